What follows belongs to an exercise in optimizing a design on an open flow for small area and a short achievable clock period; a production flow would make more cautious choices.
Where RTL was checked, it was by simulation tests only, not by an equivalence proof against the original.
The runs stand in the order in which they began. Some may have run side by side, so a run need not build on the results above it, and the first need not be the original design.
Some runs may be left out. An edit can pass the tests and still lose a function that they never use.
Function not checked in runs 2 to 6: the RTL went through the layout flow alone.
The flow treats the clock pin as an ideal source, which a real chip does not have.
No activity file was given, so power comes from the tool's default toggle rates.

--- flow/config.mk ---
export PLATFORM = sky130hd
export DESIGN_NAME = perf_monitor
export DESIGN_NICKNAME = perf_monitor
export VERILOG_FILES = /design/flow/design.v
export SDC_FILE = /design/flow/constraint.sdc
export NUM_CORES = 4
export LEC_CHECK = 0
export CAP_MARGIN = 20
export CORE_MARGIN = 2
export CORE_UTILIZATION = 40
export SLEW_MARGIN = 20
--- flow/constraint.sdc ---
create_clock -name core_clock -period 4.0 [get_ports {clk_i}]
set_input_delay 0.8000 -clock core_clock [delete_from_list [all_inputs] [get_ports {clk_i}]]
set_output_delay 0.8000 -clock core_clock [all_outputs]
set_load 0.01 [all_outputs]
--- flow/design.v ---
module perf_monitor #(
  parameter int          NCORES     = 4,
  parameter int          CNT_W      = 64,
  parameter int          FIFO_DEPTH = 16,
  parameter bit          FINI_ALL   = 1'b1,
  parameter logic [31:0] FINI_CODE  = 32'h0002_0000,
  parameter int          TIMEOUT    = 50000,
  localparam int         CW = (NCORES > 1) ? $clog2(NCORES) : 1
) (
  input  logic                 clk_i,
  input  logic                 rst_i,
  input  logic [NCORES-1:0]    exma_v_i,
  input  logic [NCORES-1:0]    stall_i,
  input  logic [NCORES-1:0]    stall_imem_i,
  input  logic [NCORES-1:0]    ctrl_tsfr_i,
  input  logic [NCORES-1:0]    br_misp_i,
  input  logic [NCORES-1:0]    dbus_wv_i,
  input  logic [32*NCORES-1:0] dbus_addr_i,
  input  logic [32*NCORES-1:0] dbus_wdata_i,
  input  logic                 rd_en_i,
  input  logic [CW-1:0]        rd_core_i,
  input  logic [1:0]           rd_ctr_i,
  input  logic                 wr_en_i,
  input  logic [CW-1:0]        wr_core_i,
  input  logic [1:0]           wr_ctr_i,
  input  logic [CNT_W-1:0]     wr_data_i,
  output logic [CNT_W-1:0]     rd_data_o,
  output logic                 rd_vld_o,
  output logic                 char_vld_o,
  output logic [7:0]           char_o,
  output logic [CW-1:0]        char_core_o,
  input  logic                 char_rdy_i,
  output logic [NCORES-1:0]    done_o,
  output logic                 fini_o,
  output logic                 timeout_o,
  output logic                 overflow_o
);
  localparam int AW = $clog2(FIFO_DEPTH);
  localparam int EW = CW + 8;
  logic [CNT_W-1:0] mcycle;
  logic [CNT_W-1:0] minstret [NCORES];
  logic [CNT_W-1:0] br_pred  [NCORES];
  logic [CNT_W-1:0] br_misp  [NCORES];
  logic [NCORES-1:0] slot_v;
  logic [7:0]        slot_d [NCORES];
  logic [CW-1:0]     rr_ptr;
  logic [EW-1:0] mem [FIFO_DEPTH];
  logic [AW:0]   wp;
  logic [AW:0]   rp;
  logic [NCORES-1:0] cnt_en;
  logic [NCORES-1:0] mmio;
  logic [NCORES-1:0] fin_w;
  logic [NCORES-1:0] chr_w;
  logic [NCORES-1:0] drain;
  logic              win_v;
  logic [CW-1:0]     win;
  logic              full;
  logic              empty;
  logic              push;
  logic              pop;
  logic              fini_c;
  logic [CNT_W-1:0]  rd_sel;
  logic              addr_unused;
  assign addr_unused = ^dbus_addr_i;
  function automatic logic [CW-1:0] rr_idx(
    input logic [CW-1:0] base,
    input int            off
  );
    int s;
    s = base + off;
    if (s >= NCORES) s = s - NCORES;
    rr_idx = s[CW-1:0];
  endfunction
  always_comb begin
    cnt_en = '0;
    mmio   = '0;
    fin_w  = '0;
    chr_w  = '0;
    for (int c = 0; c < NCORES; c++) begin
      cnt_en[c] = !fini_o && !done_o[c] && !stall_imem_i[c];
      mmio[c]   = dbus_wv_i[c] && dbus_addr_i[32*c+31]
                  && !done_o[c] && !fini_o;
      fin_w[c]  = mmio[c]
                  && (dbus_wdata_i[32*c +: 32] == FINI_CODE);
      chr_w[c]  = mmio[c] && !fin_w[c];
    end
  end
  always_comb begin
    win_v = 1'b0;
    win   = '0;
    for (int i = 0; i < NCORES; i++) begin
      if (!win_v && slot_v[rr_idx(rr_ptr, i)]) begin
        win_v = 1'b1;
        win   = rr_idx(rr_ptr, i);
      end
    end
  end
  assign empty = (wp == rp);
  assign full  = (wp[AW] != rp[AW])
                 && (wp[AW-1:0] == rp[AW-1:0]);
  assign pop   = !empty && char_rdy_i;
  assign push  = win_v && (!full || pop);
  always_comb begin
    drain = '0;
    if (push) drain[win] = 1'b1;
  end
  assign char_vld_o = !empty;
  assign {char_core_o, char_o} = empty ? '0 : mem[rp[AW-1:0]];
  assign fini_c = FINI_ALL ? (&done_o) : (|done_o);
  always_ff @(posedge clk_i) begin
    if (rst_i) begin
      mcycle    <= '0;
      timeout_o <= 1'b0;
      fini_o    <= 1'b0;
      done_o    <= '0;
      for (int c = 0; c < NCORES; c++) begin
        minstret[c] <= '0;
        br_pred[c]  <= '0;
        br_misp[c]  <= '0;
      end
    end else begin
      if (wr_en_i && wr_ctr_i == 2'd0)
        mcycle <= wr_data_i;
      else if (!fini_o) mcycle <= mcycle + 1'b1;
      if (TIMEOUT != 0 && mcycle == TIMEOUT - 1)
        timeout_o <= 1'b1;
      fini_o <= fini_o | fini_c;
      done_o <= done_o | fin_w;
      for (int c = 0; c < NCORES; c++) begin
        if (wr_en_i && wr_core_i == c && wr_ctr_i == 2'd1)
          minstret[c] <= wr_data_i;
        else if (cnt_en[c] && exma_v_i[c] && !stall_i[c])
          minstret[c] <= minstret[c] + 1'b1;
        if (wr_en_i && wr_core_i == c && wr_ctr_i == 2'd2)
          br_pred[c] <= wr_data_i;
        else if (cnt_en[c] && exma_v_i[c] && ctrl_tsfr_i[c])
          br_pred[c] <= br_pred[c] + 1'b1;
        if (wr_en_i && wr_core_i == c && wr_ctr_i == 2'd3)
          br_misp[c] <= wr_data_i;
        else if (cnt_en[c] && exma_v_i[c] && ctrl_tsfr_i[c] && br_misp_i[c])
          br_misp[c] <= br_misp[c] + 1'b1;
      end
    end
  end
  always_ff @(posedge clk_i) begin
    if (rst_i) begin
      slot_v     <= '0;
      rr_ptr     <= '0;
      overflow_o <= 1'b0;
      for (int c = 0; c < NCORES; c++) slot_d[c] <= '0;
    end else begin
      if (push)
        rr_ptr <= (win == NCORES - 1) ? '0 : win + 1'b1;
      for (int c = 0; c < NCORES; c++) begin
        if (chr_w[c] && (!slot_v[c] || drain[c])) begin
          slot_v[c] <= 1'b1;
          slot_d[c] <= dbus_wdata_i[32*c +: 8];
        end else begin
          if (drain[c]) slot_v[c] <= 1'b0;
          if (chr_w[c]) overflow_o <= 1'b1;
        end
      end
    end
  end
  always_ff @(posedge clk_i) begin
    if (push) mem[wp[AW-1:0]] <= {win, slot_d[win]};
  end
  always_ff @(posedge clk_i) begin
    if (rst_i) begin
      wp <= '0;
      rp <= '0;
    end else begin
      if (push) wp <= wp + 1'b1;
      if (pop)  rp <= rp + 1'b1;
    end
  end
  always_comb begin
    rd_sel = '0;
    if (rd_core_i < NCORES) begin
      case (rd_ctr_i)
        2'd0:    rd_sel = mcycle;
        2'd1:    rd_sel = minstret[rd_core_i];
        2'd2:    rd_sel = br_pred[rd_core_i];
        default: rd_sel = br_misp[rd_core_i];
      endcase
    end
  end
  always_ff @(posedge clk_i) begin
    if (rst_i) begin
      rd_vld_o  <= 1'b0;
      rd_data_o <= '0;
    end else begin
      rd_vld_o <= rd_en_i;
      if (rd_en_i) rd_data_o <= rd_sel;
    end
  end
endmodule
--- flow/run.sh ---
#!/bin/bash
# synth_recipe.tcl (not shown) runs the flow's synth.tcl, then flattens the netlist and writes it again
# the make line also repeats each setting of config.mk as NAME=value (left out here)
make -C /OpenROAD-flow-scripts/flow DESIGN_CONFIG=/design/flow/config.mk WORK_HOME=/design/flow/orfs CLKGATE_MAP_FILE= SYNTH_SCRIPT=/design/flow/synth_recipe.tcl finish
==> impl_metrics.json, run 1 <==
{
  "wirelength_um": 251200,
  "fin_ws_ps": 128.7,
  "synth.distinct_cells": 76,
  "p_total_mw": 27.85,
  "holdWs_ps": 476.5,
  "ir_drop_mv": 0.4389,
  "synth_area_leader_cell": "dfxtp_1",
  "start_util_pct": 40.13,
  "final_cell_area_um2": 74380,
  "crit_slowest_cell": "clkdlybuf4s50_1",
  "rows": 146,
  "syn_inst": 7086,
  "power_leakage_nw": 23.70,
  "ys_ff_latch": 1116,
  "dr.pass1.iters": 6,
  "grt_remaining_overflow": 0,
  "nets": 7685,
  "cts_buffers": 136,
  "die_h_um": 401.9,
  "dp.cells": 9238,
  "critPathRequiredTime_ps": 3200,
  "syn_area_um2": 63330,
  "slew_headroom_pct": 17.59,
  "grt_max_degree": 155,
  "drtIter0Drc": 6627,
  "syn_nets": 7466,
  "ys_seq_area_share_pct": 37.81,
  "tns_ps": 0,
  "endpoint": "char_o[6]",
  "status": "no timing/DRC/antenna violations",
  "final_antenna_net_count": 0,
  "place_ws_ps": 25.11,
  "holdCritStartpoint": "rd_data_o[38]",
  "powerDensity_nw_per_um2": 374.4,
  "synth.top_cell.area_share_pct": 30.22,
  "synth_area_leaders": "dfxtp_1, mux4_2, a211oi_1",
  "rsz0062_at_grt": "no",
  "r2r_setup_slack_ps": 750,
  "drive_gt1_share_pct": 11.18,
  "port_buffers": 315,
  "r2r-end": "br_pred[2][38]",
  "grt_pass1_vias": 55140,
  "cp-start-kind": "flip-flop",
  "crit_chain": "buf_4 -> mux4_2 -> mux2i_1 -> a211oi_1 -> clkdlybuf4s50_1",
  "clkLatencyLatePin_ps": 800,
  "critPathCaptureType": "primary output",
  "vias": 58640,
  "cts_sinks": 1116,
  "async_flop_share_pct": 0,
  "grt_pass1_wl_um": 366200,
  "synthToLayoutAreaGrowth_pct": 17.44,
  "worstMarginPinSlew_ps": 1232,
  "cts-root-buf": "clkbuf_16",
  "crit_type": "flip-flop to primary output",
  "cp_num_cells": 5,
  "ioPinCount": 440,
  "synth_area_per_cell_um2": 8.937,
  "via_per_inst": 6.180,
  "core_area_um2": 157800,
  "arrival_ps": 3070,
  "path_clk_slew_ps": 60,
  "finalNonFillerCells": 9488,
  "fin_crit_ps": 3871,
  "synth-edff-count": 160,
  "max_freq_mhz": 258.3,
  "cp_top_family": "buffers and inverters",
  "gp_congestion": 1.011,
  "worst_hold_path_type": "flip-flop to flip-flop",
  "die_w_um": 401.9,
  "antenna_found_initial": 27,
  "finalHoldViolCount": 0,
  "cts_tree": "done",
  "htree_levels": 4,
  "skew_ps": 29.20,
  "worst-path-buf-inv": 2,
  "dp_hpwl_um": 189400,
  "setup_viol": 0,
  "track_usage_pct": 30.21,
  "clk_path_buf_depth": 3,
  "finalCritPeriodShare_pct": 96.78,
  "reg2reg_depth": 9,
  "utilization_pct": 47.12,
  "ys_warn_count": 5,
  "rr_startpoint": "fini_o",
  "drc": 0,
  "dieArea_um2": 161500,
  "slowest_delay_ps": 610,
  "maxCapViolCount": 0,
  "synth_ff_type": "dfxtp_1",
  "crit_path_max_fanout": 40,
  "dpl_cell_area_um2": 69940,
  "wire_per_inst_um": 26.47,
  "final_max_slew_viol_count": 0
}
==> cell families after synthesis <==
| logic type | after synthesis | share of synthesized area (%) |
|---|---|---|
| adders and majority gates | 23 | 0.4544 |
| and+or+nand+nor | 3031 | 23.89 |
| xor gates and xnor gates | 730 | 10.10 |
| buffers and inverters | 660 | 3.951 |
| DFF | 1116 | 37.81 |
| muxes | 363 | 10.53 |
| AOI/OAI and AO/OA | 1163 | 13.27 |
==> power by group <==
part	switching (mW)	leakage (nW)	internal (mW)	total, mW
registers	0.403	9.18	11.7	12.1
logic	1.89	12.4	1.43	3.32
clock network	5.09	2.16	7.31	12.4
==> sequential cells by signal, indices dropped and copies added (netlist names), 2 cells and up, named ones only <==
register,cells
br_misp,256
br_pred,256
done_o,4
mcycle,64
mem,160
minstret,256
rd_data_o,64
rp,5
rr_ptr,2
slot_d,32
slot_v,4
wp,5
==> Yosys cell counts (14+ instances only) <==
| master | instances |
|---|---|
| nand2b_1 | 15 |
| nand4_1 | 306 |
| inv_1 | 122 |
| o22ai_1 | 32 |
| and3_1 | 140 |
| or3_1 | 90 |
| clkbuf_1 | 479 |
| a211oi_1 | 702 |
| and4_1 | 86 |
| a21boi_0 | 17 |
| nand3_1 | 365 |
| mux4_2 | 242 |
| xor2_1 | 361 |
| o22a_1 | 15 |
| o21ai_0 | 134 |
| ha_1 | 23 |
| buf_1 | 53 |
| dfxtp_1 | 956 |
| xnor2_1 | 369 |
| a22oi_1 | 44 |
| nor3_1 | 212 |
| edfxtp_1 | 160 |
| nor4_1 | 170 |
| nor2_1 | 1073 |
| nor4b_1 | 14 |
| nand2_1 | 381 |
| mux2i_1 | 115 |
| a311oi_1 | 99 |
| nor2b_1 | 35 |
| a31oi_1 | 18 |
| and2_1 | 49 |
| or4_1 | 28 |
| a21oi_1 | 49 |
==> how the worst min path moves through the flow <==
stage / slack, ps / endpoint / depth (start not counted)
after global placement: 470 / rd_data_o[20] / 2
after floorplan: 460 / slot_d[1][0] / 2
after detailed placement: 470 / rd_data_o[15] / 2
after global routing: 480 / overflow_o / 3
after CTS: 430 / overflow_o / 3
final: 480 / rd_data_o[38] / 2
==> routing by layer <==
layer | global-route usage [%] | part of all wire [%]
met3 | 5.357 | 8.7
met2 | 46.71 | 44
met5 | 0 | 0.027
met1 | 40.33 | 41
met4 | 15.78 | 5.6
==> cells in the final DEF, fill, tap and decap left out, types with 13 or more instances in the layout <==
cell type / Yosys / routed
ha_1: 23 / 23
inv_1: 122 / 122
and3_1: 140 / 140
a22oi_1: 44 / 44
nor4_1: 170 / 163
and4_1: 86 / 86
buf_12: 0 / 31
clkinv_2: 0 / 18
a31oi_1: 18 / 18
xor2_1: 361 / 361
and2_1: 49 / 49
buf_4: 0 / 273
a21oi_1: 49 / 49
o21ai_0: 134 / 134
a311oi_1: 99 / 99
nor4b_1: 14 / 13
mux4_2: 242 / 242
nand3_1: 365 / 361
nor2b_1: 35 / 34
dfxtp_1: 956 / 953
mux2i_1: 115 / 114
clkdlybuf4s50_1: 0 / 306
or4_1: 28 / 28
o22a_1: 15 / 15
nand2_1: 381 / 372
a21boi_0: 17 / 17
nand2b_1: 15 / 15
nor3_1: 212 / 211
o22ai_1: 32 / 32
xnor2_1: 369 / 369
clkbuf_8: 0 / 23
or3_1: 90 / 90
edfxtp_1: 160 / 160
clkbuf_16: 0 / 141
clkbuf_1: 479 / 40
nor2_1: 1073 / 1072
nand4_1: 306 / 306
a211oi_1: 702 / 699
==> timing repair <==
| item | in CTS | in global routing |
|---|---|---|
| endpoints found under the setup margin | 0 | 8 |
| resized for setup | 0 | 4 |
| hold buffers | 0 | 0 |
| setup buffers | 0 | 0 |
==> worst register-to-register path: cells and delay by family (launching register included) <==
| kind | cells | cell delay, ps |
|---|---|---|
| compound gates | 1 | 260 |
| xor+xnor | 1 | 160 |
| buf+inv | 3 | 730 |
| flops | 1 | 400 |
| simple gates | 4 | 1610 |
==> area by class of cell <==
| cell class | instances | area (um^2) |
|---|---|---|
| fill | 14930 | 83460 |
| multi-input combinational | 5310 | 37120 |
| sequential | 1116 | 23950 |
| timing repair buffer | 618 | 5846 |
| clock buffer | 203 | 3970 |
| tap | 2072 | 2592 |
| inverter | 123 | 461.7 |
| clock inverter | 37 | 416.7 |
| antenna | 9 | 22.52 |
==> inputs of run 2 (changes only) <==
==> flow/design.v (replaced) <==
module perf_monitor #(
  parameter int          NCORES     = 4,
  parameter int          CNT_W      = 64,
  parameter int          FIFO_DEPTH = 16,
  parameter bit          FINI_ALL   = 1'b1,
  parameter logic [31:0] FINI_CODE  = 32'h0002_0000,
  parameter int          TIMEOUT    = 50000,
  localparam int         CW = (NCORES > 1) ? $clog2(NCORES) : 1
) (
  input  logic                 clk_i,
  input  logic                 rst_i,
  input  logic [NCORES-1:0]    exma_v_i,
  input  logic [NCORES-1:0]    stall_i,
  input  logic [NCORES-1:0]    stall_imem_i,
  input  logic [NCORES-1:0]    ctrl_tsfr_i,
  input  logic [NCORES-1:0]    br_misp_i,
  input  logic [NCORES-1:0]    dbus_wv_i,
  input  logic [32*NCORES-1:0] dbus_addr_i,
  input  logic [32*NCORES-1:0] dbus_wdata_i,
  input  logic                 rd_en_i,
  input  logic [CW-1:0]        rd_core_i,
  input  logic [1:0]           rd_ctr_i,
  input  logic                 wr_en_i,
  input  logic [CW-1:0]        wr_core_i,
  input  logic [1:0]           wr_ctr_i,
  input  logic [CNT_W-1:0]     wr_data_i,
  output logic [CNT_W-1:0]     rd_data_o,
  output logic                 rd_vld_o,
  output logic                 char_vld_o,
  output logic [7:0]           char_o,
  output logic [CW-1:0]        char_core_o,
  input  logic                 char_rdy_i,
  output logic [NCORES-1:0]    done_o,
  output logic                 fini_o,
  output logic                 timeout_o,
  output logic                 overflow_o
);
  localparam int MD = FIFO_DEPTH - 1;            
  localparam int MA = (MD > 1) ? $clog2(MD) : 1;
  localparam int MC = $clog2(MD + 1);
  localparam int EW = CW + 8;
  logic [CNT_W-1:0] mcycle;
  logic [CNT_W-1:0] minstret [NCORES];
  logic [CNT_W-1:0] br_pred  [NCORES];
  logic [CNT_W-1:0] br_misp  [NCORES];
  logic [CNT_W-1:0] wd;
  assign wd = rst_i ? '0 : wr_data_i;
  logic ld_mc;
  assign ld_mc = rst_i || (wr_en_i && wr_ctr_i == 2'd0);
  pm_ctr #(.W(CNT_W)) u_mcycle (.clk_i, .ld_i(ld_mc), .wd_i(wd), .en_i(!fini_o), .q_o(mcycle));
  for (genvar c = 0; c < NCORES; c++) begin : g_core
    logic en, ld1, ld2, ld3;
    assign en  = !fini_o && !done_o[c] && !stall_imem_i[c] && exma_v_i[c];
    assign ld1 = rst_i || (wr_en_i && wr_core_i == c && wr_ctr_i == 2'd1);
    assign ld2 = rst_i || (wr_en_i && wr_core_i == c && wr_ctr_i == 2'd2);
    assign ld3 = rst_i || (wr_en_i && wr_core_i == c && wr_ctr_i == 2'd3);
    pm_ctr #(.W(CNT_W)) u_ret  (.clk_i, .ld_i(ld1), .wd_i(wd), .en_i(en && !stall_i[c]),
                                .q_o(minstret[c]));
    pm_ctr #(.W(CNT_W)) u_pred (.clk_i, .ld_i(ld2), .wd_i(wd), .en_i(en && ctrl_tsfr_i[c]),
                                .q_o(br_pred[c]));
    pm_ctr #(.W(CNT_W)) u_misp (.clk_i, .ld_i(ld3), .wd_i(wd),
                                .en_i(en && ctrl_tsfr_i[c] && br_misp_i[c]), .q_o(br_misp[c]));
  end
  logic [CNT_W-1:0] rd_sel;
  always_comb begin
    case (rd_ctr_i)
      2'd0:    rd_sel = mcycle;
      2'd1:    rd_sel = minstret[rd_core_i];
      2'd2:    rd_sel = br_pred[rd_core_i];
      default: rd_sel = br_misp[rd_core_i];
    endcase
  end
  always_ff @(posedge clk_i) begin
    if (rst_i) begin
      rd_vld_o  <= 1'b0;
      rd_data_o <= '0;
    end else begin
      rd_vld_o <= rd_en_i;
      if (rd_en_i) rd_data_o <= rd_sel;
    end
  end
  logic [NCORES-1:0] mmio, fin_w, chr_w;
  always_comb begin
    for (int c = 0; c < NCORES; c++) begin
      mmio[c]  = dbus_wv_i[c] && dbus_addr_i[32*c+31] && !done_o[c] && !fini_o;
      fin_w[c] = mmio[c] && (dbus_wdata_i[32*c +: 32] == FINI_CODE);
      chr_w[c] = mmio[c] && !fin_w[c];
    end
  end
  always_ff @(posedge clk_i) begin
    if (rst_i) begin
      timeout_o <= 1'b0;
      fini_o    <= 1'b0;
      done_o    <= '0;
    end else begin
      if (TIMEOUT != 0 && mcycle == TIMEOUT - 1) timeout_o <= 1'b1;
      fini_o <= fini_o | (FINI_ALL ? (&done_o) : (|done_o));
      done_o <= done_o | fin_w;
    end
  end
  logic [NCORES-1:0] slot_v;
  logic [7:0]        slot_d [NCORES];
  logic [CW-1:0]     rr_ptr;
  logic              win_v;
  logic [CW-1:0]     win;
  always_comb begin
    win_v = 1'b0;
    win   = '0;
    for (int i = 0; i < NCORES; i++) begin
      if (!win_v && slot_v[(rr_ptr + i) % NCORES]) begin
        win_v = 1'b1;
        win   = CW'((rr_ptr + i) % NCORES);
      end
    end
  end
  logic [EW-1:0] head;      
  logic          hv;        
  logic [EW-1:0] mem [MD];
  logic [MA-1:0] wp, rp;
  logic [MC-1:0] mcnt;      
  logic full, pop, push, to_head, to_mem, from_mem;
  assign full     = hv && (mcnt == MC'(MD));
  assign pop      = hv && char_rdy_i;
  assign push     = win_v && (!full || pop);
  assign from_mem = pop && (mcnt != '0);
  assign to_head  = push && (!hv || (pop && mcnt == '0));
  assign to_mem   = push && !to_head;
  logic [EW-1:0] new_e;
  assign new_e = {win, slot_d[win]};
  always_ff @(posedge clk_i) begin
    if (rst_i) begin
      slot_v     <= '0;
      rr_ptr     <= '0;
      overflow_o <= 1'b0;
    end else begin
      if (push) rr_ptr <= (win == CW'(NCORES - 1)) ? '0 : win + 1'b1;
      for (int c = 0; c < NCORES; c++) begin
        if (chr_w[c] && (!slot_v[c] || (push && win == c))) slot_v[c] <= 1'b1;
        else if (push && win == c)                          slot_v[c] <= 1'b0;
        if (chr_w[c] && slot_v[c] && !(push && win == c))   overflow_o <= 1'b1;
      end
    end
  end
  always_ff @(posedge clk_i) begin
    for (int c = 0; c < NCORES; c++)
      if (!slot_v[c] || (push && win == c)) slot_d[c] <= dbus_wdata_i[32*c +: 8];
  end
  always_ff @(posedge clk_i) begin
    if (to_mem) mem[wp] <= new_e;
  end
  always_ff @(posedge clk_i) begin
    if (rst_i) begin
      hv   <= 1'b0;
      head <= '0;
      wp   <= '0;
      rp   <= '0;
      mcnt <= '0;
    end else begin
      if (from_mem)     head <= mem[rp];
      else if (to_head) head <= new_e;
      else if (pop)     head <= '0;
      if (to_head)      hv <= 1'b1;
      else if (pop && mcnt == '0) hv <= 1'b0;
      if (to_mem)   wp <= (wp == MA'(MD - 1)) ? '0 : wp + 1'b1;
      if (from_mem) rp <= (rp == MA'(MD - 1)) ? '0 : rp + 1'b1;
      if (to_mem && !from_mem)      mcnt <= mcnt + 1'b1;
      else if (from_mem && !to_mem) mcnt <= mcnt - 1'b1;
    end
  end
  assign char_vld_o = hv;
  assign {char_core_o, char_o} = head;
endmodule
module pm_ctr #(
  parameter int W = 64
) (
  input  logic         clk_i,
  input  logic         ld_i,
  input  logic [W-1:0] wd_i,
  input  logic         en_i,
  output logic [W-1:0] q_o
);
  localparam int NG = (W + 3) / 4;
  localparam int NS = (NG + 3) / 4;
  logic [4*NG-1:0]  qx;
  logic [4*NS-1:0]  g;
  logic [NS-1:0]    sg;
  logic [W-1:0]     c;
  assign qx = {{(4*NG-W){1'b1}}, q_o};
  for (genvar k = 0; k < 4*NS; k++) begin : g_grp
    if (k < NG) assign g[k] = &qx[4*k +: 4];
    else        assign g[k] = 1'b1;
  end
  for (genvar h = 0; h < NS; h++) begin : g_sgrp
    assign sg[h] = &g[4*h +: 4];
  end
  for (genvar i = 0; i < W; i++) begin : g_bit
    localparam int K = i / 4;
    localparam int H = K / 4;
    localparam logic [NS-1:0]   SM = NS'((64'd1 << H) - 1);
    localparam logic [4*NS-1:0] GM = (4*NS)'(((64'd1 << K) - 1) & ~((64'd1 << (4*H)) - 1));
    localparam logic [W-1:0]    QM = W'(((64'd1 << i) - 1) & ~((64'd1 << (4*K)) - 1));
    assign c[i] = (&(sg | ~SM)) & (&(g | ~GM)) & (&(q_o | ~QM));
  end
  always_ff @(posedge clk_i) begin
    q_o <= ld_i ? wd_i : q_o ^ (c & {W{en_i}});
  end
endmodule
--- a/flow/config.mk
+++ b/flow/config.mk
@@ -8,4 +8,5 @@
 export CAP_MARGIN = 20
 export CORE_MARGIN = 2
-export CORE_UTILIZATION = 40
+export CORE_UTILIZATION = 55
+export SETUP_SLACK_MARGIN = 2.0
 export SLEW_MARGIN = 20
==> run 2 against run 1 <==
Compared with the run above: global-route usage grew 16 points; clock-buffer cell count is 23 lower; die area is 29% lower; total power rose by 4.1%; non-clock buffer count grew 561; first-iteration DRC count grew 40%; wire length increased by 14%; combinational power rose by 24%; register-to-register slack better by 290 ps; via count grew 11%; critical path type is now primary input to flip-flop.
==> impl_metrics.json, run 2 <==
{
  "yosys-top-cells-count": "nor2_1, dfxtp_1, a211oi_1",
  "nFillCells": 7151,
  "max_freq_mhz": 331.9,
  "cts_buffers": 133,
  "start_util_pct": 55.28,
  "finalHoldViolCount": 0,
  "setup_viol": 0,
  "ys_warn_count": 7,
  "synth_most_common_cell": "nor2_1",
  "wirelength_um": 285100,
  "setup.worst_path.start": "stall_i[2]",
  "finalCritPeriodShare_pct": 75.32,
  "synth.distinct_cells": 73,
  "gp_congestion": 0.9679,
  "crit_slowest_cell": "clkdlybuf4s50_1",
  "cts-root-buf": "clkbuf_16",
  "die_w_um": 339.6,
  "final_antenna_net_count": 0,
  "dp_hpwl_um": 171500,
  "die_h_um": 339.6,
  "cts_hold_buffers": 0,
  "syn_inst": 7029,
  "grt_remaining_overflow": 0,
  "rsz0062_at_grt": "yes",
  "status": "no timing/DRC/antenna violations",
  "slew_headroom_pct": 10.00,
  "fin_ws_ps": 987.3,
  "track_usage_pct": 45.71,
  "maxCapViolCount": 0,
  "worst_hold_path_type": "flip-flop to flip-flop",
  "vias": 65180,
  "cts_tree": "done",
  "dpl_cell_area_um2": 70560,
  "drtIter0Drc": 9296,
  "drc": 0,
  "crit_path_max_fanout": 11,
  "endpoint": "g_core[2].u_ret.q_o[45]",
  "cp-start-kind": "primary input",
  "wire_per_inst_um": 30.32,
  "fin_crit_ps": 3013,
  "utilization_pct": 78.90,
  "critPathRequiredTime_ps": 4600,
  "synth-edff-count": 182,
  "synth.top_cell.area_share_pct": 30.29,
  "dp.cells": 8485,
  "p_sw_mw": 8.162,
  "grt_pass1_wl_um": 394000,
  "r2r-end": "g_core[2].u_ret.q_o[45]",
  "synth_area_per_cell_um2": 8.811,
  "grt_max_degree": 202,
  "rows": 123,
  "dr.pass1.iters": 9,
  "synthToLayoutAreaGrowth_pct": 42.73,
  "reg_top3": "g_core.u_misp.q_o (256), g_core.u_pred.q_o (256), g_core.u_ret.q_o (256)",
  "path_clk_slew_ps": 60,
  "ioPinCount": 440,
  "layout_commonest_cell": "nor2_1",
  "crit_type": "primary input to flip-flop",
  "clk_path_buf_depth": 3,
  "ys_seq_area_share_pct": 39.11,
  "seqPwrFrac_pct": 42.6,
  "synth_ff_type": "dfxtp_1",
  "drive_gt1_share_pct": 34.09,
  "reg2reg_depth": 7,
  "core_area_um2": 112000,
  "clkLatencyLatePin_ps": 790,
  "async_flop_share_pct": 0,
  "skew_ps": 25.74,
  "final_cell_area_um2": 88400,
  "power_leakage_nw": 32.73,
  "htree_levels": 4,
  "r2r_setup_slack_ps": 1040,
  "rr_startpoint": "fini_o",
  "antenna_found_initial": 27,
  "via_per_inst": 6.932,
  "critPathCaptureType": "flip-flop",
  "arrival_ps": 3610,
  "dieArea_um2": 115300,
  "syn_area_um2": 61930,
  "mostFrequentLayoutCells": "nor2_1, dfxtp_1, a211oi_1, buf_6, buf_4",
  "crit_chain": "clkdlybuf4s50_1 -> nand4b_1 -> or4_4 -> or3_4 -> buf_12 -> nor4_4 -> xnor2_1 -> a211oi_2",
  "nets": 8170,
  "cts_sinks": 1119,
  "worstMarginPinSlew_ps": 1350,
  "grt_pass1_vias": 58640,
  "place_ws_ps": 103.9,
  "internal_power_mw": 20.82,
  "ys_ff_latch": 1119,
  "synth_area_leaders": "dfxtp_1, edfxtp_1, a211oi_1",
  "synth_area_leader_cell": "dfxtp_1",
  "tns_ps": 0,
  "port_buffers": 315,
  "syn_nets": 7408,
  "powerDensity_nw_per_um2": 327.9,
  "ir_drop_mv": 0.3717,
  "pwr-share-comb_pct": 14.3,
  "final_max_slew_viol_count": 0,
  "finalNonFillerCells": 9402,
  "clock_power_share_pct": 43.2,
  "slowest_delay_ps": 620,
  "switching_share_pct": 28.16
}
run 2: cell count changes after synthesis, sizes merged, moves of 28 or more:
cell,before,now
nand2,381,448
xor2,361,283
nand4,306,227
a21oi,49,99
a221oi,2,45
nand3,365,283
xnor2,369,398
nor2,1073,1032
and3,140,98
mux2i,115,62
o22ai,32,4
mux4,242,182
inv,122,189
clkbuf,479,510
run 2: worst min-delay path by stage:
stage,start,to,cells past startpoint,slack [ps]
finish,rd_data_o[22],rd_data_o[22],2,480
global route,rd_data_o[22],rd_data_o[22],2,490
CTS,rst_i,rd_data_o[59],2,450
detailed placement,rd_data_o[23],rd_data_o[23],2,460
global placement,rd_data_o[45],rd_data_o[45],2,470
floorplan,g_core[0].u_ret.q_o[47],g_core[0].u_ret.q_o[47],2,470
run 2: power by group through the flow:
stage               logic, mW  clock network (mW)  registers, mW
floorplan                1.85                   0           12.4
global placement         2.92                   0           12.5
detailed placement       2.97                   0           12.5
CTS                      3.59                12.4           12.3
global route             4.24                12.9           12.4
finish                   4.13                12.5           12.3
run 2: what timing repair did:
item | in CTS | in global routing
setup buffers | 408 | 189
pin swaps | 539 | 550
endpoints found under the hold margin | 0 | 0
setup endpoints to repair | 1299 | 1269
cloned | 59 | 14
gates resized for setup | 1359 | 709
run 2: metrics by stage:
| step | hold WS, ps | power [mW] |
|---|---|---|
| 4_1_cts | 447.5 | 28.26 |
| 3_5_place_dp | 464.9 | 15.52 |
| 2_1_floorplan | 471.7 | 14.26 |
| 3_3_place_gp | 467.1 | 15.46 |
| 5_1_grt | 491.7 | 29.53 |
| 6_report | 482.1 | 28.99 |
run 2: kinds of logic after synthesis:
logic type	share of synthesized area (%)
AOI/OAI and AO/OA	15.45
xor gates and xnor gates	9.630
adders and majority gates	0.4566
buffers and inverters	4.659
DFF	39.11
muxes	8.020
and+or+nand+nor	22.68
run 2: critical path: cells and delay by family:
family,cells,cell delay [ps]
xor+xnor,1,200
buf+inv,2,800
compound gates,1,110
simple gates,4,1680
run 2: layout make-up:
cell class	instances	area (um^2)	share of cell area [%]
multi-input combinational	5169	43340	49.03
sequential	1119	24600	27.83
timing repair buffer	1179	13460	15.22
clock buffer	180	3716	4.204
tap	1500	1877	2.123
inverter	189	730.7	0.8266
clock inverter	57	654.4	0.7403
antenna	9	22.52	0.02548
run 2: layer usage:
metal / part of all wire (%) / up-vias / global-route usage, %
li1: - / 27580 / -
met1: 37 / 31590 / 61.80
met2: 41 / 4838 / 64.02
met3: 15 / 1134 / 15.85
met4: 6.7 / 32 / 24.52
met5: 0.15 / - / 0
==> inputs of run 3 (changes only) <==
--- a/flow/config.mk
+++ b/flow/config.mk
@@ -9,4 +9,4 @@
 export CORE_MARGIN = 2
 export CORE_UTILIZATION = 55
-export SETUP_SLACK_MARGIN = 2.0
+export SETUP_SLACK_MARGIN = 1.5
 export SLEW_MARGIN = 20
==> run 3 against run 2 <==
Compared with the run above: still clean; synthesized area unchanged; die area stayed put; first-iteration DRC count fell by 12%; sequential share of layout area is 2.0 points higher; setup slack improved by 55 ps; critical path depth increased by 1; clock power is essentially flat; final cell count shrank 2.8%; non-clock buffer count down 263; clock skew decreased by 1.4 ps; clock-buffer cell count is 7 higher; worst hold slack lost 16 ps; largest cell class unchanged; highest routed layer unchanged.
==> impl_metrics.json, run 3 <==
{
  "final_antenna_net_count": 0,
  "cts_buffers": 133,
  "htree_levels": 4,
  "grt_pass1_vias": 55710,
  "tns_ps": 0,
  "drtIter0Drc": 8164,
  "wire_per_inst_um": 28.82,
  "critPathRequiredTime_ps": 4670,
  "synth_area_leaders": "dfxtp_1, edfxtp_1, a211oi_1",
  "via_per_inst": 6.760,
  "cts_hold_buffers": 0,
  "crit_chain": "nand4_1 -> or4_4 -> nor4_4 -> buf_6 -> or4b_4 -> buf_12 -> buf_16 -> or3_4 -> a311oi_1",
  "rows": 123,
  "die_w_um": 339.6,
  "dp.cells": 8503,
  "layout_commonest_cell": "nor2_1",
  "arrival_ps": 3620,
  "reg_top3": "g_core.u_misp.q_o (256), g_core.u_pred.q_o (256), g_core.u_ret.q_o (256)",
  "dp_hpwl_um": 172400,
  "wirelength_um": 263400,
  "drc": 0,
  "dr.pass1.iters": 9,
  "synth.top_cell.area_share_pct": 30.29,
  "nFillCells": 8361,
  "start_util_pct": 55.28,
  "clk_path_buf_depth": 3,
  "cts_tree": "done",
  "die_h_um": 339.6,
  "async_flop_share_pct": 0,
  "final_max_slew_viol_count": 0,
  "slowest_delay_ps": 520,
  "syn_area_um2": 61930,
  "gp_congestion": 0.9820,
  "ys_warn_count": 7,
  "crit_path_max_fanout": 4,
  "syn_inst": 7029,
  "critPathCaptureType": "flip-flop",
  "grt_pass1_wl_um": 366700,
  "synth-edff-count": 182,
  "status": "no timing/DRC/antenna violations",
  "ys_seq_area_share_pct": 39.11,
  "grt_remaining_overflow": 0,
  "worstMarginPinSlew_ps": 1264,
  "port_buffers": 315,
  "max_freq_mhz": 338.1,
  "synthToLayoutAreaGrowth_pct": 31.92,
  "setup_viol": 0,
  "ir_drop_mv": 0.4135,
  "finalHoldViolCount": 0,
  "track_usage_pct": 42.23,
  "maxCapViolCount": 0,
  "skew_ps": 24.33,
  "rsz0062_at_grt": "yes",
  "slew_headroom_pct": 15.65,
  "grt_max_degree": 166,
  "synth_area_leader_cell": "dfxtp_1",
  "mostFrequentLayoutCells": "nor2_1, dfxtp_1, a211oi_1, nand2_1, xnor2_1",
  "synth_most_common_cell": "nor2_1",
  "yosys-top-cells-count": "nor2_1, dfxtp_1, a211oi_1",
  "utilization_pct": 72.93,
  "nets": 7906,
  "crit_type": "flip-flop to flip-flop",
  "fin_crit_ps": 2958,
  "drive_gt1_share_pct": 24.51,
  "multi_input_area_um2": 40670,
  "antenna_found_initial": 29,
  "vias": 61790,
  "cp-start-kind": "flip-flop",
  "finalCritPeriodShare_pct": 73.94,
  "ff_latch_area_um2": 24410,
  "syn_nets": 7408,
  "clkLatencyLatePin_ps": 770,
  "worst_hold_path_type": "primary input to flip-flop",
  "finalNonFillerCells": 9140,
  "cts_sinks": 1119,
  "ioPinCount": 440,
  "powerDensity_nw_per_um2": 343.9,
  "path_clk_slew_ps": 60,
  "synth.distinct_cells": 73,
  "dieArea_um2": 115300,
  "synth_area_per_cell_um2": 8.811,
  "synth_ff_type": "dfxtp_1",
  "power_leakage_nw": 29.32,
  "worst-path-buf-inv": 3,
  "crit_slowest_cell": "or4_4",
  "core_area_um2": 112000,
  "cts-root-buf": "clkbuf_16",
  "ys_ff_latch": 1119,
  "cp_top_family": "simple AND/OR/NAND/NOR gates"
}
## run 3: cell count changes in the layout (fill, tap and decap cells not counted), sizes merged, moves of 4 or more
| cell | change |
|---|---|
| dlygate4sd2 | +41 |
| bufinv | +4 |
| dlymetal6s2s | +4 |
| clkbuf | +4 |
| bufbuf | -11 |
| buf | -333 |
| clkdlybuf4s50 | +39 |
| clkinv | -12 |
## run 3: metrics by stage
| step | area (um^2) | hold slack, ps | total power [mW] | worst slack, ps |
|---|---|---|---|---|
| 6_report | 81700 | 466.1 | 28.10 | 1042 |
| 5_1_grt | 81680 | 486.4 | 28.70 | 993.4 |
| 4_1_cts | 77510 | 420.6 | 27.80 | 1072 |
| 3_5_place_dp | 68610 | 465.9 | 15.40 | -5.688 |
| 3_3_place_gp | 68610 | 465.7 | 15.34 | 29.50 |
| 2_1_floorplan | 63860 | 468.2 | 14.09 | 914.5 |
## run 3: final timing paths
path / start / endpoint / slack (ps) / cells past startpoint
max: g_core[0].u_ret.q_o[5] / g_core[0].u_ret.q_o[54] / 1040 / 9
min: rst_i / wp[0] / 470 / 2
max reg2reg: g_core[0].u_ret.q_o[5] / g_core[0].u_ret.q_o[54] / 1040 / 9
min reg2reg: rd_data_o[15] / rd_data_o[15] / 470 / 2
## run 3: cell type report
cell class / count / area share [%]
diodes: 12 / 0.03675
clock buffers: 187 / 4.593
clock inverters: 49 / 0.7351
inverters: 189 / 0.8790
multi-input cells: 5168 / 49.78
repair buffers: 916 / 11.80
flip-flops and latches: 1119 / 29.88
well taps: 1500 / 2.297
## run 3: kinds of logic (layout without fill, tap and decap cells)
family | after synthesis | count (layout) | synth area share [%]
buffers and inverters | 762 | 1341 | 4.659
DFF | 1119 | 1119 | 39.11
and+or+nand+nor | 2860 | 2879 | 22.68
AOI/OAI and AO/OA | 1319 | 1320 | 15.45
other | 0 | 12 | 0
xor gates and xnor gates | 681 | 681 | 9.630
muxes | 266 | 266 | 8.020
adders and majority gates | 22 | 22 | 0.4566
## run 3: where the power goes
part           switching, mW  internal (mW)  total (mW)
registers              0.482           11.9        12.4
clock network           5.13           7.32        12.4
logic                   1.93           1.35        3.29
total                   7.54           20.6        28.1
## run 3: timing repair
action / CTS / global route
endpoints found under the setup margin: 881 / 756
gates cloned: 21 / 20
setup buffers: 203 / 145
pin swaps: 384 / 380
gates resized for setup: 633 / 557
## run 3: metal layers
layer	share of wire, %	vias to the layer above	track usage, %
li1	-	26980	-
met1	38	30080	57.30
met3	14	801	12.35
met2	42	3901	60.92
met4	6.1	28	21.94
met5	0.075	-	0
==> inputs of run 4 (changes only) <==
--- a/flow/design.v
+++ b/flow/design.v
@@ -101,15 +101,28 @@
   logic [NCORES-1:0] slot_v;
   logic [7:0]        slot_d [NCORES];
-  logic [CW-1:0]     rr_ptr;
-  logic              win_v;
-  logic [CW-1:0]     win;
-  always_comb begin
-    win_v = 1'b0;
+  logic [NCORES-1:0] rr;
+  logic [NCORES-1:0] grant;
+  always_comb begin
+    for (int c = 0; c < NCORES; c++) begin
+      logic hit, blk;
+      hit = 1'b0;
+      blk = 1'b0;
+      for (int d = 0; d < NCORES; d++) begin
+        if (rr[(c - d + NCORES) % NCORES] && !blk) hit = 1'b1;
+        blk = blk | slot_v[(c - d - 1 + NCORES) % NCORES];
+      end
+      grant[c] = slot_v[c] && hit;
+    end
+  end
+  logic          win_v;
+  logic [CW-1:0] win;
+  logic [7:0]    win_d;
+  always_comb begin
+    win_v = |slot_v;
     win   = '0;
-    for (int i = 0; i < NCORES; i++) begin
-      if (!win_v && slot_v[(rr_ptr + i) % NCORES]) begin
-        win_v = 1'b1;
-        win   = CW'((rr_ptr + i) % NCORES);
-      end
+    win_d = '0;
+    for (int c = 0; c < NCORES; c++) begin
+      if (grant[c]) win = win | CW'(c);
+      win_d = win_d | ({8{grant[c]}} & slot_d[c]);
     end
   end
@@ -119,30 +132,33 @@
   logic [MA-1:0] wp, rp;
   logic [MC-1:0] mcnt;      
-  logic full, pop, push, to_head, to_mem, from_mem;
+  logic mem_e, full, pop, push, to_head, to_mem, from_mem;
+  assign mem_e    = (mcnt == '0);
   assign full     = hv && (mcnt == MC'(MD));
   assign pop      = hv && char_rdy_i;
   assign push     = win_v && (!full || pop);
-  assign from_mem = pop && (mcnt != '0);
-  assign to_head  = push && (!hv || (pop && mcnt == '0));
-  assign to_mem   = push && !to_head;
+  assign from_mem = pop && !mem_e;
+  assign to_head  = win_v && (!hv || (char_rdy_i && mem_e));
+  assign to_mem   = push && hv && !(char_rdy_i && mem_e);
+  logic [MC-1:0] mcnt_inc, mcnt_dec;
+  assign mcnt_inc = mcnt + 1'b1;
+  assign mcnt_dec = mcnt - 1'b1;
   logic [EW-1:0] new_e;
-  assign new_e = {win, slot_d[win]};
+  assign new_e = {win, win_d};
+  logic [NCORES-1:0] drain;
+  assign drain = push ? grant : '0;
   always_ff @(posedge clk_i) begin
     if (rst_i) begin
       slot_v     <= '0;
-      rr_ptr     <= '0;
+      rr         <= NCORES'(1);
       overflow_o <= 1'b0;
     end else begin
-      if (push) rr_ptr <= (win == CW'(NCORES - 1)) ? '0 : win + 1'b1;
-      for (int c = 0; c < NCORES; c++) begin
-        if (chr_w[c] && (!slot_v[c] || (push && win == c))) slot_v[c] <= 1'b1;
-        else if (push && win == c)                          slot_v[c] <= 1'b0;
-        if (chr_w[c] && slot_v[c] && !(push && win == c))   overflow_o <= 1'b1;
-      end
+      if (push) rr <= {grant[NCORES-2:0], grant[NCORES-1]};
+      slot_v <= chr_w | (slot_v & ~drain);
+      if (|(chr_w & slot_v & ~drain)) overflow_o <= 1'b1;
     end
   end
   always_ff @(posedge clk_i) begin
     for (int c = 0; c < NCORES; c++)
-      if (!slot_v[c] || (push && win == c)) slot_d[c] <= dbus_wdata_i[32*c +: 8];
+      if (!slot_v[c] || drain[c]) slot_d[c] <= dbus_wdata_i[32*c +: 8];
   end
   always_ff @(posedge clk_i) begin
@@ -160,10 +176,9 @@
       else if (to_head) head <= new_e;
       else if (pop)     head <= '0;
-      if (to_head)      hv <= 1'b1;
-      else if (pop && mcnt == '0) hv <= 1'b0;
+      hv <= to_head || (hv && !(pop && mem_e));
       if (to_mem)   wp <= (wp == MA'(MD - 1)) ? '0 : wp + 1'b1;
       if (from_mem) rp <= (rp == MA'(MD - 1)) ? '0 : rp + 1'b1;
-      if (to_mem && !from_mem)      mcnt <= mcnt + 1'b1;
-      else if (from_mem && !to_mem) mcnt <= mcnt - 1'b1;
+      if (to_mem && !from_mem)      mcnt <= mcnt_inc;
+      else if (from_mem && !to_mem) mcnt <= mcnt_dec;
     end
   end
--- a/flow/config.mk
+++ b/flow/config.mk
@@ -8,5 +8,5 @@
 export CAP_MARGIN = 20
 export CORE_MARGIN = 2
-export CORE_UTILIZATION = 55
-export SETUP_SLACK_MARGIN = 1.5
+export CORE_UTILIZATION = 45
+export SETUP_SLACK_MARGIN = 2.0
 export SLEW_MARGIN = 20
==> run 4 against run 3 <==
Compared with the run above: via count is 2.3% higher; worst hold slack got worse by 20 ps; sequential share of layout area is 2.0 points lower; sequential power hardly changed; global-route usage down 3.9 points; first-iteration DRC count up 7.3%; core utilization is 7.8 points lower; critical path type unchanged; critical endpoint is now g_core[0].u_pred.q_o[39]; largest cell class unchanged.
==> impl_metrics.json, run 4 <==
{
  "port_buffers": 315,
  "grt_pass1_wl_um": 398200,
  "drive_gt1_share_pct": 33.35,
  "powerDensity_nw_per_um2": 327.2,
  "syn_inst": 6974,
  "multi_input_area_um2": 42950,
  "via_per_inst": 6.567,
  "mostFrequentLayoutCells": "nor2_1, dfxtp_1, a211oi_1, buf_4, nand2_1",
  "synth.distinct_cells": 78,
  "ir_drop_mv": 0.3167,
  "syn_area_um2": 61760,
  "fin_ws_ps": 1120,
  "holdWs_ps": 445.8,
  "crit_path_max_fanout": 8,
  "rsz0062_at_grt": "yes",
  "ys_ff_latch": 1121,
  "status": "no timing/DRC/antenna violations",
  "wirelength_um": 287000,
  "reg_top3": "g_core.u_misp.q_o (256), g_core.u_pred.q_o (256), g_core.u_ret.q_o (256)",
  "finalHoldViolCount": 0,
  "cts_sinks": 1121,
  "finalCritPeriodShare_pct": 72.01,
  "htree_levels": 4,
  "drc": 0,
  "grt_remaining_overflow": 0,
  "die_h_um": 374.5,
  "ys_seq_area_share_pct": 39.29,
  "fin_crit_ps": 2880,
  "maxCapViolCount": 0,
  "tns_ps": 0,
  "power_leakage_nw": 32.99,
  "grt_pass1_vias": 57000,
  "cts-root-buf": "clkbuf_16",
  "final_antenna_net_count": 0,
  "cp_top_family": "simple AND/OR/NAND/NOR gates",
  "seqPwrFrac_pct": 42.4,
  "nFillCells": 10640,
  "async_flop_share_pct": 0,
  "cp-start-kind": "flip-flop",
  "clkLatencyLatePin_ps": 820,
  "switching_share_pct": 27.83,
  "synthToLayoutAreaGrowth_pct": 43.16,
  "slew_headroom_pct": 17.32,
  "setup_viol": 0,
  "antenna_found_initial": 17,
  "cpMostUsedCell": "buf_12",
  "utilization_pct": 65.10,
  "die_w_um": 374.5,
  "final_max_slew_viol_count": 0,
  "worstMarginPinSlew_ps": 1236,
  "arrival_ps": 3600,
  "clock_power_share_pct": 45.1,
  "gp_congestion": 0.9413,
  "synth_area_leaders": "dfxtp_1, a211oi_1, edfxtp_1",
  "start_util_pct": 45.48,
  "worst_hold_path_type": "primary input to flip-flop",
  "slowest_delay_ps": 620,
  "max_freq_mhz": 347.2,
  "rows": 135,
  "worst-path-buf-inv": 3,
  "p_sw_mw": 8.052,
  "layout_commonest_cell": "nor2_1",
  "drtIter0Drc": 8758,
  "cts_tree": "done",
  "critPathCaptureType": "flip-flop",
  "crit_type": "flip-flop to flip-flop",
  "grt_max_degree": 129,
  "pwr-share-comb_pct": 12.5,
  "yosys-top-cells-count": "nor2_1, dfxtp_1, a211oi_1",
  "synth-edff-count": 182,
  "syn_nets": 7348,
  "critPathRequiredTime_ps": 4720,
  "skew_ps": 43.79,
  "dieArea_um2": 140200,
  "synth_area_leader_cell": "dfxtp_1",
  "track_usage_pct": 38.32,
  "ys_warn_count": 7,
  "dr.pass1.iters": 9,
  "cts_buffers": 135,
  "synth.top_cell.area_share_pct": 30.44,
  "core_area_um2": 135800,
  "synth_ff_type": "dfxtp_1",
  "synth_area_per_cell_um2": 8.856,
  "ioPinCount": 440,
  "nets": 8104,
  "dp_hpwl_um": 179500,
  "crit_chain": "or4b_4 -> or3_4 -> buf_6 -> nor4_4 -> buf_12 -> buf_12 -> nand4_1 -> xor2_1 -> a211oi_1",
  "crit_slowest_cell": "or4b_4",
  "place_ws_ps": 140.6,
  "vias": 63200,
  "path_clk_slew_ps": 60,
  "ff_latch_area_um2": 24630,
  "internal_power_mw": 20.88,
  "synth_most_common_cell": "nor2_1",
  "wire_per_inst_um": 29.82,
  "clk_path_buf_depth": 3
}
==> run 4: changes by cell type in the layout (fill, tap and decap cells not counted), moves of 45 or more <==
| cell | before | now |
|---|---|---|
| dfxtp_2 | 62 | 144 |
| a211oi_2 | 93 | 146 |
| xnor2_1 | 357 | 305 |
| nor3_4 | 86 | 131 |
| xor2_1 | 279 | 333 |
| buf_4 | 337 | 392 |
| buf_6 | 145 | 357 |
| nand3_1 | 211 | 159 |
| dfxtp_1 | 845 | 745 |
==> run 4: area by class of cell <==
| type | count | share of cell area, % |
|---|---|---|
| inverters | 158 | 0.6963 |
| flip-flops and latches | 1121 | 27.86 |
| diodes | 7 | 0.01981 |
| well taps | 1781 | 2.520 |
| clock buffers | 198 | 4.376 |
| repair buffers | 1172 | 15.05 |
| multi-input cells | 5142 | 48.58 |
| clock inverters | 46 | 0.9000 |
==> run 4: kinds of logic (layout without fill, tap and decap cells) <==
logic type / after synthesis / count (layout) / synth area share [%]
simple gates: 2825 / 2836 / 22.38
compound gates: 1294 / 1294 / 15.07
flops: 1121 / 1121 / 39.29
buf+inv: 722 / 1574 / 4.457
xor+xnor: 713 / 713 / 10.11
mux: 282 / 282 / 8.337
fa+ha+maj: 17 / 17 / 0.3566
other cells: 0 / 7 / 0
==> run 4: layer usage <==
layer | share of wire [%] | global-route usage [%] | vias up
li1 | - | - | 27280
met1 | 39 | 53.70 | 31140
met2 | 41 | 54.12 | 3946
met3 | 14 | 11.46 | 819
met4 | 5.7 | 16.99 | 12
met5 | 0.078 | 0 | -
==> run 4: final timing paths <==
| check | from | end | slack (ps) | depth (start not counted) |
|---|---|---|---|---|
| setup / recovery | fini_o | g_core[0].u_pred.q_o[39] | 1120 | 9 |
| hold / removal | rst_i | rd_data_o[39] | 450 | 2 |
| setup reg to reg | fini_o | g_core[0].u_pred.q_o[39] | 1120 | 9 |
| hold reg to reg | rd_data_o[15] | rd_data_o[15] | 480 | 2 |
==> run 4: power groups by stage <==
| stage | clock network (mW) | logic [mW] | registers (mW) |
|---|---|---|---|
| CTS | 13.1 | 3.17 | 12.2 |
| finish | 13.0 | 3.61 | 12.3 |
| detailed placement | 0 | 2.73 | 12.5 |
| global route | 13.5 | 3.74 | 12.3 |
| global placement | 0 | 2.70 | 12.5 |
| floorplan | 0 | 1.64 | 12.3 |
==> run 4: per-stage QoR <==
stage / power, mW / instance area (um^2) / std cells
after floorplan: 13.98 / 66090 / 6974
after detailed placement: 15.22 / 70590 / 8724
after CTS: 28.50 / 83500 / 9401
final: 28.93 / 88410 / 9625
after global placement: 15.18 / 70590 / 8724
after global routing: 29.59 / 88400 / 9619
==> run 4: worst register-to-register path: stages (launching register included) <==
cell and delay [ps]:
dfxtp_4 370, or4b_4 620, or3_4 500, buf_6 180
nor4_4 190, buf_12 190, buf_12 160, nand4_1 190
xor2_1 190, a211oi_1 210
==> run 4: timing repair <==
item                                    4_1_cts  5_1_grt
pin swaps                                   614      460
setup buffers                               397      201
endpoints found under the setup margin     1289     1196
resized for setup                          1420      622
hold buffers                                  0        0
gates cloned                                 36       16
==> inputs of run 5 (changes only) <==
==> flow/flow/run.sh (new file) <==
#!/bin/bash
# Standard layout, with slow wide OR/AND/NOR cells added to the don't-use list
# (synthesis and repair then build the logic from faster cells).
set -euo pipefail
DU="$(cat flow/dont_use.txt)"
bash standard.sh "DONT_USE_CELLS=$DU" finish > flow_make.log 2>&1
==> flow/flow/dont_use.txt (new file) <==
 sky130_fd_sc_hd__probe_p_8 sky130_fd_sc_hd__probec_p_8 sky130_fd_sc_hd__lpflow_bleeder_1 sky130_fd_sc_hd__lpflow_clkbufkapwr_1 sky130_fd_sc_hd__lpflow_clkbufkapwr_16 sky130_fd_sc_hd__lpflow_clkbufkapwr_2 sky130_fd_sc_hd__lpflow_clkbufkapwr_4 sky130_fd_sc_hd__lpflow_clkbufkapwr_8 sky130_fd_sc_hd__lpflow_clkinvkapwr_1 sky130_fd_sc_hd__lpflow_clkinvkapwr_16 sky130_fd_sc_hd__lpflow_clkinvkapwr_2 sky130_fd_sc_hd__lpflow_clkinvkapwr_4 sky130_fd_sc_hd__lpflow_clkinvkapwr_8 sky130_fd_sc_hd__lpflow_decapkapwr_12 sky130_fd_sc_hd__lpflow_decapkapwr_3 sky130_fd_sc_hd__lpflow_decapkapwr_4 sky130_fd_sc_hd__lpflow_decapkapwr_6 sky130_fd_sc_hd__lpflow_decapkapwr_8 sky130_fd_sc_hd__lpflow_inputiso0n_1 sky130_fd_sc_hd__lpflow_inputiso0p_1 sky130_fd_sc_hd__lpflow_inputiso1n_1 sky130_fd_sc_hd__lpflow_inputiso1p_1 sky130_fd_sc_hd__lpflow_inputisolatch_1 sky130_fd_sc_hd__lpflow_isobufsrc_1 sky130_fd_sc_hd__lpflow_isobufsrc_16 sky130_fd_sc_hd__lpflow_isobufsrc_2 sky130_fd_sc_hd__lpflow_isobufsrc_4 sky130_fd_sc_hd__lpflow_isobufsrc_8 sky130_fd_sc_hd__lpflow_isobufsrckapwr_16 sky130_fd_sc_hd__lpflow_lsbuf_lh_hl_isowell_tap_1 sky130_fd_sc_hd__lpflow_lsbuf_lh_hl_isowell_tap_2 sky130_fd_sc_hd__lpflow_lsbuf_lh_hl_isowell_tap_4 sky130_fd_sc_hd__lpflow_lsbuf_lh_isowell_4 sky130_fd_sc_hd__lpflow_lsbuf_lh_isowell_tap_1 sky130_fd_sc_hd__lpflow_lsbuf_lh_isowell_tap_2 sky130_fd_sc_hd__lpflow_lsbuf_lh_isowell_tap_4 sky130_fd_sc_hd__or4_1 sky130_fd_sc_hd__or4_2 sky130_fd_sc_hd__or4_4 sky130_fd_sc_hd__or4b_1 sky130_fd_sc_hd__or4b_2 sky130_fd_sc_hd__or4b_4 sky130_fd_sc_hd__or4bb_1 sky130_fd_sc_hd__or4bb_2 sky130_fd_sc_hd__or4bb_4 sky130_fd_sc_hd__or3_1 sky130_fd_sc_hd__or3_2 sky130_fd_sc_hd__or3_4 sky130_fd_sc_hd__or3b_1 sky130_fd_sc_hd__or3b_2 sky130_fd_sc_hd__or3b_4 sky130_fd_sc_hd__and4_1 sky130_fd_sc_hd__and4_2 sky130_fd_sc_hd__and4_4 sky130_fd_sc_hd__and4b_1 sky130_fd_sc_hd__and4b_2 sky130_fd_sc_hd__and4b_4 sky130_fd_sc_hd__and4bb_1 sky130_fd_sc_hd__and4bb_2 sky130_fd_sc_hd__and4bb_4 sky130_fd_sc_hd__nor4_1 sky130_fd_sc_hd__nor4_2 sky130_fd_sc_hd__nor4_4 sky130_fd_sc_hd__nor4b_1 sky130_fd_sc_hd__nor4b_2 sky130_fd_sc_hd__nor4b_4 sky130_fd_sc_hd__nor4bb_1 sky130_fd_sc_hd__nor4bb_2 sky130_fd_sc_hd__nor4bb_4
==> flow/standard.sh (new file) <==
#!/bin/bash
# synth_recipe.tcl (not shown) runs the flow's synth.tcl, then flattens the netlist and writes it again
# the make line also repeats each setting of config.mk as NAME=value (left out here)
make -C /OpenROAD-flow-scripts/flow DESIGN_CONFIG=/design/flow/config.mk WORK_HOME=/design/flow/orfs CLKGATE_MAP_FILE= SYNTH_SCRIPT=/design/flow/synth_recipe.tcl "${@:-finish}"
removed: flow/run.sh
==> run 5 against run 4 <==
Compared with the run above: design area is 0.44% lower; flip-flop and latch count stayed put; wire length is 4.1% lower; clock power hardly changed; largest cell class unchanged.
==> impl_metrics.json, run 5 <==
{
  "skew_ps": 31.23,
  "cts-root-buf": "clkbuf_16",
  "core_area_um2": 143700,
  "syn_inst": 7570,
  "grt_pass1_vias": 58930,
  "wl_met2_um": 114000,
  "synth_ff_type": "dfxtp_1",
  "cp-start-kind": "flip-flop",
  "wire_per_inst_um": 27.16,
  "synth.distinct_cells": 81,
  "setup_viol": 0,
  "layout_commonest_cell": "nor2_1",
  "slew_headroom_pct": 13.28,
  "finalCritPeriodShare_pct": 60.09,
  "grt_remaining_overflow": 0,
  "via_per_inst": 6.422,
  "crit_type": "flip-flop to flip-flop",
  "critPathCaptureType": "flip-flop",
  "status": "no timing/DRC/antenna violations",
  "wirelength_um": 275200,
  "synth_most_common_cell": "nor2_1",
  "final_max_slew_viol_count": 0,
  "port_buffers": 315,
  "vias": 65080,
  "ys_warn_count": 7,
  "powerDensity_nw_per_um2": 326.0,
  "dr.pass1.iters": 25,
  "arrival_ps": 3120,
  "mostFrequentLayoutCells": "nor2_1, dfxtp_1, a211oi_1, nand2_1, nand4_1",
  "met3_length_um": 32970,
  "start_util_pct": 45.38,
  "cts_tree": "done",
  "htree_levels": 4,
  "tns_ps": 0,
  "dp_hpwl_um": 178800,
  "utilization_pct": 61.27,
  "cts_buffers": 136,
  "p_total_mw": 28.70,
  "grt_pass1_wl_um": 391700,
  "synthToLayoutAreaGrowth_pct": 35.02,
  "synth_area_leader_cell": "dfxtp_1",
  "ys_ff_latch": 1121,
  "nets": 8486,
  "ys_seq_area_share_pct": 37.22,
  "rsz0062_at_grt": "yes",
  "power_leakage_nw": 32.18,
  "maxCapViolCount": 0,
  "top_layer": "met5",
  "synth-edff-count": 182,
  "drive_gt1_share_pct": 28.41,
  "ir_drop_mv": 0.3952,
  "nFillCells": 11940,
  "syn_area_um2": 65190,
  "yosys-top-cells-count": "nor2_1, dfxtp_1, a211oi_1",
  "async_flop_share_pct": 0,
  "antenna_found_initial": 18,
  "finalHoldViolCount": 0,
  "critPathRequiredTime_ps": 4720,
  "synth.top_cell.area_share_pct": 28.84,
  "clk_path_buf_depth": 3,
  "gp_congestion": 0.9949,
  "synth_area_per_cell_um2": 8.612,
  "wl_met1_um": 114400,
  "clkLatencyLatePin_ps": 820,
  "dieArea_um2": 147900,
  "path_clk_slew_ps": 60,
  "drc": 0,
  "synth_area_leaders": "dfxtp_1, edfxtp_1, a211oi_1",
  "die_h_um": 384.6,
  "ioPinCount": 440,
  "worst_hold_path_type": "primary input to flip-flop",
  "max_freq_mhz": 416.0,
  "crit_path_max_fanout": 6,
  "syn_nets": 7944,
  "fin_crit_ps": 2404,
  "drtIter0Drc": 8193,
  "cts_hold_buffers": 0,
  "grt_max_degree": 170,
  "reg_top3": "g_core.u_misp.q_o (256), g_core.u_pred.q_o (256), g_core.u_ret.q_o (256)",
  "track_usage_pct": 35.30,
  "final_antenna_net_count": 0,
  "r2r_setup_slack_ps": 1600,
  "worstMarginPinSlew_ps": 1297,
  "die_w_um": 384.6,
  "cts_sinks": 1121,
  "rows": 139
}
-- run 5: changes by cell type in the layout (fill, tap and decap cells not counted), sizes merged, moves of 120 or more --
cell   change
buf      -198
nor4     -187
nand4    +137
and3     +120
nor3     +199
nor2     +169
-- run 5: path summary, 6_finish.rpt --
| check | start | depth (start not counted) | endpoint |
|---|---|---|---|
| max reg2reg | g_core[0].u_ret.q_o[8] | 9 | g_core[0].u_ret.q_o[42] |
| max | g_core[0].u_ret.q_o[8] | 9 | g_core[0].u_ret.q_o[42] |
| min | rst_i | 2 | g_core[0].u_pred.q_o[59] |
| min reg2reg | head[8] | 2 | head[8] |
-- run 5: kinds of logic after synthesis --
logic type,Yosys count,share of synthesized area (%)
AND/OR/NAND/NOR,3345,25.74
AO/OA/AOI/OAI,1338,15.06
adder cells (fa/ha/maj),17,0.3378
buffers and inverters,806,4.848
multiplexers,292,8.051
XOR/XNOR,651,8.746
flip-flops,1121,37.22
-- run 5: worst max-delay path, stage by stage, from the launching register on --
cell and delay [ps]:
dfxtp_1 580, nand4_1 180, nor3_1 340, and3_4 350, buf_6 110, buf_6 120
buf_16 150, nand3_4 80, xnor2_2 160, a211oi_2 240
-- run 5: final cells by class --
cell class                      instances  area [um^2]  share of cell area (%)
Multi-Input combinational cell       5650        44110                   50.11
Tap cell                             1903         2381                   2.705
Clock buffer                          202         3984                   4.526
Antenna cell                           13        32.53                 0.03696
Clock inverter                         42        604.3                  0.6865
Sequential cell                      1121        24570                   27.92
Inverter                              213        814.5                  0.9253
Timing Repair Buffer                  990        11520                   13.09
-- run 5: metal layers --
metal | track usage, % | vias to the layer above
li1 | - | 28880
met1 | 50.67 | 31830
met2 | 49.42 | 3708
met3 | 9.486 | 660
met4 | 15.18 | 8
met5 | 0 | -
-- run 5: power breakdown --
group	internal (mW)	switching [mW]	total, mW
combinational	1.50	2.04	3.54
clock	7.38	5.48	12.9
sequential	11.8	0.447	12.3
-- run 5: per-stage QoR --
| stage | worst slack [ps] | cells | area (um^2) | hold WS, ps |
|---|---|---|---|---|
| after global placement | 512.8 | 9365 | 72580 | 465.0 |
| final | 1596 | 10130 | 88020 | 375.9 |
| after floorplan | 1375 | 7570 | 68410 | 448.1 |
| after CTS | 1740 | 9956 | 83680 | 351.6 |
| after detailed placement | 500.2 | 9365 | 72570 | 462.6 |
| after global routing | 1499 | 10130 | 88000 | 377.2 |
-- run 5: timing repair --
item | in CTS | in global routing
resized for setup | 1129 | 593
pin swaps | 340 | 460
endpoints found under the setup margin | 1271 | 1102
setup buffers | 304 | 145
cloned | 43 | 20
==> inputs of run 6 (changes only) <==
--- a/flow/design.v
+++ b/flow/design.v
@@ -48,8 +48,8 @@
   logic ld_mc;
   assign ld_mc = rst_i || (wr_en_i && wr_ctr_i == 2'd0);
-  pm_ctr #(.W(CNT_W)) u_mcycle (.clk_i, .ld_i(ld_mc), .wd_i(wd), .en_i(!fini_o), .q_o(mcycle));
+  pm_ctr #(.W(CNT_W)) u_mcycle (.clk_i, .ld_i(ld_mc), .wd_i(wd), .en_i(fini_n), .q_o(mcycle));
   for (genvar c = 0; c < NCORES; c++) begin : g_core
     logic en, ld1, ld2, ld3;
-    assign en  = !fini_o && !done_o[c] && !stall_imem_i[c] && exma_v_i[c];
+    assign en  = fini_n && done_n[c] && !stall_imem_i[c] && exma_v_i[c];
     assign ld1 = rst_i || (wr_en_i && wr_core_i == c && wr_ctr_i == 2'd1);
     assign ld2 = rst_i || (wr_en_i && wr_core_i == c && wr_ctr_i == 2'd2);
@@ -83,9 +83,15 @@
   always_comb begin
     for (int c = 0; c < NCORES; c++) begin
-      mmio[c]  = dbus_wv_i[c] && dbus_addr_i[32*c+31] && !done_o[c] && !fini_o;
+      mmio[c]  = dbus_wv_i[c] && dbus_addr_i[32*c+31] && done_n[c] && fini_n;
       fin_w[c] = mmio[c] && (dbus_wdata_i[32*c +: 32] == FINI_CODE);
       chr_w[c] = mmio[c] && !fin_w[c];
     end
   end
+  logic              fini_n;
+  logic [NCORES-1:0] done_n;
+  logic              fini_nx;
+  logic [NCORES-1:0] done_nx;
+  assign fini_nx = !fini_n | (FINI_ALL ? (&(~done_n)) : (|(~done_n)));
+  assign done_nx = ~done_n | fin_w;
   always_ff @(posedge clk_i) begin
     if (rst_i) begin
@@ -93,8 +99,12 @@
       fini_o    <= 1'b0;
       done_o    <= '0;
+      fini_n    <= 1'b1;
+      done_n    <= '1;
     end else begin
       if (TIMEOUT != 0 && mcycle == TIMEOUT - 1) timeout_o <= 1'b1;
-      fini_o <= fini_o | (FINI_ALL ? (&done_o) : (|done_o));
-      done_o <= done_o | fin_w;
+      fini_o <= fini_nx;
+      done_o <= done_nx;
+      fini_n <= !fini_nx;
+      done_n <= ~done_nx;
     end
   end
@@ -183,9 +193,13 @@
     end
   end
-  assign char_vld_o = hv;
+  always_ff @(posedge clk_i) begin
+    if (rst_i) char_vld_o <= 1'b0;
+    else       char_vld_o <= to_head || (hv && !(pop && mem_e));
+  end
   assign {char_core_o, char_o} = head;
 endmodule
 module pm_ctr #(
-  parameter int W = 64
+  parameter int W  = 64,
+  parameter int SW = 16
 ) (
   input  logic         clk_i,
@@ -195,28 +209,36 @@
   output logic [W-1:0] q_o
 );
-  localparam int NG = (W + 3) / 4;
-  localparam int NS = (NG + 3) / 4;
-  logic [4*NG-1:0]  qx;
-  logic [4*NS-1:0]  g;
-  logic [NS-1:0]    sg;
-  logic [W-1:0]     c;
-  assign qx = {{(4*NG-W){1'b1}}, q_o};
-  for (genvar k = 0; k < 4*NS; k++) begin : g_grp
-    if (k < NG) assign g[k] = &qx[4*k +: 4];
-    else        assign g[k] = 1'b1;
-  end
-  for (genvar h = 0; h < NS; h++) begin : g_sgrp
-    assign sg[h] = &g[4*h +: 4];
-  end
-  for (genvar i = 0; i < W; i++) begin : g_bit
-    localparam int K = i / 4;
-    localparam int H = K / 4;
-    localparam logic [NS-1:0]   SM = NS'((64'd1 << H) - 1);
-    localparam logic [4*NS-1:0] GM = (4*NS)'(((64'd1 << K) - 1) & ~((64'd1 << (4*H)) - 1));
-    localparam logic [W-1:0]    QM = W'(((64'd1 << i) - 1) & ~((64'd1 << (4*K)) - 1));
-    assign c[i] = (&(sg | ~SM)) & (&(g | ~GM)) & (&(q_o | ~QM));
-  end
-  always_ff @(posedge clk_i) begin
-    q_o <= ld_i ? wd_i : q_o ^ (c & {W{en_i}});
+  localparam int NS = W / SW;
+  logic [NS-1:0] ones;      
+  logic [NS-1:0] se;        
+  logic [W-1:0]  c;         
+  always_comb begin
+    se[0] = en_i;
+    for (int s = 1; s < NS; s++) se[s] = se[s-1] & ones[s-1];
+  end
+  for (genvar s = 0; s < NS; s++) begin : g_seg
+    logic [SW-1:0] qs;
+    logic [SW/4-1:0] g4;
+    assign qs = q_o[SW*s +: SW];
+    for (genvar k = 0; k < SW/4; k++) begin : g_g4
+      assign g4[k] = &qs[4*k +: 4];
+    end
+    for (genvar i = 0; i < SW; i++) begin : g_bit
+      localparam int K = i / 4;
+      localparam logic [SW/4-1:0] GM = (SW/4)'((64'd1 << K) - 1);
+      localparam logic [SW-1:0]   QM = SW'(((64'd1 << i) - 1) & ~((64'd1 << (4*K)) - 1));
+      assign c[SW*s + i] = se[s] & (&(g4 | ~GM)) & (&(qs | ~QM));
+    end
+    if (s < NS - 1) begin : g_ones
+      always_ff @(posedge clk_i) begin
+        if (ld_i)       ones[s] <= &wd_i[SW*s +: SW];
+        else if (se[s]) ones[s] <= (qs == {{(SW-1){1'b1}}, 1'b0});
+      end
+    end else begin : g_last
+      assign ones[s] = 1'b0;
+    end
+  end
+  always_ff @(posedge clk_i) begin
+    q_o <= ld_i ? wd_i : q_o ^ c;
   end
 endmodule
==> flow/flow/run.sh (replaced) <==
#!/bin/bash
# Standard layout with these changes:
#  - slow wide OR/AND/NOR cells and the adder cells are on the don't-use list,
#    so synthesis (and repair) build the logic from faster cells;
#  - ports are buffered with buf_2 cells;
#  - clock tree: larger sink clusters and no dummy loads (fewer clock buffers).
set -euo pipefail
DU="$(cat flow/dont_use.txt)"
bash standard.sh "DONT_USE_CELLS=$DU" \
  "BUFFER_PORTS_ARGS=-buffer_cell sky130_fd_sc_hd__buf_2" \
  "CTS_ARGS=-sink_clustering_enable -repair_clock_nets -dont_use_dummy_load -sink_clustering_size 24 -sink_clustering_max_diameter 100" \
  finish > flow_make.log 2>&1
==> flow/flow/dont_use.txt (replaced) <==
 sky130_fd_sc_hd__probe_p_8 sky130_fd_sc_hd__probec_p_8 sky130_fd_sc_hd__lpflow_bleeder_1 sky130_fd_sc_hd__lpflow_clkbufkapwr_1 sky130_fd_sc_hd__lpflow_clkbufkapwr_16 sky130_fd_sc_hd__lpflow_clkbufkapwr_2 sky130_fd_sc_hd__lpflow_clkbufkapwr_4 sky130_fd_sc_hd__lpflow_clkbufkapwr_8 sky130_fd_sc_hd__lpflow_clkinvkapwr_1 sky130_fd_sc_hd__lpflow_clkinvkapwr_16 sky130_fd_sc_hd__lpflow_clkinvkapwr_2 sky130_fd_sc_hd__lpflow_clkinvkapwr_4 sky130_fd_sc_hd__lpflow_clkinvkapwr_8 sky130_fd_sc_hd__lpflow_decapkapwr_12 sky130_fd_sc_hd__lpflow_decapkapwr_3 sky130_fd_sc_hd__lpflow_decapkapwr_4 sky130_fd_sc_hd__lpflow_decapkapwr_6 sky130_fd_sc_hd__lpflow_decapkapwr_8 sky130_fd_sc_hd__lpflow_inputiso0n_1 sky130_fd_sc_hd__lpflow_inputiso0p_1 sky130_fd_sc_hd__lpflow_inputiso1n_1 sky130_fd_sc_hd__lpflow_inputiso1p_1 sky130_fd_sc_hd__lpflow_inputisolatch_1 sky130_fd_sc_hd__lpflow_isobufsrc_1 sky130_fd_sc_hd__lpflow_isobufsrc_16 sky130_fd_sc_hd__lpflow_isobufsrc_2 sky130_fd_sc_hd__lpflow_isobufsrc_4 sky130_fd_sc_hd__lpflow_isobufsrc_8 sky130_fd_sc_hd__lpflow_isobufsrckapwr_16 sky130_fd_sc_hd__lpflow_lsbuf_lh_hl_isowell_tap_1 sky130_fd_sc_hd__lpflow_lsbuf_lh_hl_isowell_tap_2 sky130_fd_sc_hd__lpflow_lsbuf_lh_hl_isowell_tap_4 sky130_fd_sc_hd__lpflow_lsbuf_lh_isowell_4 sky130_fd_sc_hd__lpflow_lsbuf_lh_isowell_tap_1 sky130_fd_sc_hd__lpflow_lsbuf_lh_isowell_tap_2 sky130_fd_sc_hd__lpflow_lsbuf_lh_isowell_tap_4 sky130_fd_sc_hd__or4_1 sky130_fd_sc_hd__or4_2 sky130_fd_sc_hd__or4_4 sky130_fd_sc_hd__or4b_1 sky130_fd_sc_hd__or4b_2 sky130_fd_sc_hd__or4b_4 sky130_fd_sc_hd__or4bb_1 sky130_fd_sc_hd__or4bb_2 sky130_fd_sc_hd__or4bb_4 sky130_fd_sc_hd__or3_1 sky130_fd_sc_hd__or3_2 sky130_fd_sc_hd__or3_4 sky130_fd_sc_hd__or3b_1 sky130_fd_sc_hd__or3b_2 sky130_fd_sc_hd__or3b_4 sky130_fd_sc_hd__and4_1 sky130_fd_sc_hd__and4_2 sky130_fd_sc_hd__and4_4 sky130_fd_sc_hd__and4b_1 sky130_fd_sc_hd__and4b_2 sky130_fd_sc_hd__and4b_4 sky130_fd_sc_hd__and4bb_1 sky130_fd_sc_hd__and4bb_2 sky130_fd_sc_hd__and4bb_4 sky130_fd_sc_hd__nor4_1 sky130_fd_sc_hd__nor4_2 sky130_fd_sc_hd__nor4_4 sky130_fd_sc_hd__nor4b_1 sky130_fd_sc_hd__nor4b_2 sky130_fd_sc_hd__nor4b_4 sky130_fd_sc_hd__nor4bb_1 sky130_fd_sc_hd__nor4bb_2 sky130_fd_sc_hd__nor4bb_4 sky130_fd_sc_hd__ha_1 sky130_fd_sc_hd__ha_2 sky130_fd_sc_hd__ha_4 sky130_fd_sc_hd__fa_1 sky130_fd_sc_hd__fa_2 sky130_fd_sc_hd__fa_4 sky130_fd_sc_hd__fah_1 sky130_fd_sc_hd__fahcin_1 sky130_fd_sc_hd__fahcon_1 sky130_fd_sc_hd__maj3_1 sky130_fd_sc_hd__maj3_2 sky130_fd_sc_hd__maj3_4
--- a/flow/config.mk
+++ b/flow/config.mk
@@ -9,4 +9,5 @@
 export CORE_MARGIN = 2
 export CORE_UTILIZATION = 45
-export SETUP_SLACK_MARGIN = 2.0
+export SETUP_SLACK_MARGIN = 1.6
 export SLEW_MARGIN = 20
+export TNS_END_PERCENT = 5
==> run 6 against run 5 <==
Compared with the run above: first-iteration DRC count decreased by 34%; clock skew increased by 30 ps; clock-buffer cell count decreased by 146; total power decreased by 25%; register-to-register slack got worse by 140 ps; die area decreased by 2.9%; maximum frequency decreased by 10%; critical endpoint is now g_core[3].u_pred.ones[2]; final cell count decreased by 11%; synthesized area decreased by 2.9%; design area decreased by 22%.
==> impl_metrics.json, run 6 <==
{
  "dp_hpwl_um": 151900,
  "dieArea_um2": 143600,
  "critPathCaptureType": "flip-flop",
  "finalCritPeriodShare_pct": 66.92,
  "final_antenna_net_count": 0,
  "yosys-top-cells-count": "nor2_1, dfxtp_1, a211oi_1",
  "antenna_found_initial": 15,
  "cts_buffers": 56,
  "path_clk_slew_ps": 100,
  "track_usage_pct": 29.44,
  "final_max_slew_viol_count": 0,
  "mostFrequentLayoutCells": "nor2_1, dfxtp_1, a211oi_1, xnor2_1, nand2_1",
  "worstMarginPinSlew_ps": 1090,
  "crit_chain": "buf_8 -> nor3b_1 -> nand3_1 -> nor3_1 -> nand4_1 -> buf_4 -> o21ai_0",
  "ioPinCount": 440,
  "synth_area_per_cell_um2": 8.948,
  "grt_remaining_overflow": 0,
  "tns_ps": 0,
  "worst-path-buf-inv": 2,
  "ys_warn_count": 8,
  "slew_headroom_pct": 26.79,
  "synth_xor_area_share_pct": 11.42,
  "ir_drop_mv": 0.2687,
  "synth_most_common_cell": "nor2_1",
  "die_h_um": 379.0,
  "skew_ps": 61.67,
  "die_w_um": 379.0,
  "grt_pass1_wl_um": 321900,
  "powerDensity_nw_per_um2": 312.6,
  "wire_per_inst_um": 24.11,
  "syn_inst": 7072,
  "finalHoldViolCount": 0,
  "reg2reg_depth": 6,
  "crit_slowest_cell": "nor3_1",
  "slowest_delay_ps": 880,
  "finalNonFillerCells": 8972,
  "cp-start-kind": "primary input",
  "worst_hold_path_type": "primary input to flip-flop",
  "cp_num_cells": 7,
  "cts_tree": "done",
  "grt_pass1_vias": 49540,
  "cts-root-buf": "clkbuf_16",
  "layout_commonest_cell": "nor2_1",
  "crit_type": "primary input to flip-flop",
  "drive_gt1_share_pct": 12.75,
  "synth_adder_area_share_pct": 0,
  "htree_levels": 2,
  "muxShareOfSynthArea_pct": 9.519,
  "drtIter0Drc": 5407,
  "syn_area_um2": 63280,
  "fin_crit_ps": 2677,
  "synth_area_leader_cell": "dfxtp_1",
  "vias": 53580,
  "status": "no timing/DRC/antenna violations",
  "min_path_cells": 1,
  "reg_top3": "g_core.u_misp.q_o (256), g_core.u_pred.q_o (256), g_core.u_ret.q_o (256)",
  "clk_path_buf_depth": 3,
  "clkLatencyLatePin_ps": 720,
  "synthSimpleGateAreaFrac_pct": 20.87,
  "cp_top_family": "simple AND/OR/NAND/NOR gates",
  "drc": 0,
  "critPathRequiredTime_ps": 4480,
  "synth.distinct_cells": 62,
  "dr.pass1.iters": 6,
  "syn_nets": 7429,
  "nets": 7449,
  "port_buffers": 315,
  "rows": 137,
  "core_area_um2": 139500,
  "synth_area_leaders": "dfxtp_1, edfxtp_1, a211oi_1",
  "synthToLayoutAreaGrowth_pct": 8.621,
  "ys_seq_area_share_pct": 40.35,
  "setup_viol": 0,
  "grt_max_degree": 178,
  "synth-edff-count": 221,
  "synth_compound_area_share_pct": 13.39,
  "via_per_inst": 5.972,
  "synth_comb_area_leader": "simple AND/OR/NAND/NOR gates",
  "synth.top_cell.area_share_pct": 29.87,
  "crit_path_max_fanout": 40,
  "async_flop_share_pct": 0,
  "gp_congestion": 0.9207,
  "arrival_ps": 3160,
  "max_freq_mhz": 373.6,
  "power_leakage_nw": 22.64,
  "synth_ff_type": "dfxtp_1",
  "dp.cells": 8887,
  "maxCapViolCount": 0,
  "cts_hold_buffers": 0,
  "rsz0062_at_grt": "yes",
  "start_util_pct": 45.35,
  "ys_ff_latch": 1165,
  "wirelength_um": 216300,
  "cts_sinks": 1165
}
==> run 6: what timing repair did <==
item                                   4_1_cts  5_1_grt
setup buffers                               10       12
endpoints found under the hold margin        0        0
gates cloned                                 0        1
gates resized for setup                     27       23
pin swaps                                    8        7
setup endpoints to repair                  844      463
==> run 6: cell families after synthesis <==
kind of cell,Yosys count
xor gates and xnor gates,825
buffers and inverters,722
muxes,321
and+or+nand+nor,2851
AOI/OAI and AO/OA,1188
DFF,1165
==> run 6: path summary, 6_finish.rpt <==
path                         start                  endpoint  slack (ps)
setup / recovery             rst_i  g_core[3].u_pred.ones[2]        1320
hold / removal    dbus_wdata_i[36]              slot_d[1][4]         280
setup reg to reg   u_mcycle.q_o[9]                 timeout_o        1460
hold reg to reg      rd_data_o[43]             rd_data_o[43]         480
==> run 6: power by group <==
| part | internal, mW | leakage, nW | total (mW) | switching [mW] |
|---|---|---|---|---|
| logic | 0.828 | 12.2 | 2.35 | 1.52 |
| clock network | 2.50 | 0.690 | 6.46 | 3.96 |
| registers | 12.3 | 9.78 | 12.7 | 0.392 |
==> run 6: per-layer routing <==
layer | share of wire, % | global-route usage, %
met2 | 45 | 46.27
met4 | 5.4 | 14.31
met3 | 7.5 | 3.960
met1 | 42 | 39.90
met5 | 0.024 | 0
==> run 6: worst reg2reg max path: cells and delay by family, from the launching register on <==
kind	cells	cell delay, ps
AO/OA/AOI/OAI	1	190
AND/OR/NAND/NOR	5	1860
flip-flops	1	410
==> run 6: metrics by stage <==
step	cell area (um^2)	power, mW	utilization, %	hold slack (ps)	worst slack [ps]
after detailed placement	66860	15.24	47.92	466.8	621.2
after CTS	68510	21.57	49.10	242.2	1438
final	68730	21.49	49.26	279.3	1323
after global routing	68720	22.16	49.25	263.3	1349
after global placement	66850	15.20	47.91	461.4	613.7
after floorplan	63320	14.18	-	469.6	1396
==> run 6: final cells by class <==
| cell class | instances | area, um^2 |
|---|---|---|
| flip-flops and latches | 1165 | 25560 |
| well taps | 1876 | 2347 |
| inverters | 173 | 649.4 |
| repair buffers | 511 | 3492 |
| clock buffers | 56 | 1401 |
| multi-input cells | 5185 | 35270 |
| diodes | 6 | 15.01 |
| fillers | 13220 | 70800 |
==> inputs of run 7 (changes only) <==
--- a/flow/design.v
+++ b/flow/design.v
@@ -62,12 +62,15 @@
                                 .en_i(en && ctrl_tsfr_i[c] && br_misp_i[c]), .q_o(br_misp[c]));
   end
-  logic [CNT_W-1:0] rd_sel;
-  always_comb begin
-    case (rd_ctr_i)
-      2'd0:    rd_sel = mcycle;
-      2'd1:    rd_sel = minstret[rd_core_i];
-      2'd2:    rd_sel = br_pred[rd_core_i];
-      default: rd_sel = br_misp[rd_core_i];
-    endcase
+  logic [CNT_W-1:0] rd_nx;
+  always_comb begin
+    logic s_mc;
+    s_mc  = rd_en_i && rd_ctr_i == 2'd0;
+    rd_nx = ({CNT_W{s_mc}} & mcycle) | ({CNT_W{!rd_en_i}} & rd_data_o);
+    for (int c = 0; c < NCORES; c++) begin
+      rd_nx = rd_nx
+            | ({CNT_W{rd_en_i && rd_core_i == c && rd_ctr_i == 2'd1}} & minstret[c])
+            | ({CNT_W{rd_en_i && rd_core_i == c && rd_ctr_i == 2'd2}} & br_pred[c])
+            | ({CNT_W{rd_en_i && rd_core_i == c && rd_ctr_i == 2'd3}} & br_misp[c]);
+    end
   end
   always_ff @(posedge clk_i) begin
@@ -76,6 +79,6 @@
       rd_data_o <= '0;
     end else begin
-      rd_vld_o <= rd_en_i;
-      if (rd_en_i) rd_data_o <= rd_sel;
+      rd_vld_o  <= rd_en_i;
+      rd_data_o <= rd_nx;
     end
   end
@@ -139,5 +142,5 @@
   logic [EW-1:0] head;      
   logic          hv;        
-  logic [EW-1:0] mem [MD];
+  logic [MD-1:0][EW-1:0] mem;
   logic [MA-1:0] wp, rp;
   logic [MC-1:0] mcnt;      
@@ -173,5 +176,6 @@
   end
   always_ff @(posedge clk_i) begin
-    if (to_mem) mem[wp] <= new_e;
+    for (int i = 0; i < MD; i++)
+      if (to_mem && wp == MA'(i)) mem[i] <= new_e;
   end
   always_ff @(posedge clk_i) begin
--- a/flow/config.mk
+++ b/flow/config.mk
@@ -9,5 +9,5 @@
 export CORE_MARGIN = 2
 export CORE_UTILIZATION = 45
-export SETUP_SLACK_MARGIN = 1.6
+export SETUP_SLACK_MARGIN = 2.0
 export SLEW_MARGIN = 20
 export TNS_END_PERCENT = 5
==> run 7 against run 6 <==
Compared with the run above: total power fell by 2.3%; still clean on timing, DRC and antenna; clock skew increased by 14 ps; flip-flop and latch count shrank 4; worst hold slack worse by 27 ps; final cell count decreased by 2.1%; synthesized area shrank 4.7%; via count increased by 3.2%; maximum frequency increased by 13%; sequential power is essentially flat.
==> impl_metrics.json, run 7 <==
{
  "status": "no timing/DRC/antenna violations",
  "critPathCaptureType": "flip-flop",
  "synth_area_per_cell_um2": 8.680,
  "crit_type": "flip-flop to flip-flop",
  "yosys-top-cells-count": "nor2_1, dfxtp_1, a211oi_1",
  "wire_per_inst_um": 26.44,
  "async_flop_share_pct": 0,
  "synthToLayoutAreaGrowth_pct": 11.09,
  "final_max_slew_viol_count": 0,
  "core_area_um2": 133300,
  "rsz0062_at_grt": "yes",
  "ys_ff_latch": 1161,
  "syn_inst": 6949,
  "gp_congestion": 0.9454,
  "mostFrequentLayoutCells": "nor2_1, dfxtp_1, a211oi_1, nand2_1, xnor2_1",
  "tns_ps": 0,
  "path_clk_slew_ps": 100,
  "grt_pass1_vias": 50660,
  "skew_ps": 76.07,
  "synth_area_leaders": "dfxtp_1, edfxtp_1, a211oi_1",
  "drive_gt1_share_pct": 11.67,
  "synth.top_cell.area_share_pct": 31.20,
  "drtIter0Drc": 7415,
  "clock_power_share_pct": 30.9,
  "ir_drop_mv": 0.3725,
  "cts-root-buf": "clkbuf_16",
  "ys_seq_area_share_pct": 42.20,
  "powerDensity_nw_per_um2": 313.5,
  "grt_max_degree": 168,
  "dp_hpwl_um": 156600,
  "max_freq_mhz": 420.7,
  "finalHoldViolCount": 0,
  "critPathRequiredTime_ps": 4610,
  "cts_sinks": 1161,
  "cts_buffers": 56,
  "grt_pass1_wl_um": 340800,
  "nets": 7366,
  "maxCapViolCount": 0,
  "setup_viol": 0,
  "synth_comb_area_leader": "simple AND/OR/NAND/NOR gates",
  "crit_path_max_fanout": 7,
  "clk_path_buf_depth": 3,
  "fin_crit_ps": 2377,
  "internal_power_mw": 15.35,
  "worst_hold_path_type": "primary input to flip-flop",
  "layout_commonest_cell": "nor2_1",
  "htree_levels": 2,
  "power_leakage_nw": 21.52,
  "seqPwrFrac_pct": 60.2,
  "synth_xor_area_share_pct": 11.92,
  "syn_area_um2": 60320,
  "drc": 0,
  "clkLatencyLatePin_ps": 740,
  "cts_tree": "done",
  "wirelength_um": 232200,
  "arrival_ps": 2980,
  "syn_nets": 7306,
  "via_per_inst": 6.293,
  "worstMarginPinSlew_ps": 978.8,
  "reg_top3": "g_core.u_misp.q_o (256), g_core.u_pred.q_o (256), g_core.u_ret.q_o (256)",
  "ys_warn_count": 8,
  "grt_remaining_overflow": 0,
  "start_util_pct": 45.25,
  "synth-edff-count": 221,
  "track_usage_pct": 32.85,
  "finalCritPeriodShare_pct": 59.42,
  "muxShareOfSynthArea_pct": 1.834,
  "p_sw_mw": 5.656,
  "cts_hold_buffers": 0,
  "antenna_found_initial": 25,
  "slew_headroom_pct": 34.68,
  "dieArea_um2": 137000,
  "synth_compound_area_share_pct": 18.33,
  "final_antenna_net_count": 0,
  "rows": 134,
  "vias": 55270,
  "die_w_um": 370.1,
  "synthSimpleGateAreaFrac_pct": 21.53,
  "switching_share_pct": 26.93,
  "synth_area_leader_cell": "dfxtp_1",
  "synth_ff_type": "dfxtp_1",
  "ioPinCount": 440,
  "synth_most_common_cell": "nor2_1",
  "port_buffers": 315,
  "synth_adder_area_share_pct": 0,
  "pwr-share-comb_pct": 8.9,
  "synth.distinct_cells": 59,
  "die_h_um": 370.1,
  "cp-start-kind": "flip-flop",
  "dr.pass1.iters": 10,
  "p_total_mw": 21.00
}
## run 7: cell types whose count changed in the layout (fill, tap and decap cells not counted), moves of 49 or more
cell / delta
nor2_1: -152
mux2i_1: -57
o2111a_1: +49
a222oi_1: +136
a22oi_1: +151
mux4_2: -185
nand2_1: +122
o21ai_0: -65
inv_1: -52
a41oi_1: +64
## run 7: critical path, stage by stage (launching register included)
cell and delay (ps):
dfxtp_4 430, buf_12 160, nand4b_4 100, buf_12 160, nor3_4 190, buf_12 160
buf_12 170, buf_4 140, nand3_4 160, nand2b_4 220, xor2_1 130, a211oi_1 240
## run 7: repair_timing
item	in CTS	in global routing
hold endpoints to repair	0	0
cloned	5	2
setup endpoints to repair	1312	1268
resized for setup	91	41
pin swaps	46	26
setup buffers	79	16
## run 7: layout make-up
class / count / area [um^2]
antenna: 8 / 20.02
timing repair buffer: 538 / 4105
multi-input combinational: 5130 / 33340
inverter: 122 / 459.2
fill: 12520 / 66280
clock buffer: 56 / 1401
sequential: 1161 / 25470
tap: 1768 / 2212
## run 7: logic make-up after synthesis
group,after synthesis
buffers and inverters,660
AOI/OAI and AO/OA,1422
DFF,1161
xor gates and xnor gates,821
muxes,63
and+or+nand+nor,2822
## run 7: routing by layer
metal | share of wire, % | global-route usage [%] | vias up
li1 | - | - | 25250
met1 | 41 | 46.32 | 26700
met2 | 43 | 49.18 | 2834
met3 | 11 | 7.574 | 455
met4 | 4.0 | 11.33 | 28
met5 | 0.070 | 0 | -
## run 7: final timing paths
| check | start | to | slack [ps] | depth (start not counted) |
|---|---|---|---|---|
| setup / recovery | fini_n | g_core[2].u_misp.q_o[46] | 1620 | 11 |
| hold reg to reg | g_core[2].u_pred.q_o[51] | rd_data_o[51] | 500 | 2 |
| hold / removal | dbus_wdata_i[96] | slot_d[3][0] | 250 | 1 |
| setup reg to reg | fini_n | g_core[2].u_misp.q_o[46] | 1620 | 11 |
## run 7: power by group through the flow
stage	Sequential, mW	Combinational [mW]	Clock [mW]
after floorplan	12.7	1.04	0
after global placement	12.9	1.71	0
after detailed placement	12.9	1.73	0
after CTS	12.6	1.80	6.57
after global routing	12.7	1.98	6.91
final	12.6	1.87	6.49
## run 7: per-stage QoR
step           area, um^2  setup WS [ps]  util, %  instances  hold WS [ps]
4_1_cts             66650           1698    50.00       8757         215.1
5_1_grt             66990           1575    50.26       8776         229.8
6_report            67010           1623    50.27       8783         252.5
2_1_floorplan       60690           1732        -       6949         455.0
3_3_place_gp        63890          646.4    47.93       8617         473.6
3_5_place_dp        63890          628.7    47.93       8617         476.4
==> inputs of run 8 (changes only) <==
==> flow/flow/run.sh (replaced) <==
#!/bin/bash
# Standard layout with these changes:
#  - slow wide OR/AND/NOR cells and the adder cells are on the don't-use list,
#    so synthesis (and repair) build the logic from faster cells;
#  - ports are buffered with buf_2 cells;
#  - clock tree: larger sink clusters and no dummy loads (fewer clock buffers);
#  - after CTS, one more timing repair aimed at the worst endpoints.
set -euo pipefail
DU="$(cat flow/dont_use.txt)"
export FLOW_PUSH_MARGIN=2.1
bash standard.sh "DONT_USE_CELLS=$DU" \
  "BUFFER_PORTS_ARGS=-buffer_cell sky130_fd_sc_hd__buf_2" \
  "CTS_ARGS=-sink_clustering_enable -repair_clock_nets -dont_use_dummy_load -sink_clustering_size 24 -sink_clustering_max_diameter 100" \
  "POST_CTS_TCL=$PWD/flow/post_cts.tcl" \
  finish > flow_make.log 2>&1
==> flow/flow/post_cts.tcl (new file) <==
# After CTS's own repair (all endpoints, modest margin), push the worst
# endpoints further with a small TNS fraction, then legalize again.
repair_timing -setup -setup_margin $::env(FLOW_PUSH_MARGIN) -repair_tns 5 -verbose
detailed_placement
check_placement -verbose
--- a/flow/config.mk
+++ b/flow/config.mk
@@ -9,5 +9,4 @@
 export CORE_MARGIN = 2
 export CORE_UTILIZATION = 45
-export SETUP_SLACK_MARGIN = 2.0
+export SETUP_SLACK_MARGIN = 1.5
 export SLEW_MARGIN = 20
-export TNS_END_PERCENT = 5
==> run 8 against run 7 <==
Compared with the run above: critical path type unchanged; via count hardly changed; highest routed layer unchanged; still clean; clock power is 0.8% lower; core utilization is 0.18 points higher; critical endpoint is now u_mcycle.q_o[26]; wire length is 0.48% lower.
==> impl_metrics.json, run 8 <==
{
  "dp_hpwl_um": 157300,
  "die_w_um": 370.1,
  "cp-start-kind": "flip-flop",
  "skew_ps": 115.9,
  "dp.cells": 8654,
  "r2r_setup_slack_ps": 1620,
  "finalHoldViolCount": 0,
  "wirelength_um": 231100,
  "nFillCells": 12510,
  "grt_remaining_overflow": 0,
  "synthToLayoutAreaGrowth_pct": 11.50,
  "setup_viol": 0,
  "syn_inst": 6949,
  "ir_drop_mv": 0.3144,
  "synth.top_cell.area_share_pct": 31.20,
  "grt_max_degree": 155,
  "synth_area_leaders": "dfxtp_1, edfxtp_1, a211oi_1",
  "seqPwrFrac_pct": 60.3,
  "internal_power_mw": 15.30,
  "finalNonFillerCells": 8834,
  "critPathCaptureType": "flip-flop",
  "track_usage_pct": 32.64,
  "finalCritPeriodShare_pct": 59.61,
  "ioPinCount": 440,
  "rows": 134,
  "dr.pass1.iters": 10,
  "final_antenna_net_count": 0,
  "vias": 55270,
  "rsz0062_at_grt": "no",
  "reg_top3": "g_core.u_misp.q_o (256), g_core.u_pred.q_o (256), g_core.u_ret.q_o (256)",
  "arrival_ps": 3020,
  "synth_area_per_cell_um2": 8.680,
  "ys_seq_area_share_pct": 42.20,
  "synth_ff_type": "dfxtp_1",
  "critPathRequiredTime_ps": 4640,
  "async_flop_share_pct": 0,
  "clkLatencyLatePin_ps": 750,
  "start_util_pct": 45.25,
  "drc": 0,
  "synth_most_common_cell": "nor2_1",
  "synth-edff-count": 221,
  "ys_warn_count": 8,
  "syn_nets": 7306,
  "port_buffers": 315,
  "dieArea_um2": 137000,
  "slew_headroom_pct": 26.46,
  "powerDensity_nw_per_um2": 311.3,
  "fin_crit_ps": 2384,
  "pwr-share-comb_pct": 8.9,
  "ys_ff_latch": 1161,
  "maxCapViolCount": 0,
  "wire_per_inst_um": 26.16,
  "cts_sinks": 1161,
  "status": "no timing/DRC/antenna violations",
  "p_sw_mw": 5.632,
  "synth_area_leader_cell": "dfxtp_1",
  "layout_commonest_cell": "nor2_1",
  "final_max_slew_viol_count": 0,
  "nets": 7412,
  "clock_power_share_pct": 30.8,
  "crit_path_max_fanout": 7,
  "worst_hold_path_type": "primary input to flip-flop",
  "yosys-top-cells-count": "nor2_1, dfxtp_1, a211oi_1",
  "tns_ps": 0,
  "mostFrequentLayoutCells": "nor2_1, dfxtp_1, a211oi_1, nand2_1, xnor2_1",
  "antenna_found_initial": 15,
  "gp_congestion": 0.9706,
  "p_total_mw": 20.94,
  "cts_tree": "done",
  "core_area_um2": 133300,
  "worstMarginPinSlew_ps": 1103,
  "grt_pass1_wl_um": 338900,
  "power_leakage_nw": 21.83,
  "die_h_um": 370.1,
  "max_freq_mhz": 419.4,
  "grt_pass1_vias": 50680,
  "synth.distinct_cells": 59,
  "drtIter0Drc": 7512,
  "switching_share_pct": 26.90,
  "drive_gt1_share_pct": 12.18,
  "syn_area_um2": 60320,
  "crit_type": "flip-flop to flip-flop",
  "via_per_inst": 6.257,
  "path_clk_slew_ps": 100
}
[run 8: stage by stage]
step / worst slack (ps) / hold slack [ps] / utilization, % / area (um^2)
2_1_floorplan: 1367 / 455.0 / - / 60350
3_3_place_gp: 475.3 / 467.7 / 47.90 / 63850
3_5_place_dp: 414.0 / 470.7 / 47.91 / 63860
5_1_grt: 1516 / 225.6 / 50.43 / 67220
6_report: 1616 / 240.2 / 50.46 / 67250
[run 8: kinds of logic (layout without fill, tap and decap cells)]
kind of cell / count (synthesis) / after routing / synth area share, %
other: 0 / 13 / 0
buffers and inverters: 660 / 763 / 4.184
multiplexers: 63 / 63 / 1.834
XOR/XNOR: 821 / 821 / 11.92
AND/OR/NAND/NOR: 2822 / 2823 / 21.53
AO/OA/AOI/OAI: 1422 / 1422 / 18.33
flip-flops: 1161 / 1161 / 42.20
[run 8: final timing paths]
path / startpoint / cells after the start / endpoint
min reg2reg: g_core[2].u_pred.q_o[49] / 2 / rd_data_o[49]
max: fini_n / 8 / u_mcycle.q_o[26]
max reg2reg: fini_n / 8 / u_mcycle.q_o[26]
min: dbus_wdata_i[102] / 1 / slot_d[3][6]
[run 8: layout make-up]
class | instances | area [um^2] | share of cell area (%)
Clock buffer | 55 | 1376 | 2.046
Sequential cell | 1161 | 25470 | 37.87
Tap cell | 1768 | 2212 | 3.289
Antenna cell | 13 | 32.53 | 0.04837
Multi-Input combinational cell | 5129 | 33310 | 49.53
Inverter | 122 | 459.2 | 0.6828
Timing Repair Buffer | 586 | 4395 | 6.536
[run 8: metal layers]
metal	part of all wire (%)	GRT usage, %	vias up
met5	0.023	0	-
met4	4.3	12.69	8
met3	11	6.631	437
met2	42	48.30	2773
met1	42	46.52	26720
li1	-	-	25330
[run 8: critical path, stage by stage, from the launching register on]
cell      delay, ps
dfxtp_4         460
buf_12          160
buf_12          130
nand3_1          80
nor2_1          640
and3_1          350
nand2_1          80
xor2_1          150
a211oi_1        220
[run 8: power groups by stage]
stage | Combinational [mW] | Sequential, mW | Clock, mW
finish | 1.87 | 12.6 | 6.44
global route | 1.97 | 12.7 | 6.86
detailed placement | 1.75 | 12.9 | 0
global placement | 1.72 | 12.9 | 0
floorplan | 1.02 | 12.7 | 0
==> inputs of run 9 (changes only) <==
==> flow/flow/run.sh (replaced) <==
#!/bin/bash
# Standard layout with these changes:
#  - slow wide OR/AND/NOR cells and the adder cells are on the don't-use list,
#    so synthesis (and repair) build the logic from faster cells;
#  - ports are buffered with buf_2 cells;
#  - clock tree: larger sink clusters and no dummy loads (fewer clock buffers).
set -euo pipefail
DU="$(cat flow/dont_use.txt)"
bash standard.sh "DONT_USE_CELLS=$DU" \
  "BUFFER_PORTS_ARGS=-buffer_cell sky130_fd_sc_hd__buf_2" \
  "CTS_ARGS=-sink_clustering_enable -repair_clock_nets -dont_use_dummy_load -sink_clustering_size 24 -sink_clustering_max_diameter 100" \
  finish > flow_make.log 2>&1
--- a/flow/config.mk
+++ b/flow/config.mk
@@ -8,5 +8,6 @@
 export CAP_MARGIN = 20
 export CORE_MARGIN = 2
-export CORE_UTILIZATION = 45
-export SETUP_SLACK_MARGIN = 1.5
+export CORE_UTILIZATION = 60
+export SETUP_SLACK_MARGIN = 2.0
 export SLEW_MARGIN = 20
+export TNS_END_PERCENT = 5
removed: flow/flow/post_cts.tcl
==> run 9 against run 8 <==
Compared with the run above: still clean; core utilization up 17 points; clock skew decreased by 41 ps; register-to-register slack better by 70 ps; global-route usage is 10 points higher; total power is essentially flat; wire length is 0.48% lower; final cell count shrank 4.9%; critical path depth down 1; critical endpoint is now rd_data_o[16]; largest power group unchanged.
==> impl_metrics.json, run 9 <==
{
  "cts_buffers": 54,
  "async_flop_share_pct": 0,
  "grt_pass1_wl_um": 332400,
  "p_total_mw": 20.94,
  "vias": 56670,
  "multi_input_area_um2": 33610,
  "synth.distinct_cells": 59,
  "grt_remaining_overflow": 0,
  "nFillCells": 8161,
  "syn_nets": 7306,
  "fin_ws_ps": 1682,
  "drive_gt1_share_pct": 13.30,
  "syn_area_um2": 60320,
  "status": "no timing/DRC/antenna violations",
  "synthSimpleGateAreaFrac_pct": 21.53,
  "antenna_found_initial": 19,
  "ys_ff_latch": 1161,
  "cp-start-kind": "primary input",
  "worst_hold_path_type": "primary input to flip-flop",
  "die_h_um": 321.1,
  "slowest_delay_ps": 870,
  "ys_seq_area_share_pct": 42.20,
  "clk_path_buf_depth": 3,
  "synthToLayoutAreaGrowth_pct": 12.13,
  "synth_most_common_cell": "nor2_1",
  "nets": 7456,
  "synth_compound_area_share_pct": 18.33,
  "final_antenna_net_count": 0,
  "crit_slowest_cell": "nor2_2",
  "dr.pass1.iters": 10,
  "slew_headroom_pct": 24.67,
  "dieArea_um2": 103100,
  "cp_top_family": "simple AND/OR/NAND/NOR gates",
  "worst-path-buf-inv": 2,
  "core_area_um2": 99860,
  "max_freq_mhz": 431.4,
  "setup_viol": 0,
  "die_w_um": 321.1,
  "muxShareOfSynthArea_pct": 1.834,
  "port_buffers": 315,
  "worstMarginPinSlew_ps": 1129,
  "start_util_pct": 60.40,
  "cts-root-buf": "clkbuf_16",
  "dp_hpwl_um": 152900,
  "drc": 0,
  "critPathCaptureType": "flip-flop",
  "fin_crit_ps": 2318,
  "layout_commonest_cell": "nor2_1",
  "path_clk_slew_ps": 100,
  "dp.cells": 8173,
  "final_max_slew_viol_count": 0,
  "clkLatencyLatePin_ps": 740,
  "maxCapViolCount": 0,
  "place_ws_ps": 492.1,
  "synth_comb_area_leader": "simple AND/OR/NAND/NOR gates",
  "cts_tree": "done",
  "finalCritPeriodShare_pct": 57.95,
  "ioPinCount": 440,
  "syn_inst": 6949,
  "drtIter0Drc": 9382,
  "arrival_ps": 2960,
  "synth_xor_area_share_pct": 11.92,
  "finalHoldViolCount": 0,
  "dpl_cell_area_um2": 63480,
  "crit_type": "primary input to flip-flop",
  "synth_ff_type": "dfxtp_1",
  "mostFrequentLayoutCells": "nor2_1, dfxtp_1, a211oi_1, nand2_1, xnor2_1",
  "synth_adder_area_share_pct": 0,
  "tns_ps": 0,
  "cts_sinks": 1161,
  "ir_drop_mv": 0.3242,
  "synth_area_leaders": "dfxtp_1, edfxtp_1, a211oi_1",
  "grt_max_degree": 145,
  "wirelength_um": 230000,
  "via_per_inst": 6.744,
  "wire_per_inst_um": 27.37,
  "rsz0062_at_grt": "yes",
  "utilization_pct": 67.73,
  "powerDensity_nw_per_um2": 309.6,
  "synth_area_per_cell_um2": 8.680,
  "crit_path_max_fanout": 12,
  "rows": 116,
  "crit_chain": "buf_2 -> nand2b_4 -> buf_4 -> nor2_2 -> a22oi_1 -> o2111a_1 -> a41oi_1",
  "yosys-top-cells-count": "nor2_1, dfxtp_1, a211oi_1",
  "skew_ps": 74.90,
  "synth-edff-count": 221,
  "power_leakage_nw": 22.31,
  "holdWs_ps": 249.7,
  "reg_top3": "g_core.u_misp.q_o (256), g_core.u_pred.q_o (256), g_core.u_ret.q_o (256)",
  "ys_warn_count": 8,
  "track_usage_pct": 42.70,
  "htree_levels": 2,
  "critPathRequiredTime_ps": 4640,
  "synth.top_cell.area_share_pct": 31.20,
  "gp_congestion": 0.9914,
  "ff_latch_area_um2": 25470,
  "synth_area_leader_cell": "dfxtp_1",
  "grt_pass1_vias": 50370,
  "final_cell_area_um2": 67640,
  "finalNonFillerCells": 8404
}
==> run 9: cell families after synthesis <==
logic type	count (synthesis)
flops	1161
compound gates	1422
simple gates	2822
buf+inv	660
mux	63
xor+xnor	821
==> run 9: final timing paths <==
kind                                           endpoint        startpoint  slack, ps  cells after the start
worst min register to register                  head[6]           head[6]        500                      1
worst min-delay path                       slot_d[1][6]  dbus_wdata_i[38]        250                      1
worst max register to register  g_core[1].u_ret.q_o[44]            fini_n       1690                      9
worst max-delay path                      rd_data_o[16]       rd_ctr_i[0]       1680                      7
==> run 9: routing by layer <==
metal / track usage (%) / routed length (um) / up-vias
met4: 17.50 / 11520 / 16
li1: - / - / 25420
met1: 61.52 / 91410 / 27070
met5: 0 / 104 / -
met3: 10.56 / 31640 / 595
met2: 60.95 / 95300 / 3570
==> run 9: cell type report <==
type	instances	area share, %
diodes	9	0.03330
inverters	122	0.6771
flip-flops and latches	1161	37.66
well taps	1298	2.401
repair buffers	629	7.544
multi-input cells	5131	49.69
clock buffers	54	1.998
==> run 9: repair_timing <==
action	CTS	global route
gates resized for setup	163	79
pin swaps	116	29
setup buffers	120	36
endpoints found under the setup margin	1334	1270
cloned	7	5
hold buffers	0	0
==> run 9: power breakdown <==
part,total (mW),switching (mW),leakage [nW],internal [mW]
combinational,1.97,1.31,11.9,0.663
clock,6.33,3.92,0.666,2.42
sequential,12.6,0.398,9.73,12.2
total,20.9,5.62,22.3,15.3
==> inputs of run 10 (changes only) <==
--- a/flow/config.mk
+++ b/flow/config.mk
@@ -8,5 +8,5 @@
 export CAP_MARGIN = 20
 export CORE_MARGIN = 2
-export CORE_UTILIZATION = 60
+export CORE_UTILIZATION = 70
 export SETUP_SLACK_MARGIN = 2.0
 export SLEW_MARGIN = 20
==> run 10 against run 9 <==
Compared with the run above: still clean; design area decreased by 0.51%; via count increased by 3.3%; die area decreased by 14%; clock power decreased by 0.6%; final cell count decreased by 2.0%; global-route usage increased by 4.5 points; worst hold slack improved by 58 ps; core utilization increased by 11 points; non-clock buffer count decreased by 23; flip-flop and latch count unchanged; sequential share of layout area increased by 0.20 points; total power decreased by 0.32%; largest cell class unchanged; largest power group unchanged.
==> impl_metrics.json, run 10 <==
{
  "drive_gt1_share_pct": 13.21,
  "synth_ff_type": "dfxtp_1",
  "grt_max_degree": 209,
  "worst-path-buf-inv": 2,
  "synth_area_leaders": "dfxtp_1, edfxtp_1, a211oi_1",
  "worstMarginPinSlew_ps": 1197,
  "nets": 7432,
  "crit_chain": "buf_2 -> nor2b_2 -> and2_1 -> nor2_1 -> buf_4 -> nand4_1 -> o21ai_0",
  "reg_top3": "g_core.u_misp.q_o (256), g_core.u_pred.q_o (256), g_core.u_ret.q_o (256)",
  "clkLatencyLatePin_ps": 680,
  "drtIter0Drc": 10380,
  "setup_viol": 0,
  "cts-root-buf": "clkbuf_16",
  "skew_ps": 69.13,
  "powerDensity_nw_per_um2": 310.2,
  "track_usage_pct": 47.16,
  "synthToLayoutAreaGrowth_pct": 11.56,
  "ys_ff_latch": 1161,
  "vias": 58550,
  "switching_share_pct": 26.66,
  "syn_nets": 7306,
  "cts_hold_buffers": 0,
  "r2r_setup_slack_ps": 1690,
  "critPathCaptureType": "flip-flop",
  "holdCritStartpoint": "dbus_wdata_i[34]",
  "gp_congestion": 1.007,
  "tns_ps": 0,
  "clock_power_share_pct": 30.1,
  "layout_commonest_cell": "nor2_1",
  "port_buffers": 315,
  "internal_power_mw": 15.31,
  "maxCapViolCount": 0,
  "async_flop_share_pct": 0,
  "cts_tree": "done",
  "finalHoldViolCount": 0,
  "finalCritPeriodShare_pct": 60.52,
  "fin_ws_ps": 1579,
  "holdPathEnd": "slot_d[1][2]",
  "pwr-share-comb_pct": 9.3,
  "cts_sinks": 1161,
  "dp_hpwl_um": 145500,
  "slew_headroom_pct": 20.22,
  "synth.distinct_cells": 59,
  "dieArea_um2": 88530,
  "p_total_mw": 20.87,
  "yosys-top-cells-count": "nor2_1, dfxtp_1, a211oi_1",
  "final_antenna_net_count": 0,
  "power_leakage_nw": 22.09,
  "synth_area_leader_cell": "dfxtp_1",
  "htree_levels": 2,
  "crit_path_max_fanout": 9,
  "place_ws_ps": 643.5,
  "mostFrequentLayoutCells": "nor2_1, dfxtp_1, a211oi_1, nand2_1, xnor2_1",
  "crit_type": "primary input to flip-flop",
  "grt_remaining_overflow": 0,
  "ys_seq_area_share_pct": 42.20,
  "synth.top_cell.area_share_pct": 31.20,
  "via_per_inst": 7.107,
  "holdWs_ps": 308.0,
  "p_sw_mw": 5.565,
  "path_clk_slew_ps": 100,
  "grt_pass1_vias": 52910,
  "r2r-end": "g_core[1].u_misp.q_o[63]",
  "max_freq_mhz": 413.1,
  "arrival_ps": 2850,
  "nFillCells": 5888,
  "rr_startpoint": "g_core[1].u_misp.ones[0]",
  "antenna_found_initial": 30,
  "clk_path_buf_depth": 3,
  "grt_pass1_wl_um": 323100,
  "fin_crit_ps": 2421,
  "ys_warn_count": 8,
  "slowest_delay_ps": 490,
  "ioPinCount": 440,
  "cp_top_family": "simple AND/OR/NAND/NOR gates",
  "start_util_pct": 70.73,
  "die_w_um": 297.5,
  "syn_inst": 6949,
  "min_path_cells": 1,
  "wire_per_inst_um": 27.29,
  "core_area_um2": 85280,
  "die_h_um": 297.5,
  "wirelength_um": 224800,
  "reg2reg_depth": 6,
  "drc": 0,
  "seqPwrFrac_pct": 60.6,
  "setup.worst_path.start": "wr_core_i[1]",
  "critPathRequiredTime_ps": 4430,
  "cp-start-kind": "primary input",
  "crit_slowest_cell": "nor2b_2",
  "status": "no timing/DRC/antenna violations",
  "ir_drop_mv": 0.4191,
  "final_max_slew_viol_count": 0,
  "dr.pass1.iters": 13,
  "syn_area_um2": 60320,
  "rows": 107,
  "synth_area_per_cell_um2": 8.680,
  "synth_most_common_cell": "nor2_1",
  "rsz0062_at_grt": "yes",
  "cts_buffers": 54,
  "worst_hold_path_type": "primary input to flip-flop",
  "synth-edff-count": 221
}
[run 10: cell families after synthesis]
kind of cell / synth area share [%]
mux: 1.834
buf+inv: 4.184
xor+xnor: 11.92
simple gates: 21.53
compound gates: 18.33
flops: 42.20
[run 10: per-layer routing]
| metal | share of wire (%) | up-vias | track usage (%) |
|---|---|---|---|
| met5 | 0.061 | - | 0 |
| met4 | 6.7 | 22 | 24.94 |
| met3 | 16 | 1005 | 15.02 |
| met2 | 41 | 4465 | 68.40 |
| met1 | 36 | 27700 | 62.82 |
| li1 | - | 25360 | - |
[run 10: worst register-to-register path: stages (launching register included)]
cell and delay (ps):
edfxtp_1 870, and2_1 220, and3_1 270, nand4_1 290, nor3_1 320, mux2i_1 210, nor3_1 60
[run 10: layout make-up]
type / instances / area (um^2) / area share (%)
timing repair buffer: 606 / 4890 / 7.267
clock buffer: 54 / 1351 / 2.008
antenna: 22 / 55.05 / 0.08181
multi-input combinational: 5130 / 33630 / 49.97
tap: 1144 / 1431 / 2.127
inverter: 122 / 457.9 / 0.6806
sequential: 1161 / 25480 / 37.86
[run 10: how the worst max path moves through the flow]
stage	endpoint	cells past startpoint	slack, ps
finish	g_core[2].u_misp.ones[1]	7	1580
global route	g_core[2].u_misp.ones[1]	7	1610
CTS	head[0]	7	1760
detailed placement	g_core[1].u_pred.q_o[63]	7	640
global placement	g_core[1].u_misp.q_o[62]	8	720
floorplan	g_core[0].u_misp.q_o[43]	7	1730
[run 10: power groups by stage]
stage / Combinational (mW) / Clock [mW] / Sequential [mW]
2_1_floorplan: 1.04 / 0 / 12.7
3_3_place_gp: 1.63 / 0 / 12.9
3_5_place_dp: 1.67 / 0 / 12.9
4_1_cts: 1.77 / 6.17 / 12.6
5_1_grt: 2.01 / 6.55 / 12.7
6_report: 1.95 / 6.29 / 12.6
[run 10: per-stage QoR]
step,cells,instance area [um^2],util [%]
2_1_floorplan,6949,60690,-
3_3_place_gp,7981,62930,73.80
3_5_place_dp,7981,62930,73.80
4_1_cts,8149,66180,77.61
5_1_grt,8227,67260,78.87
6_report,8239,67290,78.90
[run 10: timing repair]
item | in CTS | in global routing
setup endpoints to repair | 1325 | 1219
cloned | 5 | 10
gates resized for setup | 150 | 102
setup buffers | 109 | 58
pin swaps | 77 | 37
==> inputs of run 11 (changes only) <==
--- a/flow/config.mk
+++ b/flow/config.mk
@@ -6,7 +6,8 @@
 export NUM_CORES = 4
 export LEC_CHECK = 0
+export ABC_AREA = 1
 export CAP_MARGIN = 20
 export CORE_MARGIN = 2
-export CORE_UTILIZATION = 70
+export CORE_UTILIZATION = 45
 export SETUP_SLACK_MARGIN = 2.0
 export SLEW_MARGIN = 20
==> run 11 against run 10 <==
Compared with the run above: sequential share of layout area down 0.26 points; total power is 12% higher; via count increased by 5.4%; core utilization down 28 points; clock power grew 3.3%; wire length grew 19%; global-route usage fell by 9.6 points; worst hold slack worse by 34 ps; sequential power up 7%; maximum frequency is 0.41% higher; combinational power increased by 76%; highest routed layer unchanged.
==> impl_metrics.json, run 11 <==
{
  "ys_warn_count": 8,
  "cts-root-buf": "clkbuf_16",
  "rsz0062_at_grt": "yes",
  "setup_viol": 0,
  "via_per_inst": 5.850,
  "synth_area_leaders": "dfxtp_1, nand2_1, edfxtp_1",
  "utilization_pct": 50.84,
  "grt_pass1_vias": 54660,
  "seqPwrFrac_pct": 57.6,
  "maxCapViolCount": 0,
  "critPathRequiredTime_ps": 4660,
  "internal_power_mw": 16.21,
  "worstMarginPinSlew_ps": 1209,
  "finalCritPeriodShare_pct": 60.28,
  "arrival_ps": 3070,
  "wirelength_um": 266900,
  "synth_area_leader_cell": "dfxtp_1",
  "layout_commonest_cell": "nand2_1",
  "synth.distinct_cells": 53,
  "final_max_slew_viol_count": 0,
  "crit_path_max_fanout": 43,
  "power_leakage_nw": 27.63,
  "vias": 61710,
  "cts_sinks": 1161,
  "switching_share_pct": 30.83,
  "powerDensity_nw_per_um2": 345.8,
  "grt_remaining_overflow": 0,
  "cp-start-kind": "primary input",
  "wire_per_inst_um": 25.30,
  "dr.pass1.iters": 6,
  "synth_compound_area_share_pct": 14.09,
  "path_clk_slew_ps": 110,
  "worst_hold_path_type": "primary input to flip-flop",
  "ys_seq_area_share_pct": 42.20,
  "drive_gt1_share_pct": 10.96,
  "final_antenna_net_count": 0,
  "die_h_um": 370.1,
  "clk_path_buf_depth": 3,
  "syn_nets": 8879,
  "max_freq_mhz": 414.8,
  "clkLatencyLatePin_ps": 730,
  "drtIter0Drc": 7778,
  "synthSimpleGateAreaFrac_pct": 29.03,
  "dp_hpwl_um": 192700,
  "clock_power_share_pct": 27.7,
  "grt_max_degree": 113,
  "skew_ps": 36.73,
  "gp_congestion": 1.003,
  "syn_area_um2": 60310,
  "synth_most_common_cell": "nand2_1",
  "track_usage_pct": 37.56,
  "htree_levels": 2,
  "cts_hold_buffers": 0,
  "cts_tree": "done",
  "slew_headroom_pct": 18.75,
  "synth_area_per_cell_um2": 7.077,
  "dieArea_um2": 137000,
  "fin_crit_ps": 2411,
  "die_w_um": 370.1,
  "dp.cells": 10360,
  "reg_top3": "g_core.u_misp.q_o (256), g_core.u_pred.q_o (256), g_core.u_ret.q_o (256)",
  "mostFrequentLayoutCells": "nand2_1, inv_1, dfxtp_1, o21ai_0, nor2_1",
  "async_flop_share_pct": 0,
  "start_util_pct": 45.25,
  "ioPinCount": 440,
  "grt_pass1_wl_um": 376200,
  "nets": 9126,
  "antenna_found_initial": 23,
  "rows": 134,
  "synth-edff-count": 221,
  "tns_ps": 0,
  "status": "no timing/DRC/antenna violations",
  "synth_comb_area_leader": "simple AND/OR/NAND/NOR gates",
  "finalHoldViolCount": 0,
  "critPathCaptureType": "flip-flop",
  "ir_drop_mv": 0.2900,
  "syn_inst": 8522,
  "yosys-top-cells-count": "nand2_1, inv_1, dfxtp_1",
  "crit_type": "primary input to flip-flop",
  "synthToLayoutAreaGrowth_pct": 12.35,
  "drc": 0,
  "synth.top_cell.area_share_pct": 31.20,
  "synth_adder_area_share_pct": 0,
  "cts_buffers": 55,
  "core_area_um2": 133300,
  "ys_ff_latch": 1161,
  "port_buffers": 315,
  "p_sw_mw": 7.224,
  "synth_xor_area_share_pct": 5.997,
  "pwr-share-comb_pct": 14.7,
  "finalNonFillerCells": 10550,
  "muxShareOfSynthArea_pct": 0,
  "r2r_setup_slack_ps": 1670,
  "synth_ff_type": "dfxtp_1"
}
==> run 11: layout make-up <==
cell class | count | area [um^2]
well taps | 1768 | 2212
multi-input cells | 5997 | 30760
repair buffers | 554 | 3965
inverters | 1000 | 3933
flip-flops and latches | 1161 | 25480
fillers | 13350 | 65530
clock buffers | 55 | 1376
diodes | 13 | 32.53
==> run 11: power by group through the flow <==
stage	clock, mW	sequential [mW]	combinational [mW]
6_report	6.50	13.5	3.44
5_1_grt	6.87	13.6	3.71
4_1_cts	6.53	13.5	3.26
3_5_place_dp	0	13.7	3.20
3_3_place_gp	0	13.7	3.15
2_1_floorplan	0	13.5	1.97
==> run 11: worst paths after layout <==
path                            start                       end  depth (start not counted)
max                           rd_en_i             rd_data_o[12]                          8
min                  dbus_wdata_i[69]              slot_d[2][5]                          1
max reg2reg  g_core[3].u_pred.q_o[40]  g_core[3].u_pred.q_o[47]                          8
min reg2reg                 timeout_o                 timeout_o                          2
==> run 11: critical path, cell delays in order <==
cell       delay, ps
buf_2            220
nand3_1          300
nor2_4           160
buf_4            810
nand2_1          290
o2111ai_1        230
nor3_1           100
a21oi_1          130
==> run 11: what timing repair did <==
action / in CTS / in global routing
pin swaps: 49 / 40
gates resized for setup: 157 / 162
cloned: 0 / 5
endpoints found under the setup margin: 1251 / 1295
setup buffers: 63 / 52
hold endpoints to repair: 0 / 0
==> run 11: stage by stage <==
stage / cell area (um^2) / power [mW] / hold slack (ps) / setup slack, ps
floorplan: 60570 / 15.45 / 451.7 / 1838
global placement: 64040 / 16.85 / 437.5 / 750.2
detailed placement: 64040 / 16.91 / 444.5 / 724.3
CTS: 66630 / 23.24 / 242.1 / 1448
global route: 67730 / 24.15 / 257.1 / 1625
finish: 67760 / 23.43 / 273.7 / 1589
==> run 11: kinds of logic after synthesis <==
kind of cell	count (synthesis)
AO/OA/AOI/OAI	1486
buffers and inverters	1365
flip-flops	1161
AND/OR/NAND/NOR	4097
XOR/XNOR	413
==> run 11: per-layer routing <==
layer / track usage, % / vias to the layer above / routed length, um / part of all wire (%)
li1: - / 28450 / - / -
met1: 50.21 / 29150 / 106100 / 40
met2: 56.54 / 3411 / 111900 / 42
met3: 7.797 / 688 / 30400 / 11
met4: 20.74 / 10 / 18370 / 6.9
met5: 0 / - / 64 / 0.024
==> inputs of run 12 (changes only) <==
--- a/flow/design.v
+++ b/flow/design.v
@@ -40,4 +40,7 @@
   localparam int MC = $clog2(MD + 1);
   localparam int EW = CW + 8;
+  logic              fini_n;
+  logic [NCORES-1:0] done_n;
+  logic [NCORES-1:0] act;
   logic [CNT_W-1:0] mcycle;
   logic [CNT_W-1:0] minstret [NCORES];
@@ -51,5 +54,5 @@
   for (genvar c = 0; c < NCORES; c++) begin : g_core
     logic en, ld1, ld2, ld3;
-    assign en  = fini_n && done_n[c] && !stall_imem_i[c] && exma_v_i[c];
+    assign en  = act[c] && !stall_imem_i[c] && exma_v_i[c];
     assign ld1 = rst_i || (wr_en_i && wr_core_i == c && wr_ctr_i == 2'd1);
     assign ld2 = rst_i || (wr_en_i && wr_core_i == c && wr_ctr_i == 2'd2);
@@ -86,11 +89,9 @@
   always_comb begin
     for (int c = 0; c < NCORES; c++) begin
-      mmio[c]  = dbus_wv_i[c] && dbus_addr_i[32*c+31] && done_n[c] && fini_n;
+      mmio[c]  = dbus_wv_i[c] && dbus_addr_i[32*c+31] && act[c];
       fin_w[c] = mmio[c] && (dbus_wdata_i[32*c +: 32] == FINI_CODE);
       chr_w[c] = mmio[c] && !fin_w[c];
     end
   end
-  logic              fini_n;
-  logic [NCORES-1:0] done_n;
   logic              fini_nx;
   logic [NCORES-1:0] done_nx;
@@ -104,4 +105,5 @@
       fini_n    <= 1'b1;
       done_n    <= '1;
+      act       <= '1;
     end else begin
       if (TIMEOUT != 0 && mcycle == TIMEOUT - 1) timeout_o <= 1'b1;
@@ -110,4 +112,5 @@
       fini_n <= !fini_nx;
       done_n <= ~done_nx;
+      act    <= ~done_nx & {NCORES{!fini_nx}};
     end
   end
--- a/flow/config.mk
+++ b/flow/config.mk
@@ -6,5 +6,4 @@
 export NUM_CORES = 4
 export LEC_CHECK = 0
-export ABC_AREA = 1
 export CAP_MARGIN = 20
 export CORE_MARGIN = 2
==> run 12 against run 11 <==
Compared with the run above: clock skew up 48 ps; critical path type is now flip-flop to flip-flop; synthesized cell count down 19%; still clean; critical endpoint is now g_core[1].u_ret.q_o[63]; wire length down 12%; highest routed layer unchanged; sequential share of layout area up 0.080 points.
==> impl_metrics.json, run 12 <==
{
  "worstMarginPinSlew_ps": 1233,
  "gp_congestion": 0.9356,
  "yosys-top-cells-count": "nor2_1, dfxtp_1, a211oi_1",
  "cp-start-kind": "flip-flop",
  "cts_tree": "done",
  "power_leakage_nw": 22.49,
  "max_freq_mhz": 449.9,
  "mostFrequentLayoutCells": "nor2_1, dfxtp_1, a211oi_1, nand2_1, xor2_1",
  "synthToLayoutAreaGrowth_pct": 12.12,
  "cts_hold_buffers": 0,
  "powerDensity_nw_per_um2": 311.4,
  "wire_per_inst_um": 26.56,
  "fin_crit_ps": 2223,
  "syn_inst": 6934,
  "drtIter0Drc": 7141,
  "final_cell_area_um2": 67840,
  "path_clk_slew_ps": 100,
  "track_usage_pct": 32.36,
  "setup_viol": 0,
  "place_ws_ps": 712.4,
  "ir_drop_mv": 0.3497,
  "ioPinCount": 440,
  "status": "no timing/DRC/antenna violations",
  "grt_remaining_overflow": 0,
  "synth_most_common_cell": "nor2_1",
  "clkLatencyLatePin_ps": 750,
  "ys_seq_area_share_pct": 42.20,
  "grt_pass1_vias": 50240,
  "synth_area_per_cell_um2": 8.726,
  "tns_ps": 0,
  "via_per_inst": 6.283,
  "synth_area_leaders": "dfxtp_1, edfxtp_1, a211oi_1",
  "final_max_slew_viol_count": 0,
  "utilization_pct": 50.83,
  "async_flop_share_pct": 0,
  "switching_share_pct": 26.98,
  "nets": 7388,
  "reg_top3": "g_core.u_misp.q_o (256), g_core.u_pred.q_o (256), g_core.u_ret.q_o (256)",
  "layout_commonest_cell": "nor2_1",
  "pwr-share-comb_pct": 9.3,
  "vias": 55360,
  "port_buffers": 315,
  "clock_power_share_pct": 30.8,
  "fin_ws_ps": 1777,
  "wirelength_um": 234000,
  "seqPwrFrac_pct": 60.0,
  "htree_levels": 2,
  "syn_nets": 7291,
  "rows": 134,
  "critPathCaptureType": "flip-flop",
  "antenna_found_initial": 16,
  "dpl_cell_area_um2": 64090,
  "cts_sinks": 1165,
  "synth.distinct_cells": 67,
  "final_antenna_net_count": 0,
  "nFillCells": 12720,
  "dr.pass1.iters": 9,
  "start_util_pct": 45.34,
  "p_sw_mw": 5.700,
  "synth-edff-count": 221,
  "finalHoldViolCount": 0,
  "ys_ff_latch": 1165,
  "core_area_um2": 133500,
  "synth_ff_type": "dfxtp_1",
  "slew_headroom_pct": 17.77,
  "finalCritPeriodShare_pct": 55.57,
  "holdCritStartpoint": "dbus_wdata_i[6]",
  "die_h_um": 370.7,
  "internal_power_mw": 15.43,
  "die_w_um": 370.7,
  "drc": 0,
  "rr_startpoint": "g_core[1].u_ret.q_o[53]",
  "skew_ps": 84.40,
  "synth.top_cell.area_share_pct": 31.23,
  "worst_hold_path_type": "primary input to flip-flop",
  "holdWs_ps": 247.6,
  "grt_max_degree": 178,
  "setup.worst_path.start": "g_core[1].u_ret.q_o[53]",
  "critPathRequiredTime_ps": 4670,
  "drive_gt1_share_pct": 13.42,
  "crit_path_max_fanout": 4,
  "ys_warn_count": 8,
  "dieArea_um2": 137400,
  "synth_area_leader_cell": "dfxtp_1",
  "grt_pass1_wl_um": 336000,
  "maxCapViolCount": 0,
  "cts-root-buf": "clkbuf_16",
  "cts_buffers": 56,
  "clk_path_buf_depth": 3,
  "dp_hpwl_um": 159200,
  "crit_type": "flip-flop to flip-flop",
  "rsz0062_at_grt": "yes",
  "arrival_ps": 2890,
  "syn_area_um2": 60500
}
## run 12: changes by cell type in the layout (fill, tap and decap cells not counted), sizes merged, moves of 173 or more
cell / before / now
o21ai: 895 / 71
a211oi: 1 / 824
inv: 977 / 125
nand3: 616 / 308
xnor2: 111 / 400
o22ai: 173 / 0
nand2: 2265 / 513
and3: 2 / 199
nor2: 788 / 1200
## run 12: power groups by stage
stage / clock (mW) / sequential, mW / combinational (mW)
2_1_floorplan: 0 / 12.8 / 1.04
3_3_place_gp: 0 / 12.9 / 1.76
3_5_place_dp: 0 / 12.9 / 1.78
4_1_cts: 6.56 / 12.7 / 1.85
5_1_grt: 6.92 / 12.7 / 2.06
6_report: 6.51 / 12.7 / 1.95
## run 12: worst max-delay path, stage by stage, from the launching register on
cell and delay [ps]:
dfxtp_1 500, nand4_1 250, nor3_1 400, nand4_1 350, nor3_1 320, xnor2_1 100
a211oi_1 220
## run 12: stage by stage
stage | instances | total power [mW]
3_3_place_gp | 8631 | 14.67
6_report | 8811 | 21.13
2_1_floorplan | 6934 | 13.82
3_5_place_dp | 8631 | 14.69
4_1_cts | 8737 | 21.06
5_1_grt | 8804 | 21.69
## run 12: final cells by class
cell class | count | area, um^2 | area share, %
Antenna cell | 14 | 35.03 | 0.05165
Tap cell | 1768 | 2212 | 3.261
Multi-Input combinational cell | 5104 | 33580 | 49.51
Sequential cell | 1165 | 25560 | 37.68
Clock buffer | 56 | 1401 | 2.066
Inverter | 126 | 481.7 | 0.7101
Timing Repair Buffer | 578 | 4561 | 6.723
## run 12: routing by layer
| metal | GRT usage [%] | wire, um |
|---|---|---|
| met4 | 12.23 | 10380 |
| met3 | 6.183 | 25100 |
| met5 | 0 | 30 |
| met1 | 46.53 | 98840 |
| met2 | 47.81 | 99630 |
## run 12: repair_timing
item | CTS | global route
gates resized for setup | 96 | 200
gates cloned | 1 | 7
setup endpoints to repair | 1218 | 1259
pin swaps | 28 | 60
endpoints found under the hold margin | 0 | 0
setup buffers | 49 | 53
## run 12: cell families after synthesis
logic type | Yosys count | synth area share [%]
AOI/OAI and AO/OA | 1437 | 18.24
xor gates and xnor gates | 828 | 11.99
buffers and inverters | 666 | 4.305
DFF | 1165 | 42.20
muxes | 57 | 1.625
and+or+nand+nor | 2781 | 21.64
## run 12: final timing paths
check | endpoint | slack, ps | depth (start not counted)
hold / removal | slot_d[0][6] | 250 | 1
setup / recovery | g_core[1].u_ret.q_o[63] | 1780 | 6
setup reg to reg | g_core[1].u_ret.q_o[63] | 1780 | 6
hold reg to reg | done_o[2] | 480 | 1
==> inputs of run 13 (changes only) <==
--- a/flow/config.mk
+++ b/flow/config.mk
@@ -9,5 +9,5 @@
 export CORE_MARGIN = 2
 export CORE_UTILIZATION = 45
-export SETUP_SLACK_MARGIN = 2.0
+export SETUP_SLACK_MARGIN = 2.2
 export SLEW_MARGIN = 20
 export TNS_END_PERCENT = 5
==> run 13 against run 12 <==
Compared with the run above: critical endpoint is now g_core[3].u_ret.ones[2]; via count rose by 0.94%; clock skew increased by 22 ps; combinational power grew 5%; flip-flop and latch count unchanged; still clean on timing, DRC and antenna; clock-buffer cell count did not move; register-to-register slack improved by 60 ps; sequential power hardly changed; global-route usage grew 0.41 points.
==> impl_metrics.json, run 13 <==
{
  "drive_gt1_share_pct": 14.21,
  "tns_ps": 0,
  "dieArea_um2": 137400,
  "ys_ff_latch": 1165,
  "reg2reg_depth": 8,
  "synth_ff_type": "dfxtp_1",
  "vias": 55880,
  "holdWs_ps": 213.5,
  "critPathRequiredTime_ps": 4420,
  "maxCapViolCount": 0,
  "final_max_slew_viol_count": 0,
  "rows": 134,
  "mostFrequentLayoutCells": "nor2_1, dfxtp_1, a211oi_1, nand2_1, xor2_1",
  "ioPinCount": 440,
  "via_per_inst": 6.316,
  "cts_buffers": 56,
  "grt_max_degree": 191,
  "drtIter0Drc": 7739,
  "worst_hold_path_type": "primary input to flip-flop",
  "ys_seq_area_share_pct": 42.20,
  "core_area_um2": 133500,
  "dr.pass1.iters": 9,
  "reg_top3": "g_core.u_misp.q_o (256), g_core.u_pred.q_o (256), g_core.u_ret.q_o (256)",
  "arrival_ps": 2620,
  "cts_tree": "done",
  "crit_slowest_cell": "nor2_1",
  "nets": 7424,
  "synth_area_leaders": "dfxtp_1, edfxtp_1, a211oi_1",
  "crit_path_max_fanout": 9,
  "cts_sinks": 1165,
  "final_antenna_net_count": 0,
  "critPathCaptureType": "flip-flop",
  "synth.top_cell.area_share_pct": 31.23,
  "antenna_found_initial": 18,
  "holdCritStartpoint": "dbus_wdata_i[2]",
  "cts-root-buf": "clkbuf_16",
  "yosys-top-cells-count": "nor2_1, dfxtp_1, a211oi_1",
  "htree_levels": 2,
  "clkLatencyLatePin_ps": 780,
  "synth.distinct_cells": 67,
  "rsz0062_at_grt": "yes",
  "finalHoldViolCount": 0,
  "cts_hold_buffers": 0,
  "synth_area_leader_cell": "dfxtp_1",
  "rr_startpoint": "act[0]",
  "grt_pass1_wl_um": 339000,
  "dpl_cell_area_um2": 64020,
  "synth-edff-count": 221,
  "fin_crit_ps": 2196,
  "crit_type": "primary input to flip-flop",
  "syn_nets": 7291,
  "crit_chain": "buf_2 -> nand2_1 -> nor2_4 -> buf_4 -> and3_1 -> nor2_1 -> o21ai_0",
  "ir_drop_mv": 0.4416,
  "finalNonFillerCells": 8848,
  "status": "no timing/DRC/antenna violations",
  "grt_pass1_vias": 50330,
  "slew_headroom_pct": 30.98,
  "syn_inst": 6934,
  "setup.worst_path.start": "wr_ctr_i[0]",
  "syn_area_um2": 60500,
  "async_flop_share_pct": 0,
  "grt_remaining_overflow": 0,
  "synth_area_per_cell_um2": 8.726,
  "wirelength_um": 241000,
  "utilization_pct": 51.36,
  "r2r-end": "g_core[0].u_misp.q_o[46]",
  "r2r_setup_slack_ps": 1840,
  "synthToLayoutAreaGrowth_pct": 13.28,
  "die_h_um": 370.7,
  "gp_congestion": 0.9316,
  "path_clk_slew_ps": 100,
  "cp-start-kind": "primary input",
  "wire_per_inst_um": 27.24,
  "die_w_um": 370.7,
  "fin_ws_ps": 1804,
  "skew_ps": 106.7,
  "finalCritPeriodShare_pct": 54.90,
  "max_freq_mhz": 455.4,
  "dp.cells": 8626,
  "track_usage_pct": 32.77,
  "setup_viol": 0,
  "power_leakage_nw": 22.74,
  "place_ws_ps": 704.4,
  "powerDensity_nw_per_um2": 310.1,
  "endpoint": "g_core[3].u_ret.ones[2]",
  "p_total_mw": 21.25,
  "slowest_delay_ps": 610,
  "synth_most_common_cell": "nor2_1",
  "port_buffers": 315,
  "final_cell_area_um2": 68540,
  "drc": 0,
  "ys_warn_count": 8,
  "dp_hpwl_um": 158700,
  "clk_path_buf_depth": 3,
  "start_util_pct": 45.34,
  "layout_commonest_cell": "nor2_1",
  "worstMarginPinSlew_ps": 1035
}
==> run 13: how the worst min path moves through the flow <==
| stage | end | slack (ps) | depth (start not counted) |
|---|---|---|---|
| 6_report | slot_d[0][2] | 210 | 1 |
| 5_1_grt | slot_d[0][2] | 200 | 1 |
| 4_1_cts | slot_d[0][2] | 180 | 1 |
| 3_5_place_dp | done_o[0] | 470 | 1 |
| 3_3_place_gp | done_o[0] | 480 | 1 |
| 2_1_floorplan | done_o[2] | 450 | 1 |
==> run 13: what timing repair did <==
| action | 4_1_cts | 5_1_grt |
|---|---|---|
| endpoints found under the setup margin | 1344 | 1374 |
| cloned | 8 | 16 |
| pin swaps | 42 | 79 |
| setup buffers | 71 | 56 |
| gates resized for setup | 186 | 148 |
==> run 13: cell type report <==
type                       count  area [um^2]
timing repair inverter         4        30.03
clock buffer                  56         1401
sequential                  1165        25590
inverter                     126        504.2
tap                         1768         2212
timing repair buffer         607         5057
multi-input combinational   5107        33700
fill                       12530        64920
antenna                       15        37.54
==> run 13: where the power goes <==
| group | internal [mW] | switching [mW] |
|---|---|---|
| Sequential | 12.3 | 0.391 |
| Combinational | 0.690 | 1.35 |
| Clock | 2.50 | 4.04 |
| Total | 15.5 | 5.78 |
==> run 13: metal layers <==
layer / up-vias / GRT usage, % / wire length (um)
li1: 25370 / - / -
met4: 12 / 11.73 / 10650
met1: 27100 / 47.28 / 100100
met3: 491 / 5.800 / 27210
met2: 2910 / 48.88 / 102900
met5: - / 0 / 75
==> run 13: cell families after synthesis <==
family,after synthesis,synth area share [%]
AND/OR/NAND/NOR,2781,21.64
buffers and inverters,666,4.305
XOR/XNOR,828,11.99
AO/OA/AOI/OAI,1437,18.24
multiplexers,57,1.625
flip-flops,1165,42.20
==> run 13: worst max-delay path: cells and delay by family <==
| family | cells | cell delay (ps) |
|---|---|---|
| AO/OA/AOI/OAI | 1 | 310 |
| AND/OR/NAND/NOR | 4 | 1130 |
| buffers and inverters | 2 | 380 |
==> inputs of run 14 (changes only) <==
--- a/flow/config.mk
+++ b/flow/config.mk
@@ -9,5 +9,6 @@
 export CORE_MARGIN = 2
 export CORE_UTILIZATION = 45
-export SETUP_SLACK_MARGIN = 2.2
+export PLACE_DENSITY = 0.75
+export SETUP_SLACK_MARGIN = 2.0
 export SLEW_MARGIN = 20
 export TNS_END_PERCENT = 5
==> run 14 against run 13 <==
Compared with the run above: still clean on timing, DRC and antenna; clock skew grew 51 ps; synthesized area is the same; largest cell class unchanged; sequential share of layout area grew 0.50 points; sequential power is essentially flat; combinational power shrank 4%; final cell count shrank 0.52%; flip-flop and latch count is the same.
==> impl_metrics.json, run 14 <==
{
  "start_util_pct": 45.34,
  "r2r-end": "timeout_o",
  "die_h_um": 370.7,
  "mostFrequentLayoutCells": "nor2_1, dfxtp_1, a211oi_1, nand2_1, xor2_1",
  "grt_pass1_vias": 51860,
  "fin_crit_ps": 2382,
  "syn_inst": 6934,
  "final_max_slew_viol_count": 0,
  "min_path_cells": 1,
  "dpl_cell_area_um2": 63820,
  "powerDensity_nw_per_um2": 311.8,
  "synth_area_per_cell_um2": 8.726,
  "drtIter0Drc": 8820,
  "tns_ps": 0,
  "crit_type": "flip-flop to flip-flop",
  "crit_path_max_fanout": 4,
  "track_usage_pct": 30.92,
  "setup_viol": 0,
  "synth.distinct_cells": 67,
  "finalNonFillerCells": 8802,
  "ir_drop_mv": 0.3203,
  "grt_max_degree": 210,
  "worst_hold_path_type": "primary input to flip-flop",
  "synth.top_cell.area_share_pct": 31.23,
  "layout_commonest_cell": "nor2_1",
  "worstMarginPinSlew_ps": 1208,
  "power_leakage_nw": 22.26,
  "dp_hpwl_um": 150000,
  "maxCapViolCount": 0,
  "rsz0062_at_grt": "yes",
  "wirelength_um": 230800,
  "grt_pass1_wl_um": 327100,
  "syn_area_um2": 60500,
  "clk_path_buf_depth": 3,
  "grt_remaining_overflow": 0,
  "synth_area_leaders": "dfxtp_1, edfxtp_1, a211oi_1",
  "synthToLayoutAreaGrowth_pct": 11.65,
  "gp_congestion": 0.9644,
  "reg_top3": "g_core.u_misp.q_o (256), g_core.u_pred.q_o (256), g_core.u_ret.q_o (256)",
  "worst-path-buf-inv": 0,
  "yosys-top-cells-count": "nor2_1, dfxtp_1, a211oi_1",
  "port_buffers": 315,
  "dieArea_um2": 137400,
  "reg2reg_depth": 6,
  "wire_per_inst_um": 26.23,
  "ys_seq_area_share_pct": 42.20,
  "holdCritStartpoint": "dbus_wdata_i[97]",
  "nets": 7382,
  "ioPinCount": 440,
  "slowest_delay_ps": 490,
  "syn_nets": 7291,
  "cts-root-buf": "clkbuf_16",
  "slew_headroom_pct": 19.45,
  "skew_ps": 158.2,
  "holdPathEnd": "slot_d[3][1]",
  "status": "no timing/DRC/antenna violations",
  "final_antenna_net_count": 0,
  "cp_top_family": "simple AND/OR/NAND/NOR gates",
  "synth_ff_type": "dfxtp_1",
  "synth_most_common_cell": "nor2_1",
  "vias": 57150,
  "drive_gt1_share_pct": 13.03,
  "cts_hold_buffers": 0,
  "finalCritPeriodShare_pct": 59.54,
  "critPathRequiredTime_ps": 4590,
  "critPathCaptureType": "flip-flop",
  "dp.cells": 8602,
  "ys_warn_count": 8,
  "synth_area_leader_cell": "dfxtp_1",
  "antenna_found_initial": 24,
  "finalHoldViolCount": 0,
  "holdWs_ps": 216.0,
  "core_area_um2": 133500,
  "p_total_mw": 21.06,
  "cts_tree": "done",
  "via_per_inst": 6.492,
  "dr.pass1.iters": 11,
  "die_w_um": 370.7,
  "cts_sinks": 1165,
  "arrival_ps": 2980,
  "synth-edff-count": 221,
  "drc": 0,
  "crit_chain": "nand2_1 -> nor3_1 -> nand3_2 -> nor3_2 -> a31oi_1 -> nor2_1",
  "path_clk_slew_ps": 100,
  "ys_ff_latch": 1165,
  "r2r_setup_slack_ps": 1620,
  "cts_buffers": 56,
  "rr_startpoint": "u_mcycle.q_o[9]",
  "final_cell_area_um2": 67550,
  "max_freq_mhz": 419.9,
  "cp-start-kind": "flip-flop",
  "clkLatencyLatePin_ps": 770,
  "rows": 134,
  "async_flop_share_pct": 0,
  "htree_levels": 2,
  "crit_slowest_cell": "nor3_2"
}
==> run 14: worst max-delay path by stage <==
stage / from / slack (ps) / end / cells past startpoint
detailed placement: rst_i / 490 / g_core[2].u_pred.ones[0] / 6
floorplan: char_rdy_i / 1670 / mem[60] / 5
global placement: rst_i / 620 / g_core[0].u_ret.ones[0] / 6
CTS: rd_data_o[63] / 1790 / rd_data_o[63] / 1
global route: act[1] / 1710 / g_core[1].u_pred.q_o[63] / 7
finish: u_mcycle.q_o[9] / 1620 / timeout_o / 6
==> run 14: metal layers <==
layer / GRT usage [%] / vias up / routed length, um
met1: 40.57 / 27290 / 85200
li1: - / 25240 / -
met2: 45.76 / 3770 / 96870
met5: 0 / - / 152
met3: 7.735 / 833 / 31450
met4: 18.69 / 20 / 17170
==> run 14: logic make-up after synthesis <==
kind of cell	share of synthesized area [%]
and+or+nand+nor	21.64
AOI/OAI and AO/OA	18.24
DFF	42.20
xor gates and xnor gates	11.99
buffers and inverters	4.305
muxes	1.625
==> run 14: power by group <==
| part | internal (mW) | switching [mW] |
|---|---|---|
| sequential | 12.3 | 0.385 |
| combinational | 0.637 | 1.33 |
| clock | 2.50 | 3.94 |
| total | 15.4 | 5.65 |
==> run 14: cell type report <==
| class | count | area (um^2) |
|---|---|---|
| Clock buffer | 56 | 1401 |
| Inverter | 126 | 473.0 |
| Timing Repair Buffer | 568 | 4441 |
| Fill cell | 12240 | 65900 |
| Sequential cell | 1165 | 25560 |
| Timing Repair inverter | 1 | 5.005 |
| Antenna cell | 11 | 27.53 |
| Multi-Input combinational cell | 5107 | 33430 |
| Tap cell | 1768 | 2212 |
==> run 14: metrics by stage <==
stage,util (%),worst slack [ps]
final,50.62,1618
after global routing,50.60,1705
after CTS,49.73,1793
after detailed placement,47.82,490.1
after global placement,47.82,624.8
after floorplan,-,1667
==> run 14: timing repair <==
action	4_1_cts	5_1_grt
setup buffers	66	47
pin swaps	48	40
setup endpoints to repair	1220	1189
gates cloned	3	17
hold endpoints to repair	0	0
resized for setup	118	128
==> inputs of run 15 (changes only) <==
--- a/flow/config.mk
+++ b/flow/config.mk
@@ -9,5 +9,5 @@
 export CORE_MARGIN = 2
 export CORE_UTILIZATION = 45
-export PLACE_DENSITY = 0.75
+export PLACE_DENSITY = 0.9
 export SETUP_SLACK_MARGIN = 2.0
 export SLEW_MARGIN = 20
==> run 15 against run 14 <==
Compared with the run above: flip-flop and latch count did not move; wire length fell by 5.2%; synthesized area did not move; setup slack improved by 110 ps; die area did not move; still clean; total power fell by 0.58%; highest routed layer unchanged.
==> impl_metrics.json, run 15 <==
{
  "ys_seq_area_share_pct": 42.20,
  "die_w_um": 370.7,
  "synth_area_per_cell_um2": 8.726,
  "switching_share_pct": 26.64,
  "place_ws_ps": 562.0,
  "dp_hpwl_um": 149600,
  "min_path_cells": 1,
  "layout_commonest_cell": "nor2_1",
  "gp_congestion": 1.027,
  "track_usage_pct": 30.39,
  "rsz0062_at_grt": "yes",
  "dr.pass1.iters": 14,
  "p_sw_mw": 5.579,
  "antenna_found_initial": 21,
  "rr_startpoint": "act[0]",
  "busiest_layer": "met2",
  "clock_power_share_pct": 30.4,
  "max_freq_mhz": 439.9,
  "fin_crit_ps": 2273,
  "nFillCells": 11690,
  "cts_tree": "done",
  "r2r-end": "g_core[0].u_misp.ones[1]",
  "grt_pass1_wl_um": 325200,
  "port_buffers": 315,
  "grtUsageMet2_pct": 44.92,
  "synth_most_common_cell": "nor2_1",
  "synthToLayoutAreaGrowth_pct": 10.84,
  "critPathRequiredTime_ps": 4390,
  "cp-start-kind": "flip-flop",
  "crit_chain": "nor3b_1 -> nand2_1 -> o21ai_0",
  "wirelength_um": 218900,
  "core_area_um2": 133500,
  "cp_top_family": "simple AND/OR/NAND/NOR gates",
  "crit_type": "flip-flop to flip-flop",
  "grt_use_met3_pct": 9.708,
  "finalHoldViolCount": 0,
  "final_antenna_net_count": 0,
  "maxCapViolCount": 0,
  "final_cell_area_um2": 67060,
  "tns_ps": 0,
  "dpl_cell_area_um2": 63840,
  "slew_headroom_pct": 19.58,
  "worst-path-buf-inv": 0,
  "cts-root-buf": "clkbuf_16",
  "syn_nets": 7291,
  "wire_per_inst_um": 24.92,
  "power_leakage_nw": 22.17,
  "synth.distinct_cells": 67,
  "ir_drop_mv": 0.3189,
  "r2r_setup_slack_ps": 1730,
  "setup_viol": 0,
  "final_max_slew_viol_count": 0,
  "nets": 7363,
  "vias": 57960,
  "grt_max_degree": 190,
  "crit_slowest_cell": "nor3b_1",
  "synth.top_cell.area_share_pct": 31.23,
  "grt_pass1_vias": 53740,
  "reg_top3": "g_core.u_misp.q_o (256), g_core.u_pred.q_o (256), g_core.u_ret.q_o (256)",
  "grtUsageMet1_pct": 38.33,
  "start_util_pct": 45.34,
  "htree_levels": 2,
  "holdWs_ps": 239.0,
  "synth_ff_type": "dfxtp_1",
  "ioPinCount": 440,
  "critPathCaptureType": "flip-flop",
  "multi_input_area_um2": 33320,
  "slowest_delay_ps": 850,
  "holdPathEnd": "slot_d[0][3]",
  "dieArea_um2": 137400,
  "clkLatencyLatePin_ps": 750,
  "yosys-top-cells-count": "nor2_1, dfxtp_1, a211oi_1",
  "rows": 134,
  "powerDensity_nw_per_um2": 312.3,
  "drc": 0,
  "mostFrequentLayoutCells": "nor2_1, dfxtp_1, a211oi_1, nand2_1, xor2_1",
  "drtIter0Drc": 10590,
  "via_per_inst": 6.599,
  "status": "no timing/DRC/antenna violations",
  "fin_ws_ps": 1727,
  "seqPwrFrac_pct": 60.5,
  "ff_latch_area_um2": 25570,
  "crit_path_max_fanout": 4,
  "synth_area_leaders": "dfxtp_1, edfxtp_1, a211oi_1",
  "grt_remaining_overflow": 0,
  "cts_buffers": 55,
  "arrival_ps": 2660,
  "internal_power_mw": 15.36,
  "worstMarginPinSlew_ps": 1197,
  "utilization_pct": 50.25,
  "reg2reg_depth": 3,
  "synth_area_leader_cell": "dfxtp_1",
  "worst_hold_path_type": "primary input to flip-flop",
  "syn_inst": 6934,
  "pwr-share-comb_pct": 9.1,
  "skew_ps": 104.6,
  "holdCritStartpoint": "dbus_wdata_i[3]",
  "cts_sinks": 1165,
  "async_flop_share_pct": 0,
  "drive_gt1_share_pct": 12.65,
  "finalCritPeriodShare_pct": 56.83,
  "ys_warn_count": 8,
  "clk_path_buf_depth": 3,
  "path_clk_slew_ps": 100,
  "die_h_um": 370.7,
  "synth-edff-count": 221,
  "ys_ff_latch": 1165,
  "syn_area_um2": 60500
}
## run 15: cell count changes in the layout (fill, tap and decap cells not counted), moves of 5 or more
cell,change
buf_6,-12
clkbuf_16,-9
nor2_2,-7
and2_2,+6
nand2_8,-6
nand3_1,+6
nor2_1,+6
nor3_2,-6
buf_4,+5
dfxtp_1,-5
## run 15: what timing repair did
action / 4_1_cts / 5_1_grt
gates cloned: 3 / 1
setup buffers: 52 / 48
pin swaps: 33 / 49
gates resized for setup: 77 / 125
hold buffers: 0 / 0
endpoints found under the setup margin: 1240 / 1231
## run 15: worst max path at each step
stage / from / endpoint / slack (ps) / cells after the start
2_1_floorplan: char_rdy_i / mem[60] / 1670 / 5
3_3_place_gp: rst_i / u_mcycle.ones[0] / 570 / 7
3_5_place_dp: rst_i / g_core[2].u_pred.ones[0] / 560 / 7
4_1_cts: slot_v[2] / mem[51] / 1620 / 6
5_1_grt: act[1] / g_core[1].u_pred.q_o[47] / 1710 / 8
6_report: act[0] / g_core[0].u_misp.ones[1] / 1730 / 3
## run 15: cells by family (layout without fill, tap and decap cells)
family,after synthesis,in the layout,synth area share (%)
xor gates and xnor gates,828,828,11.99
and+or+nand+nor,2781,2785,21.64
DFF,1165,1165,42.20
AOI/OAI and AO/OA,1437,1437,18.24
muxes,57,57,1.625
buffers and inverters,666,732,4.305
other,0,11,0
## run 15: layer usage
| layer | vias up | share of wire, % |
|---|---|---|
| met5 | - | 0.074 |
| met4 | 26 | 7.5 |
| met3 | 1023 | 15 |
| met2 | 4522 | 42 |
| met1 | 27210 | 36 |
| li1 | 25180 | - |
## run 15: through the flow
stage | total power, mW | instances
2_1_floorplan | 13.82 | 6934
3_3_place_gp | 14.54 | 8612
3_5_place_dp | 14.62 | 8612
4_1_cts | 20.67 | 8722
5_1_grt | 21.32 | 8773
6_report | 20.94 | 8783
## run 15: layout make-up
type | count | share of cell area, %
multi-input combinational | 5107 | 49.69
sequential | 1165 | 38.13
timing repair buffer | 551 | 6.082
tap | 1768 | 3.299
clock buffer | 55 | 2.052
inverter | 126 | 0.7052
antenna | 11 | 0.04105
## run 15: power by group through the flow
stage	Combinational, mW	Sequential [mW]	Clock [mW]
2_1_floorplan	1.04	12.8	0
3_3_place_gp	1.65	12.9	0
3_5_place_dp	1.71	12.9	0
4_1_cts	1.76	12.6	6.28
5_1_grt	1.98	12.7	6.64
6_report	1.90	12.7	6.37
## run 15: worst reg2reg max path: stages, from the launching register on
cell	delay, ps
dfxtp_4	390
nor3b_1	850
nand2_1	340
o21ai_0	340
==> inputs of run 16 (changes only) <==
==> flow/flow/run.sh (replaced) <==
#!/bin/bash
# Standard layout with these changes:
#  - slow wide OR/AND/NOR cells and the adder cells are on the don't-use list,
#    so synthesis (and repair) build the logic from faster cells;
#  - ports are buffered with buf_2 cells;
#  - clock tree: larger sink clusters and no dummy loads (fewer clock buffers);
#  - after global routing, one more timing repair aimed at the worst endpoints.
set -euo pipefail
DU="$(cat flow/dont_use.txt)"
export FLOW_PUSH_MARGIN=2.2
bash standard.sh "DONT_USE_CELLS=$DU" \
  "BUFFER_PORTS_ARGS=-buffer_cell sky130_fd_sc_hd__buf_2" \
  "CTS_ARGS=-sink_clustering_enable -repair_clock_nets -dont_use_dummy_load -sink_clustering_size 24 -sink_clustering_max_diameter 100" \
  "POST_GLOBAL_ROUTE_TCL=$PWD/flow/post_grt.tcl" \
  finish > flow_make.log 2>&1
==> flow/flow/post_grt.tcl (new file) <==
# After global route's own repair, one more timing repair aimed at the worst
# endpoints, with the nets it changes routed again and the guides rewritten.
global_route -start_incremental
repair_timing -setup -setup_margin $::env(FLOW_PUSH_MARGIN) -repair_tns 5 -verbose
detailed_placement
check_placement -verbose
global_route -end_incremental
estimate_parasitics -global_routing
report_worst_slack -max
write_guides $::env(RESULTS_DIR)/route.guide
--- a/flow/config.mk
+++ b/flow/config.mk
@@ -9,5 +9,4 @@
 export CORE_MARGIN = 2
 export CORE_UTILIZATION = 45
-export PLACE_DENSITY = 0.9
 export SETUP_SLACK_MARGIN = 2.0
 export SLEW_MARGIN = 20
==> run 16 against run 15 <==
Compared with the run above: still clean on timing, DRC and antenna; total power up 1.5%; register-to-register slack better by 70 ps; clock skew shrank 32 ps; design area is 3.7% higher; critical path type unchanged; critical endpoint is now g_core[1].u_pred.q_o[63]; largest power group unchanged.
==> impl_metrics.json, run 16 <==
{
  "status": "no timing/DRC/antenna violations",
  "cp_top_family": "simple AND/OR/NAND/NOR gates",
  "cts_resized": 96,
  "synth-edff-count": 221,
  "wire_per_inst_um": 27.31,
  "drive_gt1_share_pct": 15.38,
  "async_flop_share_pct": 0,
  "synth_area_leader_cell": "dfxtp_1",
  "max_freq_mhz": 454.4,
  "gp_congestion": 0.9356,
  "ys_warn_count": 8,
  "worst_hold_path_type": "primary input to flip-flop",
  "syn_area_um2": 60500,
  "internal_power_mw": 15.49,
  "slowest_delay_ps": 450,
  "pwr-share-comb_pct": 9.8,
  "crit_type": "flip-flop to flip-flop",
  "worstMarginPinSlew_ps": 1221,
  "min_path_cells": 1,
  "power_leakage_nw": 23.21,
  "crit_path_max_fanout": 10,
  "grt_remaining_overflow": 0,
  "drc": 0,
  "die_h_um": 370.7,
  "cp_num_cells": 7,
  "clkLatencyLatePin_ps": 740,
  "wirelength_um": 243100,
  "cts-root-buf": "clkbuf_16",
  "cts_buffers": 56,
  "maxCapViolCount": 0,
  "track_usage_pct": 32.36,
  "grt_pass1_vias": 50240,
  "start_util_pct": 45.34,
  "htree_levels": 2,
  "critPathRequiredTime_ps": 4660,
  "switching_share_pct": 27.11,
  "place_ws_ps": 712.4,
  "rows": 134,
  "syn_nets": 7291,
  "powerDensity_nw_per_um2": 305.6,
  "finalHoldViolCount": 0,
  "nets": 7474,
  "ioPinCount": 440,
  "port_buffers": 315,
  "final_antenna_net_count": 0,
  "seqPwrFrac_pct": 59.6,
  "worst-path-buf-inv": 1,
  "die_w_um": 370.7,
  "utilization_pct": 52.13,
  "dieArea_um2": 137400,
  "ys_seq_area_share_pct": 42.20,
  "synth_ff_type": "dfxtp_1",
  "cts_hold_buffers": 0,
  "p_total_mw": 21.26,
  "synth_area_leaders": "dfxtp_1, edfxtp_1, a211oi_1",
  "skew_ps": 72.22,
  "tns_ps": 0,
  "yosys-top-cells-count": "nor2_1, dfxtp_1, a211oi_1",
  "synthToLayoutAreaGrowth_pct": 14.98,
  "mostFrequentLayoutCells": "nor2_1, dfxtp_1, a211oi_1, nand2_1, xor2_1",
  "final_max_slew_viol_count": 0,
  "cts_sinks": 1165,
  "finalCritPeriodShare_pct": 55.02,
  "nFillCells": 12550,
  "slew_headroom_pct": 18.62,
  "reg2reg_depth": 7,
  "crit_chain": "nand4b_1 -> buf_6 -> nor2_2 -> nand4_1 -> nor2_1 -> xnor2_1 -> a211oi_1",
  "synth.distinct_cells": 67,
  "crit_slowest_cell": "nor2_2",
  "cp-start-kind": "flip-flop",
  "grt_max_degree": 178,
  "core_area_um2": 133500,
  "grt_pass1_wl_um": 336000,
  "cts_tree": "done",
  "ys_ff_latch": 1165,
  "arrival_ps": 2860,
  "via_per_inst": 6.333,
  "synth.top_cell.area_share_pct": 31.23,
  "ir_drop_mv": 0.3509,
  "reg_top3": "g_core.u_misp.q_o (256), g_core.u_pred.q_o (256), g_core.u_ret.q_o (256)",
  "setup_viol": 0,
  "antenna_found_initial": 16,
  "syn_inst": 6934,
  "p_sw_mw": 5.763,
  "r2r_setup_slack_ps": 1800,
  "path_clk_slew_ps": 100,
  "synth_most_common_cell": "nor2_1",
  "clock_power_share_pct": 30.6,
  "fin_ws_ps": 1799,
  "postCtsSetupRepairBufs": 49,
  "clk_path_buf_depth": 3,
  "dp_hpwl_um": 159200,
  "drtIter0Drc": 7568,
  "vias": 56370,
  "dr.pass1.iters": 7,
  "holdWs_ps": 247.1,
  "fin_crit_ps": 2201,
  "layout_commonest_cell": "nor2_1",
  "synth_area_per_cell_um2": 8.726,
  "critPathCaptureType": "flip-flop"
}
-- run 16: final timing paths --
path,start,endpoint
max,act[1],g_core[1].u_pred.q_o[63]
min,dbus_wdata_i[1],slot_d[0][1]
max reg2reg,act[1],g_core[1].u_pred.q_o[63]
min reg2reg,done_n[2],done_o[2]
-- run 16: cell type report --
class                   count  area, um^2  area share (%)
well taps                1768        2212           3.180
flip-flops and latches   1165       25590           36.79
diodes                     17       42.54         0.06115
inverters                 126       481.7          0.6925
multi-input cells        5108       34010           48.88
clock buffers              56        1401           2.014
repair buffers            660        5828           8.378
-- run 16: kinds of logic (layout without fill, tap and decap cells) --
group	Yosys count	in the layout	share of synthesized area, %
AOI/OAI and AO/OA	1437	1438	18.24
xor gates and xnor gates	828	828	11.99
buffers and inverters	666	842	4.305
DFF	1165	1165	42.20
muxes	57	57	1.625
other	0	17	0
and+or+nand+nor	2781	2785	21.64
-- run 16: routing by layer --
metal	track usage (%)	up-vias	part of all wire, %	wire (um)
li1	-	25410	-	-
met3	6.183	506	12	28030
met2	47.81	3084	43	103400
met5	0	-	0.023	57
met1	46.53	27360	41	100700
met4	12.23	10	4.5	10900
-- run 16: power groups by stage --
stage               combinational (mW)  sequential (mW)  clock [mW]
CTS                               1.85             12.7        6.56
global placement                  1.76             12.9           0
detailed placement                1.78             12.9           0
finish                            2.07             12.7        6.51
floorplan                         1.04             12.8           0
-- run 16: worst reg2reg max path, stage by stage (launching register included) --
cell      delay (ps)
dfxtp_4          390
nand4b_1         120
buf_6            200
nor2_2           460
nand4_1          400
nor2_1           280
xnor2_1          100
a211oi_1         230
-- run 16: per-stage QoR --
step           instances  instance area, um^2
2_1_floorplan       6934                60630
3_3_place_gp        8631                64090
3_5_place_dp        8631                64090
4_1_cts             8737                66430
6_report            8900                69570
==> inputs of run 17 (changes only) <==
==> flow/flow/run.sh (replaced) <==
#!/bin/bash
# Standard layout with these changes:
#  - slow wide OR/AND/NOR cells and the adder cells are on the don't-use list,
#    so synthesis (and repair) build the logic from faster cells;
#  - ports are buffered with buf_2 cells;
#  - clock tree: larger sink clusters and no dummy loads (fewer clock buffers).
set -euo pipefail
DU="$(cat flow/dont_use.txt)"
bash standard.sh "DONT_USE_CELLS=$DU" \
  "BUFFER_PORTS_ARGS=-buffer_cell sky130_fd_sc_hd__buf_2" \
  "CTS_ARGS=-sink_clustering_enable -repair_clock_nets -dont_use_dummy_load -sink_clustering_size 24 -sink_clustering_max_diameter 100" \
  finish > flow_make.log 2>&1
--- a/flow/config.mk
+++ b/flow/config.mk
@@ -9,5 +9,5 @@
 export CORE_MARGIN = 2
 export CORE_UTILIZATION = 45
-export SETUP_SLACK_MARGIN = 2.0
+export SETUP_SLACK_MARGIN = 1.8
 export SLEW_MARGIN = 20
 export TNS_END_PERCENT = 5
removed: flow/flow/post_grt.tcl
==> run 17 against run 16 <==
Compared with the run above: core utilization fell by 2.5 points; synthesized area unchanged; total power is 1.1% lower; worst hold slack got worse by 4.5 ps; largest power group unchanged.
==> impl_metrics.json, run 17 <==
{
  "status": "no timing/DRC/antenna violations",
  "synth_area_leaders": "dfxtp_1, edfxtp_1, a211oi_1",
  "holdCritStartpoint": "dbus_wdata_i[4]",
  "grt_max_degree": 147,
  "nets": 7315,
  "reg_top3": "g_core.u_misp.q_o (256), g_core.u_pred.q_o (256), g_core.u_ret.q_o (256)",
  "critPathRequiredTime_ps": 4610,
  "holdWs_ps": 242.6,
  "critPathCaptureType": "flip-flop",
  "rr_startpoint": "act[3]",
  "layout_commonest_cell": "nor2_1",
  "die_h_um": 370.7,
  "cts_tree": "done",
  "ioPinCount": 440,
  "synth_most_common_cell": "nor2_1",
  "mostFrequentLayoutCells": "nor2_1, dfxtp_1, a211oi_1, nand2_1, xor2_1",
  "start_util_pct": 45.34,
  "tns_ps": 0,
  "dp_hpwl_um": 158500,
  "yosys-top-cells-count": "nor2_1, dfxtp_1, a211oi_1",
  "syn_inst": 6934,
  "clkLatencyLatePin_ps": 750,
  "dp.cells": 8621,
  "max_freq_mhz": 403.7,
  "clk_path_buf_depth": 3,
  "wirelength_um": 230400,
  "fin_crit_ps": 2477,
  "ys_ff_latch": 1165,
  "cts_hold_buffers": 0,
  "ys_warn_count": 8,
  "crit_slowest_cell": "nor3_2",
  "gp_congestion": 0.9176,
  "path_clk_slew_ps": 100,
  "slew_headroom_pct": 22.97,
  "crit_path_max_fanout": 25,
  "finalCritPeriodShare_pct": 61.92,
  "min_path_cells": 1,
  "syn_area_um2": 60500,
  "skew_ps": 83.16,
  "rsz0062_at_grt": "yes",
  "wire_per_inst_um": 26.39,
  "final_antenna_net_count": 0,
  "cpMostUsedCell": "buf_4",
  "async_flop_share_pct": 0,
  "final_max_slew_viol_count": 0,
  "ys_seq_area_share_pct": 42.20,
  "setup_viol": 0,
  "fin_ws_ps": 1523,
  "antenna_found_initial": 17,
  "vias": 54920,
  "slowest_delay_ps": 540,
  "htree_levels": 2,
  "rows": 134,
  "power_leakage_nw": 21.73,
  "grt_remaining_overflow": 0,
  "final_cell_area_um2": 66290,
  "dr.pass1.iters": 7,
  "synth_ff_type": "dfxtp_1",
  "place_ws_ps": 885.4,
  "cp-start-kind": "primary input",
  "cts-root-buf": "clkbuf_16",
  "synth_area_leader_cell": "dfxtp_1",
  "r2r_setup_slack_ps": 1600,
  "dpl_cell_area_um2": 63980,
  "reg2reg_depth": 6,
  "finalHoldViolCount": 0,
  "p_total_mw": 21.03,
  "port_buffers": 315,
  "synth.distinct_cells": 67,
  "arrival_ps": 3090,
  "cts_buffers": 55,
  "r2r-end": "g_core[3].u_ret.q_o[28]",
  "crit_chain": "buf_2 -> nand2_1 -> nor3_2 -> buf_4 -> buf_4 -> a22o_1 -> a21oi_1 -> a41oi_1",
  "cts_sinks": 1165,
  "finalNonFillerCells": 8733,
  "worst_hold_path_type": "primary input to flip-flop",
  "worstMarginPinSlew_ps": 1156,
  "crit_type": "primary input to flip-flop",
  "grt_pass1_vias": 50010,
  "utilization_pct": 49.67,
  "holdPathEnd": "slot_d[0][4]",
  "drive_gt1_share_pct": 11.24,
  "nFillCells": 12780,
  "die_w_um": 370.7,
  "powerDensity_nw_per_um2": 317.2,
  "grt_pass1_wl_um": 337000,
  "synthToLayoutAreaGrowth_pct": 9.566,
  "via_per_inst": 6.289,
  "ir_drop_mv": 0.3779,
  "synth.top_cell.area_share_pct": 31.23,
  "maxCapViolCount": 0,
  "core_area_um2": 133500,
  "synth-edff-count": 221,
  "track_usage_pct": 32.43,
  "synth_area_per_cell_um2": 8.726,
  "drc": 0,
  "syn_nets": 7291,
  "drtIter0Drc": 7618,
  "dieArea_um2": 137400
}
## run 17: report_power, final
part           internal [mW]  leakage [nW]  switching (mW)
sequential              12.3          9.76           0.378
combinational          0.603          11.3            1.30
clock                   2.46         0.678            4.01
total                   15.3          21.7            5.68
## run 17: per-layer routing
layer | part of all wire, % | global-route usage, % | wire [um]
met5 | 0.060 | 0 | 138
met4 | 4.4 | 12.46 | 10130
met3 | 9.8 | 5.478 | 22680
met2 | 43 | 48.05 | 98140
met1 | 43 | 46.90 | 99350
## run 17: cell families after synthesis
logic type                Yosys count  synth area share (%)
muxes                              57                 1.625
DFF                              1165                 42.20
AOI/OAI and AO/OA                1437                 18.24
buffers and inverters             666                 4.305
xor gates and xnor gates          828                 11.99
and+or+nand+nor                  2781                 21.64
## run 17: what timing repair did
item	CTS	global route
gates resized for setup	39	53
setup buffers	14	32
pin swaps	6	17
endpoints found under the setup margin	825	1001
gates cloned	0	2
endpoints found under the hold margin	0	0
## run 17: cell type report
| cell class | instances | area [um^2] | share of cell area [%] |
|---|---|---|---|
| Inverter | 126 | 474.2 | 0.7153 |
| Multi-Input combinational cell | 5105 | 33040 | 49.84 |
| Tap cell | 1768 | 2212 | 3.337 |
| Timing Repair Buffer | 505 | 3615 | 5.453 |
| Sequential cell | 1165 | 25550 | 38.54 |
| Clock buffer | 55 | 1376 | 2.076 |
| Antenna cell | 9 | 22.52 | 0.03397 |
## run 17: worst max-delay path, delay by kind of cell
kind	cells	cell delay [ps]
AOI/OAI and AO/OA	3	730
buffers and inverters	3	800
and+or+nand+nor	2	740
## run 17: how the worst max path moves through the flow
stage          slack (ps)            start                       end  cells after the start
2_1_floorplan        1670       char_rdy_i                   mem[60]                      5
3_3_place_gp          930  stall_imem_i[2]  g_core[2].u_misp.q_o[30]                      7
3_5_place_dp          890  stall_imem_i[2]  g_core[2].u_misp.q_o[23]                      7
4_1_cts              1490           act[1]  g_core[1].u_misp.q_o[45]                      8
5_1_grt              1570     rd_core_i[1]             rd_data_o[23]                      8
6_report             1520          rd_en_i             rd_data_o[48]                      8
==> inputs of run 18 (changes only) <==
--- a/flow/design.v
+++ b/flow/design.v
@@ -239,6 +239,7 @@
     if (s < NS - 1) begin : g_ones
       always_ff @(posedge clk_i) begin
-        if (ld_i)       ones[s] <= &wd_i[SW*s +: SW];
-        else if (se[s]) ones[s] <= (qs == {{(SW-1){1'b1}}, 1'b0});
+        ones[s] <= (ld_i & (&wd_i[SW*s +: SW]))
+                 | (!ld_i & se[s] & (qs == {{(SW-1){1'b1}}, 1'b0}))
+                 | (!ld_i & !se[s] & ones[s]);
       end
     end else begin : g_last
--- a/flow/config.mk
+++ b/flow/config.mk
@@ -9,5 +9,5 @@
 export CORE_MARGIN = 2
 export CORE_UTILIZATION = 45
-export SETUP_SLACK_MARGIN = 1.8
+export SETUP_SLACK_MARGIN = 2.0
 export SLEW_MARGIN = 20
-export TNS_END_PERCENT = 5
+export TNS_END_PERCENT = 8
==> run 18 against run 17 <==
Compared with the run above: still clean on timing, DRC and antenna; non-clock buffer count grew 109; global-route usage shrank 0.18 points; via count rose by 0.88%; critical path depth is 1 higher; sequential power hardly changed; worst hold slack improved by 15 ps; highest routed layer unchanged; maximum frequency is 10% higher; critical path type is now flip-flop to flip-flop; clock-buffer cell count is the same.
==> impl_metrics.json, run 18 <==
{
  "powerDensity_nw_per_um2": 309.3,
  "cts_buffers": 55,
  "dr.pass1.iters": 13,
  "path_clk_slew_ps": 100,
  "grt_remaining_overflow": 0,
  "maxCapViolCount": 0,
  "holdWs_ps": 257.5,
  "yosys-top-cells-count": "nor2_1, dfxtp_1, a211oi_1",
  "ir_drop_mv": 0.2580,
  "ys_warn_count": 8,
  "final_antenna_net_count": 0,
  "die_h_um": 370.0,
  "grt_max_degree": 227,
  "drtIter0Drc": 6859,
  "r2r_setup_slack_ps": 1750,
  "arrival_ps": 2890,
  "core_area_um2": 133100,
  "finalCritPeriodShare_pct": 56.18,
  "wire_per_inst_um": 25.89,
  "port_buffers": 315,
  "power_leakage_nw": 22.50,
  "skew_ps": 51.53,
  "grt_pass1_vias": 50390,
  "cts-root-buf": "clkbuf_16",
  "synth_area_leader_cell": "dfxtp_1",
  "drc": 0,
  "drive_gt1_share_pct": 13.38,
  "dp_hpwl_um": 154300,
  "ys_ff_latch": 1165,
  "dieArea_um2": 136900,
  "cts_sinks": 1165,
  "cts_tree": "done",
  "syn_nets": 7370,
  "grt_pass1_wl_um": 334500,
  "crit_type": "flip-flop to flip-flop",
  "synth-edff-count": 182,
  "rows": 134,
  "slew_headroom_pct": 18.47,
  "final_max_slew_viol_count": 0,
  "max_freq_mhz": 445.0,
  "synth_most_common_cell": "nor2_1",
  "crit_path_max_fanout": 7,
  "cp-start-kind": "flip-flop",
  "synth_area_leaders": "dfxtp_1, a211oi_1, edfxtp_1",
  "layout_commonest_cell": "nor2_1",
  "synthToLayoutAreaGrowth_pct": 12.49,
  "worst_hold_path_type": "primary input to flip-flop",
  "ioPinCount": 440,
  "reg2reg_depth": 9,
  "via_per_inst": 6.212,
  "die_w_um": 370.0,
  "critPathRequiredTime_ps": 4640,
  "critPathCaptureType": "flip-flop",
  "htree_levels": 2,
  "min_path_cells": 1,
  "syn_inst": 7013,
  "wirelength_um": 230900,
  "clk_path_buf_depth": 3,
  "ys_seq_area_share_pct": 41.72,
  "mostFrequentLayoutCells": "nor2_1, dfxtp_1, a211oi_1, nand2_1, xnor2_1",
  "vias": 55400,
  "fin_crit_ps": 2247,
  "gp_congestion": 0.9203,
  "rsz0062_at_grt": "yes",
  "tns_ps": 0,
  "synth_ff_type": "dfxtp_1",
  "reg_top3": "g_core.u_misp.q_o (256), g_core.u_pred.q_o (256), g_core.u_ret.q_o (256)",
  "nets": 7505,
  "worstMarginPinSlew_ps": 1223,
  "synth.distinct_cells": 73,
  "async_flop_share_pct": 0,
  "synth.top_cell.area_share_pct": 32.65,
  "synth_area_per_cell_um2": 8.594,
  "clkLatencyLatePin_ps": 730,
  "finalHoldViolCount": 0,
  "track_usage_pct": 32.25,
  "start_util_pct": 45.28,
  "status": "no timing/DRC/antenna violations",
  "setup_viol": 0,
  "syn_area_um2": 60270,
  "cts_hold_buffers": 0,
  "antenna_found_initial": 12
}
## run 18: cell count changes after synthesis, sizes merged, moves of 33 or more
cell	before	now
and3	199	144
a21oi	73	115
nor2	1200	1242
dfxtp	944	983
edfxtp	221	182
o211ai	1	34
## run 18: stage by stage
step / utilization (%) / area [um^2] / worst slack [ps] / power [mW] / std cells
floorplan: - / 60490 / 1683 / 13.73 / 7013
global placement: 47.87 / 63720 / 649.8 / 14.59 / 8699
detailed placement: 47.87 / 63720 / 627.5 / 14.62 / 8699
CTS: 50.11 / 66700 / 1674 / 20.95 / 8850
global route: 50.93 / 67800 / 1691 / 21.53 / 8916
finish: 50.93 / 67800 / 1753 / 20.97 / 8919
## run 18: area by class of cell
cell class	count	area (um^2)
timing repair buffer	614	4795
tap	1768	2212
sequential	1165	25190
clock buffer	55	1376
antenna	5	12.51
inverter	146	549.3
multi-input combinational	5166	33670
fill	12560	65320
## run 18: where the power goes
part	leakage [nW]	switching, mW	internal [mW]
Clock	0.678	3.99	2.46
Sequential	9.68	0.356	12.2
Combinational	12.1	1.33	0.641
## run 18: cells by family (layout without fill, tap and decap cells)
family / count (synthesis) / in the layout / synth area share (%)
DFF: 1165 / 1165 / 41.72
buffers and inverters: 685 / 815 / 4.370
AOI/OAI and AO/OA: 1471 / 1471 / 18.50
other: 0 / 5 / 0
xor gates and xnor gates: 823 / 823 / 11.96
and+or+nand+nor: 2790 / 2793 / 21.48
muxes: 79 / 79 / 1.976
## run 18: worst max-delay path: stages, from the launching register on
cell and delay [ps]:
dfxtp_4 430, nand4b_4 190, buf_12 190, nor3_4 140
buf_12 160, buf_6 110, nand4_4 190, nor3_4 370
nand3_2 120, a311oi_2 280
## run 18: path summary, 6_finish.rpt
| path | end | start |
|---|---|---|
| worst max-delay path | g_core[0].u_misp.q_o[63] | act[0] |
| worst min-delay path | slot_d[1][3] | dbus_wdata_i[35] |
| worst min register to register | head[0] | head[0] |
| worst max register to register | g_core[0].u_misp.q_o[63] | act[0] |
## run 18: layer usage
metal | wire [um] | GRT usage [%]
met1 | 93760 | 43.02
met2 | 102900 | 50.94
met3 | 21520 | 5.367
met4 | 12680 | 15.06
met5 | 85 | 0
## run 18: what timing repair did
| item | in CTS | in global routing |
|---|---|---|
| setup endpoints to repair | 1185 | 1090 |
| setup buffers | 91 | 59 |
| pin swaps | 96 | 54 |
| resized for setup | 147 | 94 |
| gates cloned | 5 | 4 |
==> inputs of run 19 (changes only) <==
--- a/flow/config.mk
+++ b/flow/config.mk
@@ -11,3 +11,3 @@
 export SETUP_SLACK_MARGIN = 2.0
 export SLEW_MARGIN = 20
-export TNS_END_PERCENT = 8
+export TNS_END_PERCENT = 5
==> run 19 against run 18 <==
Compared with the run above: total power up 0.27%; non-clock buffer count shrank 42; sequential power is essentially flat; largest power group unchanged; sequential share of layout area grew 0.25 points; wire length about the same; core utilization down 0.34 points; global-route usage down 0.28 points; clock-buffer cell count up 1; design area shrank 0.67%; register-to-register slack gained 80 ps; final cell count is 0.36% lower.
==> impl_metrics.json, run 19 <==
{
  "syn_nets": 7370,
  "ys_seq_area_share_pct": 41.72,
  "wire_per_inst_um": 25.97,
  "finalHoldViolCount": 0,
  "mostFrequentLayoutCells": "nor2_1, dfxtp_1, a211oi_1, nand2_1, xnor2_1",
  "vias": 55270,
  "synth_area_leader_cell": "dfxtp_1",
  "rows": 134,
  "grt_remaining_overflow": 0,
  "synth_area_per_cell_um2": 8.594,
  "critPathRequiredTime_ps": 3200,
  "dieArea_um2": 136900,
  "wirelength_um": 230800,
  "synth_most_common_cell": "nor2_1",
  "htree_levels": 2,
  "slew_headroom_pct": 13.67,
  "synth-edff-count": 182,
  "ys_ff_latch": 1165,
  "cts_tree": "done",
  "setup_viol": 0,
  "drive_gt1_share_pct": 12.76,
  "grt_use_met3_pct": 5.731,
  "drc": 0,
  "final_max_slew_viol_count": 0,
  "async_flop_share_pct": 0,
  "cts-root-buf": "clkbuf_16",
  "drtIter0Drc": 7207,
  "final_antenna_net_count": 0,
  "port_buffers": 315,
  "powerDensity_nw_per_um2": 312.2,
  "cts_hold_buffers": 0,
  "final_cell_area_um2": 67350,
  "crit_type": "flip-flop to primary output",
  "p_total_mw": 21.03,
  "rsz0062_at_grt": "yes",
  "cts_sinks": 1165,
  "r2r_setup_slack_ps": 1830,
  "clkLatencyLatePin_ps": 730,
  "status": "no timing/DRC/antenna violations",
  "track_usage_pct": 31.96,
  "syn_area_um2": 60270,
  "maxCapViolCount": 0,
  "worst_hold_path_type": "primary input to flip-flop",
  "cts_buffers": 56,
  "synth_area_leaders": "dfxtp_1, a211oi_1, edfxtp_1",
  "grtUsageMet1_pct": 42.09,
  "worst-path-buf-inv": 1,
  "crit_path_max_fanout": 2,
  "max_freq_mhz": 448.2,
  "tns_ps": 0,
  "crit_slowest_cell": "dfxtp_1",
  "die_h_um": 370.0,
  "yosys-top-cells-count": "nor2_1, dfxtp_1, a211oi_1",
  "synth.distinct_cells": 73,
  "grt_max_degree": 218,
  "cp-start-kind": "flip-flop",
  "reg_top3": "g_core.u_misp.q_o (256), g_core.u_pred.q_o (256), g_core.u_ret.q_o (256)",
  "grt_pass1_vias": 50340,
  "dr.pass1.iters": 9,
  "clk_path_buf_depth": 3,
  "busiest_layer": "met2",
  "gp_congestion": 0.9123,
  "dpl_cell_area_um2": 63640,
  "dp_hpwl_um": 152800,
  "cp_top_family": "flip-flops",
  "syn_inst": 7013,
  "critPathCaptureType": "primary output",
  "ioPinCount": 440,
  "antenna_found_initial": 23,
  "grt_pass1_wl_um": 331900,
  "grtUsageMet2_pct": 50.82,
  "nets": 7465,
  "synth.top_cell.area_share_pct": 32.65,
  "fin_crit_ps": 2231,
  "skew_ps": 82.54,
  "power_leakage_nw": 22.13,
  "path_clk_slew_ps": 110,
  "arrival_ps": 1430,
  "synthToLayoutAreaGrowth_pct": 11.74,
  "via_per_inst": 6.219,
  "ys_warn_count": 8,
  "fin_ws_ps": 1769,
  "worstMarginPinSlew_ps": 1295,
  "crit_chain": "buf_2",
  "synth_ff_type": "dfxtp_1",
  "ir_drop_mv": 0.3891,
  "core_area_um2": 133100,
  "start_util_pct": 45.28,
  "finalCritPeriodShare_pct": 55.78,
  "place_ws_ps": 764.3,
  "die_w_um": 370.0,
  "slowest_delay_ps": 510,
  "layout_commonest_cell": "nor2_1"
}
-- run 19: logic make-up after synthesis --
logic type | synth area share [%]
mux | 1.976
flops | 41.72
compound gates | 18.50
buf+inv | 4.370
simple gates | 21.48
xor+xnor | 11.96
-- run 19: final timing paths --
check | start | end | cells past startpoint
max | rd_data_o[13] | rd_data_o[13] | 1
min | dbus_wdata_i[100] | slot_d[3][4] | 1
max reg2reg | act[1] | g_core[1].u_pred.q_o[46] | 9
min reg2reg | rr[3] | rr[3] | 2
-- run 19: metal layers --
| layer | vias up | share of wire [%] |
|---|---|---|
| li1 | 25480 | - |
| met1 | 26550 | 40 |
| met2 | 2746 | 45 |
| met3 | 477 | 9.6 |
| met4 | 20 | 5.4 |
| met5 | - | 0.058 |
-- run 19: per-stage QoR --
step                utilization, %  hold slack [ps]  instances
floorplan                        -            444.7       7013
detailed placement           47.81            469.5       8684
finish                       50.59            250.7       8887
CTS                          49.67            216.4       8809
global route                 50.58            226.2       8878
global placement             47.81            466.7       8684
-- run 19: where the power goes --
group	total (mW)	internal [mW]	switching (mW)	leakage, nW
logic	1.95	0.634	1.31	11.8
clock network	6.52	2.50	4.02	0.690
registers	12.6	12.2	0.355	9.68
-- run 19: cell type report --
cell class                 count  area, um^2
fill                       12500       65770
multi-input combinational   5167       33530
timing repair buffer         572        4427
sequential                  1165       25190
antenna                       13       32.53
clock buffer                  56        1401
tap                         1768        2212
inverter                     146       554.3
-- run 19: what timing repair did --
action                     4_1_cts  5_1_grt
setup buffers                   66       59
pin swaps                       46       40
setup endpoints to repair     1216     1009
gates resized for setup         85      141
gates cloned                     3        6
==> inputs of run 20 (changes only) <==
--- a/flow/flow/run.sh
+++ b/flow/flow/run.sh
@@ -9,4 +9,4 @@
 bash standard.sh "DONT_USE_CELLS=$DU" \
   "BUFFER_PORTS_ARGS=-buffer_cell sky130_fd_sc_hd__buf_2" \
-  "CTS_ARGS=-sink_clustering_enable -repair_clock_nets -dont_use_dummy_load -sink_clustering_size 24 -sink_clustering_max_diameter 100" \
+  "CTS_ARGS=-sink_clustering_enable -repair_clock_nets -dont_use_dummy_load -sink_clustering_size 20 -sink_clustering_max_diameter 80" \
   finish > flow_make.log 2>&1
==> run 20 against run 19 <==
Compared with the run above: critical path type is now flip-flop to flip-flop; total power increased by 5.0%; sequential share of layout area shrank 0.19 points; critical path depth up 5; core utilization up 0.26 points; design area up 0.52%; register-to-register slack worse by 150 ps; via count grew 0.10%; sequential power barely moved.
==> impl_metrics.json, run 20 <==
{
  "status": "no timing/DRC/antenna violations",
  "final_max_slew_viol_count": 0,
  "mostFrequentLayoutCells": "nor2_1, dfxtp_1, a211oi_1, nand2_1, xnor2_1",
  "synth.distinct_cells": 73,
  "final_antenna_net_count": 0,
  "ff_latch_area_um2": 25190,
  "finalCritPeriodShare_pct": 57.93,
  "worst_hold_path_type": "primary input to flip-flop",
  "power_leakage_nw": 22.35,
  "critPathCaptureType": "flip-flop",
  "nets": 7469,
  "ys_warn_count": 8,
  "core_area_um2": 133100,
  "reg2reg_depth": 6,
  "critPathRequiredTime_ps": 4640,
  "grt_remaining_overflow": 0,
  "clkLatencyLatePin_ps": 700,
  "p_total_mw": 22.09,
  "rr_startpoint": "u_mcycle.q_o[1]",
  "via_per_inst": 6.226,
  "vias": 55330,
  "syn_area_um2": 60270,
  "synth_area_leader_cell": "dfxtp_1",
  "synth-edff-count": 182,
  "max_freq_mhz": 431.6,
  "fin_crit_ps": 2317,
  "antenna_found_initial": 24,
  "drive_gt1_share_pct": 12.66,
  "gp_congestion": 0.9123,
  "multi_input_area_um2": 33530,
  "skew_ps": 63.08,
  "grt_max_degree": 218,
  "async_flop_share_pct": 0,
  "dieArea_um2": 136900,
  "fin_ws_ps": 1683,
  "dp_hpwl_um": 152800,
  "cts_tree": "done",
  "holdWs_ps": 296.7,
  "wire_per_inst_um": 26.13,
  "crit_type": "flip-flop to flip-flop",
  "die_w_um": 370.0,
  "ioPinCount": 440,
  "syn_nets": 7370,
  "die_h_um": 370.0,
  "cts-root-buf": "clkbuf_16",
  "rsz0062_at_grt": "yes",
  "slew_headroom_pct": 8.727,
  "cts_buffers": 76,
  "worstMarginPinSlew_ps": 1369,
  "crit_path_max_fanout": 5,
  "cts_sinks": 1165,
  "drtIter0Drc": 7245,
  "setup_viol": 0,
  "clk_path_buf_depth": 3,
  "reg_top3": "g_core.u_misp.q_o (256), g_core.u_pred.q_o (256), g_core.u_ret.q_o (256)",
  "r2r-end": "timeout_o",
  "rows": 134,
  "finalHoldViolCount": 0,
  "layout_commonest_cell": "nor2_1",
  "maxCapViolCount": 0,
  "synth_area_leaders": "dfxtp_1, a211oi_1, edfxtp_1",
  "ys_seq_area_share_pct": 41.72,
  "track_usage_pct": 32.08,
  "setup.worst_path.start": "u_mcycle.q_o[1]",
  "grt_pass1_wl_um": 332500,
  "ir_drop_mv": 0.2655,
  "grt_pass1_vias": 50580,
  "dr.pass1.iters": 9,
  "place_ws_ps": 764.3,
  "synth_area_per_cell_um2": 8.594,
  "start_util_pct": 45.28,
  "yosys-top-cells-count": "nor2_1, dfxtp_1, a211oi_1",
  "ys_ff_latch": 1165,
  "r2r_setup_slack_ps": 1680,
  "synth_most_common_cell": "nor2_1",
  "syn_inst": 7013,
  "synthToLayoutAreaGrowth_pct": 12.32,
  "powerDensity_nw_per_um2": 326.3,
  "synth_ff_type": "dfxtp_1",
  "nFillCells": 12480,
  "htree_levels": 3,
  "port_buffers": 315,
  "drc": 0,
  "tns_ps": 0,
  "arrival_ps": 2950,
  "wirelength_um": 232300,
  "synth.top_cell.area_share_pct": 32.65,
  "cp-start-kind": "flip-flop",
  "endpoint": "timeout_o",
  "path_clk_slew_ps": 90
}
==> run 20: cell counts after synthesis <==
Identical to the previous run, type by type.
==> run 20: where the power goes <==
group / switching (mW) / internal (mW) / leakage [nW]
registers: 0.354 / 12.2 / 9.68
logic: 1.31 / 0.625 / 11.7
clock network: 4.22 / 3.38 / 0.937
==> run 20: per-stage QoR <==
step	cell area (um^2)	cells	util, %
3_5_place_dp	63640	8684	47.81
4_1_cts	66580	8828	50.01
3_3_place_gp	63640	8684	47.81
2_1_floorplan	60440	7013	-
6_report	67700	8887	50.85
5_1_grt	67690	8883	50.85
==> run 20: cells by family (layout without fill, tap and decap cells) <==
group	after synthesis	after routing	synth area share [%]
multiplexers	79	79	1.976
other	0	9	0
flip-flops	1165	1165	41.72
AO/OA/AOI/OAI	1471	1471	18.50
XOR/XNOR	823	823	11.96
buffers and inverters	685	780	4.370
AND/OR/NAND/NOR	2790	2792	21.48
==> run 20: worst min-delay path by stage <==
| stage | start | to | depth (start not counted) |
|---|---|---|---|
| floorplan | done_n[2] | done_o[2] | 1 |
| global placement | rr[3] | rr[3] | 2 |
| detailed placement | rr[3] | rr[3] | 2 |
| CTS | dbus_wdata_i[71] | slot_d[2][7] | 1 |
| global route | dbus_wdata_i[7] | slot_d[0][7] | 1 |
| finish | dbus_wdata_i[69] | slot_d[2][5] | 1 |
==> run 20: critical path: stages (launching register included) <==
cell and delay (ps):
dfxtp_1 420, and3_1 300, nand3_1 510, nor2_1 460, nand4_1 210, nor3_1 230
o21a_1 140
==> run 20: final cells by class <==
type | count | share of cell area [%]
Antenna cell | 9 | 0.03327
Inverter | 146 | 0.8298
Tap cell | 1768 | 3.268
Sequential cell | 1165 | 37.22
Timing Repair Buffer | 558 | 6.317
Multi-Input combinational cell | 5165 | 49.53
Clock buffer | 76 | 2.809
==> run 20: timing repair <==
action / in CTS / in global routing
pin swaps: 36 / 43
setup endpoints to repair: 1221 / 1065
hold endpoints to repair: 0 / 0
gates resized for setup: 85 / 138
setup buffers: 65 / 42
hold buffers: 0 / 0
cloned: 3 / 8
==> run 20: layer usage <==
metal | global-route usage [%] | part of all wire, % | vias to the layer above
li1 | - | - | 25490
met1 | 42.19 | 40 | 26610
met2 | 50.58 | 45 | 2742
met3 | 5.888 | 9.5 | 463
met4 | 15.89 | 5.0 | 26
met5 | 0 | 0.073 | -
==> inputs of run 21 (changes only) <==
--- a/flow/flow/run.sh
+++ b/flow/flow/run.sh
@@ -9,4 +9,4 @@
 bash standard.sh "DONT_USE_CELLS=$DU" \
   "BUFFER_PORTS_ARGS=-buffer_cell sky130_fd_sc_hd__buf_2" \
-  "CTS_ARGS=-sink_clustering_enable -repair_clock_nets -dont_use_dummy_load -sink_clustering_size 20 -sink_clustering_max_diameter 80" \
+  "CTS_ARGS=-sink_clustering_enable -repair_clock_nets -dont_use_dummy_load -sink_clustering_size 24 -sink_clustering_max_diameter 100" \
   finish > flow_make.log 2>&1
--- a/flow/config.mk
+++ b/flow/config.mk
@@ -9,4 +9,5 @@
 export CORE_MARGIN = 2
 export CORE_UTILIZATION = 45
+export GPL_ROUTABILITY_DRIVEN = 0
 export SETUP_SLACK_MARGIN = 2.0
 export SLEW_MARGIN = 20
==> run 21 against run 20 <==
Compared with the run above: setup slack improved by 86 ps; total power fell by 4.8%; maximum frequency increased by 3.8%; design area down 0.52%; clock power fell by 14%; first-iteration DRC count fell by 0.52%; flip-flop and latch count is the same; critical endpoint is now rd_data_o[13]; largest power group unchanged.
==> impl_metrics.json, run 21 <==
{
  "yosys-top-cells-count": "nor2_1, dfxtp_1, a211oi_1",
  "antenna_found_initial": 23,
  "status": "no timing/DRC/antenna violations",
  "rr_startpoint": "act[1]",
  "fin_crit_ps": 2231,
  "tns_ps": 0,
  "powerDensity_nw_per_um2": 312.2,
  "layout_commonest_cell": "nor2_1",
  "nets": 7465,
  "dp_hpwl_um": 152800,
  "finalNonFillerCells": 8887,
  "vias": 55270,
  "cts-root-buf": "clkbuf_16",
  "cts_tree": "done",
  "die_h_um": 370.0,
  "grt_pass1_wl_um": 331900,
  "power_leakage_nw": 22.13,
  "syn_inst": 7013,
  "port_buffers": 315,
  "synth.distinct_cells": 73,
  "holdWs_ps": 250.7,
  "synth_area_per_cell_um2": 8.594,
  "finalCritPeriodShare_pct": 55.78,
  "synth_area_leader_cell": "dfxtp_1",
  "syn_nets": 7370,
  "drc": 0,
  "critPathRequiredTime_ps": 3200,
  "r2r_setup_slack_ps": 1830,
  "place_ws_ps": 764.3,
  "slew_headroom_pct": 13.67,
  "core_area_um2": 133100,
  "cp_num_cells": 1,
  "ys_seq_area_share_pct": 41.72,
  "clk_path_buf_depth": 3,
  "synth-edff-count": 182,
  "synthToLayoutAreaGrowth_pct": 11.74,
  "start_util_pct": 45.28,
  "wirelength_um": 230800,
  "min_path_cells": 1,
  "via_per_inst": 6.219,
  "wire_per_inst_um": 25.97,
  "ioPinCount": 440,
  "cp-start-kind": "flip-flop",
  "worstMarginPinSlew_ps": 1295,
  "arrival_ps": 1430,
  "fin_ws_ps": 1769,
  "crit_path_max_fanout": 2,
  "synth_most_common_cell": "nor2_1",
  "finalHoldViolCount": 0,
  "final_antenna_net_count": 0,
  "dr.pass1.iters": 9,
  "ir_drop_mv": 0.3891,
  "grt_pass1_vias": 50340,
  "r2r-end": "g_core[1].u_pred.q_o[46]",
  "dieArea_um2": 136900,
  "cts_sinks": 1165,
  "nFillCells": 12500,
  "final_max_slew_viol_count": 0,
  "worst_hold_path_type": "primary input to flip-flop",
  "synth_ff_type": "dfxtp_1",
  "holdCritStartpoint": "dbus_wdata_i[100]",
  "ys_ff_latch": 1165,
  "dp.cells": 8684,
  "mostFrequentLayoutCells": "nor2_1, dfxtp_1, a211oi_1, nand2_1, xnor2_1",
  "htree_levels": 2,
  "reg_top3": "g_core.u_misp.q_o (256), g_core.u_pred.q_o (256), g_core.u_ret.q_o (256)",
  "maxCapViolCount": 0,
  "syn_area_um2": 60270,
  "cts_buffers": 56,
  "synth_area_leaders": "dfxtp_1, a211oi_1, edfxtp_1",
  "crit_chain": "buf_2",
  "rows": 134,
  "critPathCaptureType": "primary output",
  "rsz0062_at_grt": "yes",
  "async_flop_share_pct": 0,
  "skew_ps": 82.54,
  "crit_type": "flip-flop to primary output",
  "slowest_delay_ps": 510,
  "grt_remaining_overflow": 0,
  "track_usage_pct": 31.96,
  "crit_slowest_cell": "dfxtp_1",
  "drive_gt1_share_pct": 12.76,
  "setup_viol": 0,
  "drtIter0Drc": 7207,
  "holdPathEnd": "slot_d[3][4]",
  "synth.top_cell.area_share_pct": 32.65,
  "p_total_mw": 21.03,
  "max_freq_mhz": 448.2,
  "cp_top_family": "flip-flops",
  "ys_warn_count": 8,
  "reg2reg_depth": 9,
  "die_w_um": 370.0,
  "path_clk_slew_ps": 110,
  "clkLatencyLatePin_ps": 730,
  "worst-path-buf-inv": 1,
  "grt_max_degree": 218
}
## run 21: cell counts after synthesis
Identical to the previous run, type by type.
## run 21: area by class of cell
cell class                 instances  area (um^2)  share of cell area, %
multi-input combinational       5167        33530                  49.78
sequential                      1165        25190                  37.41
timing repair buffer             572         4427                  6.573
tap                             1768         2212                  3.285
clock buffer                      56         1401                  2.081
inverter                         146        554.3                 0.8230
antenna                           13        32.53                0.04830
## run 21: worst max path at each step
stage / start / endpoint / slack (ps)
2_1_floorplan: stall_i[1] / g_core[1].u_ret.q_o[45] / 1680
3_3_place_gp: rd_core_i[1] / rd_data_o[37] / 770
3_5_place_dp: rd_core_i[1] / rd_data_o[37] / 760
4_1_cts: act[1] / g_core[1].u_misp.q_o[14] / 1630
5_1_grt: act[1] / g_core[1].u_misp.q_o[51] / 1760
6_report: rd_data_o[13] / rd_data_o[13] / 1770
## run 21: kinds of logic (layout without fill, tap and decap cells)
logic type / count (synthesis) / in the layout / share of synthesized area, %
and+or+nand+nor: 2790 / 2794 / 21.48
AOI/OAI and AO/OA: 1471 / 1471 / 18.50
DFF: 1165 / 1165 / 41.72
xor gates and xnor gates: 823 / 823 / 11.96
buffers and inverters: 685 / 774 / 4.370
muxes: 79 / 79 / 1.976
other: 0 / 13 / 0
## run 21: what timing repair did
action | in CTS | in global routing
hold endpoints to repair | 0 | 0
gates resized for setup | 85 | 141
gates cloned | 3 | 6
setup buffers | 66 | 59
pin swaps | 46 | 40
setup endpoints to repair | 1216 | 1009
hold buffers | 0 | 0
## run 21: per-layer routing
layer | wire [um] | track usage [%] | part of all wire, %
met5 | 135 | 0 | 0.058
met4 | 12530 | 14.95 | 5.4
met3 | 22060 | 5.731 | 9.6
met2 | 103500 | 50.82 | 45
met1 | 92660 | 42.09 | 40
## run 21: where the power goes
| part | total (mW) | leakage (nW) | internal (mW) | switching, mW |
|---|---|---|---|---|
| sequential | 12.6 | 9.68 | 12.2 | 0.355 |
| combinational | 1.95 | 11.8 | 0.634 | 1.31 |
| clock | 6.52 | 0.690 | 2.50 | 4.02 |
| total | 21.0 | 22.1 | 15.3 | 5.69 |
## run 21: metrics by stage
stage          util [%]  area [um^2]
2_1_floorplan         -        60440
3_3_place_gp      47.81        63640
3_5_place_dp      47.81        63640
4_1_cts           49.67        66130
5_1_grt           50.58        67330
6_report          50.59        67350
## run 21: worst register-to-register path, delay by kind of cell, from the launching register on
family / cells / cell delay (ps)
buf+inv: 3 / 540
flops: 1 / 390
xor+xnor: 1 / 80
compound gates: 1 / 230
simple gates: 4 / 860

## what the ideal ports hide
No port has a modelled driver above. Below, the same layouts with a new extraction and two added sets of constraints.
Step 1: set_driving_cell puts a clkbuf_16 on clk_i and a buf_2 on each other input, an assumption about the parent block.
Step 2 times the ports against the registers' clock, not the clock port: input delays grow and output delays shrink by t, the midpoint of the rising clock arrivals with the driver on.
Three values: ideal, step 1, step 2; two values: the first two.
| run | shift t [ns] | setup WS [ns] | slew at the worst register clock pin (ns) | worst data-port slew with drivers (ns) |
|---|---|---|---|---|
| run 1 | 0.879 | 0.129 / 0.035 / -0.071 | 0.06 / 0.06 | 0.13 |
| run 2 | 0.853 | 0.987 / 1.032 / 0.179 | 0.07 / 0.07 | 0.37 |
| run 3 | 0.837 | 1.042 / 1.042 / 0.287 | 0.07 / 0.07 | 0.17 |
| run 4 | 0.875 | 1.120 / 1.118 / 0.243 | 0.06 / 0.06 | 0.38 |
| run 5 | 0.889 | 1.596 / 1.596 / 0.861 | 0.06 / 0.06 | 0.34 |
| run 6 | 0.779 | 1.323 / 1.367 / 0.588 | 0.11 / 0.11 | 0.15 |
| run 7 | 0.786 | 1.623 / 1.623 / 0.857 | 0.11 / 0.11 | 0.26 |
| run 8 | 0.778 | 1.616 / 1.529 / 0.751 | 0.11 / 0.11 | 0.20 |
| run 9 | 0.786 | 1.682 / 1.638 / 0.852 | 0.11 / 0.11 | 0.18 |
| run 10 | 0.726 | 1.579 / 1.468 / 0.742 | 0.11 / 0.11 | 0.18 |
| run 11 | 0.791 | 1.589 / 1.587 / 0.833 | 0.12 / 0.12 | 0.21 |
| run 12 | 0.784 | 1.777 / 1.745 / 1.003 | 0.11 / 0.11 | 0.19 |
| run 13 | 0.803 | 1.804 / 1.706 / 0.903 | 0.11 / 0.11 | 0.19 |
| run 14 | 0.771 | 1.618 / 1.618 / 0.972 | 0.11 / 0.11 | 0.27 |
| run 15 | 0.773 | 1.727 / 1.681 / 0.946 | 0.11 / 0.11 | 0.20 |
| run 16 | 0.778 | 1.799 / 1.743 / 0.965 | 0.11 / 0.11 | 0.31 |
| run 17 | 0.793 | 1.523 / 1.507 / 0.714 | 0.11 / 0.11 | 0.20 |
| run 18 | 0.791 | 1.753 / 1.695 / 0.972 | 0.11 / 0.11 | 0.19 |
| run 19 | 0.777 | 1.769 / 1.686 / 0.958 | 0.11 / 0.11 | 0.19 |
| run 20 | 0.760 | 1.683 / 1.683 / 0.999 | 0.09 / 0.09 | 0.20 |
| run 21 | 0.777 | 1.769 / 1.686 / 0.958 | 0.11 / 0.11 | 0.19 |
Met with ideal ports but missed after step 2: setup timing in run 1. For run 13, which loses most, drivers alone change the setup slack by -0.098 ns; drivers and shift together by -0.901 ns.
